This design comes from an exercise in tuning for a short achievable clock period and few clock cycles per item on the open sky130 flow, not from production work.
At most, simulation tests tie the RTL to the original design; equivalence was not proved.
The runs stand in the order in which they began. Some may have run side by side, so a run need not build on the results above it, and the first need not be the original design.
The series may have gaps, and a smaller design here may also do less where the tests do not look.
The RTL of run 1 was laid out without a check of its function.
No driver is modelled on the clock port, so clocking that relies on it looks cheaper here than on a real chip.
Power and IR drop assume default switching activity.

$ cat flow/design.v
`timescale 1ns/1ps
package uop_pkg;
	localparam int WORD_W = 16;
	typedef enum logic [1:0] {
		K_CORE,
		K_FLAGS,
		K_BRANCH,  
		K_IMM
	} uop_kind_e;
	typedef enum logic [1:0] {ST_NONE, ST_POP, ST_PUSH, ST_SWAP} stack_op_e;
	typedef enum logic [3:0] {
		G_MISC       = 4'h0,
		G_ALU8       = 4'h4,
		G_ALU16      = 4'h5,
		G_LOADREG8   = 4'h8,
		G_LOADREG16  = 4'h9,
		G_STOREREG8  = 4'hA,
		G_STOREREG16 = 4'hB
	} core_group_e;
	typedef enum logic [3:0] {M_DUP = 4'h7, M_NOP = 4'hB} misc_op_e;
	typedef enum logic [1:0] {FO_ADD, FO_REMOVE, FO_TEST, FO_SETALU} flag_op_e;
	typedef enum logic [3:0] {
		ALU_ADD = 4'h0,
		ALU_SUB = 4'h2,
		ALU_AND = 4'h4,
		ALU_OR  = 4'h5,
		ALU_XOR = 4'h6,
		ALU_SHL = 4'h7,
		ALU_SHR = 4'h8,
		ALU_SAR = 4'h9,
		ALU_ROL = 4'hA,
		ALU_ROR = 4'hB,
		ALU_RCL = 4'hC,
		ALU_RCR = 4'hD
	} alu_op_e;
	typedef struct packed {
		uop_kind_e  kind;
		stack_op_e  stack_op;
		logic [1:0] sub;
		logic [3:0] group;
		logic [3:0] modifier;
		logic [3:0] sel;
	} uop_t;  
	typedef struct packed {
		logic o;
		logic s;
		logic z;
		logic a;
		logic p;
		logic c;
	} alu_flags_t;
	typedef struct packed {
		stack_op_e         op;
		logic              load_top;
		logic [WORD_W-1:0] top_data;
	} stack_cmd_t;
	localparam int F_C = 0;
	localparam int F_P = 2;
	localparam int F_A = 4;
	localparam int F_Z = 6;
	localparam int F_S = 7;
	localparam int F_O = 11;
	localparam logic [3:0] REG_CS    = 4'd9;
	localparam logic [3:0] REG_FLAGS = 4'd14;
	localparam logic [WORD_W-1:0] FLAGS_RESET = 16'hF002;
	localparam logic [WORD_W-1:0] CS_RESET    = 16'hFFFF;
endpackage
`timescale 1ns/1ps
`timescale 1ns/1ps
`timescale 1ns/1ps
module alu_flags (
	input  logic [15:0] a,       
	input  logic [15:0] b,       
	input  logic [15:0] r,       
	input  logic [3:0]  op,
	input  logic        wide,    
	output logic [5:0]  f        
);
	logic am, am1, bm, rm, rm1, a0;
	logic c, o, s, z, ax, p;
	always_comb
	begin
		am  = wide ? a[15] : a[7];
		am1 = wide ? a[14] : a[6];
		bm  = wide ? b[15] : b[7];
		rm  = wide ? r[15] : r[7];
		rm1 = wide ? r[14] : r[6];
		a0  = a[0];
		case (op)
			4'h0: c = (am ^ bm) ? ~rm : am;   
			4'h2: c = (am ^ bm) ? bm : rm;    
			4'h7, 4'hA, 4'hC: c = am;
			4'h8, 4'h9, 4'hB, 4'hD: c = a0;
			default: c = 1'b0;
		endcase
		case (op)
			4'h0: o = (rm ^ am) & (rm ^ bm);
			4'h2: o = (rm ^ am) & (am ^ bm);
			4'h7, 4'hA, 4'hC: o = am ^ am1;
			4'h8: o = am;
			4'hB, 4'hD: o = rm ^ rm1;
			default: o = 1'b0;
		endcase
		s = rm;
		z = wide ? ~|r : ~|r[7:0];
		ax = r[4] ^ a[4] ^ b[4];
		p = ~^r[7:0];
		f = {o, s, z, ax, p, c};
	end
endmodule
`timescale 1ns/1ps
`timescale 1ns/1ps
module uop_core #(
	parameter int STACK_DEPTH = 4
) (
	input  logic        clk,
	input  logic        reset_n,
	input  logic        uop_valid,
	input  logic [17:0] uop,
	output logic        done,
	output logic [15:0] tos,
	output logic [15:0] flags
);
	logic [15:0] e0, e1, e2, e3;       
	logic [15:0] rf [16];              
	logic [15:0] flg;                  
	logic [5:0]  hf;                   
	logic [15:0] add_q [4];
	logic [15:0] sub_q [4];
	logic [15:0] and_q [4];
	logic [15:0] or_q  [4];
	logic [15:0] xor_q [4];
	logic        alu_q;
	logic [3:0]  op_q;
	logic        wide_q;
	logic [15:0] b_q;
	logic        wr_q;
	logic        wrb_q;
	logic [3:0]  wsel_q;
	logic [15:0] wdata_q;
	assign tos = e0;
	assign flags = flg;
	logic [1:0]  kind, st, sub;
	logic [3:0]  grp, sel;
	logic [11:0] mask;
	assign kind = uop[17:16];
	assign st   = uop[15:14];
	assign sub  = uop[13:12];
	assign grp  = uop[11:8];
	assign sel  = uop[3:0];
	assign mask = uop[11:0];
	logic accept;
	assign accept = uop_valid && !done;
	logic [15:0] pa [4];
	logic [15:0] pb [4];
	logic [15:0] pn [4];  
	always_comb
	begin
		pa[0] = e3; pb[0] = e0; pn[0] = e1;  
		pa[1] = e0; pb[1] = e1; pn[1] = e2;  
		pa[2] = e2; pb[2] = e3; pn[2] = e0;  
		pa[3] = e3; pb[3] = e1; pn[3] = e0;  
	end
	always_ff @(posedge clk)
	begin
		for (int p = 0; p < 4; p++)
		begin
			if (!reset_n)
			begin
				add_q[p] <= '0;
				sub_q[p] <= '0;
				and_q[p] <= '0;
				or_q[p]  <= '0;
				xor_q[p] <= '0;
			end
			else
			begin
				add_q[p] <= pa[p] + pb[p];
				sub_q[p] <= pa[p] - pb[p];
				and_q[p] <= pa[p] & pb[p];
				or_q[p]  <= pa[p] | pb[p];
				xor_q[p] <= pa[p] ^ pb[p];
			end
		end
	end
	logic [15:0] alu_r;
	logic [15:0] a, b;
	logic cin;
	always_comb
	begin
		a = pa[st];
		b = pb[st];
		cin = flg[0];
		if (grp[0])
			case (sel)
				4'h0: alu_r = add_q[st];
				4'h2: alu_r = sub_q[st];
				4'h4: alu_r = and_q[st];
				4'h5: alu_r = or_q[st];
				4'h6: alu_r = xor_q[st];
				4'h7: alu_r = {a[14:0], 1'b0};
				4'h8: alu_r = {1'b0, a[15:1]};
				4'h9: alu_r = {a[15], a[15:1]};
				4'hA: alu_r = {a[14:0], a[15]};
				4'hB: alu_r = {a[0], a[15:1]};
				4'hC: alu_r = {a[14:0], cin};
				4'hD: alu_r = {cin, a[15:1]};
				default: alu_r = '0;
			endcase
		else
		begin
			case (sel)
				4'h0: alu_r[7:0] = add_q[st][7:0];
				4'h2: alu_r[7:0] = sub_q[st][7:0];
				4'h4: alu_r[7:0] = and_q[st][7:0];
				4'h5: alu_r[7:0] = or_q[st][7:0];
				4'h6: alu_r[7:0] = xor_q[st][7:0];
				4'h7: alu_r[7:0] = {a[6:0], 1'b0};
				4'h8: alu_r[7:0] = {1'b0, a[7:1]};
				4'h9: alu_r[7:0] = {a[7], a[7:1]};
				4'hA: alu_r[7:0] = {a[6:0], a[7]};
				4'hB: alu_r[7:0] = {a[0], a[7:1]};
				4'hC: alu_r[7:0] = {a[6:0], cin};
				4'hD: alu_r[7:0] = {cin, a[7:1]};
				default: alu_r[7:0] = '0;
			endcase
			alu_r[15:8] = '0;
		end
	end
	logic [15:0] rd16, rd8w, rd8;
	always_comb
	begin
		rd16 = (sel == 4'd14) ? flg : rf[sel];
		rd8w = rf[{2'b00, sel[1:0]}];
		rd8 = {8'h00, sel[2] ? rd8w[15:8] : rd8w[7:0]};
	end
	logic [1:0]  sop;        
	logic        load;
	logic [15:0] ld;
	logic        is_alu;
	logic        flg_we;
	logic [15:0] flg_d;
	logic        rf_we, rf_byte;
	always_comb
	begin
		sop = st;
		load = 1'b0;
		ld = alu_r;
		is_alu = 1'b0;
		flg_we = 1'b0;
		flg_d = flg;
		rf_we = 1'b0;
		rf_byte = 1'b0;
		case (kind)
			2'd3:
			begin
				sop = 2'd2;
				load = 1'b1;
				ld = uop[15:0];
			end
			2'd0:
				case (grp)
					4'h4, 4'h5:
					begin
						load = 1'b1;
						ld = alu_r;
						is_alu = 1'b1;
					end
					4'h0:
					begin
						load = (sel == 4'h7);
						ld = pn[st];
					end
					4'h8:
					begin
						load = 1'b1;
						ld = rd8;
					end
					4'h9:
					begin
						load = 1'b1;
						ld = rd16;
					end
					4'hA:
					begin
						rf_we = 1'b1;
						rf_byte = 1'b1;
					end
					4'hB:
					begin
						if (sel == 4'd14)
						begin
							flg_we = 1'b1;
							flg_d = e0;
						end
						else
							rf_we = 1'b1;
					end
					default: ;
				endcase
			2'd1:
				case (sub)
					2'd0:
					begin
						flg_we = 1'b1;
						flg_d = flg | {4'h0, mask};
					end
					2'd1:
					begin
						flg_we = 1'b1;
						flg_d = flg & ~{4'h0, mask};
					end
					2'd2:
					begin
						load = 1'b1;
						ld = flg & {4'h0, mask};
					end
					default:
					begin
						flg_we = 1'b1;
						flg_d = flg;
						if (mask[0])  flg_d[0]  = hf[0];
						if (mask[2])  flg_d[2]  = hf[1];
						if (mask[4])  flg_d[4]  = hf[2];
						if (mask[6])  flg_d[6]  = hf[3];
						if (mask[7])  flg_d[7]  = hf[4];
						if (mask[11]) flg_d[11] = hf[5];
					end
				endcase
			default: sop = 2'd0;
		endcase
	end
	always_ff @(posedge clk)
	begin
		if (!reset_n)
		begin
			e0 <= '0;
			e1 <= '0;
			e2 <= '0;
			e3 <= '0;
			flg <= 16'hF002;
			done <= 1'b0;
			alu_q <= 1'b0;
			wr_q <= 1'b0;
		end
		else
		begin
			done <= accept;
			alu_q <= accept && is_alu;
			wr_q <= accept && rf_we;
			if (accept)
			begin
				case (sop)
					2'd1: begin e0 <= e1; e1 <= e2; e2 <= e3; e3 <= e0; end
					2'd2: begin e0 <= e3; e1 <= e0; e2 <= e1; e3 <= e2; end
					2'd3: begin e0 <= e1; e1 <= e0; end
					default: ;
				endcase
				if (load)
					e0 <= ld;
				if (flg_we)
					flg <= flg_d;
			end
		end
	end
	always_ff @(posedge clk)
	begin
		if (accept)
		begin
			op_q <= sel;
			wide_q <= grp[0];
			b_q <= pb[st];
			wrb_q <= rf_byte;
			wsel_q <= sel;
			wdata_q <= e0;
		end
	end
	logic [5:0] alu_f;
	alu_flags flags_i (
		.a(e3),
		.b(b_q),
		.r(e0),
		.op(op_q),
		.wide(wide_q),
		.f(alu_f)
	);
	always_ff @(posedge clk)
	begin
		if (!reset_n)
		begin
			for (int i = 0; i < 16; i++)
				rf[i] <= '0;
			rf[9] <= 16'hFFFF;
			hf <= '0;
		end
		else
		begin
			if (alu_q)
				hf <= alu_f;
			if (wr_q)
			begin
				if (!wrb_q)
					rf[wsel_q] <= wdata_q;
				else if (wsel_q[2])
					rf[{2'b00, wsel_q[1:0]}][15:8] <= wdata_q[7:0];
				else
					rf[{2'b00, wsel_q[1:0]}][7:0] <= wdata_q[7:0];
			end
		end
	end
endmodule
$ cat flow/run.sh
#!/bin/bash
# synth_recipe.tcl (not shown) runs the flow's synth.tcl, then flattens the netlist and writes it again
# the make line also repeats each setting of config.mk as NAME=value (left out here)
make -C /OpenROAD-flow-scripts/flow DESIGN_CONFIG=/design/flow/config.mk WORK_HOME=/design/flow/orfs CLKGATE_MAP_FILE= SYNTH_SCRIPT=/design/flow/synth_recipe.tcl finish
$ cat flow/config.mk
export PLATFORM = sky130hd
export DESIGN_NAME = uop_core
export DESIGN_NICKNAME = uop_core
export VERILOG_FILES = /design/flow/design.v
export SDC_FILE = /design/flow/constraint.sdc
export NUM_CORES = 4
export LEC_CHECK = 0
export CAP_MARGIN = 20
export CORE_MARGIN = 2
export CORE_UTILIZATION = 40
export SLEW_MARGIN = 20
$ cat flow/constraint.sdc
create_clock -name core_clock -period 4.5 [get_ports {clk}]
set_input_delay 0.9000 -clock core_clock [delete_from_list [all_inputs] [get_ports {clk}]]
set_output_delay 0.9000 -clock core_clock [all_outputs]
set_load 0.01 [all_outputs]
==> flow_summary.yaml, run 1 <==
timing:
  relSlewSlack: 0.293
  hold_viol: 0
  worstMarginPinSlew_ns: 1.06
  skew_ns: 0.0230
  maxSlewViolCount: 0
  rsz0062_at_grt: "no"
  period_needed_ns: 3.81
  setup_viol: 0
  max_freq_mhz: 263
  tns_ns: 0
  fin_crit_sh: 0.846
clock_tree:
  cts_sinks: 666
  cts_htree_levels: 3
  cts_tree: "done"
  post_cts_buffers: 0
  ctsHoldBuffers: 0
  cts_root_buf: "clkbuf_16"
  cts_resized: 0
  cts_buffers: 74
  clock_latency_ns: 0.63
  clk_pin_slew_ns: 0.06
  max-clock-path-buffers: 3
worst_hold_path:
  hold-path-endpoint: "hf[4]$_SDFFE_PN0P_"
  hold_class: "reg -> reg"
  hp-start: "hf[4]$_SDFFE_PN0P_"
  min_path_cells: 1
power:
  power_frac_clock: 0.380
  p_comb_frac: 0.182
  switching_share: 0.289
  p_switching_uw: 4650
  p_int_uw: 11400
  finalPower_uw: 16100
  pwr-share-seq: 0.438
  p_per_area_nw_per_um2: 410
  ir_worst_vdd_mv: 0.281
  power_leakage_uw: 0.0154
global_route:
  grt_max_degree: 97
  grt_first_pass_wirelength_mm: 179
  antenna_found_initial: 6
  overflow: 0
  grt_pass1_vias: 26600
  grt_usage: 0.267
layout:
  drive_gt1_frac: 0.100
  finalNonFillerCells: 4696
  area_delta_synth_final_pct: 13.0
  nFillCells: 8028
  final_cell_area_um2: 39200
  nets: 3714
synthesis:
  ys.flop_type: "dfxtp_1"
  yosys.area.top_type: "dfxtp_1"
  syn_area_um2: 34700
  yosys_warnings: 10
  async_reset_ff_frac: 0
  synthCells: 3486
  synth_top_area_share: 0.231
  ys_top_cells_by_area: "dfxtp_1 23%, edfxtp_1 23%, ha_1 7.2%, and2_1 4.6%, nor2_1 2.7%"
  synth-edff-count: 265
  synth-seq-cells: 666
  postSynthNetCount: 3714
  ys_seq_area_frac: 0.461
  syn_avg_cell_area_um2: 9.95
  synthDistinctLibCells: 88
route:
  ant_nets: 0
  avgRoutedWirePerCell_um: 26.0
  first_iter_violations: 3657
  vias_per_cell: 5.97
  num_vias: 28000
  drc: 0
  firstDrtPassIters: 10
  drt_wl_total_mm: 122
setup_path:
  critPathMaxFanout: 8
  rr_worst_depth: 10
  cp.required_ns: 5.01
  start_kind: "flip-flop"
  arrival_ns: 4.31
  critPathCaptureType: "flip-flop"
  r2r_slack_ns: 0.69
  r2r-end: "sub_q[1][15]$_SDFF_PN0_"
  crit-reg2reg-launch: "e1[1]$_SDFFE_PN0P_"
  path_class: "reg -> reg"
placed_design:
  dpl-instance-area_um2: 36800
  dp.cells: 4565
  gp_congestion: 0.970
  hpwl_mm: 86.1
  portBuffers: 53
floorplanning:
  die_h_um: 299
  rows: 108
  initial_core_util: 0.402
  fp.dieW_um: 299
  io_pins: 54
  core_um2: 86300
  die_area_um2: 89100
run:
  cap_violations: 0
outcome:
  status: "complete, no violations"
==> area by class of cell <==
cell class / instances / area (um2) / area share
multi-input cells: 2420 / 17200 / 0.440
inverters: 131 / 492 / 0.0125
repair buffers: 193 / 1630 / 0.0415
flip-flops and latches: 666 / 16000 / 0.408
clock inverters: 33 / 360 / 0.00919
diodes: 2 / 5.00 / 0.000128
well taps: 1155 / 1450 / 0.0369
clock buffers: 96 / 2040 / 0.0520
==> logic make-up after synthesis <==
| group | synth area share |
|---|---|
| flip-flops | 0.461 |
| XOR/XNOR | 0.0192 |
| AND/OR/NAND/NOR | 0.173 |
| adder cells (fa/ha/maj) | 0.0767 |
| multiplexers | 0.0510 |
| buffers and inverters | 0.0453 |
| AO/OA/AOI/OAI | 0.174 |
==> power groups by stage <==
stage	sequential, uW	combinational (uW)	clock [uW]
2_1_floorplan	7010	1870	0
3_3_place_gp	7160	2840	0
3_5_place_dp	7160	2850	0
4_1_cts	7030	2870	6170
5_1_grt	7070	3150	6410
6_report	7040	2920	6110
==> routing by layer <==
| layer | up-vias | wire [um] | GRT usage |
|---|---|---|---|
| met5 | - | 14 | 0 |
| met1 | 13700 | 50800 | 0.372 |
| met3 | 278 | 10900 | 0.0408 |
| met2 | 1448 | 54600 | 0.412 |
| li1 | 12600 | - | - |
| met4 | 2 | 5590 | 0.115 |
==> sequential cells by signal, indices dropped and copies added, names as in the netlist, named ones only <==
name and flops:
wide_q 1, wdata_q 16, e1 16, b_q 3
sub_q 62, rf 240, e3 16, op_q 4
xor_q 62, add_q 60, e2 16, or_q 64
e0 16, hf 6, alu_q 1, flg 10
wrb_q 1, wr_q 1, and_q 64, done 1
==> synthesized netlist by cell type, types with 9 or more instances <==
library cell / number
nor2_1: 252
a22oi_1: 23
mux4_2: 41
mux2i_1: 54
nor3_1: 30
or3_1: 24
a211oi_1: 35
buf_2: 20
nor3b_1: 9
a211o_1: 10
o21a_1: 14
ha_1: 199
dfxtp_1: 401
xor2_1: 23
o21ai_0: 177
nand2_1: 242
inv_1: 129
nor4_1: 17
o31ai_1: 9
a31oi_1: 22
edfxtp_1: 265
o21bai_1: 12
and2_1: 254
a222oi_1: 83
clkbuf_1: 226
a221o_1: 9
o221ai_1: 12
nor2b_1: 125
o21ai_1: 21
a21o_1: 18
a221oi_1: 21
mux2_2: 23
o211a_1: 51
xnor2_1: 53
o22ai_1: 52
nand2b_1: 44
nand4_1: 12
a21oi_1: 152
buf_1: 15
o211ai_1: 63
and3_1: 73
nand3_1: 36
==> worst max-delay path by stage <==
stage                            start                 endpoint  cells after the start
floorplan                      uop[16]      e0[12]$_SDFFE_PN0P_                     13
global placement               uop[14]      e0[13]$_SDFFE_PN0P_                      9
detailed placement             uop[14]      e0[11]$_SDFFE_PN0P_                     10
CTS                 e1[1]$_SDFFE_PN0P_  sub_q[1][15]$_SDFF_PN0_                     10
global route        e1[1]$_SDFFE_PN0P_  sub_q[1][15]$_SDFF_PN0_                     10
finish              e1[1]$_SDFFE_PN0P_  sub_q[1][15]$_SDFF_PN0_                     10
==> per-stage QoR <==
stage	utilization	setup slack, ns	hold slack (ns)
finish	0.454	0.692	0.482
global route	0.454	0.407	0.498
CTS	0.454	0.654	0.483
detailed placement	0.426	0.333	0.470
global placement	0.426	0.239	0.468
floorplan	-	1.38	0.455
==> cell usage in the layout, fill, tap and decap left out, types with 14 or more instances in the layout <==
cell,Yosys,routed
a211oi_1,35,35
a21o_1,18,18
a21oi_1,152,151
a221oi_1,21,21
a222oi_1,83,83
a22oi_1,23,23
a31oi_1,22,22
and2_1,254,253
and3_1,73,73
buf_4,4,137
clkbuf_1,226,14
clkbuf_16,0,76
clkdlybuf4s50_1,0,48
dfxtp_1,401,401
edfxtp_1,265,265
ha_1,199,194
inv_1,129,129
mux2_2,23,23
mux2i_1,54,54
mux4_2,41,41
nand2_1,242,242
nand2b_1,44,44
nand3_1,36,36
nor2_1,252,251
nor2b_1,125,125
nor3_1,30,30
nor4_1,17,15
o211a_1,51,51
o211ai_1,63,63
o21a_1,14,14
o21ai_0,177,177
o21ai_1,21,21
o22ai_1,52,52
or3_1,24,24
xnor2_1,53,53
xor2_1,23,23
==> critical path, stage by stage (launching register included) <==
cell	delay [ns]
dfxtp_1	0.54
inv_1	0.26
ha_1	0.29
or2_2	0.30
o221ai_1	0.48
a211oi_1	0.28
a211oi_1	0.49
buf_4	0.22
a2bb2oi_1	0.11
a221oi_1	0.34
mux2_1	0.36
==> inputs of run 2 (changes only) <==
==> flow/design.v (replaced) <==
`timescale 1ns/1ps
package uop_pkg;
	localparam int WORD_W = 16;
	typedef enum logic [1:0] {
		K_CORE,
		K_FLAGS,
		K_BRANCH,  
		K_IMM
	} uop_kind_e;
	typedef enum logic [1:0] {ST_NONE, ST_POP, ST_PUSH, ST_SWAP} stack_op_e;
	typedef enum logic [3:0] {
		G_MISC       = 4'h0,
		G_ALU8       = 4'h4,
		G_ALU16      = 4'h5,
		G_LOADREG8   = 4'h8,
		G_LOADREG16  = 4'h9,
		G_STOREREG8  = 4'hA,
		G_STOREREG16 = 4'hB
	} core_group_e;
	typedef enum logic [3:0] {M_DUP = 4'h7, M_NOP = 4'hB} misc_op_e;
	typedef enum logic [1:0] {FO_ADD, FO_REMOVE, FO_TEST, FO_SETALU} flag_op_e;
	typedef enum logic [3:0] {
		ALU_ADD = 4'h0,
		ALU_SUB = 4'h2,
		ALU_AND = 4'h4,
		ALU_OR  = 4'h5,
		ALU_XOR = 4'h6,
		ALU_SHL = 4'h7,
		ALU_SHR = 4'h8,
		ALU_SAR = 4'h9,
		ALU_ROL = 4'hA,
		ALU_ROR = 4'hB,
		ALU_RCL = 4'hC,
		ALU_RCR = 4'hD
	} alu_op_e;
	typedef struct packed {
		uop_kind_e  kind;
		stack_op_e  stack_op;
		logic [1:0] sub;
		logic [3:0] group;
		logic [3:0] modifier;
		logic [3:0] sel;
	} uop_t;  
	typedef struct packed {
		logic o;
		logic s;
		logic z;
		logic a;
		logic p;
		logic c;
	} alu_flags_t;
	typedef struct packed {
		stack_op_e         op;
		logic              load_top;
		logic [WORD_W-1:0] top_data;
	} stack_cmd_t;
	localparam int F_C = 0;
	localparam int F_P = 2;
	localparam int F_A = 4;
	localparam int F_Z = 6;
	localparam int F_S = 7;
	localparam int F_O = 11;
	localparam logic [3:0] REG_CS    = 4'd9;
	localparam logic [3:0] REG_FLAGS = 4'd14;
	localparam logic [WORD_W-1:0] FLAGS_RESET = 16'hF002;
	localparam logic [WORD_W-1:0] CS_RESET    = 16'hFFFF;
endpackage
`timescale 1ns/1ps
`timescale 1ns/1ps
`timescale 1ns/1ps
module pfx_add #(
	parameter bit SUB = 1'b0
) (
	input  logic [15:0] a,
	input  logic [15:0] b,
	output logic [15:0] s
);
	logic [15:0] bb, p0;
	logic [15:0] g [5];
	logic [15:0] p [5];
	always_comb
	begin
		bb = SUB ? ~b : b;
		p0 = a ^ bb;
		g[0] = a & bb;
		p[0] = p0;
		if (SUB)
			g[0][0] = a[0] | bb[0];  
		for (int l = 0; l < 4; l++)
			for (int i = 0; i < 16; i++)
				if (i >= (1 << l))
				begin
					g[l+1][i] = g[l][i] | (p[l][i] & g[l][i - (1 << l)]);
					p[l+1][i] = p[l][i] & p[l][i - (1 << l)];
				end
				else
				begin
					g[l+1][i] = g[l][i];
					p[l+1][i] = p[l][i];
				end
		s[0] = p0[0] ^ SUB;
		for (int i = 1; i < 16; i++)
			s[i] = p0[i] ^ g[4][i-1];
	end
endmodule
module alu_flags (
	input  logic [15:0] a,       
	input  logic [15:0] b,       
	input  logic [15:0] r,       
	input  logic [3:0]  op,
	input  logic        wide,    
	output logic [5:0]  f        
);
	logic am, am1, bm, rm, rm1, a0;
	logic c, o, s, z, ax, p;
	always_comb
	begin
		am  = wide ? a[15] : a[7];
		am1 = wide ? a[14] : a[6];
		bm  = wide ? b[15] : b[7];
		rm  = wide ? r[15] : r[7];
		rm1 = wide ? r[14] : r[6];
		a0  = a[0];
		case (op)
			4'h0: c = (am ^ bm) ? ~rm : am;   
			4'h2: c = (am ^ bm) ? bm : rm;    
			4'h7, 4'hA, 4'hC: c = am;
			4'h8, 4'h9, 4'hB, 4'hD: c = a0;
			default: c = 1'b0;
		endcase
		case (op)
			4'h0: o = (rm ^ am) & (rm ^ bm);
			4'h2: o = (rm ^ am) & (am ^ bm);
			4'h7, 4'hA, 4'hC: o = am ^ am1;
			4'h8: o = am;
			4'hB, 4'hD: o = rm ^ rm1;
			default: o = 1'b0;
		endcase
		s = rm;
		z = wide ? ~|r : ~|r[7:0];
		ax = r[4] ^ a[4] ^ b[4];
		p = ~^r[7:0];
		f = {o, s, z, ax, p, c};
	end
endmodule
`timescale 1ns/1ps
`timescale 1ns/1ps
module uop_core #(
	parameter int STACK_DEPTH = 4
) (
	input  logic        clk,
	input  logic        reset_n,
	input  logic        uop_valid,
	input  logic [17:0] uop,
	output logic        done,
	output logic [15:0] tos,
	output logic [15:0] flags
);
	logic [15:0] e0, e1, e2, e3;       
	logic [15:0] rf [16];              
	logic [15:0] flg;                  
	logic [15:0] tos_r, flags_r;
	logic [15:0] e0_n, flg_n;
	assign e0 = ~e0_n;
	assign flg = ~flg_n;
	logic [5:0]  hf;                   
	logic [15:0] add_q [4];
	logic [15:0] sub_q [4];
	logic [15:0] and_q [4];
	logic [15:0] or_q  [4];
	logic [15:0] xor_q [4];
	logic        alu_q;
	logic [3:0]  op_q;
	logic        wide_q;
	logic [15:0] b_q;
	logic        wr_q;
	logic        wrb_q;
	logic [3:0]  wsel_q;
	logic [15:0] wdata_q;
	assign tos = tos_r;
	assign flags = flags_r;
	logic [1:0]  kind, st, sub;
	logic [3:0]  grp, sel;
	logic [11:0] mask;
	assign kind = uop[17:16];
	assign st   = uop[15:14];
	assign sub  = uop[13:12];
	assign grp  = uop[11:8];
	assign sel  = uop[3:0];
	assign mask = uop[11:0];
	logic [15:0] pa [4];
	logic [15:0] pb [4];
	always_comb
	begin
		pa[0] = e3; pb[0] = e0;  
		pa[1] = e0; pb[1] = e1;  
		pa[2] = e2; pb[2] = e3;  
		pa[3] = e3; pb[3] = e1;  
	end
	logic [15:0] add_d [4];
	logic [15:0] sub_d [4];
	for (genvar p = 0; p < 4; p++)
	begin : g_pair
		pfx_add #(.SUB(1'b0)) add_i (.a(pa[p]), .b(pb[p]), .s(add_d[p]));
		pfx_add #(.SUB(1'b1)) sub_i (.a(pa[p]), .b(pb[p]), .s(sub_d[p]));
	end
	always_ff @(posedge clk)
	begin
		for (int p = 0; p < 4; p++)
		begin
			if (!reset_n)
			begin
				add_q[p] <= '0;
				sub_q[p] <= '0;
				and_q[p] <= '0;
				or_q[p]  <= '0;
				xor_q[p] <= '0;
			end
			else
			begin
				add_q[p] <= add_d[p];
				sub_q[p] <= sub_d[p];
				and_q[p] <= pa[p] & pb[p];
				or_q[p]  <= pa[p] | pb[p];
				xor_q[p] <= pa[p] ^ pb[p];
			end
		end
	end
	logic acc, hold;
	logic k0, k1, k2, k3;
	logic d_alu, d_dup, d_ld8, d_ld16, d_test, d_imm, d_nl;
	logic [3:0] s1h, so1h;             
	logic o_add, o_sub, o_and, o_or, o_xor, o_lsh, o_rsh;
	logic cin;
	always_comb
	begin
		acc  = reset_n & uop_valid & ~done;
		hold = reset_n & ~(uop_valid & ~done);
		k0 = (kind == 2'd0);
		k1 = (kind == 2'd1);
		k2 = (kind == 2'd2);
		k3 = (kind == 2'd3);
		d_alu  = k0 & (grp[3:1] == 3'b010);
		d_dup  = k0 & (grp == 4'h0) & (sel == 4'h7);
		d_ld8  = k0 & (grp == 4'h8);
		d_ld16 = k0 & (grp == 4'h9);
		d_test = k1 & (sub == 2'd2);
		d_imm  = k3;
		d_nl   = ~(d_alu | d_dup | d_ld8 | d_ld16 | d_test | d_imm);
		for (int i = 0; i < 4; i++)
		begin
			s1h[i]  = (st == 2'(i));
			so1h[i] = k3 ? (i == 2) : k2 ? (i == 0) : (st == 2'(i));
		end
		o_add = (sel == 4'h0);
		o_sub = (sel == 4'h2);
		o_and = (sel == 4'h4);
		o_or  = (sel == 4'h5);
		o_xor = (sel == 4'h6);
		o_lsh = (sel == 4'h7) | (sel == 4'hA) | (sel == 4'hC);
		o_rsh = (sel == 4'h8) | (sel == 4'h9) | (sel == 4'hB) | (sel == 4'hD);
		cin = flg[0];
	end
	logic [15:0] alu_v [4];
	always_comb
	begin
		for (int p = 0; p < 4; p++)
		begin
			logic [15:0] a;
			logic [15:0] lsh, rsh;
			a = pa[p];
			lsh = {a[14:0], 1'b0};
			rsh = {1'b0, a[15:1]};
			lsh[0] = ((sel == 4'hA) & (grp[0] ? a[15] : a[7])) | ((sel == 4'hC) & cin);
			rsh[15] = ((sel == 4'h9) & a[15]) | ((sel == 4'hB) & a[0]) | ((sel == 4'hD) & cin);
			if (!grp[0])
				rsh[7] = ((sel == 4'h9) & a[7]) | ((sel == 4'hB) & a[0]) | ((sel == 4'hD) & cin);
			alu_v[p] = ({16{o_add}} & add_q[p])
				| ({16{o_sub}} & sub_q[p])
				| ({16{o_and}} & and_q[p])
				| ({16{o_or}}  & or_q[p])
				| ({16{o_xor}} & xor_q[p])
				| ({16{o_lsh}} & lsh)
				| ({16{o_rsh}} & rsh);
			if (!grp[0])
				alu_v[p][15:8] = '0;
		end
	end
	logic [15:0] top_d;
	logic [15:0] flg_d;
	always_comb
	begin
		logic [15:0] rdw;
		logic [7:0] rdb;
		top_d = ({16{hold | acc & (d_nl & so1h[0] | d_dup & (s1h[2] | s1h[3]))}} & e0)
			| ({16{acc & (d_nl & (so1h[1] | so1h[3]) | d_dup & s1h[0])}} & e1)
			| ({16{acc & d_dup & s1h[1]}} & e2)
			| ({16{acc & d_nl & so1h[2]}} & e3)
			| ({16{acc & d_imm}} & uop[15:0])
			| ({16{acc & d_test}} & flg & {4'h0, mask});
		for (int p = 0; p < 4; p++)
			top_d = top_d | ({16{acc & d_alu & s1h[p]}} & alu_v[p]);
		rdw = '0;
		for (int r = 0; r < 16; r++)
			rdw = rdw | ({16{sel == 4'(r)}} & ((r == 14) ? flg : rf[r]));
		rdb = '0;
		for (int r = 0; r < 4; r++)
			rdb = rdb | ({8{sel[2:0] == 3'(r)}} & rf[r][7:0])
				| ({8{sel[2:0] == 3'(r + 4)}} & rf[r][15:8]);
		top_d = top_d | ({16{acc & d_ld16}} & rdw) | ({16{acc & d_ld8}} & {8'h00, rdb});
	end
	logic f_set, f_clr, f_alu, f_st;
	always_comb
	begin
		logic [15:0] merged;
		f_set = acc & k1 & (sub == 2'd0);
		f_clr = acc & k1 & (sub == 2'd1);
		f_alu = acc & k1 & (sub == 2'd3);
		f_st  = acc & k0 & (grp == 4'hB) & (sel == 4'd14);
		merged = flg;
		if (mask[0])  merged[0]  = hf[0];
		if (mask[2])  merged[2]  = hf[1];
		if (mask[4])  merged[4]  = hf[2];
		if (mask[6])  merged[6]  = hf[3];
		if (mask[7])  merged[7]  = hf[4];
		if (mask[11]) merged[11] = hf[5];
		flg_d = ({16{~(f_set | f_clr | f_alu | f_st)}} & flg)
			| ({16{f_set}} & (flg | {4'h0, mask}))
			| ({16{f_clr}} & (flg & ~{4'h0, mask}))
			| ({16{f_alu}} & merged)
			| ({16{f_st}} & e0);
	end
	always_ff @(posedge clk)
	begin
		tos_r <= top_d;  
		e0_n <= ~top_d;
		if (!reset_n)
		begin
			flags_r <= 16'hF002;
			flg_n <= ~16'hF002;
			e1 <= '0;
			e2 <= '0;
			e3 <= '0;
			done <= 1'b0;
			alu_q <= 1'b0;
			wr_q <= 1'b0;
		end
		else
		begin
			done <= acc;
			alu_q <= acc & d_alu;
			wr_q <= acc & k0 & ((grp == 4'hA) | (grp == 4'hB) & (sel != 4'd14));
			flags_r <= flg_d;
			flg_n <= ~flg_d;
			if (acc)
				case (so1h)
					4'b0010: begin e1 <= e2; e2 <= e3; e3 <= e0; end
					4'b0100: begin e1 <= e0; e2 <= e1; e3 <= e2; end
					4'b1000: e1 <= e0;
					default: ;
				endcase
		end
	end
	always_ff @(posedge clk)
	begin
		if (acc)
		begin
			op_q <= sel;
			wide_q <= grp[0];
			b_q <= pb[st];
			wrb_q <= ~grp[0];
			wsel_q <= sel;
			wdata_q <= e0;
		end
	end
	logic [5:0] alu_f;
	alu_flags flags_i (
		.a(e3),
		.b(b_q),
		.r(e0),
		.op(op_q),
		.wide(wide_q),
		.f(alu_f)
	);
	always_ff @(posedge clk)
	begin
		if (!reset_n)
		begin
			for (int i = 0; i < 16; i++)
				rf[i] <= '0;
			rf[9] <= 16'hFFFF;
			hf <= '0;
		end
		else
		begin
			if (alu_q)
				hf <= alu_f;
			if (wr_q)
			begin
				if (!wrb_q)
					rf[wsel_q] <= wdata_q;
				else if (wsel_q[2])
					rf[{2'b00, wsel_q[1:0]}][15:8] <= wdata_q[7:0];
				else
					rf[{2'b00, wsel_q[1:0]}][7:0] <= wdata_q[7:0];
			end
		end
	end
endmodule
--- a/flow/config.mk
+++ b/flow/config.mk
@@ -6,6 +6,8 @@
 export NUM_CORES = 4
 export LEC_CHECK = 0
+export ABC_CLOCK_PERIOD_IN_PS = 700
 export CAP_MARGIN = 20
 export CORE_MARGIN = 2
 export CORE_UTILIZATION = 40
+export SETUP_SLACK_MARGIN = 2.7
 export SLEW_MARGIN = 20
==> flow_summary.yaml, run 2 <==
layout:
  regMostFlops: "rf"
  drive_gt1_frac: 0.393
  nFillCells: 7253
  final_cell_mix: "476 x nor2_1, 454 x buf_4, 358 x dfxtp_1"
  largest_register_ffs: 240
  mostFrequentLayoutCell: "nor2_1"
  final_util: 0.595
  finalNonFillerCells: 5686
  nets: 4660
  area_delta_synth_final_pct: 47.2
power:
  power_frac_clock: 0.396
  p_int_uw: 12100
  ir_worst_vdd_mv: 0.273
  p_per_area_nw_per_um2: 320
  p_comb_frac: 0.197
  p_switching_uw: 5070
  power_leakage_uw: 0.0209
  switching_share: 0.295
  pwr-share-seq: 0.407
  finalPower_uw: 17200
setup_path:
  rr_worst_depth: 10
  path_class: "in -> reg"
  worst_path_max_delay_cell: "a2111o_1"
  arrival_ns: 3.30
  cp.required_ns: 5.05
  cpPeakStageDelay_ns: 0.45
  critical_path.most_common_cell: "buf_12"
  start_kind: "input pin"
  cp.depth: 11
  critPathTopFamily: "compound AO/OA/AOI/OAI gates"
  path_cells: "buf_16 > buf_12 > nor4bb_4 > buf_12 > buf_12 > a22oi_2 > o211ai_1 > o2bb2ai_1 > a221oi_1 > nand4_1 > a2111o_1"
  critPathCaptureType: "flip-flop"
  critPathMaxFanout: 5
  crit_buf_inv: 4
placed_design:
  dp.cells: 4913
  hpwl_mm: 115
  gp_congestion: 1.02
  portBuffers: 53
global_route:
  grt_pass1_vias: 34100
  antenna_found_initial: 5
  grt_first_pass_wirelength_mm: 257
  grt_max_degree: 86
  overflow: 0
  grt_usage: 0.383
timing:
  tns_ns: 0
  skew_ns: 0.0398
  period_needed_ns: 2.76
  fin_crit_sh: 0.612
  setup_viol: 0
  max_freq_mhz: 363
  hold_viol: 0
  relSlewSlack: 0.293
  rsz0062_at_grt: "yes"
  maxSlewViolCount: 0
  holdWs_ns: 0.483
  worstMarginPinSlew_ns: 1.06
route:
  ant_nets: 0
  drt_wl_total_mm: 188
  first_iter_violations: 6341
  firstDrtPassIters: 9
  drc: 0
  avgRoutedWirePerCell_um: 33.1
  num_vias: 37200
  vias_per_cell: 6.54
synthesis:
  yosysMostFrequentCell: "nor2_1"
  synthDistinctLibCells: 100
  postSynthNetCount: 4069
  ys.flop_type: "dfxtp_1"
  syn_avg_cell_area_um2: 9.49
  async_reset_ff_frac: 0
  synth_common_cells: "537 x nor2_1, 433 x dfxtp_1, 265 x edfxtp_1"
  synthCells: 3848
  synth_top_area_share: 0.237
  yosys_warnings: 26
  ys_seq_area_frac: 0.455
  syn_area_um2: 36500
  synth-edff-count: 265
  yosys.area.top_type: "dfxtp_1"
  ys_top_cells_by_area: "dfxtp_1 24%, edfxtp_1 22%, ha_1 6.6%, nor2_1 5.5%, mux2i_1 3.1%"
  synth-seq-cells: 698
clock_tree:
  clk_pin_slew_ns: 0.06
  clock_latency_ns: 0.69
  cts_root_buf: "clkbuf_16"
  ctsHoldBuffers: 0
  cts_htree_levels: 3
  cts_buffers: 80
  cts_sinks: 698
  max-clock-path-buffers: 3
  cts_tree: "done"
floorplanning:
  initial_core_util: 0.404
  fp.dieW_um: 306
  io_pins: 54
  die_area_um2: 93700
  die_h_um: 306
  core_um2: 90300
  rows: 110
outcome:
  status: "complete, no violations"
worst_hold_path:
  min_path_cells: 2
  hold_class: "reg -> reg"
run:
  cap_violations: 0
==> run 2: cell count changes after synthesis, moves of 30 or more <==
cell | before | now
a211oi_1 | 35 | 65
a21oi_1 | 152 | 188
a222oi_1 | 83 | 9
a22oi_1 | 23 | 101
and2_1 | 254 | 168
buf_2 | 20 | 54
clkbuf_1 | 226 | 196
dfxtp_1 | 401 | 433
mux2i_1 | 54 | 112
mux4_2 | 41 | 7
nor2_1 | 252 | 537
nor2b_1 | 125 | 42
o211a_1 | 51 | 4
o21ai_0 | 177 | 138
==> run 2: tightest hold or removal path, stage by stage, from the launching register on <==
cell	delay [ns]
dfxtp_1	0.31
nand2b_1	0.06
a21oi_1	0.06
==> run 2: cell families after synthesis <==
group	after synthesis	share of synthesized area
and+or+nand+nor	1338	0.175
AOI/OAI and AO/OA	954	0.184
xor gates and xnor gates	87	0.0211
buffers and inverters	421	0.0501
muxes	149	0.0444
adders and majority gates	201	0.0705
DFF	698	0.455
==> run 2: power by group through the flow <==
| stage | logic (uW) | clock network [uW] | registers, uW |
|---|---|---|---|
| CTS | 2920 | 6770 | 6990 |
| global route | 3460 | 7020 | 7020 |
| finish | 3380 | 6810 | 7010 |
| global placement | 2060 | 0 | 7170 |
| floorplan | 1430 | 0 | 7040 |
| detailed placement | 2070 | 0 | 7170 |
==> run 2: stage by stage <==
stage	cell area, um2	worst slack [ns]
2_1_floorplan	39400	1.71
3_3_place_gp	40300	0.645
3_5_place_dp	40300	0.591
4_1_cts	50700	1.91
5_1_grt	53700	1.80
6_report	53800	1.74
==> run 2: repair_timing <==
action | in CTS | in global routing
pin swaps | 260 | 247
gates cloned | 37 | 7
resized for setup | 958 | 331
setup endpoints to repair | 742 | 606
setup buffers | 405 | 171
==> run 2: cell type report <==
class | count | area [um2] | area share
Multi-Input combinational cell | 2740 | 23400 | 0.435
Sequential cell | 698 | 16900 | 0.314
Timing Repair Buffer | 792 | 8710 | 0.162
Clock buffer | 108 | 2250 | 0.0418
Tap cell | 1176 | 1470 | 0.0274
Inverter | 126 | 677 | 0.0126
Clock inverter | 39 | 402 | 0.00747
Antenna cell | 6 | 15.0 | 0.000279
Timing Repair inverter | 1 | 8.76 | 0.000163
==> run 2: final timing paths <==
| check | startpoint | end | slack [ns] |
|---|---|---|---|
| setup / recovery | uop[2] | tos_r[11]$_DFF_P_ | 1.74 |
| hold / removal | hf[3]$_SDFFE_PN0P_ | hf[3]$_SDFFE_PN0P_ | 0.48 |
| setup reg to reg | e0_n[0]$_DFF_P_ | add_q[1][12]$_SDFF_PN0_ | 1.82 |
| hold reg to reg | hf[3]$_SDFFE_PN0P_ | hf[3]$_SDFFE_PN0P_ | 0.48 |
==> run 2: routing by layer <==
metal	track usage	share of wire	vias up
met5	0	0.00012	-
met4	0.224	0.079	4
met3	0.117	0.14	832
met2	0.542	0.40	3182
met1	0.515	0.38	18100
li1	-	-	15100
Testbench counts for the RTL of run 2, summed over its fixed seeds: cycles 64,000, uops 32,000.
## Run 3: large edit since run 2, in outline
flow/design.v: 409 -> 3681 lines; modules unchanged: 1
  cl_inv: new, 6 lines
  cl_and2: new, 7 lines
  cl_nand2: new, 7 lines
  cl_nand3: new, 8 lines
  cl_nand4: new, 9 lines
  cl_nor2: new, 7 lines
  cl_nor3: new, 8 lines
  cl_aoi21: new, 8 lines
  cl_oai21: new, 8 lines
  cl_aoi22: new, 9 lines
  cl_xor2: new, 7 lines
  cl_xnor2: new, 7 lines
  cl_o22ai: new, 9 lines
  cl_gn_sub: new, 7 lines
  cl_pn_sub: new, 7 lines
  cl_xor2r: new, 8 lines
  cl_xnor2r: new, 8 lines
  cl_invr: new, 7 lines
  mv_dec: new, 35 lines
  kadd_add: new, 458 lines, not shown
  kadd_sub: new, 305 lines
  top_sel: new, 2427 lines, shown in part
  uop_core: edited, 262 -> 206 lines
  removed: pfx_add
  code outside the modules changed too, not shown
==> module cl_inv as of run 3 <==
module cl_inv (
	input  logic a,
	output logic y
);
	assign y = ~a;
endmodule
==> module cl_and2 as of run 3 <==
module cl_and2 (
	input  logic a,
	input  logic b,
	output logic y
);
	assign y = a & b;
endmodule
==> module cl_nand2 as of run 3 <==
module cl_nand2 (
	input  logic a,
	input  logic b,
	output logic y
);
	assign y = ~(a & b);
endmodule
==> module cl_nand3 as of run 3 <==
module cl_nand3 (
	input  logic a,
	input  logic b,
	input  logic c,
	output logic y
);
	assign y = ~(a & b & c);
endmodule
==> module cl_nand4 as of run 3 <==
module cl_nand4 (
	input  logic a,
	input  logic b,
	input  logic c,
	input  logic d,
	output logic y
);
	assign y = ~(a & b & c & d);
endmodule
==> module cl_nor2 as of run 3 <==
module cl_nor2 (
	input  logic a,
	input  logic b,
	output logic y
);
	assign y = ~(a | b);
endmodule
==> module cl_nor3 as of run 3 <==
module cl_nor3 (
	input  logic a,
	input  logic b,
	input  logic c,
	output logic y
);
	assign y = ~(a | b | c);
endmodule
==> module cl_aoi21 as of run 3 <==
module cl_aoi21 (
	input  logic a1,
	input  logic a2,
	input  logic b,
	output logic y
);
	assign y = ~(a1 & a2 | b);
endmodule
==> module cl_oai21 as of run 3 <==
module cl_oai21 (
	input  logic a1,
	input  logic a2,
	input  logic b,
	output logic y
);
	assign y = ~((a1 | a2) & b);
endmodule
==> module cl_aoi22 as of run 3 <==
module cl_aoi22 (
	input  logic a1,
	input  logic a2,
	input  logic b1,
	input  logic b2,
	output logic y
);
	assign y = ~(a1 & a2 | b1 & b2);
endmodule
==> module cl_xor2 as of run 3 <==
module cl_xor2 (
	input  logic a,
	input  logic b,
	output logic y
);
	assign y = a ^ b;
endmodule
==> module cl_xnor2 as of run 3 <==
module cl_xnor2 (
	input  logic a,
	input  logic b,
	output logic y
);
	assign y = ~(a ^ b);
endmodule
==> module cl_o22ai as of run 3 <==
module cl_o22ai (
	input  logic a1,
	input  logic a2,
	input  logic b1,
	input  logic b2,
	output logic y
);
	assign y = ~((a1 | a2) & (b1 | b2));
endmodule
==> module cl_gn_sub as of run 3 <==
module cl_gn_sub (
	input  logic a,
	input  logic b,
	output logic y
);
	assign y = ~(a & ~b);
endmodule
==> module cl_pn_sub as of run 3 <==
module cl_pn_sub (
	input  logic a,
	input  logic b,
	output logic y
);
	assign y = ~(a | ~b);
endmodule
==> module cl_xor2r as of run 3 <==
module cl_xor2r (
	input  logic a,
	input  logic b,
	input  logic r,
	output logic y
);
	assign y = (a ^ b) & r;
endmodule
==> module cl_xnor2r as of run 3 <==
module cl_xnor2r (
	input  logic a,
	input  logic b,
	input  logic r,
	output logic y
);
	assign y = ~(a ^ b) & r;
endmodule
==> module cl_invr as of run 3 <==
module cl_invr (
	input  logic a,
	input  logic r,
	output logic y
);
	assign y = ~a & r;
endmodule
==> module mv_dec as of run 3 <==
module mv_dec (
	input  logic [17:0] uop,
	input  logic        uop_valid,
	input  logic        notdone,
	input  logic        reset_n,
	output logic        load,
	output logic        load_n,
	output logic        m0,
	output logic        m1,
	output logic        m3
);
	logic [1:0] kind, st, sub;
	logic [3:0] grp, sel;
	logic acc;
	logic [3:0] so;
	always_comb
	begin
		kind = uop[17:16];
		st   = uop[15:14];
		sub  = uop[13:12];
		grp  = uop[11:8];
		sel  = uop[3:0];
		acc = uop_valid & notdone & reset_n;
		load = acc & ((kind == 2'd3)
			| (kind == 2'd1) & (sub == 2'd2)
			| (kind == 2'd0) & ((grp == 4'h4) | (grp == 4'h5) | (grp == 4'h8) | (grp == 4'h9)
				| (grp == 4'h0) & (sel == 4'h7)));
		load_n = ~load;
		for (int i = 0; i < 4; i++)
			so[i] = (kind == 2'd3) ? (i == 2) : (kind == 2'd2) ? (i == 0) : (st == 2'(i));
		m0 = reset_n & ~(uop_valid & notdone) | acc & so[0];
		m1 = acc & (so[1] | so[3]);
		m3 = acc & so[2];
	end
endmodule
==> module kadd_sub as of run 3 <==
module kadd_sub (
	input  logic [15:0] a,
	input  logic [15:0] b,
	input  logic        r,
	output logic [15:0] s
);
	logic n1;
	logic n2;
	logic n3;
	logic n4;
	logic n5;
	logic n6;
	logic n7;
	logic n8;
	logic n9;
	logic n10;
	logic n11;
	logic n12;
	logic n13;
	logic n14;
	logic n15;
	logic n16;
	logic n17;
	logic n18;
	logic n19;
	logic n20;
	logic n21;
	logic n22;
	logic n23;
	logic n24;
	logic n25;
	logic n26;
	logic n27;
	logic n28;
	logic n29;
	logic n30;
	logic n31;
	logic n32;
	logic n33;
	logic n34;
	logic n35;
	logic n36;
	logic n37;
	logic n38;
	logic n39;
	logic n40;
	logic n41;
	logic n42;
	logic n43;
	logic n44;
	logic n45;
	logic n46;
	logic n47;
	logic n48;
	logic n49;
	logic n50;
	logic n51;
	logic n52;
	logic n53;
	logic n54;
	logic n55;
	logic n56;
	logic n57;
	logic n58;
	logic n59;
	logic n60;
	logic n61;
	logic n62;
	logic n63;
	logic n64;
	logic n65;
	logic n66;
	logic n67;
	logic n68;
	logic n69;
	logic n70;
	logic n71;
	logic n72;
	logic n73;
	logic n74;
	logic n75;
	logic n76;
	logic n77;
	logic n78;
	logic n79;
	logic n80;
	logic n81;
	logic n82;
	logic n83;
	logic n84;
	logic n85;
	logic n86;
	logic n87;
	logic n88;
	logic n89;
	logic n90;
	logic n91;
	logic n92;
	logic n93;
	logic n94;
	logic n95;
	logic n96;
	logic n97;
	logic n98;
	logic n99;
	logic n100;
	logic n101;
	logic n102;
	logic n103;
	logic n104;
	logic n105;
	logic n106;
	logic n107;
	logic n108;
	logic n109;
	logic n110;
	logic n111;
	logic n112;
	logic n113;
	logic n114;
	logic n115;
	logic n116;
	logic n117;
	logic n118;
	logic n119;
	logic n120;
	logic n121;
	logic n122;
	logic n123;
	logic n124;
	logic n125;
	logic n126;
	logic n127;
	logic n128;
	logic n129;
	logic n130;
	logic n131;
	logic n132;
	logic n133;
	logic n134;
	logic n135;
	logic n136;
	logic n137;
	logic n138;
	logic n139;
	logic n140;
	logic n141;
	cl_xnor2 u1 (.a(a[0]), .b(b[0]), .y(n1));
	cl_pn_sub u2 (.a(a[0]), .b(b[0]), .y(n2));
	cl_xnor2 u3 (.a(a[1]), .b(b[1]), .y(n3));
	cl_gn_sub u4 (.a(a[1]), .b(b[1]), .y(n4));
	cl_pn_sub u5 (.a(a[1]), .b(b[1]), .y(n5));
	cl_xnor2 u6 (.a(a[2]), .b(b[2]), .y(n6));
	cl_gn_sub u7 (.a(a[2]), .b(b[2]), .y(n7));
	cl_pn_sub u8 (.a(a[2]), .b(b[2]), .y(n8));
	cl_xnor2 u9 (.a(a[3]), .b(b[3]), .y(n9));
	cl_gn_sub u10 (.a(a[3]), .b(b[3]), .y(n10));
	cl_pn_sub u11 (.a(a[3]), .b(b[3]), .y(n11));
	cl_xnor2 u12 (.a(a[4]), .b(b[4]), .y(n12));
	cl_gn_sub u13 (.a(a[4]), .b(b[4]), .y(n13));
	cl_pn_sub u14 (.a(a[4]), .b(b[4]), .y(n14));
	cl_xnor2 u15 (.a(a[5]), .b(b[5]), .y(n15));
	cl_gn_sub u16 (.a(a[5]), .b(b[5]), .y(n16));
	cl_pn_sub u17 (.a(a[5]), .b(b[5]), .y(n17));
	cl_xnor2 u18 (.a(a[6]), .b(b[6]), .y(n18));
	cl_gn_sub u19 (.a(a[6]), .b(b[6]), .y(n19));
	cl_pn_sub u20 (.a(a[6]), .b(b[6]), .y(n20));
	cl_xnor2 u21 (.a(a[7]), .b(b[7]), .y(n21));
	cl_gn_sub u22 (.a(a[7]), .b(b[7]), .y(n22));
	cl_pn_sub u23 (.a(a[7]), .b(b[7]), .y(n23));
	cl_xnor2 u24 (.a(a[8]), .b(b[8]), .y(n24));
	cl_gn_sub u25 (.a(a[8]), .b(b[8]), .y(n25));
	cl_pn_sub u26 (.a(a[8]), .b(b[8]), .y(n26));
	cl_xnor2 u27 (.a(a[9]), .b(b[9]), .y(n27));
	cl_gn_sub u28 (.a(a[9]), .b(b[9]), .y(n28));
	cl_pn_sub u29 (.a(a[9]), .b(b[9]), .y(n29));
	cl_xnor2 u30 (.a(a[10]), .b(b[10]), .y(n30));
	cl_gn_sub u31 (.a(a[10]), .b(b[10]), .y(n31));
	cl_pn_sub u32 (.a(a[10]), .b(b[10]), .y(n32));
	cl_xnor2 u33 (.a(a[11]), .b(b[11]), .y(n33));
	cl_gn_sub u34 (.a(a[11]), .b(b[11]), .y(n34));
	cl_pn_sub u35 (.a(a[11]), .b(b[11]), .y(n35));
	cl_xnor2 u36 (.a(a[12]), .b(b[12]), .y(n36));
	cl_gn_sub u37 (.a(a[12]), .b(b[12]), .y(n37));
	cl_pn_sub u38 (.a(a[12]), .b(b[12]), .y(n38));
	cl_xnor2 u39 (.a(a[13]), .b(b[13]), .y(n39));
	cl_gn_sub u40 (.a(a[13]), .b(b[13]), .y(n40));
	cl_pn_sub u41 (.a(a[13]), .b(b[13]), .y(n41));
	cl_xnor2 u42 (.a(a[14]), .b(b[14]), .y(n42));
	cl_gn_sub u43 (.a(a[14]), .b(b[14]), .y(n43));
	cl_pn_sub u44 (.a(a[14]), .b(b[14]), .y(n44));
	cl_xnor2 u45 (.a(a[15]), .b(b[15]), .y(n45));
	cl_oai21 u46 (.a1(n5), .a2(n2), .b(n4), .y(n46));
	cl_oai21 u47 (.a1(n8), .a2(n4), .b(n7), .y(n47));
	cl_nor2 u48 (.a(n8), .b(n5), .y(n48));
	cl_oai21 u49 (.a1(n11), .a2(n7), .b(n10), .y(n49));
	cl_nor2 u50 (.a(n11), .b(n8), .y(n50));
	cl_oai21 u51 (.a1(n14), .a2(n10), .b(n13), .y(n51));
	cl_nor2 u52 (.a(n14), .b(n11), .y(n52));
	cl_oai21 u53 (.a1(n17), .a2(n13), .b(n16), .y(n53));
	cl_nor2 u54 (.a(n17), .b(n14), .y(n54));
	cl_oai21 u55 (.a1(n20), .a2(n16), .b(n19), .y(n55));
	cl_nor2 u56 (.a(n20), .b(n17), .y(n56));
	cl_oai21 u57 (.a1(n23), .a2(n19), .b(n22), .y(n57));
	cl_nor2 u58 (.a(n23), .b(n20), .y(n58));
	cl_oai21 u59 (.a1(n26), .a2(n22), .b(n25), .y(n59));
	cl_nor2 u60 (.a(n26), .b(n23), .y(n60));
	cl_oai21 u61 (.a1(n29), .a2(n25), .b(n28), .y(n61));
	cl_nor2 u62 (.a(n29), .b(n26), .y(n62));
	cl_oai21 u63 (.a1(n32), .a2(n28), .b(n31), .y(n63));
	cl_nor2 u64 (.a(n32), .b(n29), .y(n64));
	cl_oai21 u65 (.a1(n35), .a2(n31), .b(n34), .y(n65));
	cl_nor2 u66 (.a(n35), .b(n32), .y(n66));
	cl_oai21 u67 (.a1(n38), .a2(n34), .b(n37), .y(n67));
	cl_nor2 u68 (.a(n38), .b(n35), .y(n68));
	cl_oai21 u69 (.a1(n41), .a2(n37), .b(n40), .y(n69));
	cl_nor2 u70 (.a(n41), .b(n38), .y(n70));
	cl_oai21 u71 (.a1(n44), .a2(n40), .b(n43), .y(n71));
	cl_nor2 u72 (.a(n44), .b(n41), .y(n72));
	cl_inv u73 (.a(n2), .y(n73));
	cl_aoi21 u74 (.a1(n48), .a2(n73), .b(n47), .y(n74));
	cl_aoi21 u75 (.a1(n50), .a2(n46), .b(n49), .y(n75));
	cl_aoi21 u76 (.a1(n52), .a2(n47), .b(n51), .y(n76));
	cl_nand2 u77 (.a(n52), .b(n48), .y(n77));
	cl_aoi21 u78 (.a1(n54), .a2(n49), .b(n53), .y(n78));
	cl_nand2 u79 (.a(n54), .b(n50), .y(n79));
	cl_aoi21 u80 (.a1(n56), .a2(n51), .b(n55), .y(n80));
	cl_nand2 u81 (.a(n56), .b(n52), .y(n81));
	cl_aoi21 u82 (.a1(n58), .a2(n53), .b(n57), .y(n82));
	cl_nand2 u83 (.a(n58), .b(n54), .y(n83));
	cl_aoi21 u84 (.a1(n60), .a2(n55), .b(n59), .y(n84));
	cl_nand2 u85 (.a(n60), .b(n56), .y(n85));
	cl_aoi21 u86 (.a1(n62), .a2(n57), .b(n61), .y(n86));
	cl_nand2 u87 (.a(n62), .b(n58), .y(n87));
	cl_aoi21 u88 (.a1(n64), .a2(n59), .b(n63), .y(n88));
	cl_nand2 u89 (.a(n64), .b(n60), .y(n89));
	cl_aoi21 u90 (.a1(n66), .a2(n61), .b(n65), .y(n90));
	cl_nand2 u91 (.a(n66), .b(n62), .y(n91));
	cl_aoi21 u92 (.a1(n68), .a2(n63), .b(n67), .y(n92));
	cl_nand2 u93 (.a(n68), .b(n64), .y(n93));
	cl_aoi21 u94 (.a1(n70), .a2(n65), .b(n69), .y(n94));
	cl_nand2 u95 (.a(n70), .b(n66), .y(n95));
	cl_aoi21 u96 (.a1(n72), .a2(n67), .b(n71), .y(n96));
	cl_nand2 u97 (.a(n72), .b(n68), .y(n97));
	cl_oai21 u98 (.a1(n77), .a2(n2), .b(n76), .y(n98));
	cl_inv u99 (.a(n46), .y(n99));
	cl_oai21 u100 (.a1(n79), .a2(n99), .b(n78), .y(n100));
	cl_oai21 u101 (.a1(n81), .a2(n74), .b(n80), .y(n101));
	cl_oai21 u102 (.a1(n83), .a2(n75), .b(n82), .y(n102));
	cl_oai21 u103 (.a1(n85), .a2(n76), .b(n84), .y(n103));
	cl_nor2 u104 (.a(n85), .b(n77), .y(n104));
	cl_oai21 u105 (.a1(n87), .a2(n78), .b(n86), .y(n105));
	cl_nor2 u106 (.a(n87), .b(n79), .y(n106));
	cl_oai21 u107 (.a1(n89), .a2(n80), .b(n88), .y(n107));
	cl_nor2 u108 (.a(n89), .b(n81), .y(n108));
	cl_oai21 u109 (.a1(n91), .a2(n82), .b(n90), .y(n109));
	cl_nor2 u110 (.a(n91), .b(n83), .y(n110));
	cl_oai21 u111 (.a1(n93), .a2(n84), .b(n92), .y(n111));
	cl_nor2 u112 (.a(n93), .b(n85), .y(n112));
	cl_oai21 u113 (.a1(n95), .a2(n86), .b(n94), .y(n113));
	cl_nor2 u114 (.a(n95), .b(n87), .y(n114));
	cl_oai21 u115 (.a1(n97), .a2(n88), .b(n96), .y(n115));
	cl_nor2 u116 (.a(n97), .b(n89), .y(n116));
	cl_aoi21 u117 (.a1(n104), .a2(n73), .b(n103), .y(n117));
	cl_aoi21 u118 (.a1(n106), .a2(n46), .b(n105), .y(n118));
	cl_inv u119 (.a(n74), .y(n119));
	cl_aoi21 u120 (.a1(n108), .a2(n119), .b(n107), .y(n120));
	cl_inv u121 (.a(n75), .y(n121));
	cl_aoi21 u122 (.a1(n110), .a2(n121), .b(n109), .y(n122));
	cl_aoi21 u123 (.a1(n112), .a2(n98), .b(n111), .y(n123));
	cl_aoi21 u124 (.a1(n114), .a2(n100), .b(n113), .y(n124));
	cl_aoi21 u125 (.a1(n116), .a2(n101), .b(n115), .y(n125));
	cl_xor2r u126 (.a(a[0]), .b(b[0]), .r(r), .y(n126));
	cl_xnor2r u127 (.a(n3), .b(n2), .r(r), .y(n127));
	cl_xor2r u128 (.a(n6), .b(n46), .r(r), .y(n128));
	cl_xnor2r u129 (.a(n9), .b(n74), .r(r), .y(n129));
	cl_xnor2r u130 (.a(n12), .b(n75), .r(r), .y(n130));
	cl_xor2r u131 (.a(n15), .b(n98), .r(r), .y(n131));
	cl_xor2r u132 (.a(n18), .b(n100), .r(r), .y(n132));
	cl_xor2r u133 (.a(n21), .b(n101), .r(r), .y(n133));
	cl_xor2r u134 (.a(n24), .b(n102), .r(r), .y(n134));
	cl_xnor2r u135 (.a(n27), .b(n117), .r(r), .y(n135));
	cl_xnor2r u136 (.a(n30), .b(n118), .r(r), .y(n136));
	cl_xnor2r u137 (.a(n33), .b(n120), .r(r), .y(n137));
	cl_xnor2r u138 (.a(n36), .b(n122), .r(r), .y(n138));
	cl_xnor2r u139 (.a(n39), .b(n123), .r(r), .y(n139));
	cl_xnor2r u140 (.a(n42), .b(n124), .r(r), .y(n140));
	cl_xnor2r u141 (.a(n45), .b(n125), .r(r), .y(n141));
	assign s[0] = n126;
	assign s[1] = n127;
	assign s[2] = n128;
	assign s[3] = n129;
	assign s[4] = n130;
	assign s[5] = n131;
	assign s[6] = n132;
	assign s[7] = n133;
	assign s[8] = n134;
	assign s[9] = n135;
	assign s[10] = n136;
	assign s[11] = n137;
	assign s[12] = n138;
	assign s[13] = n139;
	assign s[14] = n140;
	assign s[15] = n141;
endmodule
==> module top_sel as of run 3, first 93 of 2427 lines <==
module top_sel (
	input  logic [17:0] uop,
	input  logic        load,
	input  logic        load_n,
	input  logic        m0,
	input  logic        m1,
	input  logic        m3,
	input  logic [15:0] e0,
	input  logic [15:0] e1,
	input  logic [15:0] e2,
	input  logic [15:0] e3,
	input  logic [15:0] u,
	input  logic [15:0] flg,
	input  logic [15:0] rf0,
	input  logic [15:0] rf1,
	input  logic [15:0] rf2,
	input  logic [15:0] rf3,
	input  logic [15:0] rf4,
	input  logic [15:0] rf5,
	input  logic [15:0] rf6,
	input  logic [15:0] rf7,
	input  logic [15:0] rf8,
	input  logic [15:0] rf9,
	input  logic [15:0] rf10,
	input  logic [15:0] rf11,
	input  logic [15:0] rf12,
	input  logic [15:0] rf13,
	input  logic [15:0] rf15,
	input  logic [15:0] add0,
	input  logic [15:0] add1,
	input  logic [15:0] add2,
	input  logic [15:0] add3,
	input  logic [15:0] sub0,
	input  logic [15:0] sub1,
	input  logic [15:0] sub2,
	input  logic [15:0] sub3,
	input  logic [15:0] and0,
	input  logic [15:0] and1,
	input  logic [15:0] and2,
	input  logic [15:0] and3,
	input  logic [15:0] or0,
	input  logic [15:0] or1,
	input  logic [15:0] or2,
	input  logic [15:0] or3,
	input  logic [15:0] xor0,
	input  logic [15:0] xor1,
	input  logic [15:0] xor2,
	input  logic [15:0] xor3,
	output logic [15:0] y
);
	logic n1;
	logic n2;
	logic n3;
	logic n4;
	logic n5;
	logic n6;
	logic n7;
	logic n8;
	logic n9;
	logic n10;
	logic n11;
	logic n12;
	logic n13;
	logic n14;
	logic n15;
	logic n16;
	logic n17;
	logic n18;
	logic n19;
	logic n20;
	logic n21;
	logic n22;
	logic n23;
	logic n24;
	logic n25;
	logic n26;
	logic n27;
	logic n28;
	logic n29;
	logic n30;
	logic n31;
	logic n32;
	logic n33;
	logic n34;
	logic n35;
	logic n36;
	logic n37;
	logic n38;
	logic n39;
	logic n40;
	logic n41;
	logic n42;
	logic n43;
==> module uop_core as of run 3 <==
module uop_core #(
	parameter int STACK_DEPTH = 4
) (
	input  logic        clk,
	input  logic        reset_n,
	input  logic        uop_valid,
	input  logic [17:0] uop,
	output logic        done,
	output logic [15:0] tos,
	output logic [15:0] flags
);
	logic [15:0] e0, e1, e2, e3;       
	logic [15:0] rf [16];              
	logic [15:0] flg;                  
	logic [5:0]  hf;                   
	logic [15:0] tos_r, flags_r;
	logic [15:0] e0_n, flg_n;
	logic        done_r, notdone;
	assign e0 = ~e0_n;
	assign flg = ~flg_n;
	logic [15:0] add_q [4];
	logic [15:0] sub_q [4];
	logic [15:0] and_q [4];
	logic [15:0] or_q  [4];
	logic [15:0] xor_q [4];
	logic        alu_q;
	logic [3:0]  op_q;
	logic        wide_q;
	logic [15:0] b_q;
	logic [15:0] wl_q, wh_q;            
	logic        wrb_q;                 
	logic [15:0] wdata_q;
	assign tos = tos_r;
	assign flags = flags_r;
	assign done = done_r;
	logic [1:0]  kind, st, sub;
	logic [3:0]  grp, sel;
	logic [11:0] mask;
	assign kind = uop[17:16];
	assign st   = uop[15:14];
	assign sub  = uop[13:12];
	assign grp  = uop[11:8];
	assign sel  = uop[3:0];
	assign mask = uop[11:0];
	logic acc;
	assign acc = reset_n & uop_valid & notdone;
	logic [15:0] pa [4];
	logic [15:0] pb [4];
	always_comb
	begin
		pa[0] = e3; pb[0] = e0;  
		pa[1] = e0; pb[1] = e1;  
		pa[2] = e2; pb[2] = e3;  
		pa[3] = e3; pb[3] = e1;  
	end
	logic [15:0] add_d [4];
	logic [15:0] sub_d [4];
	logic [15:0] and_d [4];
	logic [15:0] or_d  [4];
	logic [15:0] xor_d [4];
	for (genvar p = 0; p < 4; p++)
	begin : g_pair
		kadd_add add_i (.a(pa[p]), .b(pb[p]), .r(reset_n), .and_o(and_d[p]), .or_o(or_d[p]),
			.xor_o(xor_d[p]), .s(add_d[p]));
		kadd_sub sub_i (.a(pa[p]), .b(pb[p]), .r(reset_n), .s(sub_d[p]));
	end
	always_ff @(posedge clk)
	begin
		for (int p = 0; p < 4; p++)
		begin
			add_q[p] <= add_d[p];
			sub_q[p] <= sub_d[p];
			and_q[p] <= and_d[p];
			or_q[p]  <= or_d[p];
			xor_q[p] <= xor_d[p];
		end
	end
	logic        load, load_n, m0, m1, m3;
	logic [15:0] top;
	mv_dec mv_i (
		.uop(uop), .uop_valid(uop_valid), .notdone(notdone), .reset_n(reset_n),
		.load(load), .load_n(load_n), .m0(m0), .m1(m1), .m3(m3)
	);
	top_sel sel_i (
		.uop(uop), .load(load), .load_n(load_n), .m0(m0), .m1(m1), .m3(m3),
		.e0, .e1, .e2, .e3, .u(uop[15:0]), .flg,
		.rf0(rf[0]), .rf1(rf[1]), .rf2(rf[2]), .rf3(rf[3]),
		.rf4(rf[4]), .rf5(rf[5]), .rf6(rf[6]), .rf7(rf[7]),
		.rf8(rf[8]), .rf9(rf[9]), .rf10(rf[10]), .rf11(rf[11]),
		.rf12(rf[12]), .rf13(rf[13]), .rf15(rf[15]),
		.add0(add_q[0]), .add1(add_q[1]), .add2(add_q[2]), .add3(add_q[3]),
		.sub0(sub_q[0]), .sub1(sub_q[1]), .sub2(sub_q[2]), .sub3(sub_q[3]),
		.and0(and_q[0]), .and1(and_q[1]), .and2(and_q[2]), .and3(and_q[3]),
		.or0(or_q[0]), .or1(or_q[1]), .or2(or_q[2]), .or3(or_q[3]),
		.xor0(xor_q[0]), .xor1(xor_q[1]), .xor2(xor_q[2]), .xor3(xor_q[3]),
		.y(top)
	);
	logic f_set, f_clr, f_alu, f_st;
	logic [15:0] flg_d;
	always_comb
	begin
		logic [15:0] merged;
		f_set = acc & (kind == 2'd1) & (sub == 2'd0);
		f_clr = acc & (kind == 2'd1) & (sub == 2'd1);
		f_alu = acc & (kind == 2'd1) & (sub == 2'd3);
		f_st  = acc & (kind == 2'd0) & (grp == 4'hB) & (sel == 4'd14);
		merged = flg;
		if (mask[0])  merged[0]  = hf[0];
		if (mask[2])  merged[2]  = hf[1];
		if (mask[4])  merged[4]  = hf[2];
		if (mask[6])  merged[6]  = hf[3];
		if (mask[7])  merged[7]  = hf[4];
		if (mask[11]) merged[11] = hf[5];
		flg_d = ({16{~(f_set | f_clr | f_alu | f_st)}} & flg)
			| ({16{f_set}} & (flg | {4'h0, mask}))
			| ({16{f_clr}} & (flg & ~{4'h0, mask}))
			| ({16{f_alu}} & merged)
			| ({16{f_st}} & e0);
	end
	logic [3:0] so;
	always_comb
		for (int i = 0; i < 4; i++)
			so[i] = (kind == 2'd3) ? (i == 2) : (kind == 2'd2) ? (i == 0) : (st == 2'(i));
	always_ff @(posedge clk)
	begin
		tos_r <= top;  
		e0_n <= ~top;
		if (!reset_n)
		begin
			e1 <= '0;
			e2 <= '0;
			e3 <= '0;
			flags_r <= 16'hF002;
			flg_n <= ~16'hF002;
			done_r <= 1'b0;
			notdone <= 1'b1;
			alu_q <= 1'b0;
			wl_q <= '0;
			wh_q <= '0;
		end
		else
		begin
			done_r <= acc;
			notdone <= ~acc;
			alu_q <= acc & (kind == 2'd0) & (grp[3:1] == 3'b010);
			for (int r = 0; r < 16; r++)
			begin
				wl_q[r] <= acc & (kind == 2'd0) & ((grp == 4'hB) & (sel == 4'(r)) & (r != 14)
					| (grp == 4'hA) & (r < 4) & (sel[2:0] == 3'(r)));
				wh_q[r] <= acc & (kind == 2'd0) & ((grp == 4'hB) & (sel == 4'(r)) & (r != 14)
					| (grp == 4'hA) & (r < 4) & (sel[2:0] == 3'(r + 4)));
			end
			flags_r <= flg_d;
			flg_n <= ~flg_d;
			if (acc)
				case (so)
					4'b0010: begin e1 <= e2; e2 <= e3; e3 <= e0; end
					4'b0100: begin e1 <= e0; e2 <= e1; e3 <= e2; end
					4'b1000: e1 <= e0;
					default: ;
				endcase
		end
	end
	always_ff @(posedge clk)
	begin
		if (acc)
		begin
			op_q <= sel;
			wide_q <= grp[0];
			b_q <= pb[st];
			wrb_q <= ~grp[0];
			wdata_q <= e0;
		end
	end
	logic [5:0] alu_f;
	alu_flags flags_i (
		.a(e3),
		.b(b_q),
		.r(e0),
		.op(op_q),
		.wide(wide_q),
		.f(alu_f)
	);
	always_ff @(posedge clk)
	begin
		if (!reset_n)
		begin
			for (int i = 0; i < 16; i++)
				rf[i] <= '0;
			rf[9] <= 16'hFFFF;
			hf <= '0;
		end
		else
		begin
			if (alu_q)
				hf <= alu_f;
			for (int r = 0; r < 16; r++)
			begin
				if (wl_q[r])
					rf[r][7:0] <= wdata_q[7:0];
				if (wh_q[r])
					rf[r][15:8] <= wrb_q ? wdata_q[7:0] : wdata_q[15:8];
			end
		end
	end
endmodule
removed: flow/run.sh
==> flow/flow/run.sh (new file) <==
#!/bin/bash
# Layout flow: the standard flow (standard.sh), run unchanged for
# synthesis, then for the rest of the layout with plain buffers (buf_8) as
# the port buffers instead of the flow's default delay-cell buffers.
# Each step's full output goes to a log file in this folder.
set -euo pipefail
bash standard.sh synth > synth.log 2>&1
bash standard.sh "BUFFER_PORTS_ARGS=-buffer_cell sky130_fd_sc_hd__buf_8" finish > layout.log 2>&1
==> flow/standard.sh (new file) <==
#!/bin/bash
# synth_recipe.tcl (not shown) runs the flow's synth.tcl, then flattens the netlist and writes it again
# the make line also repeats each setting of config.mk as NAME=value (left out here)
make -C /OpenROAD-flow-scripts/flow DESIGN_CONFIG=/design/flow/config.mk WORK_HOME=/design/flow/orfs CLKGATE_MAP_FILE= SYNTH_SCRIPT=/design/flow/synth_recipe.tcl "${@:-finish}"
--- a/flow/config.mk
+++ b/flow/config.mk
@@ -10,4 +10,6 @@
 export CORE_MARGIN = 2
 export CORE_UTILIZATION = 40
-export SETUP_SLACK_MARGIN = 2.7
+export SETUP_SLACK_MARGIN = 2.5
 export SLEW_MARGIN = 20
+export SYNTH_HIERARCHICAL = 1
+export SYNTH_MINIMUM_KEEP_SIZE = 0
==> flow_summary.yaml, run 3 <==
outcome:
  status: "complete, no violations"
route:
  ant_nets: 0
  first_iter_violations: 3692
  avgRoutedWirePerCell_um: 27.2
  firstDrtPassIters: 5
  vias_per_cell: 5.75
  drc: 0
  drt_wl_total_mm: 172
  num_vias: 36500
setup_path:
  path_class: "reg -> reg"
  start_kind: "flip-flop"
  r2r-end: "add_q[1][13]$_DFF_P_"
  worst_path_max_delay_cell: "dfxtp_4"
  startpoint: "e0_n[3]$_DFF_P_"
  cpPeakStageDelay_ns: 0.38
  arrival_ns: 2.72
  cp.required_ns: 5.07
  r2r_slack_ns: 2.35
  endpoint: "add_q[1][13]$_DFF_P_"
  critPathCaptureType: "flip-flop"
  rr_worst_depth: 10
  critPathMaxFanout: 5
  crit-reg2reg-launch: "e0_n[3]$_DFF_P_"
  path_cells: "clkinvlp_4 > buf_6 > nor2_4 > buf_6 > nor2_4 > a21oi_4 > o21ai_4 > a21oi_4 > xnor2_1 > and2_1"
placed_design:
  hpwl_mm: 115
  portBuffers: 53
  gp_congestion: 0.954
synthesis:
  synthCells: 4813
  yosys_warnings: 30
  postSynthNetCount: 4838
  syn_avg_cell_area_um2: 9.10
  syn_area_um2: 43800
floorplanning:
  fp.dieW_um: 335
  core_um2: 109000
  rows: 121
  io_pins: 54
  initial_core_util: 0.403
  die_h_um: 335
  die_area_um2: 112000
clock_tree:
  cts_root_buf: "clkbuf_16"
  cts_buffers: 85
  cts_htree_levels: 3
  cts_sinks: 725
  cts_tree: "done"
  max-clock-path-buffers: 3
  ctsHoldBuffers: 0
  clock_latency_ns: 0.70
  clk_pin_slew_ns: 0.06
layout:
  final_cell_mix: "606 x dfxtp_1, 537 x a22oi_2, 449 x nor2_1"
  drive_gt1_frac: 0.411
  regMostFlops: "rf"
  nFillCells: 10000
  nets: 4884
  largest_register_ffs: 240
  area_delta_synth_final_pct: 21.0
  mostFrequentLayoutCell: "dfxtp_1"
timing:
  hold_viol: 0
  max_freq_mhz: 466
  relSlewSlack: 0.347
  worstMarginPinSlew_ns: 0.979
  rsz0062_at_grt: "yes"
  maxSlewViolCount: 0
  tns_ns: 0
  setup_viol: 0
  period_needed_ns: 2.15
  fin_crit_sh: 0.477
  skew_ns: 0.0306
  holdWs_ns: 0.422
power:
  power_leakage_uw: 0.0193
  ir_worst_vdd_mv: 0.265
  p_per_area_nw_per_um2: 304
global_route:
  antenna_found_initial: 2
  grt_first_pass_wirelength_mm: 241
  grt_usage: 0.292
  grt_max_degree: 178
  overflow: 0
  grt_pass1_vias: 34500
run:
  cap_violations: 0
worst_hold_path:
  hold_class: "in -> reg"
==> run 3: where the power goes <==
part	leakage, uW	switching [uW]	total (uW)	internal, uW
sequential	0.00594	182	6750	6570
combinational	0.0119	1250	1980	730
clock	0.00147	3100	7370	4270
==> run 3: worst min path at each step <==
stage | start | end | slack, ns | cells past startpoint
detailed placement | e1[8]$_SDFFE_PN0P_ | e1[8]$_SDFFE_PN0P_ | 0.47 | 2
global route | uop[16] | alu_q$_SDFF_PN0_ | 0.40 | 2
finish | uop[16] | alu_q$_SDFF_PN0_ | 0.42 | 2
floorplan | hf[0]$_SDFFE_PN0P_ | hf[0]$_SDFFE_PN0P_ | 0.46 | 2
CTS | uop[16] | alu_q$_SDFF_PN0_ | 0.43 | 2
global placement | e1[8]$_SDFFE_PN0P_ | e1[8]$_SDFFE_PN0P_ | 0.46 | 2
==> run 3: what timing repair did <==
action,in CTS,in global routing
setup buffers,154,111
resized for setup,557,244
cloned,11,6
endpoints found under the setup margin,243,128
pin swaps,73,160
==> run 3: through the flow <==
| stage | util | cells | cell area, um2 | setup WS (ns) | total power (uW) |
|---|---|---|---|---|---|
| 6_report | 0.488 | 6343 | 53000 | 2.35 | 16100 |
| 5_1_grt | 0.488 | 6342 | 53000 | 2.35 | 16500 |
| 4_1_cts | 0.469 | 6225 | 50900 | 2.35 | 16000 |
| 3_5_place_dp | 0.408 | 5904 | 44300 | 1.05 | 8500 |
| 3_3_place_gp | 0.408 | 5904 | 44300 | 1.08 | 8490 |
| 2_1_floorplan | - | 4813 | 44000 | 0.790 | 8000 |
==> run 3: cell type report <==
| type | count | area [um2] | area share |
|---|---|---|---|
| Clock buffer | 117 | 2490 | 0.0470 |
| Timing Repair inverter | 3 | 20.0 | 0.000378 |
| Tap cell | 1414 | 1770 | 0.0334 |
| Sequential cell | 725 | 15000 | 0.283 |
| Clock inverter | 39 | 478 | 0.00902 |
| Timing Repair Buffer | 434 | 4890 | 0.0922 |
| Multi-Input combinational cell | 3375 | 27300 | 0.516 |
| Inverter | 235 | 993 | 0.0187 |
| Antenna cell | 1 | 2.50 | 0.0000472 |
==> run 3: worst max-delay path, delay by kind of cell (launching register included) <==
family	cells	cell delay, ns
buffers and inverters	3	0.64
AND/OR/NAND/NOR	3	0.35
flip-flops	1	0.38
AO/OA/AOI/OAI	3	0.54
XOR/XNOR	1	0.09
==> run 3: layer usage <==
metal / vias to the layer above / part of all wire / GRT usage
met5: - / 0.00049 / 0
met4: 6 / 0.045 / 0.119
met3: 366 / 0.087 / 0.0555
met2: 1640 / 0.46 / 0.468
met1: 18000 / 0.41 / 0.385
li1: 16500 / - / -
Testbench counts for the RTL of run 3, summed over its fixed seeds: cycles 64,000, uops 32,000.
## Run 4: large edit since run 3, in outline
flow/design.v: 3681 -> 5146 lines; modules unchanged: 20
  cl_or2: new, 7 lines
  kadd_add: edited, 458 -> 458 lines, not shown
  kadd_add_an: new, 458 lines, not shown
  kadd_add_bn: new, 458 lines, not shown
  kadd_sub: edited, 305 -> 311 lines, not shown
  kadd_sub_an: new, 311 lines
  kadd_sub_bn: new, 311 lines, not shown
  top_sel: edited, 2427 -> 2331 lines, shown in part
  uop_core: edited, 206 -> 212 lines
  code outside the modules changed too, not shown
==> module cl_or2 as of run 4 <==
module cl_or2 (
	input  logic a,
	input  logic b,
	output logic y
);
	assign y = a | b;
endmodule
==> module kadd_sub_an as of run 4 <==
module kadd_sub_an (
	input  logic [15:0] a,
	input  logic [15:0] b,
	input  logic        r,
	output logic [15:0] s
);
	logic n1;
	logic n2;
	logic n3;
	logic n4;
	logic n5;
	logic n6;
	logic n7;
	logic n8;
	logic n9;
	logic n10;
	logic n11;
	logic n12;
	logic n13;
	logic n14;
	logic n15;
	logic n16;
	logic n17;
	logic n18;
	logic n19;
	logic n20;
	logic n21;
	logic n22;
	logic n23;
	logic n24;
	logic n25;
	logic n26;
	logic n27;
	logic n28;
	logic n29;
	logic n30;
	logic n31;
	logic n32;
	logic n33;
	logic n34;
	logic n35;
	logic n36;
	logic n37;
	logic n38;
	logic n39;
	logic n40;
	logic n41;
	logic n42;
	logic n43;
	logic n44;
	logic n45;
	logic n46;
	logic n47;
	logic n48;
	logic n49;
	logic n50;
	logic n51;
	logic n52;
	logic n53;
	logic n54;
	logic n55;
	logic n56;
	logic n57;
	logic n58;
	logic n59;
	logic n60;
	logic n61;
	logic n62;
	logic n63;
	logic n64;
	logic n65;
	logic n66;
	logic n67;
	logic n68;
	logic n69;
	logic n70;
	logic n71;
	logic n72;
	logic n73;
	logic n74;
	logic n75;
	logic n76;
	logic n77;
	logic n78;
	logic n79;
	logic n80;
	logic n81;
	logic n82;
	logic n83;
	logic n84;
	logic n85;
	logic n86;
	logic n87;
	logic n88;
	logic n89;
	logic n90;
	logic n91;
	logic n92;
	logic n93;
	logic n94;
	logic n95;
	logic n96;
	logic n97;
	logic n98;
	logic n99;
	logic n100;
	logic n101;
	logic n102;
	logic n103;
	logic n104;
	logic n105;
	logic n106;
	logic n107;
	logic n108;
	logic n109;
	logic n110;
	logic n111;
	logic n112;
	logic n113;
	logic n114;
	logic n115;
	logic n116;
	logic n117;
	logic n118;
	logic n119;
	logic n120;
	logic n121;
	logic n122;
	logic n123;
	logic n124;
	logic n125;
	logic n126;
	logic n127;
	logic n128;
	logic n129;
	logic n130;
	logic n131;
	logic n132;
	logic n133;
	logic n134;
	logic n135;
	logic n136;
	logic n137;
	logic n138;
	logic n139;
	logic n140;
	logic n141;
	logic n142;
	logic n143;
	logic n144;
	cl_or2 u1 (.a(a[0]), .b(b[0]), .y(n1));
	cl_and2 u2 (.a(a[0]), .b(b[0]), .y(n2));
	cl_xor2 u3 (.a(a[0]), .b(b[0]), .y(n3));
	cl_or2 u4 (.a(a[1]), .b(b[1]), .y(n4));
	cl_and2 u5 (.a(a[1]), .b(b[1]), .y(n5));
	cl_xor2 u6 (.a(a[1]), .b(b[1]), .y(n6));
	cl_or2 u7 (.a(a[2]), .b(b[2]), .y(n7));
	cl_and2 u8 (.a(a[2]), .b(b[2]), .y(n8));
	cl_xor2 u9 (.a(a[2]), .b(b[2]), .y(n9));
	cl_or2 u10 (.a(a[3]), .b(b[3]), .y(n10));
	cl_and2 u11 (.a(a[3]), .b(b[3]), .y(n11));
	cl_xor2 u12 (.a(a[3]), .b(b[3]), .y(n12));
	cl_or2 u13 (.a(a[4]), .b(b[4]), .y(n13));
	cl_and2 u14 (.a(a[4]), .b(b[4]), .y(n14));
	cl_xor2 u15 (.a(a[4]), .b(b[4]), .y(n15));
	cl_or2 u16 (.a(a[5]), .b(b[5]), .y(n16));
	cl_and2 u17 (.a(a[5]), .b(b[5]), .y(n17));
	cl_xor2 u18 (.a(a[5]), .b(b[5]), .y(n18));
	cl_or2 u19 (.a(a[6]), .b(b[6]), .y(n19));
	cl_and2 u20 (.a(a[6]), .b(b[6]), .y(n20));
	cl_xor2 u21 (.a(a[6]), .b(b[6]), .y(n21));
	cl_or2 u22 (.a(a[7]), .b(b[7]), .y(n22));
	cl_and2 u23 (.a(a[7]), .b(b[7]), .y(n23));
	cl_xor2 u24 (.a(a[7]), .b(b[7]), .y(n24));
	cl_or2 u25 (.a(a[8]), .b(b[8]), .y(n25));
	cl_and2 u26 (.a(a[8]), .b(b[8]), .y(n26));
	cl_xor2 u27 (.a(a[8]), .b(b[8]), .y(n27));
	cl_or2 u28 (.a(a[9]), .b(b[9]), .y(n28));
	cl_and2 u29 (.a(a[9]), .b(b[9]), .y(n29));
	cl_xor2 u30 (.a(a[9]), .b(b[9]), .y(n30));
	cl_or2 u31 (.a(a[10]), .b(b[10]), .y(n31));
	cl_and2 u32 (.a(a[10]), .b(b[10]), .y(n32));
	cl_xor2 u33 (.a(a[10]), .b(b[10]), .y(n33));
	cl_or2 u34 (.a(a[11]), .b(b[11]), .y(n34));
	cl_and2 u35 (.a(a[11]), .b(b[11]), .y(n35));
	cl_xor2 u36 (.a(a[11]), .b(b[11]), .y(n36));
	cl_or2 u37 (.a(a[12]), .b(b[12]), .y(n37));
	cl_and2 u38 (.a(a[12]), .b(b[12]), .y(n38));
	cl_xor2 u39 (.a(a[12]), .b(b[12]), .y(n39));
	cl_or2 u40 (.a(a[13]), .b(b[13]), .y(n40));
	cl_and2 u41 (.a(a[13]), .b(b[13]), .y(n41));
	cl_xor2 u42 (.a(a[13]), .b(b[13]), .y(n42));
	cl_or2 u43 (.a(a[14]), .b(b[14]), .y(n43));
	cl_and2 u44 (.a(a[14]), .b(b[14]), .y(n44));
	cl_xor2 u45 (.a(a[14]), .b(b[14]), .y(n45));
	cl_or2 u46 (.a(a[15]), .b(b[15]), .y(n46));
	cl_and2 u47 (.a(a[15]), .b(b[15]), .y(n47));
	cl_xor2 u48 (.a(a[15]), .b(b[15]), .y(n48));
	cl_oai21 u49 (.a1(n5), .a2(n2), .b(n4), .y(n49));
	cl_oai21 u50 (.a1(n8), .a2(n4), .b(n7), .y(n50));
	cl_nor2 u51 (.a(n8), .b(n5), .y(n51));
	cl_oai21 u52 (.a1(n11), .a2(n7), .b(n10), .y(n52));
	cl_nor2 u53 (.a(n11), .b(n8), .y(n53));
	cl_oai21 u54 (.a1(n14), .a2(n10), .b(n13), .y(n54));
	cl_nor2 u55 (.a(n14), .b(n11), .y(n55));
	cl_oai21 u56 (.a1(n17), .a2(n13), .b(n16), .y(n56));
	cl_nor2 u57 (.a(n17), .b(n14), .y(n57));
	cl_oai21 u58 (.a1(n20), .a2(n16), .b(n19), .y(n58));
	cl_nor2 u59 (.a(n20), .b(n17), .y(n59));
	cl_oai21 u60 (.a1(n23), .a2(n19), .b(n22), .y(n60));
	cl_nor2 u61 (.a(n23), .b(n20), .y(n61));
	cl_oai21 u62 (.a1(n26), .a2(n22), .b(n25), .y(n62));
	cl_nor2 u63 (.a(n26), .b(n23), .y(n63));
	cl_oai21 u64 (.a1(n29), .a2(n25), .b(n28), .y(n64));
	cl_nor2 u65 (.a(n29), .b(n26), .y(n65));
	cl_oai21 u66 (.a1(n32), .a2(n28), .b(n31), .y(n66));
	cl_nor2 u67 (.a(n32), .b(n29), .y(n67));
	cl_oai21 u68 (.a1(n35), .a2(n31), .b(n34), .y(n68));
	cl_nor2 u69 (.a(n35), .b(n32), .y(n69));
	cl_oai21 u70 (.a1(n38), .a2(n34), .b(n37), .y(n70));
	cl_nor2 u71 (.a(n38), .b(n35), .y(n71));
	cl_oai21 u72 (.a1(n41), .a2(n37), .b(n40), .y(n72));
	cl_nor2 u73 (.a(n41), .b(n38), .y(n73));
	cl_oai21 u74 (.a1(n44), .a2(n40), .b(n43), .y(n74));
	cl_nor2 u75 (.a(n44), .b(n41), .y(n75));
	cl_inv u76 (.a(n2), .y(n76));
	cl_aoi21 u77 (.a1(n51), .a2(n76), .b(n50), .y(n77));
	cl_aoi21 u78 (.a1(n53), .a2(n49), .b(n52), .y(n78));
	cl_aoi21 u79 (.a1(n55), .a2(n50), .b(n54), .y(n79));
	cl_nand2 u80 (.a(n55), .b(n51), .y(n80));
	cl_aoi21 u81 (.a1(n57), .a2(n52), .b(n56), .y(n81));
	cl_nand2 u82 (.a(n57), .b(n53), .y(n82));
	cl_aoi21 u83 (.a1(n59), .a2(n54), .b(n58), .y(n83));
	cl_nand2 u84 (.a(n59), .b(n55), .y(n84));
	cl_aoi21 u85 (.a1(n61), .a2(n56), .b(n60), .y(n85));
	cl_nand2 u86 (.a(n61), .b(n57), .y(n86));
	cl_aoi21 u87 (.a1(n63), .a2(n58), .b(n62), .y(n87));
	cl_nand2 u88 (.a(n63), .b(n59), .y(n88));
	cl_aoi21 u89 (.a1(n65), .a2(n60), .b(n64), .y(n89));
	cl_nand2 u90 (.a(n65), .b(n61), .y(n90));
	cl_aoi21 u91 (.a1(n67), .a2(n62), .b(n66), .y(n91));
	cl_nand2 u92 (.a(n67), .b(n63), .y(n92));
	cl_aoi21 u93 (.a1(n69), .a2(n64), .b(n68), .y(n93));
	cl_nand2 u94 (.a(n69), .b(n65), .y(n94));
	cl_aoi21 u95 (.a1(n71), .a2(n66), .b(n70), .y(n95));
	cl_nand2 u96 (.a(n71), .b(n67), .y(n96));
	cl_aoi21 u97 (.a1(n73), .a2(n68), .b(n72), .y(n97));
	cl_nand2 u98 (.a(n73), .b(n69), .y(n98));
	cl_aoi21 u99 (.a1(n75), .a2(n70), .b(n74), .y(n99));
	cl_nand2 u100 (.a(n75), .b(n71), .y(n100));
	cl_oai21 u101 (.a1(n80), .a2(n2), .b(n79), .y(n101));
	cl_inv u102 (.a(n49), .y(n102));
	cl_oai21 u103 (.a1(n82), .a2(n102), .b(n81), .y(n103));
	cl_oai21 u104 (.a1(n84), .a2(n77), .b(n83), .y(n104));
	cl_oai21 u105 (.a1(n86), .a2(n78), .b(n85), .y(n105));
	cl_oai21 u106 (.a1(n88), .a2(n79), .b(n87), .y(n106));
	cl_nor2 u107 (.a(n88), .b(n80), .y(n107));
	cl_oai21 u108 (.a1(n90), .a2(n81), .b(n89), .y(n108));
	cl_nor2 u109 (.a(n90), .b(n82), .y(n109));
	cl_oai21 u110 (.a1(n92), .a2(n83), .b(n91), .y(n110));
	cl_nor2 u111 (.a(n92), .b(n84), .y(n111));
	cl_oai21 u112 (.a1(n94), .a2(n85), .b(n93), .y(n112));
	cl_nor2 u113 (.a(n94), .b(n86), .y(n113));
	cl_oai21 u114 (.a1(n96), .a2(n87), .b(n95), .y(n114));
	cl_nor2 u115 (.a(n96), .b(n88), .y(n115));
	cl_oai21 u116 (.a1(n98), .a2(n89), .b(n97), .y(n116));
	cl_nor2 u117 (.a(n98), .b(n90), .y(n117));
	cl_oai21 u118 (.a1(n100), .a2(n91), .b(n99), .y(n118));
	cl_nor2 u119 (.a(n100), .b(n92), .y(n119));
	cl_aoi21 u120 (.a1(n107), .a2(n76), .b(n106), .y(n120));
	cl_aoi21 u121 (.a1(n109), .a2(n49), .b(n108), .y(n121));
	cl_inv u122 (.a(n77), .y(n122));
	cl_aoi21 u123 (.a1(n111), .a2(n122), .b(n110), .y(n123));
	cl_inv u124 (.a(n78), .y(n124));
	cl_aoi21 u125 (.a1(n113), .a2(n124), .b(n112), .y(n125));
	cl_aoi21 u126 (.a1(n115), .a2(n101), .b(n114), .y(n126));
	cl_aoi21 u127 (.a1(n117), .a2(n103), .b(n116), .y(n127));
	cl_aoi21 u128 (.a1(n119), .a2(n104), .b(n118), .y(n128));
	cl_invr u129 (.a(n3), .r(r), .y(n129));
	cl_xnor2r u130 (.a(n6), .b(n2), .r(r), .y(n130));
	cl_xor2r u131 (.a(n9), .b(n49), .r(r), .y(n131));
	cl_xnor2r u132 (.a(n12), .b(n77), .r(r), .y(n132));
	cl_xnor2r u133 (.a(n15), .b(n78), .r(r), .y(n133));
	cl_xor2r u134 (.a(n18), .b(n101), .r(r), .y(n134));
	cl_xor2r u135 (.a(n21), .b(n103), .r(r), .y(n135));
	cl_xor2r u136 (.a(n24), .b(n104), .r(r), .y(n136));
	cl_xor2r u137 (.a(n27), .b(n105), .r(r), .y(n137));
	cl_xnor2r u138 (.a(n30), .b(n120), .r(r), .y(n138));
	cl_xnor2r u139 (.a(n33), .b(n121), .r(r), .y(n139));
	cl_xnor2r u140 (.a(n36), .b(n123), .r(r), .y(n140));
	cl_xnor2r u141 (.a(n39), .b(n125), .r(r), .y(n141));
	cl_xnor2r u142 (.a(n42), .b(n126), .r(r), .y(n142));
	cl_xnor2r u143 (.a(n45), .b(n127), .r(r), .y(n143));
	cl_xnor2r u144 (.a(n48), .b(n128), .r(r), .y(n144));
	assign s[0] = n129;
	assign s[1] = n130;
	assign s[2] = n131;
	assign s[3] = n132;
	assign s[4] = n133;
	assign s[5] = n134;
	assign s[6] = n135;
	assign s[7] = n136;
	assign s[8] = n137;
	assign s[9] = n138;
	assign s[10] = n139;
	assign s[11] = n140;
	assign s[12] = n141;
	assign s[13] = n142;
	assign s[14] = n143;
	assign s[15] = n144;
endmodule
==> module top_sel as of run 4, first 93 of 2331 lines <==
module top_sel (
	input  logic [17:0] uop,
	input  logic        load,
	input  logic        load_n,
	input  logic        m0,
	input  logic        m1,
	input  logic        m3,
	input  logic [15:0] e0,
	input  logic [15:0] e1,
	input  logic [15:0] e2,
	input  logic [15:0] e3,
	input  logic [15:0] u,
	input  logic [15:0] flg,
	input  logic [15:0] rf0,
	input  logic [15:0] rf1,
	input  logic [15:0] rf2,
	input  logic [15:0] rf3,
	input  logic [15:0] rf4,
	input  logic [15:0] rf5,
	input  logic [15:0] rf6,
	input  logic [15:0] rf7,
	input  logic [15:0] rf8,
	input  logic [15:0] rf9,
	input  logic [15:0] rf10,
	input  logic [15:0] rf11,
	input  logic [15:0] rf12,
	input  logic [15:0] rf13,
	input  logic [15:0] rf15,
	input  logic [15:0] add0,
	input  logic [15:0] add1,
	input  logic [15:0] add2,
	input  logic [15:0] add3,
	input  logic [15:0] sub0,
	input  logic [15:0] sub1,
	input  logic [15:0] sub2,
	input  logic [15:0] sub3,
	input  logic [15:0] and0,
	input  logic [15:0] and1,
	input  logic [15:0] and2,
	input  logic [15:0] and3,
	input  logic [15:0] or0,
	input  logic [15:0] or1,
	input  logic [15:0] or2,
	input  logic [15:0] or3,
	input  logic [15:0] xor0,
	input  logic [15:0] xor1,
	input  logic [15:0] xor2,
	input  logic [15:0] xor3,
	output logic [15:0] y
);
	logic n1;
	logic n2;
	logic n3;
	logic n4;
	logic n5;
	logic n6;
	logic n7;
	logic n8;
	logic n9;
	logic n10;
	logic n11;
	logic n12;
	logic n13;
	logic n14;
	logic n15;
	logic n16;
	logic n17;
	logic n18;
	logic n19;
	logic n20;
	logic n21;
	logic n22;
	logic n23;
	logic n24;
	logic n25;
	logic n26;
	logic n27;
	logic n28;
	logic n29;
	logic n30;
	logic n31;
	logic n32;
	logic n33;
	logic n34;
	logic n35;
	logic n36;
	logic n37;
	logic n38;
	logic n39;
	logic n40;
	logic n41;
	logic n42;
	logic n43;
==> module uop_core, changes in run 4 <==
@@ -59,5 +59,11 @@
 	logic [15:0] or_d  [4];
 	logic [15:0] xor_d [4];
-	for (genvar p = 0; p < 4; p++)
+	kadd_add_bn add0_i (.a(e3), .b(e0_n), .r(reset_n), .and_o(and_d[0]), .or_o(or_d[0]),
+		.xor_o(xor_d[0]), .s(add_d[0]));
+	kadd_sub_bn sub0_i (.a(e3), .b(e0_n), .r(reset_n), .s(sub_d[0]));
+	kadd_add_an add1_i (.a(e0_n), .b(e1), .r(reset_n), .and_o(and_d[1]), .or_o(or_d[1]),
+		.xor_o(xor_d[1]), .s(add_d[1]));
+	kadd_sub_an sub1_i (.a(e0_n), .b(e1), .r(reset_n), .s(sub_d[1]));
+	for (genvar p = 2; p < 4; p++)
 	begin : g_pair
 		kadd_add add_i (.a(pa[p]), .b(pb[p]), .r(reset_n), .and_o(and_d[p]), .or_o(or_d[p]),
==> flow/flow/run.sh (replaced) <==
#!/bin/bash
# Layout flow: the standard flow (standard.sh), run unchanged for
# synthesis, then for the rest with plain buffers (buf_8) as the port
# buffers, and with one more timing repair pass after clock tree synthesis
# (flow/repair.tcl). Each step's full output goes to a log file here.
set -euo pipefail
B="BUFFER_PORTS_ARGS=-buffer_cell sky130_fd_sc_hd__buf_8"
bash standard.sh synth > synth.log 2>&1
bash standard.sh "$B" cts > cts.log 2>&1
openroad -no_init -exit flow/repair.tcl > repair.log 2>&1
bash standard.sh "$B" finish > finish.log 2>&1
==> flow/flow/repair.tcl (new file) <==
# One more setup repair pass on the clock-tree-synthesized design, written
# back in place of 4_cts.odb; the standard flow goes on from there.
set P $::env(FLOW_HOME)/platforms/sky130hd
set R orfs/results/sky130hd/uop_core/base
read_liberty $P/lib/sky130_fd_sc_hd__tt_025C_1v80.lib
read_db $R/4_cts.odb
read_sdc $R/4_cts.sdc
source $P/setRC.tcl
set_propagated_clock [all_clocks]
set_dont_use [get_lib_cells {*/sky130_fd_sc_hd__probe* */sky130_fd_sc_hd__lpflow*}]
estimate_parasitics -placement
report_worst_slack
repair_timing -setup -setup_margin 2.7 -repair_tns 100 -max_passes 1000 -match_cell_footprint -verbose
detailed_placement
check_placement
estimate_parasitics -placement
report_worst_slack
write_db $R/4_cts.odb
--- a/flow/config.mk
+++ b/flow/config.mk
@@ -9,5 +9,6 @@
 export CAP_MARGIN = 20
 export CORE_MARGIN = 2
-export CORE_UTILIZATION = 40
+export CORE_UTILIZATION = 55
+export PLACE_DENSITY = 0.7
 export SETUP_SLACK_MARGIN = 2.5
 export SLEW_MARGIN = 20
==> flow_summary.yaml, run 4 <==
clock_tree:
  cts_buffers: 81
  clk_pin_slew_ns: 0.06
  cts_tree: "done"
  cts_root_buf: "clkbuf_16"
  cts_sinks: 725
  clock_latency_ns: 0.64
  cts_htree_levels: 3
  max-clock-path-buffers: 3
  ctsHoldBuffers: 0
worst_hold_path:
  min_path_cells: 2
  hold_class: "reg -> reg"
  hold-path-endpoint: "rf[7][14]$_SDFFE_PN0P_"
  hp-start: "rf[7][14]$_SDFFE_PN0P_"
timing:
  fin_crit_sh: 0.500
  worstMarginPinSlew_ns: 0.932
  period_needed_ns: 2.25
  maxSlewViolCount: 0
  max_freq_mhz: 444
  tns_ns: 0
  setup_viol: 0
  holdWs_ns: 0.494
  rsz0062_at_grt: "yes"
  relSlewSlack: 0.379
  hold_viol: 0
  skew_ns: 0.0224
floorplanning:
  core_um2: 78900
  die_area_um2: 82000
  fp.dieW_um: 286
  initial_core_util: 0.556
  io_pins: 54
  rows: 103
  die_h_um: 286
global_route:
  antenna_found_initial: 4
  grt_usage: 0.400
  overflow: 0
  grt_max_degree: 120
  grt_first_pass_wirelength_mm: 243
  grt_pass1_vias: 36500
setup_path:
  path_class: "in -> reg"
  rr_worst_depth: 10
  critPathCaptureType: "flip-flop"
  crit-reg2reg-launch: "e0_n[6]$_DFF_P_"
  cp.required_ns: 5.06
  critPathMaxFanout: 7
  r2r-end: "e0_n[6]$_DFF_P_"
  start_kind: "input pin"
  arrival_ns: 2.81
  r2r_slack_ns: 2.34
route:
  ant_nets: 0
  avgRoutedWirePerCell_um: 28.2
  drc: 0
  firstDrtPassIters: 6
  drt_wl_total_mm: 168
  num_vias: 37800
  first_iter_violations: 4385
  vias_per_cell: 6.36
placed_design:
  gp_congestion: 1.02
  hpwl_mm: 106
  dpl-instance-area_um2: 43500
  portBuffers: 53
layout:
  regMostFlops: "rf"
  mostFrequentLayoutCell: "dfxtp_1"
  nets: 4854
  area_delta_synth_final_pct: 21.3
  drive_gt1_frac: 0.423
  largest_register_ffs: 240
  final_cell_mix: "607 x dfxtp_1, 537 x a22oi_2, 413 x nor2_1"
  final_cell_area_um2: 53200
  nFillCells: 5915
  num_antenna_cells: 0
power:
  p_per_area_nw_per_um2: 298
  power_leakage_uw: 0.0195
  ir_worst_vdd_mv: 0.272
outcome:
  status: "complete, no violations"
synthesis:
  postSynthNetCount: 4786
  syn_avg_cell_area_um2: 9.20
  yosys_warnings: 30
  syn_area_um2: 43800
  synthCells: 4761
run:
  cap_violations: 0
run 4: cell types whose count changed in the layout (fill, tap and decap cells not counted), moves of 17 or more:
cell and delta:
nor2_1 -36, buf_12 +20, inv_1 -18, nand2_1 -18
nand2_2 -17
run 4: timing repair:
action                                  4_1_cts  5_1_grt
pin swaps                                    45       36
endpoints found under the setup margin      326       46
setup buffers                                87       30
gates resized for setup                     425       21
cloned                                        6        1
run 4: layer usage:
| layer | part of all wire | global-route usage | up-vias |
|---|---|---|---|
| met4 | 0.086 | 0.283 | 4 |
| met5 | 0.00019 | 0 | - |
| li1 | - | - | 16500 |
| met3 | 0.11 | 0.0876 | 761 |
| met2 | 0.44 | 0.627 | 2402 |
| met1 | 0.37 | 0.487 | 18100 |
run 4: area by class of cell:
cell class | count | area [um2] | area share
Tap cell | 1050 | 1310 | 0.0247
Clock buffer | 118 | 2440 | 0.0459
Sequential cell | 725 | 15000 | 0.282
Timing Repair inverter | 1 | 5.00 | 0.0000941
Multi-Input combinational cell | 3355 | 27600 | 0.520
Timing Repair Buffer | 462 | 5530 | 0.104
Clock inverter | 30 | 358 | 0.00673
Inverter | 203 | 873 | 0.0164
run 4: critical path, stage by stage:
cell     delay [ns]
buf_16         0.10
inv_6          0.03
nand4_1        0.18
buf_6          0.21
buf_12         0.17
nor3_4         0.05
buf_8          0.15
a22oi_2        0.37
nand3_2        0.12
nor3_2         0.25
o22ai_1        0.16
inv_1          0.09
run 4: power by group:
group	internal (uW)	switching (uW)
clock	4180	2880
combinational	770	1280
sequential	6570	186
run 4: stage by stage:
stage	power, uW	std cells	setup WS [ns]	utilization
after floorplan	8000	4761	0.840	-
after global placement	8430	5469	1.18	0.552
after detailed placement	8450	5469	1.14	0.552
after CTS	15500	5710	2.45	0.621
after global routing	16200	5944	2.30	0.674
final	15900	5944	2.25	0.674
run 4: how the worst max path moves through the flow:
| stage | startpoint | endpoint | cells past startpoint |
|---|---|---|---|
| 2_1_floorplan | uop[17] | e0_n[12]$_DFF_P_ | 9 |
| 3_3_place_gp | uop[15] | e0_n[7]$_DFF_P_ | 10 |
| 3_5_place_dp | uop[14] | e0_n[0]$_DFF_P_ | 9 |
| 4_1_cts | e1[2]$_SDFFE_PN0P_ | add_q[1][14]$_DFF_P_ | 8 |
| 5_1_grt | uop[3] | e0_n[6]$_DFF_P_ | 12 |
| 6_report | uop[16] | e0_n[6]$_DFF_P_ | 12 |
Testbench counts for the RTL of run 4, summed over its fixed seeds: cycles 64,000, uops 32,000.
--- run 5: outline of the changes from run 4 ---
flow/design.v: 5146 -> 5280 lines; modules unchanged: 27
  top_sel: edited, 2331 -> 2472 lines, shown in part
  uop_core: edited, 212 -> 205 lines
==> module top_sel, changes in run 5, first 86 of 2151 lines <==
@@ -47,5 +47,6 @@
 	input  logic [15:0] xor2,
 	input  logic [15:0] xor3,
-	output logic [15:0] y
+	output logic [15:0] y,
+	output logic [15:0] y2
 );
 	logic n1;
@@ -1181,4 +1182,66 @@
 	logic n1131;
 	logic n1132;
+	logic n1133;
+	logic n1134;
+	logic n1135;
+	logic n1136;
+	logic n1137;
+	logic n1138;
+	logic n1139;
+	logic n1140;
+	logic n1141;
+	logic n1142;
+	logic n1143;
+	logic n1144;
+	logic n1145;
+	logic n1146;
+	logic n1147;
+	logic n1148;
+	logic n1149;
+	logic n1150;
+	logic n1151;
+	logic n1152;
+	logic n1153;
+	logic n1154;
+	logic n1155;
+	logic n1156;
+	logic n1157;
+	logic n1158;
+	logic n1159;
+	logic n1160;
+	logic n1161;
+	logic n1162;
+	logic n1163;
+	logic n1164;
+	logic n1165;
+	logic n1166;
+	logic n1167;
+	logic n1168;
+	logic n1169;
+	logic n1170;
+	logic n1171;
+	logic n1172;
+	logic n1173;
+	logic n1174;
+	logic n1175;
+	logic n1176;
+	logic n1177;
+	logic n1178;
+	logic n1179;
+	logic n1180;
+	logic n1181;
+	logic n1182;
+	logic n1183;
+	logic n1184;
+	logic n1185;
+	logic n1186;
+	logic n1187;
+	logic n1188;
+	logic n1189;
+	logic n1190;
+	logic n1191;
+	logic n1192;
+	logic n1193;
+	logic n1194;
 	cl_inv u1 (.a(uop[1]), .y(n1));
 	cl_inv u2 (.a(uop[0]), .y(n2));
@@ -1311,1021 +1374,1099 @@
 	cl_and2 u129 (.a(n127), .b(n128), .y(n129));
 	cl_o22ai u130 (.a1(load_n), .a2(n126), .b1(load), .b2(n129), .y(n130));
-	cl_inv u131 (.a(uop[1]), .y(n131));
-	cl_inv u132 (.a(uop[0]), .y(n132));
-	cl_nor2 u133 (.a(uop[1]), .b(uop[0]), .y(n133));
-	cl_nor2 u134 (.a(uop[1]), .b(n132), .y(n134));
-	cl_nor2 u135 (.a(n131), .b(uop[0]), .y(n135));
-	cl_nor2 u136 (.a(n131), .b(n132), .y(n136));
-	cl_aoi22 u137 (.a1(n133), .a2(rf0[1]), .b1(n134), .b2(rf1[1]), .y(n137));
-	cl_aoi22 u138 (.a1(n135), .a2(rf2[1]), .b1(n136), .b2(rf3[1]), .y(n138));
==> module uop_core, changes in run 5 <==
@@ -15,7 +15,6 @@
 	logic [5:0]  hf;                   
 	logic [15:0] tos_r, flags_r;
-	logic [15:0] e0_n, flg_n;
+	logic [15:0] flg_n;
 	logic        done_r, notdone;
-	assign e0 = ~e0_n;
 	assign flg = ~flg_n;
 	logic [15:0] add_q [4];
@@ -59,11 +58,5 @@
 	logic [15:0] or_d  [4];
 	logic [15:0] xor_d [4];
-	kadd_add_bn add0_i (.a(e3), .b(e0_n), .r(reset_n), .and_o(and_d[0]), .or_o(or_d[0]),
-		.xor_o(xor_d[0]), .s(add_d[0]));
-	kadd_sub_bn sub0_i (.a(e3), .b(e0_n), .r(reset_n), .s(sub_d[0]));
-	kadd_add_an add1_i (.a(e0_n), .b(e1), .r(reset_n), .and_o(and_d[1]), .or_o(or_d[1]),
-		.xor_o(xor_d[1]), .s(add_d[1]));
-	kadd_sub_an sub1_i (.a(e0_n), .b(e1), .r(reset_n), .s(sub_d[1]));
-	for (genvar p = 2; p < 4; p++)
+	for (genvar p = 0; p < 4; p++)
 	begin : g_pair
 		kadd_add add_i (.a(pa[p]), .b(pb[p]), .r(reset_n), .and_o(and_d[p]), .or_o(or_d[p]),
@@ -83,5 +76,5 @@
 	end
 	logic        load, load_n, m0, m1, m3;
-	logic [15:0] top;
+	logic [15:0] top, top2;
 	mv_dec mv_i (
 		.uop(uop), .uop_valid(uop_valid), .notdone(notdone), .reset_n(reset_n),
@@ -100,5 +93,5 @@
 		.or0(or_q[0]), .or1(or_q[1]), .or2(or_q[2]), .or3(or_q[3]),
 		.xor0(xor_q[0]), .xor1(xor_q[1]), .xor2(xor_q[2]), .xor3(xor_q[3]),
-		.y(top)
+		.y(top), .y2(top2)
 	);
 	logic f_set, f_clr, f_alu, f_st;
@@ -131,5 +124,5 @@
 	begin
 		tos_r <= top;  
-		e0_n <= ~top;
+		e0 <= top2;
 		if (!reset_n)
 		begin
--- a/flow/config.mk
+++ b/flow/config.mk
@@ -9,6 +9,6 @@
 export CAP_MARGIN = 20
 export CORE_MARGIN = 2
-export CORE_UTILIZATION = 55
-export PLACE_DENSITY = 0.7
+export CORE_UTILIZATION = 40
+export PLACE_DENSITY = 0.6
 export SETUP_SLACK_MARGIN = 2.5
 export SLEW_MARGIN = 20
==> flow_summary.yaml, run 5 <==
outcome:
  status: "complete, no violations"
timing:
  period_needed_ns: 2.08
  setup_viol: 0
  hold_viol: 0
  max_freq_mhz: 481
  relSlewSlack: 0.315
  fin_crit_sh: 0.462
  rsz0062_at_grt: "yes"
  worstMarginPinSlew_ns: 1.03
  maxSlewViolCount: 0
  skew_ns: 0.0239
  tns_ns: 0
setup_path:
  worst_path_max_delay_cell: "dfxtp_4"
  cpPeakStageDelay_ns: 0.41
  start_kind: "flip-flop"
  crit_buf_inv: 1
  cp.required_ns: 3.60
  path_cells: "buf_8"
  critPathMaxFanout: 1
  critPathCaptureType: "primary output"
  path_class: "reg -> out"
  arrival_ns: 1.18
  critPathTopFamily: "flip-flops"
worst_hold_path:
  hold_class: "reg -> reg"
floorplanning:
  initial_core_util: 0.405
  die_area_um2: 113000
  fp.dieW_um: 336
  die_h_um: 336
  io_pins: 54
  core_um2: 109000
  rows: 121
power:
  ir_worst_vdd_mv: 0.294
  power_leakage_uw: 0.0193
  p_per_area_nw_per_um2: 328
layout:
  drive_gt1_frac: 0.412
  finalNonFillerCells: 6339
  area_delta_synth_final_pct: 19.7
  mostFrequentLayoutCell: "dfxtp_1"
  final_cell_mix: "600 x dfxtp_1, 537 x a22oi_2, 454 x nor2_1"
  nets: 4817
  largest_register_ffs: 240
  regMostFlops: "rf"
  nFillCells: 9987
synthesis:
  postSynthNetCount: 4803
  syn_area_um2: 44200
  yosys_warnings: 30
  syn_avg_cell_area_um2: 9.24
  synthCells: 4778
route:
  avgRoutedWirePerCell_um: 26.6
  firstDrtPassIters: 6
  drc: 0
  drt_wl_total_mm: 169
  vias_per_cell: 5.73
  num_vias: 36300
  first_iter_violations: 3709
  ant_nets: 0
placed_design:
  dp.cells: 5903
  hpwl_mm: 110
  portBuffers: 53
  gp_congestion: 0.964
global_route:
  grt_util_met1: 0.383
  grt_use_met2: 0.464
  grt_first_pass_wirelength_mm: 242
  use_met3: 0.0449
  grt_busiest_layer: "met2"
  grt_usage: 0.291
  grt_pass1_vias: 35100
  overflow: 0
  grt_max_degree: 121
  antenna_found_initial: 3
run:
  cap_violations: 0
clock_tree:
  cts_tree: "done"
  cts_htree_levels: 3
  clock_latency_ns: 0.66
  cts_root_buf: "clkbuf_16"
  cts_buffers: 82
  cts_sinks: 725
  max-clock-path-buffers: 3
  clk_pin_slew_ns: 0.06
[run 5: worst paths after layout]
check,from,to,slack (ns),cells after the start
worst max register to register,e3[0]$_SDFFE_PN0P_,add_q[0][14]$_DFF_P_,2.52,8
worst max-delay path,tos_r[6]$_DFF_P_,tos[6],2.42,1
worst min register to register,hf[3]$_SDFFE_PN0P_,hf[3]$_SDFFE_PN0P_,0.49,2
worst min-delay path,hf[3]$_SDFFE_PN0P_,hf[3]$_SDFFE_PN0P_,0.49,2
[run 5: where the power goes]
part / total (uW) / internal, uW / switching [uW] / leakage, uW
logic: 3130 / 1230 / 1900 / 0.0119
clock network: 7150 / 4170 / 2980 / 0.00140
registers: 7050 / 6700 / 347 / 0.00597
[run 5: repair_timing]
action | 4_1_cts | 5_1_grt
gates cloned | 6 | 0
gates resized for setup | 363 | 1
hold buffers | 0 | 0
setup buffers | 68 | 0
setup endpoints to repair | 318 | 34
pin swaps | 33 | 0
[run 5: layer usage]
layer,up-vias,part of all wire,wire length (um)
met5,-,0.000083,14
met4,2,0.056,9430
met3,400,0.080,13400
met2,1652,0.45,75600
met1,17800,0.42,70000
li1,16500,-,-
[run 5: cell type report]
type / count / area (um2) / share of cell area
Clock inverter: 41 / 462 / 0.00873
Antenna cell: 4 / 10.0 / 0.000189
Sequential cell: 725 / 15000 / 0.285
Multi-Input combinational cell: 3393 / 27500 / 0.520
Timing Repair inverter: 1 / 8.76 / 0.000166
Inverter: 171 / 744 / 0.0141
Timing Repair Buffer: 418 / 4870 / 0.0921
Tap cell: 1476 / 1850 / 0.0349
Clock buffer: 110 / 2390 / 0.0452
[run 5: per-stage QoR]
step | cell area [um2] | power [uW] | hold slack (ns) | util | setup WS, ns
final | 52900 | 17300 | 0.489 | 0.484 | 2.42
after CTS | 49200 | 16900 | 0.491 | 0.451 | 2.42
after global placement | 44300 | 9650 | 0.469 | 0.406 | 1.06
after floorplan | 44300 | 9030 | 0.455 | - | 1.21
after detailed placement | 44300 | 9680 | 0.476 | 0.406 | 0.985
after global routing | 52900 | 17800 | 0.510 | 0.484 | 2.41
Testbench counts for the RTL of run 5, summed over its fixed seeds: cycles 64,000, uops 32,000.
## Run 6: large edit since run 5, in outline
flow/design.v: 5280 -> 5163 lines; modules unchanged: 18
  kadd_add: edited, 458 -> 425 lines
  kadd_add_an: edited, 458 -> 425 lines, not shown
  kadd_add_bn: edited, 458 -> 425 lines, not shown
  kadd_sub: edited, 311 -> 310 lines
  kadd_sub_an: edited, 311 -> 310 lines
  kadd_sub_bn: edited, 311 -> 310 lines
  top_sel: edited, 2472 -> 2477 lines, shown in part
  uop_core: edited, 205 -> 208 lines
  removed: cl_xor2r, cl_xnor2r, cl_invr
==> module kadd_add as of run 6 <==
module kadd_add (
	input  logic [15:0] a,
	input  logic [15:0] b,
	output logic [15:0] and_o,
	output logic [15:0] or_o,
	output logic [15:0] xor_o,
	output logic [15:0] s
);
	logic n1;
	logic n2;
	logic n3;
	logic n4;
	logic n5;
	logic n6;
	logic n7;
	logic n8;
	logic n9;
	logic n10;
	logic n11;
	logic n12;
	logic n13;
	logic n14;
	logic n15;
	logic n16;
	logic n17;
	logic n18;
	logic n19;
	logic n20;
	logic n21;
	logic n22;
	logic n23;
	logic n24;
	logic n25;
	logic n26;
	logic n27;
	logic n28;
	logic n29;
	logic n30;
	logic n31;
	logic n32;
	logic n33;
	logic n34;
	logic n35;
	logic n36;
	logic n37;
	logic n38;
	logic n39;
	logic n40;
	logic n41;
	logic n42;
	logic n43;
	logic n44;
	logic n45;
	logic n46;
	logic n47;
	logic n48;
	logic n49;
	logic n50;
	logic n51;
	logic n52;
	logic n53;
	logic n54;
	logic n55;
	logic n56;
	logic n57;
	logic n58;
	logic n59;
	logic n60;
	logic n61;
	logic n62;
	logic n63;
	logic n64;
	logic n65;
	logic n66;
	logic n67;
	logic n68;
	logic n69;
	logic n70;
	logic n71;
	logic n72;
	logic n73;
	logic n74;
	logic n75;
	logic n76;
	logic n77;
	logic n78;
	logic n79;
	logic n80;
	logic n81;
	logic n82;
	logic n83;
	logic n84;
	logic n85;
	logic n86;
	logic n87;
	logic n88;
	logic n89;
	logic n90;
	logic n91;
	logic n92;
	logic n93;
	logic n94;
	logic n95;
	logic n96;
	logic n97;
	logic n98;
	logic n99;
	logic n100;
	logic n101;
	logic n102;
	logic n103;
	logic n104;
	logic n105;
	logic n106;
	logic n107;
	logic n108;
	logic n109;
	logic n110;
	logic n111;
	logic n112;
	logic n113;
	logic n114;
	logic n115;
	logic n116;
	logic n117;
	logic n118;
	logic n119;
	logic n120;
	logic n121;
	logic n122;
	logic n123;
	logic n124;
	logic n125;
	logic n126;
	logic n127;
	logic n128;
	logic n129;
	logic n130;
	logic n131;
	logic n132;
	logic n133;
	logic n134;
	logic n135;
	logic n136;
	logic n137;
	logic n138;
	logic n139;
	logic n140;
	logic n141;
	logic n142;
	logic n143;
	logic n144;
	logic n145;
	logic n146;
	logic n147;
	logic n148;
	logic n149;
	logic n150;
	logic n151;
	logic n152;
	logic n153;
	logic n154;
	logic n155;
	logic n156;
	logic n157;
	logic n158;
	logic n159;
	logic n160;
	logic n161;
	logic n162;
	logic n163;
	logic n164;
	logic n165;
	logic n166;
	logic n167;
	logic n168;
	logic n169;
	logic n170;
	logic n171;
	logic n172;
	logic n173;
	logic n174;
	logic n175;
	logic n176;
	cl_nand2 u1 (.a(a[0]), .b(b[0]), .y(n1));
	cl_nor2 u2 (.a(a[0]), .b(b[0]), .y(n2));
	cl_xor2 u3 (.a(a[0]), .b(b[0]), .y(n3));
	cl_inv u4 (.a(n1), .y(n4));
	cl_inv u5 (.a(n2), .y(n5));
	cl_nand2 u6 (.a(a[1]), .b(b[1]), .y(n6));
	cl_nor2 u7 (.a(a[1]), .b(b[1]), .y(n7));
	cl_xor2 u8 (.a(a[1]), .b(b[1]), .y(n8));
	cl_inv u9 (.a(n6), .y(n9));
	cl_inv u10 (.a(n7), .y(n10));
	cl_nand2 u11 (.a(a[2]), .b(b[2]), .y(n11));
	cl_nor2 u12 (.a(a[2]), .b(b[2]), .y(n12));
	cl_xor2 u13 (.a(a[2]), .b(b[2]), .y(n13));
	cl_inv u14 (.a(n11), .y(n14));
	cl_inv u15 (.a(n12), .y(n15));
	cl_nand2 u16 (.a(a[3]), .b(b[3]), .y(n16));
	cl_nor2 u17 (.a(a[3]), .b(b[3]), .y(n17));
	cl_xor2 u18 (.a(a[3]), .b(b[3]), .y(n18));
	cl_inv u19 (.a(n16), .y(n19));
	cl_inv u20 (.a(n17), .y(n20));
	cl_nand2 u21 (.a(a[4]), .b(b[4]), .y(n21));
	cl_nor2 u22 (.a(a[4]), .b(b[4]), .y(n22));
	cl_xor2 u23 (.a(a[4]), .b(b[4]), .y(n23));
	cl_inv u24 (.a(n21), .y(n24));
	cl_inv u25 (.a(n22), .y(n25));
	cl_nand2 u26 (.a(a[5]), .b(b[5]), .y(n26));
	cl_nor2 u27 (.a(a[5]), .b(b[5]), .y(n27));
	cl_xor2 u28 (.a(a[5]), .b(b[5]), .y(n28));
	cl_inv u29 (.a(n26), .y(n29));
	cl_inv u30 (.a(n27), .y(n30));
	cl_nand2 u31 (.a(a[6]), .b(b[6]), .y(n31));
	cl_nor2 u32 (.a(a[6]), .b(b[6]), .y(n32));
	cl_xor2 u33 (.a(a[6]), .b(b[6]), .y(n33));
	cl_inv u34 (.a(n31), .y(n34));
	cl_inv u35 (.a(n32), .y(n35));
	cl_nand2 u36 (.a(a[7]), .b(b[7]), .y(n36));
	cl_nor2 u37 (.a(a[7]), .b(b[7]), .y(n37));
	cl_xor2 u38 (.a(a[7]), .b(b[7]), .y(n38));
	cl_inv u39 (.a(n36), .y(n39));
	cl_inv u40 (.a(n37), .y(n40));
	cl_nand2 u41 (.a(a[8]), .b(b[8]), .y(n41));
	cl_nor2 u42 (.a(a[8]), .b(b[8]), .y(n42));
	cl_xor2 u43 (.a(a[8]), .b(b[8]), .y(n43));
	cl_inv u44 (.a(n41), .y(n44));
	cl_inv u45 (.a(n42), .y(n45));
	cl_nand2 u46 (.a(a[9]), .b(b[9]), .y(n46));
	cl_nor2 u47 (.a(a[9]), .b(b[9]), .y(n47));
	cl_xor2 u48 (.a(a[9]), .b(b[9]), .y(n48));
	cl_inv u49 (.a(n46), .y(n49));
	cl_inv u50 (.a(n47), .y(n50));
	cl_nand2 u51 (.a(a[10]), .b(b[10]), .y(n51));
	cl_nor2 u52 (.a(a[10]), .b(b[10]), .y(n52));
	cl_xor2 u53 (.a(a[10]), .b(b[10]), .y(n53));
	cl_inv u54 (.a(n51), .y(n54));
	cl_inv u55 (.a(n52), .y(n55));
	cl_nand2 u56 (.a(a[11]), .b(b[11]), .y(n56));
	cl_nor2 u57 (.a(a[11]), .b(b[11]), .y(n57));
	cl_xor2 u58 (.a(a[11]), .b(b[11]), .y(n58));
	cl_inv u59 (.a(n56), .y(n59));
	cl_inv u60 (.a(n57), .y(n60));
	cl_nand2 u61 (.a(a[12]), .b(b[12]), .y(n61));
	cl_nor2 u62 (.a(a[12]), .b(b[12]), .y(n62));
	cl_xor2 u63 (.a(a[12]), .b(b[12]), .y(n63));
	cl_inv u64 (.a(n61), .y(n64));
	cl_inv u65 (.a(n62), .y(n65));
	cl_nand2 u66 (.a(a[13]), .b(b[13]), .y(n66));
	cl_nor2 u67 (.a(a[13]), .b(b[13]), .y(n67));
	cl_xor2 u68 (.a(a[13]), .b(b[13]), .y(n68));
	cl_inv u69 (.a(n66), .y(n69));
	cl_inv u70 (.a(n67), .y(n70));
	cl_nand2 u71 (.a(a[14]), .b(b[14]), .y(n71));
	cl_nor2 u72 (.a(a[14]), .b(b[14]), .y(n72));
	cl_xor2 u73 (.a(a[14]), .b(b[14]), .y(n73));
	cl_inv u74 (.a(n71), .y(n74));
	cl_inv u75 (.a(n72), .y(n75));
	cl_nand2 u76 (.a(a[15]), .b(b[15]), .y(n76));
	cl_nor2 u77 (.a(a[15]), .b(b[15]), .y(n77));
	cl_xor2 u78 (.a(a[15]), .b(b[15]), .y(n78));
	cl_inv u79 (.a(n76), .y(n79));
	cl_inv u80 (.a(n77), .y(n80));
	cl_oai21 u81 (.a1(n7), .a2(n1), .b(n6), .y(n81));
	cl_oai21 u82 (.a1(n12), .a2(n6), .b(n11), .y(n82));
	cl_nor2 u83 (.a(n12), .b(n7), .y(n83));
	cl_oai21 u84 (.a1(n17), .a2(n11), .b(n16), .y(n84));
	cl_nor2 u85 (.a(n17), .b(n12), .y(n85));
	cl_oai21 u86 (.a1(n22), .a2(n16), .b(n21), .y(n86));
	cl_nor2 u87 (.a(n22), .b(n17), .y(n87));
	cl_oai21 u88 (.a1(n27), .a2(n21), .b(n26), .y(n88));
	cl_nor2 u89 (.a(n27), .b(n22), .y(n89));
	cl_oai21 u90 (.a1(n32), .a2(n26), .b(n31), .y(n90));
	cl_nor2 u91 (.a(n32), .b(n27), .y(n91));
	cl_oai21 u92 (.a1(n37), .a2(n31), .b(n36), .y(n92));
	cl_nor2 u93 (.a(n37), .b(n32), .y(n93));
	cl_oai21 u94 (.a1(n42), .a2(n36), .b(n41), .y(n94));
	cl_nor2 u95 (.a(n42), .b(n37), .y(n95));
	cl_oai21 u96 (.a1(n47), .a2(n41), .b(n46), .y(n96));
	cl_nor2 u97 (.a(n47), .b(n42), .y(n97));
	cl_oai21 u98 (.a1(n52), .a2(n46), .b(n51), .y(n98));
	cl_nor2 u99 (.a(n52), .b(n47), .y(n99));
	cl_oai21 u100 (.a1(n57), .a2(n51), .b(n56), .y(n100));
	cl_nor2 u101 (.a(n57), .b(n52), .y(n101));
	cl_oai21 u102 (.a1(n62), .a2(n56), .b(n61), .y(n102));
	cl_nor2 u103 (.a(n62), .b(n57), .y(n103));
	cl_oai21 u104 (.a1(n67), .a2(n61), .b(n66), .y(n104));
	cl_nor2 u105 (.a(n67), .b(n62), .y(n105));
	cl_oai21 u106 (.a1(n72), .a2(n66), .b(n71), .y(n106));
	cl_nor2 u107 (.a(n72), .b(n67), .y(n107));
	cl_inv u108 (.a(n1), .y(n108));
	cl_aoi21 u109 (.a1(n83), .a2(n108), .b(n82), .y(n109));
	cl_aoi21 u110 (.a1(n85), .a2(n81), .b(n84), .y(n110));
	cl_aoi21 u111 (.a1(n87), .a2(n82), .b(n86), .y(n111));
	cl_nand2 u112 (.a(n87), .b(n83), .y(n112));
	cl_aoi21 u113 (.a1(n89), .a2(n84), .b(n88), .y(n113));
	cl_nand2 u114 (.a(n89), .b(n85), .y(n114));
	cl_aoi21 u115 (.a1(n91), .a2(n86), .b(n90), .y(n115));
	cl_nand2 u116 (.a(n91), .b(n87), .y(n116));
	cl_aoi21 u117 (.a1(n93), .a2(n88), .b(n92), .y(n117));
	cl_nand2 u118 (.a(n93), .b(n89), .y(n118));
	cl_aoi21 u119 (.a1(n95), .a2(n90), .b(n94), .y(n119));
	cl_nand2 u120 (.a(n95), .b(n91), .y(n120));
	cl_aoi21 u121 (.a1(n97), .a2(n92), .b(n96), .y(n121));
	cl_nand2 u122 (.a(n97), .b(n93), .y(n122));
	cl_aoi21 u123 (.a1(n99), .a2(n94), .b(n98), .y(n123));
	cl_nand2 u124 (.a(n99), .b(n95), .y(n124));
	cl_aoi21 u125 (.a1(n101), .a2(n96), .b(n100), .y(n125));
	cl_nand2 u126 (.a(n101), .b(n97), .y(n126));
	cl_aoi21 u127 (.a1(n103), .a2(n98), .b(n102), .y(n127));
	cl_nand2 u128 (.a(n103), .b(n99), .y(n128));
	cl_aoi21 u129 (.a1(n105), .a2(n100), .b(n104), .y(n129));
	cl_nand2 u130 (.a(n105), .b(n101), .y(n130));
	cl_aoi21 u131 (.a1(n107), .a2(n102), .b(n106), .y(n131));
	cl_nand2 u132 (.a(n107), .b(n103), .y(n132));
	cl_oai21 u133 (.a1(n112), .a2(n1), .b(n111), .y(n133));
	cl_inv u134 (.a(n81), .y(n134));
	cl_oai21 u135 (.a1(n114), .a2(n134), .b(n113), .y(n135));
	cl_oai21 u136 (.a1(n116), .a2(n109), .b(n115), .y(n136));
	cl_oai21 u137 (.a1(n118), .a2(n110), .b(n117), .y(n137));
	cl_oai21 u138 (.a1(n120), .a2(n111), .b(n119), .y(n138));
	cl_nor2 u139 (.a(n120), .b(n112), .y(n139));
	cl_oai21 u140 (.a1(n122), .a2(n113), .b(n121), .y(n140));
	cl_nor2 u141 (.a(n122), .b(n114), .y(n141));
	cl_oai21 u142 (.a1(n124), .a2(n115), .b(n123), .y(n142));
	cl_nor2 u143 (.a(n124), .b(n116), .y(n143));
	cl_oai21 u144 (.a1(n126), .a2(n117), .b(n125), .y(n144));
	cl_nor2 u145 (.a(n126), .b(n118), .y(n145));
	cl_oai21 u146 (.a1(n128), .a2(n119), .b(n127), .y(n146));
	cl_nor2 u147 (.a(n128), .b(n120), .y(n147));
	cl_oai21 u148 (.a1(n130), .a2(n121), .b(n129), .y(n148));
	cl_nor2 u149 (.a(n130), .b(n122), .y(n149));
	cl_oai21 u150 (.a1(n132), .a2(n123), .b(n131), .y(n150));
	cl_nor2 u151 (.a(n132), .b(n124), .y(n151));
	cl_aoi21 u152 (.a1(n139), .a2(n108), .b(n138), .y(n152));
	cl_aoi21 u153 (.a1(n141), .a2(n81), .b(n140), .y(n153));
	cl_inv u154 (.a(n109), .y(n154));
	cl_aoi21 u155 (.a1(n143), .a2(n154), .b(n142), .y(n155));
	cl_inv u156 (.a(n110), .y(n156));
	cl_aoi21 u157 (.a1(n145), .a2(n156), .b(n144), .y(n157));
	cl_aoi21 u158 (.a1(n147), .a2(n133), .b(n146), .y(n158));
	cl_aoi21 u159 (.a1(n149), .a2(n135), .b(n148), .y(n159));
	cl_aoi21 u160 (.a1(n151), .a2(n136), .b(n150), .y(n160));
	cl_xor2 u161 (.a(a[0]), .b(b[0]), .y(n161));
	cl_xnor2 u162 (.a(n8), .b(n1), .y(n162));
	cl_xor2 u163 (.a(n13), .b(n81), .y(n163));
	cl_xnor2 u164 (.a(n18), .b(n109), .y(n164));
	cl_xnor2 u165 (.a(n23), .b(n110), .y(n165));
	cl_xor2 u166 (.a(n28), .b(n133), .y(n166));
	cl_xor2 u167 (.a(n33), .b(n135), .y(n167));
	cl_xor2 u168 (.a(n38), .b(n136), .y(n168));
	cl_xor2 u169 (.a(n43), .b(n137), .y(n169));
	cl_xnor2 u170 (.a(n48), .b(n152), .y(n170));
	cl_xnor2 u171 (.a(n53), .b(n153), .y(n171));
	cl_xnor2 u172 (.a(n58), .b(n155), .y(n172));
	cl_xnor2 u173 (.a(n63), .b(n157), .y(n173));
	cl_xnor2 u174 (.a(n68), .b(n158), .y(n174));
	cl_xnor2 u175 (.a(n73), .b(n159), .y(n175));
	cl_xnor2 u176 (.a(n78), .b(n160), .y(n176));
	assign s[0] = n161;
	assign s[1] = n162;
	assign s[2] = n163;
	assign s[3] = n164;
	assign s[4] = n165;
	assign s[5] = n166;
	assign s[6] = n167;
	assign s[7] = n168;
	assign s[8] = n169;
	assign s[9] = n170;
	assign s[10] = n171;
	assign s[11] = n172;
	assign s[12] = n173;
	assign s[13] = n174;
	assign s[14] = n175;
	assign s[15] = n176;
	assign and_o[0] = n4;
	assign and_o[1] = n9;
	assign and_o[2] = n14;
	assign and_o[3] = n19;
	assign and_o[4] = n24;
	assign and_o[5] = n29;
	assign and_o[6] = n34;
	assign and_o[7] = n39;
	assign and_o[8] = n44;
	assign and_o[9] = n49;
	assign and_o[10] = n54;
	assign and_o[11] = n59;
	assign and_o[12] = n64;
	assign and_o[13] = n69;
	assign and_o[14] = n74;
	assign and_o[15] = n79;
	assign or_o[0] = n5;
	assign or_o[1] = n10;
	assign or_o[2] = n15;
	assign or_o[3] = n20;
	assign or_o[4] = n25;
	assign or_o[5] = n30;
	assign or_o[6] = n35;
	assign or_o[7] = n40;
	assign or_o[8] = n45;
	assign or_o[9] = n50;
	assign or_o[10] = n55;
	assign or_o[11] = n60;
	assign or_o[12] = n65;
	assign or_o[13] = n70;
	assign or_o[14] = n75;
	assign or_o[15] = n80;
	assign xor_o[0] = n3;
	assign xor_o[1] = n8;
	assign xor_o[2] = n13;
	assign xor_o[3] = n18;
	assign xor_o[4] = n23;
	assign xor_o[5] = n28;
	assign xor_o[6] = n33;
	assign xor_o[7] = n38;
	assign xor_o[8] = n43;
	assign xor_o[9] = n48;
	assign xor_o[10] = n53;
	assign xor_o[11] = n58;
	assign xor_o[12] = n63;
	assign xor_o[13] = n68;
	assign xor_o[14] = n73;
	assign xor_o[15] = n78;
endmodule
==> module kadd_sub, changes in run 6 <==
@@ -2,5 +2,4 @@
 	input  logic [15:0] a,
 	input  logic [15:0] b,
-	input  logic        r,
 	output logic [15:0] s
 );
@@ -277,20 +276,20 @@
 	cl_aoi21 u127 (.a1(n117), .a2(n103), .b(n116), .y(n127));
 	cl_aoi21 u128 (.a1(n119), .a2(n104), .b(n118), .y(n128));
-	cl_invr u129 (.a(n3), .r(r), .y(n129));
-	cl_xnor2r u130 (.a(n6), .b(n2), .r(r), .y(n130));
-	cl_xor2r u131 (.a(n9), .b(n49), .r(r), .y(n131));
-	cl_xnor2r u132 (.a(n12), .b(n77), .r(r), .y(n132));
-	cl_xnor2r u133 (.a(n15), .b(n78), .r(r), .y(n133));
-	cl_xor2r u134 (.a(n18), .b(n101), .r(r), .y(n134));
-	cl_xor2r u135 (.a(n21), .b(n103), .r(r), .y(n135));
-	cl_xor2r u136 (.a(n24), .b(n104), .r(r), .y(n136));
-	cl_xor2r u137 (.a(n27), .b(n105), .r(r), .y(n137));
-	cl_xnor2r u138 (.a(n30), .b(n120), .r(r), .y(n138));
-	cl_xnor2r u139 (.a(n33), .b(n121), .r(r), .y(n139));
-	cl_xnor2r u140 (.a(n36), .b(n123), .r(r), .y(n140));
-	cl_xnor2r u141 (.a(n39), .b(n125), .r(r), .y(n141));
-	cl_xnor2r u142 (.a(n42), .b(n126), .r(r), .y(n142));
-	cl_xnor2r u143 (.a(n45), .b(n127), .r(r), .y(n143));
-	cl_xnor2r u144 (.a(n48), .b(n128), .r(r), .y(n144));
+	cl_xor2 u129 (.a(a[0]), .b(b[0]), .y(n129));
+	cl_xnor2 u130 (.a(n6), .b(n2), .y(n130));
+	cl_xor2 u131 (.a(n9), .b(n49), .y(n131));
+	cl_xnor2 u132 (.a(n12), .b(n77), .y(n132));
+	cl_xnor2 u133 (.a(n15), .b(n78), .y(n133));
+	cl_xor2 u134 (.a(n18), .b(n101), .y(n134));
+	cl_xor2 u135 (.a(n21), .b(n103), .y(n135));
+	cl_xor2 u136 (.a(n24), .b(n104), .y(n136));
+	cl_xor2 u137 (.a(n27), .b(n105), .y(n137));
+	cl_xnor2 u138 (.a(n30), .b(n120), .y(n138));
+	cl_xnor2 u139 (.a(n33), .b(n121), .y(n139));
+	cl_xnor2 u140 (.a(n36), .b(n123), .y(n140));
+	cl_xnor2 u141 (.a(n39), .b(n125), .y(n141));
+	cl_xnor2 u142 (.a(n42), .b(n126), .y(n142));
+	cl_xnor2 u143 (.a(n45), .b(n127), .y(n143));
+	cl_xnor2 u144 (.a(n48), .b(n128), .y(n144));
 	assign s[0] = n129;
 	assign s[1] = n130;
==> module kadd_sub_an, changes in run 6 <==
@@ -2,5 +2,4 @@
 	input  logic [15:0] a,
 	input  logic [15:0] b,
-	input  logic        r,
 	output logic [15:0] s
 );
@@ -277,20 +276,20 @@
 	cl_aoi21 u127 (.a1(n117), .a2(n103), .b(n116), .y(n127));
 	cl_aoi21 u128 (.a1(n119), .a2(n104), .b(n118), .y(n128));
-	cl_invr u129 (.a(n3), .r(r), .y(n129));
-	cl_xnor2r u130 (.a(n6), .b(n2), .r(r), .y(n130));
-	cl_xor2r u131 (.a(n9), .b(n49), .r(r), .y(n131));
-	cl_xnor2r u132 (.a(n12), .b(n77), .r(r), .y(n132));
-	cl_xnor2r u133 (.a(n15), .b(n78), .r(r), .y(n133));
-	cl_xor2r u134 (.a(n18), .b(n101), .r(r), .y(n134));
-	cl_xor2r u135 (.a(n21), .b(n103), .r(r), .y(n135));
-	cl_xor2r u136 (.a(n24), .b(n104), .r(r), .y(n136));
-	cl_xor2r u137 (.a(n27), .b(n105), .r(r), .y(n137));
-	cl_xnor2r u138 (.a(n30), .b(n120), .r(r), .y(n138));
-	cl_xnor2r u139 (.a(n33), .b(n121), .r(r), .y(n139));
-	cl_xnor2r u140 (.a(n36), .b(n123), .r(r), .y(n140));
-	cl_xnor2r u141 (.a(n39), .b(n125), .r(r), .y(n141));
-	cl_xnor2r u142 (.a(n42), .b(n126), .r(r), .y(n142));
-	cl_xnor2r u143 (.a(n45), .b(n127), .r(r), .y(n143));
-	cl_xnor2r u144 (.a(n48), .b(n128), .r(r), .y(n144));
+	cl_xnor2 u129 (.a(a[0]), .b(b[0]), .y(n129));
+	cl_xnor2 u130 (.a(n6), .b(n2), .y(n130));
+	cl_xor2 u131 (.a(n9), .b(n49), .y(n131));
+	cl_xnor2 u132 (.a(n12), .b(n77), .y(n132));
+	cl_xnor2 u133 (.a(n15), .b(n78), .y(n133));
+	cl_xor2 u134 (.a(n18), .b(n101), .y(n134));
+	cl_xor2 u135 (.a(n21), .b(n103), .y(n135));
+	cl_xor2 u136 (.a(n24), .b(n104), .y(n136));
+	cl_xor2 u137 (.a(n27), .b(n105), .y(n137));
+	cl_xnor2 u138 (.a(n30), .b(n120), .y(n138));
+	cl_xnor2 u139 (.a(n33), .b(n121), .y(n139));
+	cl_xnor2 u140 (.a(n36), .b(n123), .y(n140));
+	cl_xnor2 u141 (.a(n39), .b(n125), .y(n141));
+	cl_xnor2 u142 (.a(n42), .b(n126), .y(n142));
+	cl_xnor2 u143 (.a(n45), .b(n127), .y(n143));
+	cl_xnor2 u144 (.a(n48), .b(n128), .y(n144));
 	assign s[0] = n129;
 	assign s[1] = n130;
==> module kadd_sub_bn, changes in run 6 <==
@@ -2,5 +2,4 @@
 	input  logic [15:0] a,
 	input  logic [15:0] b,
-	input  logic        r,
 	output logic [15:0] s
 );
@@ -277,20 +276,20 @@
 	cl_aoi21 u127 (.a1(n117), .a2(n103), .b(n116), .y(n127));
 	cl_aoi21 u128 (.a1(n119), .a2(n104), .b(n118), .y(n128));
-	cl_invr u129 (.a(n3), .r(r), .y(n129));
-	cl_xnor2r u130 (.a(n6), .b(n2), .r(r), .y(n130));
-	cl_xor2r u131 (.a(n9), .b(n49), .r(r), .y(n131));
-	cl_xnor2r u132 (.a(n12), .b(n77), .r(r), .y(n132));
-	cl_xnor2r u133 (.a(n15), .b(n78), .r(r), .y(n133));
-	cl_xor2r u134 (.a(n18), .b(n101), .r(r), .y(n134));
-	cl_xor2r u135 (.a(n21), .b(n103), .r(r), .y(n135));
-	cl_xor2r u136 (.a(n24), .b(n104), .r(r), .y(n136));
-	cl_xor2r u137 (.a(n27), .b(n105), .r(r), .y(n137));
-	cl_xnor2r u138 (.a(n30), .b(n120), .r(r), .y(n138));
-	cl_xnor2r u139 (.a(n33), .b(n121), .r(r), .y(n139));
-	cl_xnor2r u140 (.a(n36), .b(n123), .r(r), .y(n140));
-	cl_xnor2r u141 (.a(n39), .b(n125), .r(r), .y(n141));
-	cl_xnor2r u142 (.a(n42), .b(n126), .r(r), .y(n142));
-	cl_xnor2r u143 (.a(n45), .b(n127), .r(r), .y(n143));
-	cl_xnor2r u144 (.a(n48), .b(n128), .r(r), .y(n144));
+	cl_xnor2 u129 (.a(a[0]), .b(b[0]), .y(n129));
+	cl_xnor2 u130 (.a(n6), .b(n2), .y(n130));
+	cl_xor2 u131 (.a(n9), .b(n49), .y(n131));
+	cl_xnor2 u132 (.a(n12), .b(n77), .y(n132));
+	cl_xnor2 u133 (.a(n15), .b(n78), .y(n133));
+	cl_xor2 u134 (.a(n18), .b(n101), .y(n134));
+	cl_xor2 u135 (.a(n21), .b(n103), .y(n135));
+	cl_xor2 u136 (.a(n24), .b(n104), .y(n136));
+	cl_xor2 u137 (.a(n27), .b(n105), .y(n137));
+	cl_xnor2 u138 (.a(n30), .b(n120), .y(n138));
+	cl_xnor2 u139 (.a(n33), .b(n121), .y(n139));
+	cl_xnor2 u140 (.a(n36), .b(n123), .y(n140));
+	cl_xnor2 u141 (.a(n39), .b(n125), .y(n141));
+	cl_xnor2 u142 (.a(n42), .b(n126), .y(n142));
+	cl_xnor2 u143 (.a(n45), .b(n127), .y(n143));
+	cl_xnor2 u144 (.a(n48), .b(n128), .y(n144));
 	assign s[0] = n129;
 	assign s[1] = n130;
==> module top_sel as of run 6, first 91 of 2477 lines <==
module top_sel (
	input  logic [17:0] uop,
	input  logic        load,
	input  logic        load_n,
	input  logic        m0,
	input  logic        m1,
	input  logic        m3,
	input  logic        rn_q,
	input  logic [15:0] e0,
	input  logic [15:0] e1,
	input  logic [15:0] e2,
	input  logic [15:0] e3,
	input  logic [15:0] u,
	input  logic [15:0] flg,
	input  logic [15:0] rf0,
	input  logic [15:0] rf1,
	input  logic [15:0] rf2,
	input  logic [15:0] rf3,
	input  logic [15:0] rf4,
	input  logic [15:0] rf5,
	input  logic [15:0] rf6,
	input  logic [15:0] rf7,
	input  logic [15:0] rf8,
	input  logic [15:0] rf9,
	input  logic [15:0] rf10,
	input  logic [15:0] rf11,
	input  logic [15:0] rf12,
	input  logic [15:0] rf13,
	input  logic [15:0] rf15,
	input  logic [15:0] add0,
	input  logic [15:0] add1,
	input  logic [15:0] add2,
	input  logic [15:0] add3,
	input  logic [15:0] sub0,
	input  logic [15:0] sub1,
	input  logic [15:0] sub2,
	input  logic [15:0] sub3,
	input  logic [15:0] and0,
	input  logic [15:0] and1,
	input  logic [15:0] and2,
	input  logic [15:0] and3,
	input  logic [15:0] or0,
	input  logic [15:0] or1,
	input  logic [15:0] or2,
	input  logic [15:0] or3,
	input  logic [15:0] xor0,
	input  logic [15:0] xor1,
	input  logic [15:0] xor2,
	input  logic [15:0] xor3,
	output logic [15:0] y,
	output logic [15:0] y2
);
	logic n1;
	logic n2;
	logic n3;
	logic n4;
	logic n5;
	logic n6;
	logic n7;
	logic n8;
	logic n9;
	logic n10;
	logic n11;
	logic n12;
	logic n13;
	logic n14;
	logic n15;
	logic n16;
	logic n17;
	logic n18;
	logic n19;
	logic n20;
	logic n21;
	logic n22;
	logic n23;
	logic n24;
	logic n25;
	logic n26;
	logic n27;
	logic n28;
	logic n29;
	logic n30;
	logic n31;
	logic n32;
	logic n33;
	logic n34;
	logic n35;
	logic n36;
	logic n37;
	logic n38;
	logic n39;
==> module uop_core, changes in run 6 <==
@@ -60,7 +60,7 @@
 	for (genvar p = 0; p < 4; p++)
 	begin : g_pair
-		kadd_add add_i (.a(pa[p]), .b(pb[p]), .r(reset_n), .and_o(and_d[p]), .or_o(or_d[p]),
+		kadd_add add_i (.a(pa[p]), .b(pb[p]), .and_o(and_d[p]), .or_o(or_d[p]),
 			.xor_o(xor_d[p]), .s(add_d[p]));
-		kadd_sub sub_i (.a(pa[p]), .b(pb[p]), .r(reset_n), .s(sub_d[p]));
+		kadd_sub sub_i (.a(pa[p]), .b(pb[p]), .s(sub_d[p]));
 	end
 	always_ff @(posedge clk)
@@ -76,4 +76,7 @@
 	end
 	logic        load, load_n, m0, m1, m3;
+	logic        rn_q;    
+	always_ff @(posedge clk)
+		rn_q <= reset_n;
 	logic [15:0] top, top2;
 	mv_dec mv_i (
@@ -82,5 +85,5 @@
 	);
 	top_sel sel_i (
-		.uop(uop), .load(load), .load_n(load_n), .m0(m0), .m1(m1), .m3(m3),
+		.uop(uop), .load(load), .load_n(load_n), .m0(m0), .m1(m1), .m3(m3), .rn_q(rn_q),
 		.e0, .e1, .e2, .e3, .u(uop[15:0]), .flg,
 		.rf0(rf[0]), .rf1(rf[1]), .rf2(rf[2]), .rf3(rf[3]),
--- a/flow/config.mk
+++ b/flow/config.mk
@@ -9,6 +9,6 @@
 export CAP_MARGIN = 20
 export CORE_MARGIN = 2
-export CORE_UTILIZATION = 40
-export PLACE_DENSITY = 0.6
+export CORE_UTILIZATION = 50
+export PLACE_DENSITY = 0.65
 export SETUP_SLACK_MARGIN = 2.5
 export SLEW_MARGIN = 20
==> flow_summary.yaml, run 6 <==
outcome:
  status: "complete, no violations"
setup_path:
  arrival_ns: 1.13
  cpPeakStageDelay_ns: 0.39
  crit_buf_inv: 1
  critPathCaptureType: "primary output"
  critPathMaxFanout: 1
  worst_path_max_delay_cell: "dfxtp_4"
  path_class: "reg -> out"
  start_kind: "flip-flop"
  path_cells: "buf_8"
  cp.required_ns: 3.60
  critPathTopFamily: "flip-flops"
clock_tree:
  ctsHoldBuffers: 0
  max-clock-path-buffers: 3
  cts_htree_levels: 3
  cts_buffers: 80
  clock_latency_ns: 0.64
  cts_tree: "done"
  cts_root_buf: "clkbuf_16"
  cts_sinks: 726
  clk_pin_slew_ns: 0.06
layout:
  area_delta_synth_final_pct: 14.4
  nets: 4519
  mostFrequentLayoutCell: "dfxtp_1"
  largest_register_ffs: 240
  drive_gt1_frac: 0.357
  regMostFlops: "rf"
  final_cell_mix: "611 x dfxtp_1, 537 x a22oi_2, 509 x nor2_1"
  num_antenna_cells: 0
  finalNonFillerCells: 5626
  nFillCells: 7136
  final_util: 0.579
timing:
  fin_crit_sh: 0.451
  worstMarginPinSlew_ns: 0.949
  skew_ns: 0.0181
  tns_ns: 0
  max_freq_mhz: 493
  worst_slack_ns: 2.47
  hold_viol: 0
  setup_viol: 0
  maxSlewViolCount: 0
  rsz0062_at_grt: "yes"
  relSlewSlack: 0.367
  period_needed_ns: 2.03
global_route:
  grt_first_pass_wirelength_mm: 219
  overflow: 0
  grt_usage: 0.344
  grt_max_degree: 136
  grt_pass1_vias: 33200
  antenna_found_initial: 2
synthesis:
  synthCells: 4593
  syn_area_um2: 41700
  yosys_warnings: 30
  syn_avg_cell_area_um2: 9.08
  postSynthNetCount: 4618
power:
  power_leakage_uw: 0.0183
  ir_worst_vdd_mv: 0.295
  p_per_area_nw_per_um2: 351
route:
  vias_per_cell: 6.07
  firstDrtPassIters: 7
  drc: 0
  drt_wl_total_mm: 151
  ant_nets: 0
  avgRoutedWirePerCell_um: 26.8
  first_iter_violations: 3259
  num_vias: 34200
placed_design:
  place_ws_ns: 1.17
  gp_congestion: 0.948
  dp.cells: 5321
  hpwl_mm: 101
  portBuffers: 53
worst_hold_path:
  hold_class: "reg -> reg"
floorplanning:
  core_um2: 82400
  die_h_um: 293
  io_pins: 54
  rows: 105
  die_area_um2: 85700
  initial_core_util: 0.506
  fp.dieW_um: 293
run:
  cap_violations: 0
==> run 6: power breakdown <==
part	switching [uW]	leakage, uW	internal (uW)
combinational	1690	0.0110	1000
sequential	467	0.00599	6890
clock	2790	0.00129	3890
==> run 6: repair_timing <==
item                       in CTS  in global routing
setup buffers                  35                  1
resized for setup             274                  5
gates cloned                    7                  0
setup endpoints to repair     273                 32
pin swaps                      42                  5
==> run 6: cell type report <==
cell class	instances	area (um2)	area share
clock buffers	108	2270	0.0476
clock inverters	36	375	0.00787
inverters	299	1220	0.0255
multi-input cells	3078	23600	0.496
flip-flops and latches	726	15000	0.315
well taps	1070	1340	0.0281
repair buffers	307	3840	0.0805
repair inverters	2	16.3	0.000341
==> run 6: final timing paths <==
path | start | endpoint | slack (ns) | depth (start not counted)
worst min-delay path | hf[5]$_SDFFE_PN0P_ | hf[5]$_SDFFE_PN0P_ | 0.49 | 2
worst min register to register | hf[5]$_SDFFE_PN0P_ | hf[5]$_SDFFE_PN0P_ | 0.49 | 2
worst max-delay path | flags_r[1]$_SDFF_PN1_ | flags[1] | 2.47 | 1
worst max register to register | e1[2]$_SDFFE_PN0P_ | add_q[3][15]$_DFF_P_ | 2.56 | 8
==> run 6: through the flow <==
step | total power (uW) | hold WS (ns) | area [um2]
detailed placement | 9750 | 0.475 | 41400
finish | 16700 | 0.492 | 47700
CTS | 16500 | 0.486 | 45400
global route | 17200 | 0.517 | 47700
global placement | 9730 | 0.470 | 41400
floorplan | 9350 | 0.455 | 41800
==> run 6: routing by layer <==
layer | vias up | GRT usage | wire [um]
met1 | 16600 | 0.425 | 59300
met5 | - | 0 | 15
met4 | 2 | 0.217 | 11000
met3 | 465 | 0.0527 | 10900
met2 | 1535 | 0.561 | 69300
li1 | 15600 | - | -
Testbench counts for the RTL of run 6, summed over its fixed seeds: cycles 64,000, uops 32,000.
==> inputs of run 7 (changes only) <==
==> flow/flow/run.sh (replaced) <==
#!/bin/bash
# Layout flow: the standard flow (standard.sh), run unchanged for
# synthesis, then for the rest with plain buffers (buf_8) as the port
# buffers, with two steps of its own in between:
#   flow/outbuf.tcl after placement: each output port's buffer is placed
#     next to the register driving it (the buffer drives the wire to the pin)
#   flow/repair.tcl after clock tree synthesis: one more setup repair pass
# Each step's full output goes to a log file here.
set -euo pipefail
B="BUFFER_PORTS_ARGS=-buffer_cell sky130_fd_sc_hd__buf_8"
bash standard.sh synth > synth.log 2>&1
bash standard.sh "$B" place > place.log 2>&1
openroad -no_init -exit flow/outbuf.tcl > outbuf.log 2>&1
bash standard.sh "$B" cts > cts.log 2>&1
openroad -no_init -exit flow/repair.tcl > repair.log 2>&1
bash standard.sh "$B" finish > finish.log 2>&1
==> flow/flow/outbuf.tcl (new file) <==
# Place each output port's buffer next to the register that drives it, so
# the buffer (not the register) drives the long wire to the pin. Then
# legalize and write the placement back for the standard flow to go on.
set P $::env(FLOW_HOME)/platforms/sky130hd
set R orfs/results/sky130hd/uop_core/base
read_liberty $P/lib/sky130_fd_sc_hd__tt_025C_1v80.lib
read_db $R/3_place.odb
set block [ord::get_db_block]
set moved 0
foreach bt [$block getBTerms] {
  if {[$bt getIoType] ne "OUTPUT"} { continue }
  set net [$bt getNet]
  set buf ""
  foreach it [$net getITerms] {
    if {[$it isOutputSignal]} { set buf [$it getInst] }
  }
  if {$buf eq ""} { continue }
  set src ""
  foreach it [$buf getITerms] {
    if {[$it isInputSignal]} {
      set in [$it getNet]
      if {$in ne "NULL"} {
        foreach j [$in getITerms] {
          if {[$j isOutputSignal]} { set src [$j getInst] }
        }
      }
    }
  }
  if {$src eq ""} { continue }
  set loc [$src getLocation]
  $buf setLocation [lindex $loc 0] [lindex $loc 1]
  $buf setPlacementStatus PLACED
  incr moved
}
puts "moved $moved output buffers"
detailed_placement
check_placement
write_db $R/3_place.odb
==> flow_summary.yaml, run 7 <==
power:
  p_int_uw: 11800
  power_frac_clock: 0.401
  p_switching_uw: 4990
  switching_share: 0.297
  p_comb_frac: 0.161
  pwr-share-seq: 0.438
  p_per_area_nw_per_um2: 352
  power_leakage_uw: 0.0183
  ir_worst_vdd_mv: 0.277
clock_tree:
  ctsHoldBuffers: 0
  max-clock-path-buffers: 3
  cts_buffers: 80
  clk_pin_slew_ns: 0.06
  cts_htree_levels: 3
  cts_root_buf: "clkbuf_16"
  cts_sinks: 726
  cts_tree: "done"
  clock_latency_ns: 0.65
timing:
  rsz0062_at_grt: "yes"
  period_needed_ns: 2.01
  setup_viol: 0
  max_freq_mhz: 498
  fin_crit_sh: 0.446
  maxSlewViolCount: 0
  tns_ns: 0
  holdWs_ns: 0.495
  worstMarginPinSlew_ns: 0.915
  skew_ns: 0.0224
  relSlewSlack: 0.390
  hold_viol: 0
run:
  cap_violations: 0
placed_design:
  portBuffers: 53
  gp_congestion: 0.948
  hpwl_mm: 101
  dp.cells: 5321
global_route:
  grt_first_pass_wirelength_mm: 220
  grt_pass1_vias: 33300
  overflow: 0
  grt_usage: 0.345
  grt_max_degree: 136
  antenna_found_initial: 1
layout:
  multi_input_area_um2: 23600
  num_antenna_cells: 0
  regMostFlops: "rf"
  nets: 4522
  final_cell_mix: "610 x dfxtp_1, 537 x a22oi_2, 515 x nor2_1"
  mostFrequentLayoutCell: "dfxtp_1"
  regArea_um2: 15000
  nFillCells: 7113
  finalNonFillerCells: 5629
  largest_register_ffs: 240
  area_delta_synth_final_pct: 14.5
  drive_gt1_frac: 0.357
setup_path:
  worst_path_max_delay_cell: "dfxtp_2"
  cp.required_ns: 3.60
  critPathCaptureType: "primary output"
  path_cells: "buf_8"
  crit_buf_inv: 1
  start_kind: "flip-flop"
  cpPeakStageDelay_ns: 0.34
  critPathMaxFanout: 1
  path_class: "reg -> out"
  critPathTopFamily: "flip-flops"
  arrival_ns: 1.11
floorplanning:
  die_h_um: 293
  die_area_um2: 85700
  core_um2: 82400
  fp.dieW_um: 293
  io_pins: 54
  initial_core_util: 0.506
  rows: 105
synthesis:
  syn_area_um2: 41700
  synthCells: 4593
  syn_avg_cell_area_um2: 9.08
  yosys_warnings: 30
  postSynthNetCount: 4618
route:
  num_vias: 34200
  ant_nets: 0
  firstDrtPassIters: 6
  drt_wl_total_mm: 151
  vias_per_cell: 6.08
  first_iter_violations: 3098
  avgRoutedWirePerCell_um: 26.9
  drc: 0
worst_hold_path:
  hold_class: "reg -> reg"
outcome:
  status: "complete, no violations"
run 7: power groups by stage:
stage                     clock (uW)  combinational [uW]  sequential, uW
final                           6730                2700            7360
after global routing            7030                2840            7370
after CTS                       6770                2360            7360
after detailed placement           0                2250            7510
after global placement             0                2220            7510
after floorplan                    0                2030            7320
run 7: cell type report:
type                    instances  area share
multi-input cells            3078       0.495
flip-flops and latches        726       0.314
repair buffers                311      0.0824
clock buffers                 107      0.0474
well taps                    1070      0.0280
inverters                     299      0.0254
clock inverters                37     0.00797
repair inverters                1    0.000183
run 7: final timing paths:
check	startpoint	to	slack [ns]	cells after the start
worst max-delay path	tos_r[7]$_DFF_P_	tos[7]	2.49	1
worst max register to register	wide_q$_DFFE_PP_	hf[0]$_SDFFE_PN0P_	2.54	8
worst min register to register	rf[15][11]$_SDFFE_PN0P_	rf[15][11]$_SDFFE_PN0P_	0.49	2
worst min-delay path	rf[15][11]$_SDFFE_PN0P_	rf[15][11]$_SDFFE_PN0P_	0.49	2
run 7: per-layer routing:
layer,track usage,up-vias,share of wire
met5,0,-,0
met4,0.241,0,0.081
met3,0.0493,472,0.075
met2,0.555,1613,0.45
met1,0.428,16600,0.39
li1,-,15500,-
run 7: stage by stage:
stage | utilization | power (uW) | cell area (um2) | setup WS (ns)
6_report | 0.580 | 16800 | 47700 | 2.49
5_1_grt | 0.580 | 17200 | 47700 | 2.44
4_1_cts | 0.549 | 16500 | 45200 | 2.40
3_5_place_dp | 0.502 | 9750 | 41400 | 1.17
3_3_place_gp | 0.502 | 9730 | 41400 | 1.21
2_1_floorplan | - | 9350 | 41800 | 1.21
run 7: worst reg2reg max path, cell delays in order (launching register included):
cell and delay (ns):
edfxtp_1 0.46, buf_4 0.18, buf_6 0.11, mux2_4 0.32, maj3_2 0.31, o21ai_1 0.12, o221ai_1 0.13, mux2i_1 0.15
nor2_1 0.05
run 7: what timing repair did:
action                     CTS  global route
cloned                       6             0
setup buffers               30             2
pin swaps                   24             0
setup endpoints to repair  271            15
gates resized for setup    240             0

==> what the ideal ports hide <==
Ports are ideal in the flow. The routed layouts listed here were re-timed in OpenROAD. Step 1, drivers: a clkbuf_16 drives clk and a buf_2 each remaining input, both assumed. Step 2 times the ports against the registers' clock, not the clock port: input delays grow and output delays shrink by t, the midpoint of the rising clock arrivals with the driver on. Slacks: ideal ports / drivers / drivers and shift; pairs: ideal ports / drivers.
run	t, ns	setup WS [ns]	hold WS [ns]	clock arrival spread, ns	slew at the worst register clock pin (ns)
run 1	0.687	0.692 / 0.692 / 0.222	0.482 / 0.482 / 0.482	0.025 / 0.024	0.07 / 0.07
run 2	0.744	1.744 / 1.562 / 0.818	0.483 / 0.483 / 0.483	0.042 / 0.043	0.07 / 0.07
run 3	0.750	2.353 / 2.214 / 1.464	0.422 / 0.418 / 0.493	0.031 / 0.031	0.07 / 0.07
run 4	0.700	2.249 / 2.018 / 1.318	0.494 / 0.494 / 0.494	0.023 / 0.023	0.07 / 0.07
run 5	0.719	2.422 / 2.203 / 1.484	0.489 / 0.489 / 0.489	0.024 / 0.024	0.07 / 0.07
run 6	0.693	2.471 / 2.140 / 1.447	0.492 / 0.492 / 0.492	0.021 / 0.021	0.07 / 0.07
run 7	0.702	2.493 / 2.108 / 1.406	0.495 / 0.495 / 0.495	0.025 / 0.026	0.07 / 0.07
After both steps setup and hold are still met in every run listed. For run 7, which loses most, drivers alone change the setup slack by -0.385 ns; drivers and shift together by -1.087 ns.
